What follows belongs to an exercise in optimizing a design on an open flow for small area and few clock cycles per item; a production flow would make more cautious choices.
At most, simulation tests tie the RTL to the original design; equivalence was not proved.
The runs stand in the order in which they began. Some may have run side by side, so a run need not build on the results above it, and the first need not be the original design.
Some runs may be left out. An edit can pass the tests and still lose a function that they never use.
The RTL of runs 3 to 7 was laid out without a check of its function.
The flow treats the clock pin as an ideal source, which a real chip does not have.

<file path="design/flow/design.v">
package dot_ctrl_pkg;
    localparam int CFG_W    = 32;                   
    localparam int BITS_MAX = 16;                   
    typedef logic [4:0]  bit_idx_t;
    typedef logic [11:0] chunk_t;
    typedef logic [9:0]  epoch_t;
    typedef logic [7:0]  credit_t;                  
    typedef enum logic [3:0] {
        ST_IDLE,
        ST_START,
        ST_EPOCH,
        ST_EPOCH_WAIT,                              
        ST_SAMPLE,
        ST_CHECK_X,                                 
        ST_COMPUTE,
        ST_END
    } seq_state_t;
endpackage
package dot_data_pkg;
    localparam int LANE_W = 32;                     
    typedef logic signed [LANE_W-1:0] lane_t;
    localparam int GUARD_BITS = 4;
    localparam int ACC_W      = LANE_W + GUARD_BITS;
    typedef logic signed [ACC_W-1:0] acc_t;
    localparam acc_t ROUND_BIAS = acc_t'(11);       
endpackage
`timescale 1ns/1ps
module dot_config_regs #(
    parameter int LANES = 8
) (
    input  logic                           clk,
    input  logic                           rst_n,
    input  logic                           start_i,
    input  logic                           x_written_i,
    input  logic [dot_ctrl_pkg::CFG_W-1:0] num_epochs_i,
    input  logic [dot_ctrl_pkg::CFG_W-1:0] num_samples_i,
    input  logic [dot_ctrl_pkg::CFG_W-1:0] dimension_i,
    input  logic [dot_ctrl_pkg::CFG_W-1:0] num_bits_i,
    output logic                           start_o,
    output logic                           x_written_o,
    output dot_ctrl_pkg::epoch_t           num_epochs_o,
    output logic [dot_ctrl_pkg::CFG_W-1:0] num_samples_o,
    output dot_ctrl_pkg::chunk_t           last_chunk_o,
    output dot_ctrl_pkg::bit_idx_t         last_bit_o
);
    localparam int CW        = dot_ctrl_pkg::CFG_W;
    localparam int LANE_BITS = $clog2(LANES);
    logic [CW-1:0] chunk_cnt;                       
    assign chunk_cnt = (dimension_i >> LANE_BITS) + CW'(|dimension_i[LANE_BITS-1:0]);
    always_ff @(posedge clk)
    begin
        if (!rst_n)
        begin
            start_o     <= 1'b0;
            x_written_o <= 1'b0;
        end
        else
        begin
            start_o     <= start_i;                 
            x_written_o <= x_written_i;
        end
    end
    always_ff @(posedge clk)
    begin
        if (start_i)
        begin
            num_epochs_o  <= dot_ctrl_pkg::epoch_t'(num_epochs_i);
            num_samples_o <= num_samples_i;
            last_chunk_o  <= dot_ctrl_pkg::chunk_t'(chunk_cnt - 1'b1);
            last_bit_o    <= dot_ctrl_pkg::bit_idx_t'(num_bits_i - 1'b1);
        end
    end
endmodule
`timescale 1ns/1ps
module plane_fifo #(
    parameter int WIDTH      = 32,
    parameter int DEPTH_BITS = 5
) (
    input  logic                clk,
    input  logic                rst_n,
    input  logic                wr_en_i,
    input  logic [WIDTH-1:0]    wr_data_i,
    input  logic                rd_en_i,
    output logic [WIDTH-1:0]    rd_data_o,
    output logic                rd_valid_o,
    output logic                empty_o,
    output logic [DEPTH_BITS:0] count_o,
    output logic                almost_full_o
);
    localparam int DEPTH = 1 << DEPTH_BITS;
    localparam int CNT_W = DEPTH_BITS + 1;
    logic [WIDTH-1:0]      mem [DEPTH];             
    logic [DEPTH_BITS-1:0] wr_ptr;
    logic [DEPTH_BITS-1:0] rd_ptr;
    logic [CNT_W-1:0]      count_nxt;
    assign empty_o   = (count_o == '0);
    assign count_nxt = count_o + CNT_W'(wr_en_i) - CNT_W'(rd_en_i);
    always_ff @(posedge clk)
    begin
        if (wr_en_i)
            mem[wr_ptr] <= wr_data_i;
        if (rd_en_i)
            rd_data_o <= mem[rd_ptr];               
    end
    always_ff @(posedge clk)
    begin
        if (!rst_n)
        begin
            wr_ptr        <= '0;
            rd_ptr        <= '0;
            count_o       <= '0;
            rd_valid_o    <= 1'b0;
            almost_full_o <= 1'b0;
        end
        else
        begin
            if (wr_en_i)
                wr_ptr <= wr_ptr + 1'b1;
            if (rd_en_i)
                rd_ptr <= rd_ptr + 1'b1;
            count_o       <= count_nxt;
            rd_valid_o    <= rd_en_i;               
            almost_full_o <= (count_nxt >= CNT_W'(DEPTH - 4));
        end
    end
endmodule
`timescale 1ns/1ps
module sample_sequencer #(
    parameter int BANKS           = 4,
    parameter int FIFO_DEPTH_BITS = 5,
    parameter int X_ADDR_BITS     = 6
) (
    input  logic                           clk,
    input  logic                           rst_n,
    input  logic                           start_i,
    input  logic                           x_written_i,
    input  dot_ctrl_pkg::epoch_t           num_epochs_i,
    input  logic [dot_ctrl_pkg::CFG_W-1:0] num_samples_i,
    input  dot_ctrl_pkg::chunk_t           last_chunk_i,
    input  dot_ctrl_pkg::bit_idx_t         last_bit_i,
    input  dot_ctrl_pkg::credit_t          x_wr_credit_i,
    input  logic                           fifo_empty_i,
    input  logic [FIFO_DEPTH_BITS:0]       fifo_count_i,
    output logic                           fifo_rd_en_o,
    output logic                           x_rd_en_o,
    output logic [X_ADDR_BITS-1:0]         x_rd_addr_o,
    output logic                           done_o
);
    localparam int CW    = dot_ctrl_pkg::CFG_W;
    localparam int CNT_W = FIFO_DEPTH_BITS + 1;
    dot_ctrl_pkg::seq_state_t state;
    dot_ctrl_pkg::epoch_t     epoch_idx;           
    logic [CW-1:0]            sample_idx;          
    dot_ctrl_pkg::chunk_t     chunk_idx;
    dot_ctrl_pkg::bit_idx_t   bit_idx;
    dot_ctrl_pkg::credit_t    rd_credit;           
    logic                     rd_safe;
    assign rd_safe = !(fifo_empty_i || ((fifo_count_i == CNT_W'(1)) && fifo_rd_en_o));
    always_ff @(posedge clk)
    begin
        if (!rst_n)
        begin
            state        <= dot_ctrl_pkg::ST_IDLE;
            epoch_idx    <= '0;
            sample_idx   <= '0;
            chunk_idx    <= '0;
            bit_idx      <= '0;
            rd_credit    <= '0;
            fifo_rd_en_o <= 1'b0;
            x_rd_en_o    <= 1'b0;
            done_o       <= 1'b0;
        end
        else
        begin
            fifo_rd_en_o <= 1'b0;                   
            x_rd_en_o    <= 1'b0;
            case (state)
                dot_ctrl_pkg::ST_IDLE:
                begin
                    if (start_i)
                        state <= dot_ctrl_pkg::ST_START;
                end
                dot_ctrl_pkg::ST_START:
                begin
                    epoch_idx <= '0;
                    rd_credit <= '0;
                    state     <= dot_ctrl_pkg::ST_EPOCH;
                end
                dot_ctrl_pkg::ST_EPOCH:
                begin
                    sample_idx <= '0;
                    epoch_idx  <= epoch_idx + 1'b1;
                    if (epoch_idx == num_epochs_i)
                        state <= dot_ctrl_pkg::ST_END;
                    else
                        state <= dot_ctrl_pkg::ST_EPOCH_WAIT;
                end
                dot_ctrl_pkg::ST_EPOCH_WAIT:
                begin
                    if ((epoch_idx == 10'd1) || x_written_i)
                        state <= dot_ctrl_pkg::ST_SAMPLE;
                end
                dot_ctrl_pkg::ST_SAMPLE:
                begin
                    chunk_idx <= '0;
                    bit_idx   <= '0;
                    if (sample_idx == num_samples_i)
                        state <= dot_ctrl_pkg::ST_EPOCH;
                    else
                    begin
                        sample_idx <= sample_idx + CW'(BANKS);    
                        state      <= dot_ctrl_pkg::ST_CHECK_X;
                    end
                end
                dot_ctrl_pkg::ST_CHECK_X:
                begin
                    if (x_wr_credit_i != rd_credit)
                    begin
                        rd_credit <= rd_credit + 1'b1;    
                        state     <= dot_ctrl_pkg::ST_COMPUTE;
                    end
                end
                dot_ctrl_pkg::ST_COMPUTE:
                begin
                    if (rd_safe)
                    begin
                        fifo_rd_en_o <= 1'b1;
                        if (bit_idx == '0)
                        begin
                            x_rd_en_o   <= 1'b1;          
                            x_rd_addr_o <= chunk_idx[X_ADDR_BITS-1:0];
                        end
                        bit_idx <= bit_idx + 1'b1;
                        if (bit_idx == last_bit_i)
                        begin
                            bit_idx   <= '0;
                            chunk_idx <= chunk_idx + 1'b1;
                            if (chunk_idx == last_chunk_i)
                                state <= dot_ctrl_pkg::ST_SAMPLE;
                        end
                    end
                end
                dot_ctrl_pkg::ST_END:
                    done_o <= 1'b1;                 
                default:
                    state <= dot_ctrl_pkg::ST_IDLE;
            endcase
        end
    end
endmodule
`timescale 1ns/1ps
module bank_adder_tree #(
    parameter int LANES = 8
) (
    input  logic                                  clk,
    input  logic                                  rst_n,
    input  logic [LANES*dot_data_pkg::LANE_W-1:0] lanes_i,    
    input  logic [LANES-1:0]                      mask_i,
    input  logic                                  valid_i,
    output dot_data_pkg::lane_t                   sum_o,
    output logic                                  valid_o
);
    localparam int LEVELS = $clog2(LANES) + 1;      
    localparam int LW     = dot_data_pkg::LANE_W;
    logic [(2*LANES-1)*LW-1:0] node;
    logic [LEVELS-1:0]         valid_q;
    for (genvar j = 0; j < LANES; j++)
    begin : g_leaf
        always_ff @(posedge clk)
            node[(LANES-1+j)*LW +: LW] <= mask_i[j] ? lanes_i[j*LW +: LW] : '0;    
    end
    for (genvar n = 0; n < LANES-1; n++)
    begin : g_node
        always_ff @(posedge clk)
            node[n*LW +: LW] <= node[(2*n+1)*LW +: LW] + node[(2*n+2)*LW +: LW];    
    end
    always_ff @(posedge clk)
    begin
        if (!rst_n)
            valid_q <= '0;
        else
            valid_q <= {valid_q[LEVELS-2:0], valid_i};         
    end
    assign sum_o   = node[LW-1:0];
    assign valid_o = valid_q[LEVELS-1];
endmodule
`timescale 1ns/1ps
module bit_serial_accumulator #(
    parameter int BANKS = 4
) (
    input  logic                                  clk,
    input  logic                                  rst_n,
    input  logic [BANKS*dot_data_pkg::LANE_W-1:0] sums_i,     
    input  logic                                  valid_i,
    input  dot_ctrl_pkg::chunk_t                  last_chunk_i,
    input  dot_ctrl_pkg::bit_idx_t                last_bit_i,
    output logic [BANKS*dot_data_pkg::LANE_W-1:0] dot_o,
    output logic                                  dot_valid_o
);
    localparam int GB = dot_data_pkg::GUARD_BITS;
    localparam int LW = dot_data_pkg::LANE_W;
    localparam int AW = dot_data_pkg::ACC_W;
    dot_ctrl_pkg::bit_idx_t bit_idx;                
    dot_ctrl_pkg::chunk_t   chunk_idx;
    logic                   sh_valid;
    logic                   sh_first;               
    logic                   sh_last;                
    logic                   acc_done;
    always_ff @(posedge clk)
    begin
        if (!rst_n)
        begin
            bit_idx     <= '0;
            chunk_idx   <= '0;
            sh_valid    <= 1'b0;
            sh_first    <= 1'b0;
            sh_last     <= 1'b0;
            acc_done    <= 1'b0;
            dot_valid_o <= 1'b0;
        end
        else
        begin
            sh_valid    <= valid_i;
            sh_first    <= valid_i && (bit_idx == '0) && (chunk_idx == '0);
            sh_last     <= valid_i && (bit_idx == last_bit_i) && (chunk_idx == last_chunk_i);
            acc_done    <= sh_last;
            dot_valid_o <= acc_done;
            if (valid_i)
            begin
                bit_idx <= bit_idx + 1'b1;
                if (bit_idx == last_bit_i)
                begin
                    bit_idx   <= '0;
                    chunk_idx <= (chunk_idx == last_chunk_i) ? '0 : chunk_idx + 1'b1;
                end
            end
        end
    end
    for (genvar i = 0; i < BANKS; i++)
    begin : g_bank
        dot_data_pkg::acc_t shifted;
        dot_data_pkg::acc_t acc;
        always_ff @(posedge clk)
        begin
            shifted <= $signed({sums_i[i*LW +: LW], GB'(0)}) >>> (bit_idx + 1'b1);
            if (sh_valid)
                acc <= sh_first ? shifted + dot_data_pkg::ROUND_BIAS : acc + shifted;
            if (acc_done)
                dot_o[i*LW +: LW] <= acc[AW-1 -: LW];     
        end
    end
endmodule
`timescale 1ns/1ps
module dot_product_top #(
    parameter int BANKS           = 4,
    parameter int LANES           = 8,
    parameter int FIFO_DEPTH_BITS = 5,
    parameter int X_ADDR_BITS     = 6
) (
    input  logic                                  clk,
    input  logic                                  rst_n,
    input  logic                                  start_i,
    input  logic [dot_ctrl_pkg::CFG_W-1:0]        num_epochs_i,
    input  logic [dot_ctrl_pkg::CFG_W-1:0]        num_samples_i,
    input  logic [dot_ctrl_pkg::CFG_W-1:0]        dimension_i,
    input  logic [dot_ctrl_pkg::CFG_W-1:0]        num_bits_i,
    input  logic [BANKS*LANES-1:0]                a_data_i,
    input  logic                                  a_wr_en_i,
    output logic                                  a_almost_full_o,
    input  logic [7:0]                            x_wr_credit_i,
    input  logic                                  x_written_i,
    output logic                                  x_rd_en_o,
    output logic [X_ADDR_BITS-1:0]                x_rd_addr_o,
    input  logic [LANES*dot_data_pkg::LANE_W-1:0] x_rd_data_i,
    output logic [BANKS*dot_data_pkg::LANE_W-1:0] dot_o,           
    output logic                                  dot_valid_o,
    output logic                                  done_o
);
    localparam int PLANE_W = BANKS * LANES;
    localparam int LW      = dot_data_pkg::LANE_W;
    logic                           start_s;
    logic                           x_written_s;
    dot_ctrl_pkg::epoch_t           num_epochs;
    logic [dot_ctrl_pkg::CFG_W-1:0] num_samples;
    dot_ctrl_pkg::chunk_t           last_chunk;
    dot_ctrl_pkg::bit_idx_t         last_bit;
    logic                           fifo_rd_en;
    logic [PLANE_W-1:0]             fifo_rd_data;
    logic                           fifo_rd_valid;
    logic                           fifo_empty;
    logic [FIFO_DEPTH_BITS:0]       fifo_count;
    logic [PLANE_W-1:0]             plane_q;        
    logic                           plane_vld_q;
    logic                           x_rd_en_d;      
    logic [LANES*LW-1:0]            x_word_q;       
    logic [BANKS*LW-1:0]            tree_sum;
    logic [BANKS-1:0]               tree_valid;
    dot_config_regs #(.LANES(LANES)) i_dot_config_regs (
        .clk, .rst_n, .start_i, .x_written_i,
        .num_epochs_i, .num_samples_i, .dimension_i, .num_bits_i,
        .start_o       (start_s),
        .x_written_o   (x_written_s),
        .num_epochs_o  (num_epochs),
        .num_samples_o (num_samples),
        .last_chunk_o  (last_chunk),
        .last_bit_o    (last_bit)
    );
    plane_fifo #(.WIDTH(PLANE_W), .DEPTH_BITS(FIFO_DEPTH_BITS)) i_plane_fifo (
        .clk, .rst_n,
        .wr_en_i       (a_wr_en_i),
        .wr_data_i     (a_data_i),
        .rd_en_i       (fifo_rd_en),
        .rd_data_o     (fifo_rd_data),
        .rd_valid_o    (fifo_rd_valid),
        .empty_o       (fifo_empty),
        .count_o       (fifo_count),
        .almost_full_o (a_almost_full_o)
    );
    sample_sequencer #(
        .BANKS(BANKS), .FIFO_DEPTH_BITS(FIFO_DEPTH_BITS), .X_ADDR_BITS(X_ADDR_BITS)
    ) i_sample_sequencer (
        .clk, .rst_n,
        .start_i       (start_s),
        .x_written_i   (x_written_s),
        .num_epochs_i  (num_epochs),
        .num_samples_i (num_samples),
        .last_chunk_i  (last_chunk),
        .last_bit_i    (last_bit),
        .x_wr_credit_i,
        .fifo_empty_i  (fifo_empty),
        .fifo_count_i  (fifo_count),
        .fifo_rd_en_o  (fifo_rd_en),
        .x_rd_en_o, .x_rd_addr_o, .done_o
    );
    always_ff @(posedge clk)
    begin
        if (!rst_n)
        begin
            plane_vld_q <= 1'b0;
            x_rd_en_d   <= 1'b0;
        end
        else
        begin
            plane_vld_q <= fifo_rd_valid;
            x_rd_en_d   <= x_rd_en_o;
        end
    end
    always_ff @(posedge clk)
    begin
        plane_q <= fifo_rd_data;
        if (x_rd_en_d)
            x_word_q <= x_rd_data_i;
    end
    for (genvar b = 0; b < BANKS; b++)
    begin : g_bank
        bank_adder_tree #(.LANES(LANES)) i_bank_adder_tree (
            .clk, .rst_n,
            .lanes_i (x_word_q),
            .mask_i  (plane_q[b*LANES +: LANES]),    
            .valid_i (plane_vld_q),
            .sum_o   (tree_sum[b*LW +: LW]),
            .valid_o (tree_valid[b])
        );
    end
    bit_serial_accumulator #(.BANKS(BANKS)) i_bit_serial_accumulator (
        .clk, .rst_n,
        .sums_i       (tree_sum),
        .valid_i      (&tree_valid),                
        .last_chunk_i (last_chunk),
        .last_bit_i   (last_bit),
        .dot_o, .dot_valid_o
    );
endmodule
</file>
<file path="design/flow/run.sh">
#!/bin/bash
# synth_recipe.tcl (not shown) runs the flow's synth.tcl, then flattens the netlist and writes it again
# the make line also repeats each setting of config.mk as NAME=value (left out here)
make -C /OpenROAD-flow-scripts/flow DESIGN_CONFIG=/design/flow/config.mk WORK_HOME=/design/flow/orfs CLKGATE_MAP_FILE= SYNTH_SCRIPT=/design/flow/synth_recipe.tcl finish
</file>
<file path="design/flow/config.mk">
export PLATFORM = sky130hd
export DESIGN_NAME = dot_product_top
export DESIGN_NICKNAME = dot_product_top
export VERILOG_FILES = /design/flow/design.v
export SDC_FILE = /design/flow/constraint.sdc
export NUM_CORES = 4
export LEC_CHECK = 0
export CAP_MARGIN = 20
export CORE_MARGIN = 2
export CORE_UTILIZATION = 40
export SLEW_MARGIN = 20
</file>
<file path="design/flow/constraint.sdc">
create_clock -name core_clock -period 5.0 [get_ports {clk}]
set_input_delay 1.0000 -clock core_clock [delete_from_list [all_inputs] [get_ports {clk}]]
set_output_delay 1.0000 -clock core_clock [all_outputs]
set_load 0.01 [all_outputs]
</file>
==> results.tsv, run 1 <==
metric	value	unit
CTS resizes	0	
Hold Crit Endpoint	plane_q[15]$_DFF_P_	
Top Family by Delay on Critical Path	compound AO/OA/AOI/OAI gates	
post-route clock skew	0.0761	ns
Ports	567	
final setup fails	0	
period utilisation layout	84.0	%
depth of the CTS H-tree	5	
Setup TNS Final	0	ns
grt total ovfl	0	
Post-synth top cells	2215 x dfxtp_1, 1649 x edfxtp_1, 1102 x and2_1	
Initial Util	40.2	%
slew margin rel.	27.4	%
Clock Latency Late Sink	1.00	ns
run status	complete, no violations	
post-DP HPWL	344000	um
CP dominant cell by count	a21oi_1	
Worst Hold Class	register to register	
async set-reset flop share out of synthesis	0	%
FF+latch count, synth	3864	
Placer Congestion	0.935	
largest net degree at the start of global routing	144	
Tmin final	4.20	ns
area leader, netlist	edfxtp_1	
Critical Path RT	5.71	ns
synth top area cells	edfxtp_1 30%, dfxtp_1 27%, ha_1 7.7%	
setup bufs post-CTS	0	
WL final	464000	um
Post-Syn Area per Cell	12.1	um2
startpoint types	register	
vias in the first global route	102823	
syn_nets	15319	
reg2reg setup slack	0.80	ns
sequential element share of the synthesized area	56.1	%
fin nets	15975	
Mapped Cells	13822	
first-pass GRT wire length	675000	um
FF-to-FF End	i_bit_serial_accumulator.g_bank[3].acc[34]$_DFFE_PP_	
drt initial violations	8080	
CP Class	register to register	
main flop type after synthesis	dfxtp_1	
Cell Chain, Critical Path	buf_4 > or2_2 > ha_1 > inv_1 > fa_1 > nor2b_1 > o21ai_0 > a21oi_1 > o221a_2 > a21boi_0 > o31ai_1 > a221oi_1 > nor2_1 > a211o_1 > a21oi_1 > xnor2_1	
Std-Cell Core Area	417000	um2
synthesized area	167000	um2
CP max stage delay	0.55	ns
RR Startpoint	i_bit_serial_accumulator.sh_first$_SDFF_PN0_	
per-cell routed wire length	22.8	um
Max-cap violations	0	
clk root buf	clkbuf_16	
share of layout cells above drive strength 1	9.37	%
ANT nets after route	0	
Num Clock Sinks	3864	
slowest cell on the critical path	dfxtp_4	
clock-pin slew on the worst setup and hold paths	0.06	ns
die area	423000	um2
hold buffer count at cts	0	
maximum buffer depth of the clock tree	4	
Max Slew Vio Count	0	
Critical Path End Type	register	
CTS tree	built	
number of flops mapped to enable cells by yosys	1649	
Buffers & Inverters on Critical Path	2	
# port buffers	500	
Synth top area share	29.6	%
Post-route DRC	0	
DIE HEIGHT	651	um
Distinct cells, synth	90	
Data arrival, critical path	4.91	ns
Hold Startpoint	i_plane_fifo.rd_data_o[15]$_DFFE_PP_	
DR pass1 iterations	5	
CTS buffer count	410	
Worst Hold Path Cells	0	
Die Wd	651	um
antenna violations before repair	39	
Site Rows	237	
total track usage	21.3	%
RSZ-0062 raised after global routing	false	
Ys Warns	6	
Area Growth Syn to Fin	15.6	%
R2R cell count	16	
Max Clock Freq	238	MHz
worst slew pin tran	1.09	ns
final hold viol count	0	
Via density	5.24	
DR vias	106655	
Fillers	37614	
Levels on crit path	16	
CP max FO	25	
cell with the most instances after synthesis	dfxtp_1	
metrics by stage:
stage / area (um2) / hold WS, ns / utilization [%] / setup WS (ns) / cells
detailed placement: 179000 / 0.327 / 43.1 / 0.658 / 19560
CTS: 193000 / 0.322 / 46.4 / 0.820 / 20320
finish: 193000 / 0.327 / 46.4 / 0.800 / 20344
global route: 193000 / 0.327 / 46.4 / 0.398 / 20325
floorplan: 167000 / 0.323 / - / 0.770 / 13822
global placement: 179000 / 0.324 / 43.1 / 0.654 / 19560
worst max-delay path by stage:
stage                                                       startpoint                                              endpoint  slack (ns)
after global placement                                       a_wr_en_i                    i_plane_fifo.mem[20][20]$_DFFE_PP_        0.65
after floorplan                                              a_wr_en_i                     i_plane_fifo.mem[12][0]$_DFFE_PP_        0.77
after detailed placement                                     a_wr_en_i                    i_plane_fifo.mem[20][29]$_DFFE_PP_        0.66
after global routing      i_bit_serial_accumulator.sh_first$_SDFF_PN0_  i_bit_serial_accumulator.g_bank[3].acc[34]$_DFFE_PP_        0.40
after CTS                 i_bit_serial_accumulator.sh_first$_SDFF_PN0_  i_bit_serial_accumulator.g_bank[3].acc[34]$_DFFE_PP_        0.82
final                     i_bit_serial_accumulator.sh_first$_SDFF_PN0_  i_bit_serial_accumulator.g_bank[3].acc[34]$_DFFE_PP_        0.80
layout make-up:
cell class                 instances  area, um2  share of cell area (%)
clock buffer                     537      11400                    5.89
tap                             5497       6880                    3.56
inverter                         265        995                   0.514
antenna                           21       52.6                  0.0272
multi-input combinational       9311      71300                    36.9
sequential                      3864      93900                    48.6
clock inverter                   223       2530                    1.31
timing repair buffer             626       6370                    3.29
routing by layer:
layer / share of wire [%] / vias to the layer above / global-route usage (%)
met1: 44 / 51534 / 28.8
met4: 4.4 / 12 / 8.29
met5: 0.017 / - / 0
li1: - / 51526 / -
met2: 46 / 2884 / 34.9
met3: 5.0 / 699 / 2.59
cells by family (layout without fill, tap and decap cells):
group,Yosys count,after routing,synth area share (%)
and+or+nand+nor,3631,3631,11.3
xor gates and xnor gates,1089,1089,5.70
other,0,21,0
AOI/OAI and AO/OA,2976,2976,11.3
buffers and inverters,647,1651,1.45
muxes,547,547,6.00
DFF,3864,3864,56.1
adders and majority gates,1068,1068,8.14
state kept, by name, indices dropped and copies added (netlist names), 12 cells and up:
| register | count |
|---|---|
| i_plane_fifo.rd_data_o | 32 |
| i_bit_serial_accumulator.dot_o | 128 |
| i_plane_fifo.mem | 1024 |
| i_bit_serial_accumulator.g_bank.acc | 144 |
| x_word_q | 256 |
| i_bit_serial_accumulator.chunk_idx | 12 |
| g_bank.i_bank_adder_tree.node | 1920 |
| i_sample_sequencer.sample_idx | 30 |
| i_bit_serial_accumulator.g_bank.shifted | 144 |
| i_sample_sequencer.chunk_idx | 12 |
| i_dot_config_regs.last_chunk_o | 12 |
| plane_q | 32 |
| i_dot_config_regs.num_samples_o | 32 |
layout by cell type (no fill, tap or decap), types with 32 or more instances in the layout:
| cell | n |
|---|---|
| nand2_1 | 678 |
| xnor2_1 | 711 |
| o21ai_0 | 618 |
| mux2i_1 | 111 |
| fa_1 | 33 |
| mux2_2 | 80 |
| a211oi_1 | 82 |
| or2_2 | 38 |
| bufinv_16 | 41 |
| and2_1 | 1102 |
| clkinv_1 | 40 |
| dfxtp_1 | 2190 |
| o31ai_1 | 38 |
| a21o_1 | 461 |
| nor4_1 | 32 |
| nor2b_1 | 278 |
| mux4_2 | 356 |
| o211ai_1 | 72 |
| clkdlybuf4s50_1 | 489 |
| buf_12 | 36 |
| clkbuf_16 | 420 |
| nor3_1 | 126 |
| inv_1 | 263 |
| edfxtp_1 | 1649 |
| o21a_1 | 174 |
| nand3_1 | 189 |
| clkinv_2 | 70 |
| a21oi_1 | 951 |
| clkbuf_8 | 43 |
| and3_1 | 86 |
| nand2b_1 | 159 |
| nor2_1 | 721 |
| clkbuf_1 | 70 |
| or3_1 | 35 |
| ha_1 | 1034 |
| o21bai_1 | 144 |
| a31oi_1 | 73 |
| buf_4 | 87 |
| nand4_1 | 96 |
| xor2_1 | 372 |
Testbench counts, summed over its fixed seeds: cycles 20,366, planes 17,153.
Power of run 1 is not shown: the default activity estimate is doubtful for this run.
==> run 2: changes to the inputs <==
==> design/flow/design.v (replaced) <==
package dot_ctrl_pkg;
    localparam int CFG_W = 32;                      
    typedef logic [3:0] bit_idx_t;                  
    typedef logic [5:0] chunk_t;                    
    typedef logic [7:0] group_t;                    
    typedef logic [7:0] credit_t;                   
endpackage
package dot_data_pkg;
    localparam int LANE_W = 32;                     
    typedef logic signed [LANE_W-1:0] lane_t;
    localparam int GUARD_BITS = 4;
    localparam int ACC_W      = LANE_W + GUARD_BITS;
    typedef logic signed [ACC_W-1:0] acc_t;
    localparam acc_t ROUND_BIAS = acc_t'(11);       
endpackage
`timescale 1ns/1ps
module dot_config_regs (
    input  logic                           clk,
    input  logic                           start_i,
    input  logic [dot_ctrl_pkg::CFG_W-1:0] num_epochs_i,
    input  logic [dot_ctrl_pkg::CFG_W-1:0] num_samples_i,
    input  logic [dot_ctrl_pkg::CFG_W-1:0] dimension_i,
    input  logic [dot_ctrl_pkg::CFG_W-1:0] num_bits_i,
    output logic                           empty_o,         
    output dot_ctrl_pkg::group_t           last_epoch_o,
    output dot_ctrl_pkg::group_t           last_group_o,
    output dot_ctrl_pkg::chunk_t           last_chunk_o,
    output dot_ctrl_pkg::bit_idx_t         last_bit_o
);
    logic [9:0] dim_m1;
    assign dim_m1  = dimension_i[9:0] - 10'd1;
    assign empty_o = (num_epochs_i[9:0] == '0) || (num_samples_i[9:2] == '0);
    always_ff @(posedge clk)
    begin
        if (start_i)
        begin
            last_epoch_o <= num_epochs_i[7:0] - 8'd1;
            last_group_o <= num_samples_i[9:2] - 8'd1;
            last_chunk_o <= dim_m1[8:3];
            last_bit_o   <= num_bits_i[3:0] - 4'd1;
        end
    end
endmodule
`timescale 1ns/1ps
module plane_fifo #(
    parameter int WIDTH = 32
) (
    input  logic             wr_en_i,
    input  logic [WIDTH-1:0] wr_data_i,
    input  logic             x_ok_i,                    
    output logic             take_o,
    output logic [WIDTH-1:0] plane_o,                   
    output logic             almost_full_o
);
    assign almost_full_o = !x_ok_i;
    assign take_o        = wr_en_i && x_ok_i;
    assign plane_o       = wr_data_i & {WIDTH{take_o}};
endmodule
`timescale 1ns/1ps
module sample_sequencer #(
    parameter int X_ADDR_BITS = 6
) (
    input  logic                   clk,
    input  logic                   rst_n,
    input  logic                   start_i,
    input  logic                   empty_i,
    input  logic                   x_written_i,
    input  dot_ctrl_pkg::group_t   last_epoch_i,
    input  dot_ctrl_pkg::group_t   last_group_i,
    input  dot_ctrl_pkg::chunk_t   last_chunk_i,
    input  dot_ctrl_pkg::bit_idx_t last_bit_i,
    input  dot_ctrl_pkg::credit_t  x_wr_credit_i,
    input  logic                   take_i,               
    output logic                   x_ok_o,               
    output logic                   x_rd_en_o,
    output logic [X_ADDR_BITS-1:0] x_rd_addr_o,
    output dot_ctrl_pkg::bit_idx_t bit_o,                
    output logic                   first_o,              
    output logic                   last_o,               
    output logic                   done_o
);
    dot_ctrl_pkg::bit_idx_t bit_idx;
    dot_ctrl_pkg::chunk_t   chunk_idx;
    dot_ctrl_pkg::group_t   group_idx;                   
    dot_ctrl_pkg::group_t   epoch_idx;
    dot_ctrl_pkg::credit_t  rd_group;                    
    logic                   later_epoch;                 
    logic                   running;
    logic                   bit_last, chunk_last, group_last, epoch_last, job_last;
    dot_ctrl_pkg::bit_idx_t bit_nxt;
    dot_ctrl_pkg::chunk_t   chunk_nxt;
    dot_ctrl_pkg::credit_t  rd_group_nxt;
    logic                   later_nxt;
    logic                   running_nxt;
    assign bit_last   = (bit_idx == last_bit_i);
    assign chunk_last = (chunk_idx == last_chunk_i);
    assign group_last = (group_idx == last_group_i);
    assign epoch_last = (epoch_idx == last_epoch_i);
    assign last_o     = bit_last && chunk_last;
    assign first_o    = (bit_idx == '0) && (chunk_idx == '0);
    assign job_last   = last_o && group_last && epoch_last;
    assign bit_o      = bit_idx;
    assign bit_nxt      = !take_i ? bit_idx : (bit_last ? '0 : bit_idx + 1'b1);
    assign chunk_nxt    = !(take_i && bit_last) ? chunk_idx : (chunk_last ? '0 : chunk_idx + 1'b1);
    assign rd_group_nxt = rd_group + (take_i && last_o);
    assign later_nxt    = later_epoch || (take_i && last_o && group_last);
    assign running_nxt  = running && !(take_i && job_last);
    assign x_rd_en_o   = (running_nxt || start_i) && (x_wr_credit_i != rd_group_nxt) &&
                         (!later_nxt || x_written_i);
    assign x_rd_addr_o = chunk_nxt[X_ADDR_BITS-1:0];
    always_ff @(posedge clk)
    begin
        if (!rst_n)
        begin
            bit_idx     <= '0;
            chunk_idx   <= '0;
            group_idx   <= '0;
            epoch_idx   <= '0;
            rd_group    <= '0;
            later_epoch <= 1'b0;
            running     <= 1'b0;
            x_ok_o      <= 1'b0;
            done_o      <= 1'b0;
        end
        else
        begin
            bit_idx     <= bit_nxt;
            chunk_idx   <= chunk_nxt;
            rd_group    <= rd_group_nxt;
            later_epoch <= later_nxt;
            running     <= running_nxt || (start_i && !empty_i);
            x_ok_o      <= x_rd_en_o;
            if (take_i && last_o)
            begin
                group_idx <= group_last ? '0 : group_idx + 1'b1;
                if (group_last)
                    epoch_idx <= epoch_idx + 1'b1;
            end
            if ((take_i && job_last) || (start_i && empty_i))
                done_o <= 1'b1;                     
        end
    end
endmodule
`timescale 1ns/1ps
module bank_adder_tree #(
    parameter int LANES = 8
) (
    input  logic                                  clk,
    input  logic [LANES*dot_data_pkg::LANE_W-1:0] lanes_i,    
    input  logic [LANES-1:0]                      mask_i,
    output dot_data_pkg::lane_t                   sum_o
);
    localparam int LW = dot_data_pkg::LANE_W;
    logic [LW-1:0] leaf [8];
    function automatic logic [2*LW-1:0] csa(input logic [LW-1:0] a, input logic [LW-1:0] b,
                                            input logic [LW-1:0] c);
        logic [LW-1:0] s, cy;
        s  = a ^ b ^ c;
        cy = (a & b) | (a & c) | (b & c);
        csa = {cy[LW-2:0], 1'b0, s};
    endfunction
    for (genvar j = 0; j < 8; j++)
    begin : g_leaf
        assign leaf[j] = mask_i[j] ? lanes_i[j*LW +: LW] : '0;    
    end
    logic [2*LW-1:0] r1a, r1b, r2a, r2b, r3, r4;
    assign r1a = csa(leaf[0], leaf[1], leaf[2]);
    assign r1b = csa(leaf[3], leaf[4], leaf[5]);
    assign r2a = csa(r1a[LW-1:0], r1a[2*LW-1:LW], r1b[LW-1:0]);
    assign r2b = csa(r1b[2*LW-1:LW], leaf[6], leaf[7]);
    assign r3  = csa(r2a[LW-1:0], r2a[2*LW-1:LW], r2b[LW-1:0]);
    assign r4  = csa(r3[LW-1:0], r3[2*LW-1:LW], r2b[2*LW-1:LW]);
    always_ff @(posedge clk)
        sum_o <= r4[LW-1:0] + r4[2*LW-1:LW];
endmodule
`timescale 1ns/1ps
module bit_serial_accumulator #(
    parameter int BANKS = 4
) (
    input  logic                                  clk,
    input  logic [BANKS*dot_data_pkg::LANE_W-1:0] sums_i,     
    input  dot_ctrl_pkg::bit_idx_t                bit_i,      
    input  logic                                  first_i,    
    output logic [BANKS*dot_data_pkg::LANE_W-1:0] dot_o
);
    localparam int GB = dot_data_pkg::GUARD_BITS;
    localparam int LW = dot_data_pkg::LANE_W;
    localparam int AW = dot_data_pkg::ACC_W;
    for (genvar i = 0; i < BANKS; i++)
    begin : g_bank
        dot_data_pkg::acc_t half;
        dot_data_pkg::acc_t shifted;
        dot_data_pkg::acc_t acc;
        dot_data_pkg::acc_t acc_nxt;
        assign half    = $signed({sums_i[i*LW +: LW], GB'(0)}) >>> 1;
        assign shifted = half >>> bit_i;
        assign acc_nxt = (first_i ? dot_data_pkg::ROUND_BIAS : acc) + shifted;
        always_ff @(posedge clk)
            acc <= acc_nxt;
        assign dot_o[i*LW +: LW] = acc_nxt[AW-1 -: LW];     
    end
endmodule
`timescale 1ns/1ps
module dot_product_top #(
    parameter int BANKS       = 4,
    parameter int LANES       = 8,
    parameter int X_ADDR_BITS = 6
) (
    input  logic                                  clk,
    input  logic                                  rst_n,
    input  logic                                  start_i,
    input  logic [dot_ctrl_pkg::CFG_W-1:0]        num_epochs_i,
    input  logic [dot_ctrl_pkg::CFG_W-1:0]        num_samples_i,
    input  logic [dot_ctrl_pkg::CFG_W-1:0]        dimension_i,
    input  logic [dot_ctrl_pkg::CFG_W-1:0]        num_bits_i,
    input  logic [BANKS*LANES-1:0]                a_data_i,
    input  logic                                  a_wr_en_i,
    output logic                                  a_almost_full_o,
    input  logic [7:0]                            x_wr_credit_i,
    input  logic                                  x_written_i,
    output logic                                  x_rd_en_o,
    output logic [X_ADDR_BITS-1:0]                x_rd_addr_o,
    input  logic [LANES*dot_data_pkg::LANE_W-1:0] x_rd_data_i,
    output logic [BANKS*dot_data_pkg::LANE_W-1:0] dot_o,           
    output logic                                  dot_valid_o,
    output logic                                  done_o
);
    localparam int PLANE_W = BANKS * LANES;
    localparam int LW      = dot_data_pkg::LANE_W;
    logic                   empty;
    dot_ctrl_pkg::group_t   last_epoch;
    dot_ctrl_pkg::group_t   last_group;
    dot_ctrl_pkg::chunk_t   last_chunk;
    dot_ctrl_pkg::bit_idx_t last_bit;
    logic                   x_ok;
    logic                   take;
    logic [PLANE_W-1:0]     plane;
    dot_ctrl_pkg::bit_idx_t head_bit;
    logic                   head_first;
    logic                   head_last;
    dot_ctrl_pkg::bit_idx_t sum_bit;        
    logic                   sum_first;
    logic [BANKS*LW-1:0]    tree_sum;
    dot_config_regs i_dot_config_regs (
        .clk, .start_i,
        .num_epochs_i, .num_samples_i, .dimension_i, .num_bits_i,
        .empty_o      (empty),
        .last_epoch_o (last_epoch),
        .last_group_o (last_group),
        .last_chunk_o (last_chunk),
        .last_bit_o   (last_bit)
    );
    plane_fifo #(.WIDTH(PLANE_W)) i_plane_fifo (
        .wr_en_i       (a_wr_en_i),
        .wr_data_i     (a_data_i),
        .x_ok_i        (x_ok),
        .take_o        (take),
        .plane_o       (plane),
        .almost_full_o (a_almost_full_o)
    );
    sample_sequencer #(.X_ADDR_BITS(X_ADDR_BITS)) i_sample_sequencer (
        .clk, .rst_n, .start_i,
        .empty_i      (empty),
        .x_written_i,
        .last_epoch_i (last_epoch),
        .last_group_i (last_group),
        .last_chunk_i (last_chunk),
        .last_bit_i   (last_bit),
        .x_wr_credit_i,
        .take_i       (take),
        .x_ok_o       (x_ok),
        .x_rd_en_o, .x_rd_addr_o,
        .bit_o        (head_bit),
        .first_o      (head_first),
        .last_o       (head_last),
        .done_o
    );
    always_ff @(posedge clk)
    begin
        if (!rst_n)
            dot_valid_o <= 1'b0;
        else
            dot_valid_o <= take && head_last;       
    end
    always_ff @(posedge clk)
    begin
        sum_bit   <= head_bit;
        sum_first <= take && head_first;
    end
    for (genvar b = 0; b < BANKS; b++)
    begin : g_bank
        bank_adder_tree #(.LANES(LANES)) i_bank_adder_tree (
            .clk,
            .lanes_i (x_rd_data_i),
            .mask_i  (plane[b*LANES +: LANES]),      
            .sum_o   (tree_sum[b*LW +: LW])
        );
    end
    bit_serial_accumulator #(.BANKS(BANKS)) i_bit_serial_accumulator (
        .clk,
        .sums_i  (tree_sum),
        .bit_i   (sum_bit),
        .first_i (sum_first),
        .dot_o
    );
endmodule
==> results.tsv, run 2 <==
metric	value	unit
run status	finished with violations	
Layout Check Fail Reasons	setup timing	
post-route clock skew	0.0253	ns
slew margin rel.	32.1	%
Setup TNS Final	-97.13	ns
Num Clock Sinks	342	
synthesized area	52000	um2
Die Wd	364	um
Tmin final	5.95	ns
CP max FO	7	
Initial Util	40.2	%
Critical Path End Type	register	
clock-pin slew on the worst setup and hold paths	0.06	ns
CP Class	input port to register	
worst slew pin tran	1.02	ns
Mapped Cells	5951	
reg2reg setup slack	-0.87	ns
CTS tree	built	
sequential element share of the synthesized area	13.7	%
first-pass GRT wire length	327000	um
period utilisation layout	119	%
Ports	567	
Data arrival, critical path	6.48	ns
DIE HEIGHT	364	um
drt initial violations	4630	
ANT nets after route	0	
Std-Cell Core Area	129000	um2
WL final	232000	um
Post-route DRC	0	
fin nets	9136	
DR pass1 iterations	6	
total track usage	33.0	%
max reg flops	144	
Final WS setup	-0.948	ns
clk root buf	clkbuf_16	
die area	133000	um2
hold buffer count at cts	0	
CTS buffer count	41	
Synth top area share	28.4	%
grt total ovfl	0	
share of layout cells above drive strength 1	38.4	%
final setup fails	208	
FF+latch count, synth	342	
maximum buffer depth of the clock tree	3	
Max Clock Freq	168	MHz
Distinct cells, synth	83	
Finished Core Util	61.0	%
RSZ-0062 raised after global routing	true	
Post-Syn Area per Cell	8.73	um2
Critical Path RT	5.53	ns
final hold viol count	0	
# port buffers	469	
most frequent cells in the layout	1382 x buf_4, 644 x fa_1, 604 x nand2_1, 598 x inv_1, 568 x and3_1	
Fillers	10844	
depth of the CTS H-tree	2	
startpoint types	input port	
largest net degree at the start of global routing	73	
Multi-input gate area	46400	um2
sequential cell area	7130	um2
Biggest register	i_bit_serial_accumulator.g_bank.acc	
number of flops mapped to enable cells by yosys	26	
Max-cap violations	0	
cell with the most instances after synthesis	fa_1	
area leader, netlist	fa_1	
async set-reset flop share out of synthesis	0	%
synth top area cells	fa_1 28%, dfxtp_1 12%, and3_1 7.8%	
Max Slew Vio Count	0	
per-cell routed wire length	24.5	um
post-DP HPWL	182000	um
Ys Warns	6	
Post-synth top cells	736 x fa_1, 660 x nand2_1, 645 x and3_1, 645 x inv_1, 316 x dfxtp_1	
commonest non-fill, non-tap cell in the layout	buf_4	
Placer Congestion	1.02	
syn_nets	7397	
antenna violations before repair	23	
Clock Latency Late Sink	0.61	ns
Site Rows	132	
Via density	5.52	
DR vias	52337	
Worst Hold Class	register to register	
Area Growth Syn to Fin	51.7	%
main flop type after synthesis	dfxtp_1	
vias in the first global route	52664	
run 2: worst max-delay path, stage by stage:
cell and delay (ns):
buf_12 0.13, and2_4 0.19, buf_6 0.13, buf_12 0.14, buf_8 0.13, buf_6 0.12, and3_4 0.17, fa_2 0.66
inv_2 0.06, fa_1 0.48, fa_1 0.51, inv_1 0.05, fa_1 0.47, ha_2 0.22, buf_4 0.12, a21o_1 0.18
a21oi_2 0.19, o21ai_2 0.11, o211ai_1 0.10, buf_4 0.19, o21ai_4 0.08, o31ai_4 0.25, buf_6 0.15, a21oi_4 0.06
a211o_1 0.29, a21oi_2 0.16, xnor2_1 0.13
run 2: path summary, 6_finish.rpt:
path | startpoint | to | depth (start not counted)
setup / recovery | a_wr_en_i | g_bank[3].i_bank_adder_tree.sum_o[31]$_DFF_P_ | 27
hold / removal | i_sample_sequencer.bit_idx[3]$_SDFFE_PN0N_ | sum_bit[3]$_DFF_P_ | 0
setup reg to reg | i_sample_sequencer.x_ok_o$_SDFF_PN0_ | g_bank[3].i_bank_adder_tree.sum_o[31]$_DFF_P_ | 27
hold reg to reg | i_sample_sequencer.bit_idx[3]$_SDFFE_PN0N_ | sum_bit[3]$_DFF_P_ | 0
run 2: per-layer routing:
layer | vias to the layer above | wire length, um | track usage [%]
li1 | 23148 | - | -
met3 | 731 | 22700 | 7.60
met5 | - | 248 | 0
met2 | 2624 | 105000 | 53.4
met1 | 25814 | 90000 | 42.1
met4 | 20 | 14100 | 14.7
run 2: repair_timing:
action,in CTS,in global routing
gates cloned,16,15
setup buffers,175,173
pin swaps,365,588
gates resized for setup,814,1084
endpoints found under the setup margin,236,233
run 2: area by class of cell:
type                       count  share of cell area [%]
multi-input combinational   4527                    58.9
timing repair buffer        2130                    24.5
sequential                   342                    9.04
inverter                     648                    3.09
tap                         1742                    2.76
clock buffer                  55                    1.47
clock inverter                19                   0.184
antenna                       11                  0.0349
run 2: metrics by stage:
step                std cells  hold slack, ns  setup WS (ns)  cell area, um2
finish                   9474           0.412         -0.948           78800
global route             9467           0.432          -1.10           78800
CTS                      9332           0.416          -1.01           73600
detailed placement       9081           0.416          -2.18           68200
global placement         9081           0.417          -2.08           68200
floorplan                5951           0.386          -1.24           52600
run 2: cell families after synthesis:
| family | count (synthesis) | synth area share (%) |
|---|---|---|
| flip-flops | 342 | 13.7 |
| adder cells (fa/ha/maj) | 1017 | 35.1 |
| AND/OR/NAND/NOR | 2095 | 20.6 |
| XOR/XNOR | 362 | 6.10 |
| AO/OA/AOI/OAI | 897 | 11.1 |
| multiplexers | 156 | 4.67 |
| buffers and inverters | 1082 | 8.76 |
Testbench counts for the RTL of run 2, summed over its fixed seeds: cycles 17,443, planes 17,153.
Power of run 2 is not shown: the default activity estimate is doubtful for this run.
==> run 3: changes to the inputs <==
--- a/design/flow/design.v
+++ b/design/flow/design.v
@@ -54,7 +54,7 @@
 );
     assign almost_full_o = !x_ok_i;
     assign take_o        = wr_en_i && x_ok_i;
-    assign plane_o       = wr_data_i & {WIDTH{take_o}};
+    assign plane_o       = wr_data_i;
 endmodule
 `timescale 1ns/1ps
 module sample_sequencer #(
@@ -179,6 +179,7 @@
 ) (
     input  logic                                  clk,
     input  logic [BANKS*dot_data_pkg::LANE_W-1:0] sums_i,     
+    input  logic                                  valid_i,    
     input  dot_ctrl_pkg::bit_idx_t                bit_i,      
     input  logic                                  first_i,    
     output logic [BANKS*dot_data_pkg::LANE_W-1:0] dot_o
@@ -189,11 +190,17 @@
     for (genvar i = 0; i < BANKS; i++)
     begin : g_bank
         dot_data_pkg::acc_t half;
+        dot_data_pkg::acc_t sh1, sh2, sh4, sh8;
         dot_data_pkg::acc_t shifted;
         dot_data_pkg::acc_t acc;
         dot_data_pkg::acc_t acc_nxt;
         assign half    = $signed({sums_i[i*LW +: LW], GB'(0)}) >>> 1;
-        assign shifted = half >>> bit_i;
+        assign sh1     = bit_i[0] ? half >>> 1 : half;
+        assign sh2     = bit_i[1] ? sh1 >>> 2 : sh1;
+        assign sh4     = bit_i[2] ? sh2 >>> 4 : sh2;
+        assign sh8     = sh4 >>> 8;
+        assign shifted = ({AW{valid_i && bit_i[3]}} & sh8) |
+                         ({AW{valid_i && !bit_i[3]}} & sh4);
         assign acc_nxt = (first_i ? dot_data_pkg::ROUND_BIAS : acc) + shifted;
         always_ff @(posedge clk)
             acc <= acc_nxt;
@@ -240,6 +247,7 @@
     logic                   head_last;
     dot_ctrl_pkg::bit_idx_t sum_bit;        
     logic                   sum_first;
+    logic                   sum_valid;
     logic [BANKS*LW-1:0]    tree_sum;
     dot_config_regs i_dot_config_regs (
         .clk, .start_i,
@@ -278,9 +286,15 @@
     always_ff @(posedge clk)
     begin
         if (!rst_n)
+        begin
+            sum_valid   <= 1'b0;
             dot_valid_o <= 1'b0;
+        end
         else
+        begin
+            sum_valid   <= take;
             dot_valid_o <= take && head_last;       
+        end
     end
     always_ff @(posedge clk)
     begin
@@ -299,6 +313,7 @@
     bit_serial_accumulator #(.BANKS(BANKS)) i_bit_serial_accumulator (
         .clk,
         .sums_i  (tree_sum),
+        .valid_i (sum_valid),
         .bit_i   (sum_bit),
         .first_i (sum_first),
         .dot_o
==> results.tsv, run 3 <==
metric	value	unit
run status	finished with violations	
Layout Check Fail Reasons	setup timing	
first-pass GRT wire length	319000	um
DIE HEIGHT	364	um
Top Metal Used	met5	
max reg flops	144	
sequential element share of the synthesized area	13.8	%
Tmin final	6.20	ns
CP max FO	7	
ANT nets after route	0	
R2R cell count	28	
Num Clock Sinks	343	
worst slew pin tran	0.608	ns
cell with the most instances after synthesis	nand2_1	
Critical Path End Type	output pin	
CP Class	register to output pin	
Distinct cells, synth	87	
Synth top area share	28.4	%
DR pass1 iterations	6	
commonest non-fill, non-tap cell in the layout	buf_4	
clock-pin slew on the worst setup and hold paths	0.07	ns
fin nets	9110	
async set-reset flop share out of synthesis	0	%
die area	132000	um2
Ports	567	
Max Clock Freq	161	MHz
syn_nets	7325	
maximum buffer depth of the clock tree	3	
RSZ-0062 raised after global routing	true	
Mapped Cells	5879	
Fillers	10714	
Biggest register	i_bit_serial_accumulator.g_bank.acc	
total track usage	32.0	%
main flop type after synthesis	dfxtp_1	
Area Growth Syn to Fin	50.8	%
WL final	219000	um
Initial Util	40.2	%
post-route clock skew	0.0298	ns
final hold viol count	0	
Post-synth top cells	748 x nand2_1, 736 x fa_1, 654 x inv_1	
CTS buffer count	39	
antenna violations before repair	9	
Ys Warns	6	
drt initial violations	3771	
vias in the first global route	51683	
Placer Congestion	1.00	
period utilisation layout	124	%
per-cell routed wire length	23.2	um
DR vias	50624	
grt total ovfl	0	
Worst Hold Path Cells	0	
Max Slew Vio Count	0	
worst slack, placed	-1.85	ns
slew margin rel.	59.2	%
synthesized area	51800	um2
Max-cap violations	0	
# port buffers	469	
post-DP HPWL	171000	um
Critical Path RT	4.00	ns
largest net degree at the start of global routing	38	
Std-Cell Core Area	129000	um2
most frequent cells in the layout	1388 x buf_4, 665 x nand2_1, 659 x fa_1, 594 x inv_1, 567 x and2_1	
share of layout cells above drive strength 1	38.9	%
Data arrival, critical path	5.20	ns
number of flops mapped to enable cells by yosys	26	
Final WS setup	-1.20	ns
clk root buf	clkbuf_16	
Die Wd	364	um
met3 WL	18100	um
final setup fails	166	
area leader, netlist	fa_1	
FF+latch count, synth	343	
Clock Latency Late Sink	0.61	ns
synth top area cells	fa_1 28%, dfxtp_1 12%, and2_1 7.5%	
Worst Hold Class	register to register	
Site Rows	132	
Metal-1 WL	88600	um
WL met2	101000	um
Post-route DRC	0	
CTS tree	built	
Post-Syn Area per Cell	8.82	um2
depth of the CTS H-tree	2	
startpoint types	register	
Via density	5.36	
## run 3: cell count changes after synthesis, sizes merged, moves of 34 or more
cell / previous run / this run
and3: 645 / 57
and2: 77 / 623
nand2: 660 / 748
clkbuf: 272 / 212
a31oi: 86 / 32
nand3: 113 / 61
a211oi: 54 / 95
a311oi: 4 / 45
a21oi: 271 / 237
mux2i: 57 / 91
## run 3: logic make-up after synthesis
kind of cell / synth area share [%]
muxes: 5.15
buffers and inverters: 8.32
DFF: 13.8
and+or+nand+nor: 20.2
adders and majority gates: 35.2
AOI/OAI and AO/OA: 11.5
xor gates and xnor gates: 5.95
## run 3: final timing paths
check | startpoint | to | slack, ns
worst max-delay path | sum_bit[0]$_DFF_P_ | dot_o[21] | -1.20
worst min-delay path | i_sample_sequencer.bit_idx[3]$_SDFFE_PN0P_ | sum_bit[3]$_DFF_P_ | 0.43
worst max register to register | sum_bit[0]$_DFF_P_ | i_bit_serial_accumulator.g_bank[0].acc[24]$_DFF_P_ | 0.25
worst min register to register | i_sample_sequencer.bit_idx[3]$_SDFFE_PN0P_ | sum_bit[3]$_DFF_P_ | 0.43
## run 3: layout make-up
class                           count  area [um2]  share of cell area, %
Clock buffer                       51        1100                   1.41
Tap cell                         1742        2180                   2.79
Timing Repair Buffer             2106       18500                   23.7
Clock inverter                     21         365                  0.468
Inverter                          657        2470                   3.16
Antenna cell                        7        17.5                 0.0224
Multi-Input combinational cell   4517       46300                   59.3
Sequential cell                   343        7150                   9.15
## run 3: critical path, cell delays in order (launching register included)
cell and delay (ns):
dfxtp_4 0.41, buf_12 0.15, buf_12 0.12, buf_12 0.14
buf_4 0.14, mux2_4 0.32, nor2_4 0.11, a21oi_2 0.05
mux2i_1 0.21, nand2_1 0.08, o21ai_1 0.09, nor2_1 0.07
buf_4 0.16, ha_4 0.23, a21oi_2 0.16, nand4b_1 0.18
nand3_2 0.11, a31o_1 0.22, a21o_1 0.23, a221o_1 0.41
a221oi_2 0.37, o21bai_1 0.13, a21oi_2 0.19, xnor2_2 0.15
buf_2 0.17
## run 3: metal layers
layer / vias to the layer above / track usage (%)
met5: - / 0
met4: 6 / 11.7
met3: 529 / 5.98
met2: 2302 / 52.7
met1: 25211 / 41.8
li1: 22576 / -
## run 3: repair_timing
action                     in CTS  in global routing
pin swaps                     520                490
setup buffers                 231                143
gates cloned                   13                  3
setup endpoints to repair     215                202
gates resized for setup      1613                684
hold buffers                    0                  0
## run 3: through the flow
step	cells	area, um2	TNS, ns	hold WS, ns	util (%)
after floorplan	5879	52700	-14.43	0.381	-
after global placement	9053	68100	-170.28	0.409	52.8
after detailed placement	9053	68100	-179.06	0.421	52.8
after CTS	9335	74700	-85.97	0.431	57.9
after global routing	9439	78100	-113.39	0.435	60.6
final	9444	78100	-88.87	0.430	60.6
Power of run 3 is not shown: the default activity estimate is doubtful for this run.
==> run 4: changes to the inputs <==
--- a/design/flow/design.v
+++ b/design/flow/design.v
@@ -148,9 +148,12 @@
     input  logic                                  clk,
     input  logic [LANES*dot_data_pkg::LANE_W-1:0] lanes_i,    
     input  logic [LANES-1:0]                      mask_i,
-    output dot_data_pkg::lane_t                   sum_o
+    output logic [dot_data_pkg::LANE_W/2-1:0]     sum_lo_o,
+    output logic [dot_data_pkg::LANE_W/2-1:0]     sum_hi_o,   
+    output logic                                  carry_o
 );
     localparam int LW = dot_data_pkg::LANE_W;
+    localparam int HW = LW / 2;
     logic [LW-1:0] leaf [8];
     function automatic logic [2*LW-1:0] csa(input logic [LW-1:0] a, input logic [LW-1:0] b,
                                             input logic [LW-1:0] c);
@@ -171,7 +174,10 @@
     assign r3  = csa(r2a[LW-1:0], r2a[2*LW-1:LW], r2b[LW-1:0]);
     assign r4  = csa(r3[LW-1:0], r3[2*LW-1:LW], r2b[2*LW-1:LW]);
     always_ff @(posedge clk)
-        sum_o <= r4[LW-1:0] + r4[2*LW-1:LW];
+    begin
+        {carry_o, sum_lo_o} <= (HW+1)'(r4[HW-1:0]) + (HW+1)'(r4[LW +: HW]);
+        sum_hi_o            <= r4[HW +: HW] + r4[LW+HW +: HW];
+    end
 endmodule
 `timescale 1ns/1ps
 module bit_serial_accumulator #(
@@ -179,6 +185,7 @@
 ) (
     input  logic                                  clk,
     input  logic [BANKS*dot_data_pkg::LANE_W-1:0] sums_i,     
+    input  logic [BANKS-1:0]                      carries_i,  
     input  logic                                  valid_i,    
     input  dot_ctrl_pkg::bit_idx_t                bit_i,      
     input  logic                                  first_i,    
@@ -189,12 +196,14 @@
     localparam int AW = dot_data_pkg::ACC_W;
     for (genvar i = 0; i < BANKS; i++)
     begin : g_bank
+        dot_data_pkg::lane_t sum;
         dot_data_pkg::acc_t half;
         dot_data_pkg::acc_t sh1, sh2, sh4, sh8;
         dot_data_pkg::acc_t shifted;
         dot_data_pkg::acc_t acc;
         dot_data_pkg::acc_t acc_nxt;
-        assign half    = $signed({sums_i[i*LW +: LW], GB'(0)}) >>> 1;
+        assign sum     = {sums_i[i*LW+LW/2 +: LW/2] + (LW/2)'(carries_i[i]), sums_i[i*LW +: LW/2]};
+        assign half    = $signed({sum, GB'(0)}) >>> 1;
         assign sh1     = bit_i[0] ? half >>> 1 : half;
         assign sh2     = bit_i[1] ? sh1 >>> 2 : sh1;
         assign sh4     = bit_i[2] ? sh2 >>> 4 : sh2;
@@ -204,7 +213,7 @@
         assign acc_nxt = (first_i ? dot_data_pkg::ROUND_BIAS : acc) + shifted;
         always_ff @(posedge clk)
             acc <= acc_nxt;
-        assign dot_o[i*LW +: LW] = acc_nxt[AW-1 -: LW];     
+        assign dot_o[i*LW +: LW] = acc[AW-1 -: LW];         
     end
 endmodule
 `timescale 1ns/1ps
@@ -249,6 +258,8 @@
     logic                   sum_first;
     logic                   sum_valid;
     logic [BANKS*LW-1:0]    tree_sum;
+    logic [BANKS-1:0]       tree_carry;
+    logic                   sum_last;
     dot_config_regs i_dot_config_regs (
         .clk, .start_i,
         .num_epochs_i, .num_samples_i, .dimension_i, .num_bits_i,
@@ -288,12 +299,14 @@
         if (!rst_n)
         begin
             sum_valid   <= 1'b0;
+            sum_last    <= 1'b0;
             dot_valid_o <= 1'b0;
         end
         else
         begin
             sum_valid   <= take;
-            dot_valid_o <= take && head_last;       
+            sum_last    <= take && head_last;
+            dot_valid_o <= sum_last;                
         end
     end
     always_ff @(posedge clk)
@@ -307,12 +320,15 @@
             .clk,
             .lanes_i (x_rd_data_i),
             .mask_i  (plane[b*LANES +: LANES]),      
-            .sum_o   (tree_sum[b*LW +: LW])
+            .sum_lo_o (tree_sum[b*LW +: LW/2]),
+            .sum_hi_o (tree_sum[b*LW+LW/2 +: LW/2]),
+            .carry_o  (tree_carry[b])
         );
     end
     bit_serial_accumulator #(.BANKS(BANKS)) i_bit_serial_accumulator (
         .clk,
-        .sums_i  (tree_sum),
+        .sums_i    (tree_sum),
+        .carries_i (tree_carry),
         .valid_i (sum_valid),
         .bit_i   (sum_bit),
         .first_i (sum_first),
--- a/design/flow/config.mk
+++ b/design/flow/config.mk
@@ -8,4 +8,5 @@
 export CAP_MARGIN = 20
 export CORE_MARGIN = 2
 export CORE_UTILIZATION = 40
+export GPL_TIMING_DRIVEN = 0
 export SLEW_MARGIN = 20
==> results.tsv, run 4 <==
metric	value	unit
Buffers & Inverters on Critical Path	4	
CP dominant cell by count	fa_1	
Num Clock Sinks	348	
most frequent cells in the layout	761 x nand2_1, 694 x fa_1, 649 x inv_1, 528 x and2_1, 367 x buf_4	
# port buffers	469	
# placed instances	8439	
Max Slew Vio Count	0	
Post-route DRC	0	
RSZ-0062 raised after global routing	true	
Layout Check Fail Reasons	setup timing	
Setup TNS Final	-10.53	ns
RR Startpoint	g_bank[0].i_bank_adder_tree.sum_hi_o[6]$_DFF_P_	
CTS buffer count	40	
syn_nets	7681	
run status	finished with violations	
ANT nets after route	0	
synthesized area	53200	um2
Data arrival, critical path	6.18	ns
Worst Hold Path Cells	0	
post-route clock skew	0.0218	ns
Top Family by Delay on Critical Path	adder cells	
Biggest register	i_bit_serial_accumulator.g_bank.acc	
post-DP HPWL	188000	um
Site Rows	133	
slew margin rel.	25.5	%
DR pass1 iterations	6	
vias in the first global route	49605	
max reg flops	144	
DR vias	49663	
Initial Util	40.4	%
Final WS setup	-0.675	ns
Max-cap violations	0	
Tmin final	5.67	ns
Distinct cells, synth	91	
FF+latch count, synth	348	
maximum buffer depth of the clock tree	3	
antenna violations before repair	28	
per-cell routed wire length	27.0	um
synth top area cells	fa_1 28%, dfxtp_1 12%, ha_1 7.0%	
Std-Cell Core Area	132000	um2
worst slew pin tran	1.12	ns
slowest cell on the critical path	or4_4	
main flop type after synthesis	dfxtp_1	
R2R cell count	20	
sequential element share of the synthesized area	13.6	%
Final Non-Filler Cells	8784	
Worst Hold Class	register to register	
final setup fails	41	
Post-synth top cells	777 x nand2_1, 740 x fa_1, 681 x inv_1	
routing usage on met2	53.8	%
commonest non-fill, non-tap cell in the layout	nand2_1	
reg2reg setup slack	0.06	ns
Placer Congestion	1.04	
Synth top area share	27.9	%
async set-reset flop share out of synthesis	0	%
Critical Path RT	5.51	ns
Hold Startpoint	i_sample_sequencer.bit_idx[0]$_SDFFE_PN0P_	
period utilisation layout	113	%
CP max stage delay	0.55	ns
share of layout cells above drive strength 1	20.3	%
DIE HEIGHT	369	um
GR Layer Usage met1	41.7	%
FF-to-FF End	i_bit_serial_accumulator.g_bank[0].acc[35]$_DFF_P_	
Post-Syn Area per Cell	8.56	um2
Area Growth Syn to Fin	29.4	%
Die Wd	369	um
clk root buf	clkbuf_16	
largest net degree at the start of global routing	30	
Levels on crit path	20	
startpoint types	input port	
Clock Latency Late Sink	0.61	ns
Via density	5.65	
Ys Warns	6	
CP max FO	6	
grt total ovfl	0	
WL final	237000	um
area leader, netlist	fa_1	
fin nets	8448	
die area	136000	um2
Ports	567	
CTS tree	built	
Max Clock Freq	176	MHz
clock-pin slew on the worst setup and hold paths	0.07	ns
drt initial violations	4950	
depth of the CTS H-tree	2	
first-pass GRT wire length	335000	um
Mapped Cells	6215	
total track usage	33.9	%
Top Usage Layer GRT	met2	
cell with the most instances after synthesis	nand2_1	
Critical Path End Type	register	
met3 Use GR	7.82	%
number of flops mapped to enable cells by yosys	26	
final hold viol count	0	
Finished Core Util	52.3	%
Cell Chain, Critical Path	buf_12 > clkbuf_16 > and2_4 > fa_1 > inv_1 > fa_1 > fa_1 > inv_1 > fa_1 > ha_1 > a21o_1 > a21oi_2 > o21ai_2 > a21oi_2 > nand2b_4 > a21boi_4 > o31a_1 > or4_4 > a2111o_1 > nand3_4	
CP Class	input port to register	
Hold Crit Endpoint	sum_bit[0]$_DFF_P_	
-- run 4: cell count changes after synthesis, sizes merged, moves of 34 or more --
cell	before	now
mux4	67	28
o21ai	161	195
and2	623	564
a21oi	237	300
a311oi	45	4
nor3	44	87
nor2	233	346
-- run 4: area by class of cell --
cell class | count | area [um2]
sequential | 348 | 7260
antenna | 15 | 37.5
inverter | 684 | 2570
clock inverter | 18 | 294
buffer | 368 | 3470
multi-input combinational | 4797 | 44600
clock buffer | 56 | 1210
fill | 12241 | 62800
tap | 1755 | 2200
timing repair buffer | 743 | 7140
-- run 4: what timing repair did --
action	CTS	global route
setup endpoints to repair	225	101
pin swaps	173	173
gates resized for setup	1061	453
setup buffers	182	99
cloned	3	1
hold buffers	0	0
-- run 4: per-layer routing --
metal  up-vias  wire, um
li1      21577         -
met2      2814    105000
met4        24     18600
met3       790     23600
met1     24458     89800
met5         -       156
-- run 4: how the worst max path moves through the flow --
stage                      start                                          endpoint
floorplan           a_data_i[29]  g_bank[3].i_bank_adder_tree.sum_lo_o[15]$_DFF_P_
global placement     a_data_i[3]  g_bank[0].i_bank_adder_tree.sum_lo_o[14]$_DFF_P_
detailed placement   a_data_i[3]  g_bank[0].i_bank_adder_tree.sum_lo_o[14]$_DFF_P_
CTS                 a_data_i[13]  g_bank[1].i_bank_adder_tree.sum_hi_o[14]$_DFF_P_
global route         a_data_i[5]  g_bank[0].i_bank_adder_tree.sum_lo_o[15]$_DFF_P_
finish               a_data_i[5]  g_bank[0].i_bank_adder_tree.sum_lo_o[15]$_DFF_P_
-- run 4: cells by family (layout without fill, tap and decap cells) --
| logic type | after synthesis | in the layout | synth area share [%] |
|---|---|---|---|
| AOI/OAI and AO/OA | 953 | 953 | 11.6 |
| xor gates and xnor gates | 380 | 380 | 6.27 |
| adders and majority gates | 1037 | 1037 | 34.8 |
| buffers and inverters | 1070 | 1869 | 8.52 |
| DFF | 348 | 348 | 13.6 |
| muxes | 178 | 178 | 4.13 |
| other | 0 | 15 | 0 |
| and+or+nand+nor | 2249 | 2249 | 21.0 |
-- run 4: stage by stage --
| step | setup slack [ns] | area [um2] | hold WS [ns] |
|---|---|---|---|
| after detailed placement | -2.88 | 60500 | 0.415 |
| after floorplan | -0.567 | 53600 | 0.382 |
| after global routing | -0.788 | 68800 | 0.419 |
| after global placement | -2.98 | 60500 | 0.416 |
| after CTS | -0.625 | 66500 | 0.419 |
| final | -0.675 | 68800 | 0.414 |
Power of run 4 is not shown: the default activity estimate is doubtful for this run.
==> run 5: changes to the inputs <==
--- a/design/flow/design.v
+++ b/design/flow/design.v
@@ -148,12 +148,11 @@
     input  logic                                  clk,
     input  logic [LANES*dot_data_pkg::LANE_W-1:0] lanes_i,    
     input  logic [LANES-1:0]                      mask_i,
-    output logic [dot_data_pkg::LANE_W/2-1:0]     sum_lo_o,
-    output logic [dot_data_pkg::LANE_W/2-1:0]     sum_hi_o,   
-    output logic                                  carry_o
+    output dot_data_pkg::lane_t                   sum_o,      
+    output logic [dot_data_pkg::LANE_W/8-1:1]     carry_o     
 );
     localparam int LW = dot_data_pkg::LANE_W;
-    localparam int HW = LW / 2;
+    localparam int NB = LW / 8;
     logic [LW-1:0] leaf [8];
     function automatic logic [2*LW-1:0] csa(input logic [LW-1:0] a, input logic [LW-1:0] b,
                                             input logic [LW-1:0] c);
@@ -173,10 +172,18 @@
     assign r2b = csa(r1b[2*LW-1:LW], leaf[6], leaf[7]);
     assign r3  = csa(r2a[LW-1:0], r2a[2*LW-1:LW], r2b[LW-1:0]);
     assign r4  = csa(r3[LW-1:0], r3[2*LW-1:LW], r2b[2*LW-1:LW]);
-    always_ff @(posedge clk)
-    begin
-        {carry_o, sum_lo_o} <= (HW+1)'(r4[HW-1:0]) + (HW+1)'(r4[LW +: HW]);
-        sum_hi_o            <= r4[HW +: HW] + r4[LW+HW +: HW];
+    for (genvar i = 0; i < NB; i++)
+    begin : g_byte
+        if (i < NB - 1)
+        begin : g_carry
+            always_ff @(posedge clk)
+                {carry_o[i+1], sum_o[8*i +: 8]} <= 9'(r4[8*i +: 8]) + 9'(r4[LW+8*i +: 8]);
+        end
+        else
+        begin : g_top
+            always_ff @(posedge clk)
+                sum_o[8*i +: 8] <= r4[8*i +: 8] + r4[LW+8*i +: 8];    
+        end
     end
 endmodule
 `timescale 1ns/1ps
@@ -185,7 +192,7 @@
 ) (
     input  logic                                  clk,
     input  logic [BANKS*dot_data_pkg::LANE_W-1:0] sums_i,     
-    input  logic [BANKS-1:0]                      carries_i,  
+    input  logic [BANKS*3-1:0]                    carries_i,  
     input  logic                                  valid_i,    
     input  dot_ctrl_pkg::bit_idx_t                bit_i,      
     input  logic                                  first_i,    
@@ -194,15 +201,22 @@
     localparam int GB = dot_data_pkg::GUARD_BITS;
     localparam int LW = dot_data_pkg::LANE_W;
     localparam int AW = dot_data_pkg::ACC_W;
+    localparam int NB = 4;                              
+    localparam int BW = AW / NB;                        
     for (genvar i = 0; i < BANKS; i++)
     begin : g_bank
         dot_data_pkg::lane_t sum;
-        dot_data_pkg::acc_t half;
-        dot_data_pkg::acc_t sh1, sh2, sh4, sh8;
-        dot_data_pkg::acc_t shifted;
-        dot_data_pkg::acc_t acc;
-        dot_data_pkg::acc_t acc_nxt;
-        assign sum     = {sums_i[i*LW+LW/2 +: LW/2] + (LW/2)'(carries_i[i]), sums_i[i*LW +: LW/2]};
+        dot_data_pkg::acc_t  half;
+        dot_data_pkg::acc_t  sh1, sh2, sh4, sh8;
+        dot_data_pkg::acc_t  shifted;
+        dot_data_pkg::acc_t  base;
+        dot_data_pkg::acc_t  acc;                       
+        dot_data_pkg::acc_t  acc_nxt;
+        logic [NB-1:1]       pend;                      
+        logic [NB-1:1]       pend_nxt;
+        dot_data_pkg::acc_t  pend_vec;
+        assign sum     = sums_i[i*LW +: LW] + {7'b0, carries_i[3*i+2], 7'b0, carries_i[3*i+1],
+                                               7'b0, carries_i[3*i], 8'b0};
         assign half    = $signed({sum, GB'(0)}) >>> 1;
         assign sh1     = bit_i[0] ? half >>> 1 : half;
         assign sh2     = bit_i[1] ? sh1 >>> 2 : sh1;
@@ -210,10 +224,39 @@
         assign sh8     = sh4 >>> 8;
         assign shifted = ({AW{valid_i && bit_i[3]}} & sh8) |
                          ({AW{valid_i && !bit_i[3]}} & sh4);
-        assign acc_nxt = (first_i ? dot_data_pkg::ROUND_BIAS : acc) + shifted;
+        assign base    = first_i ? dot_data_pkg::ROUND_BIAS : acc;
+        for (genvar j = 0; j < NB; j++)
+        begin : g_blk
+            logic cin;
+            if (j == 0)
+            begin : g_first
+                assign cin = 1'b0;
+            end
+            else
+            begin : g_rest
+                assign cin = pend[j] && !first_i;
+            end
+            if (j < NB - 1)
+            begin : g_carry
+                assign {pend_nxt[j+1], acc_nxt[j*BW +: BW]} =
+                    (BW+1)'(base[j*BW +: BW]) + (BW+1)'(shifted[j*BW +: BW]) + (BW+1)'(cin);
+            end
+            else
+            begin : g_top
+                assign acc_nxt[j*BW +: BW] = base[j*BW +: BW] + shifted[j*BW +: BW] + BW'(cin);
+            end
+        end
         always_ff @(posedge clk)
-            acc <= acc_nxt;
-        assign dot_o[i*LW +: LW] = acc[AW-1 -: LW];         
+        begin
+            acc  <= acc_nxt;
+            pend <= pend_nxt;
+        end
+        for (genvar j = 1; j < NB; j++)
+        begin : g_pend
+            assign pend_vec[j*BW +: BW] = BW'(pend[j]);
+        end
+        assign pend_vec[BW-1:0] = '0;
+        assign dot_o[i*LW +: LW] = 32'((acc + pend_vec) >> GB);   
     end
 endmodule
 `timescale 1ns/1ps
@@ -258,7 +301,7 @@
     logic                   sum_first;
     logic                   sum_valid;
     logic [BANKS*LW-1:0]    tree_sum;
-    logic [BANKS-1:0]       tree_carry;
+    logic [BANKS*3-1:0]     tree_carry;
     logic                   sum_last;
     dot_config_regs i_dot_config_regs (
         .clk, .start_i,
@@ -320,9 +363,8 @@
             .clk,
             .lanes_i (x_rd_data_i),
             .mask_i  (plane[b*LANES +: LANES]),      
-            .sum_lo_o (tree_sum[b*LW +: LW/2]),
-            .sum_hi_o (tree_sum[b*LW+LW/2 +: LW/2]),
-            .carry_o  (tree_carry[b])
+            .sum_o   (tree_sum[b*LW +: LW]),
+            .carry_o (tree_carry[3*b +: 3])
         );
     end
     bit_serial_accumulator #(.BANKS(BANKS)) i_bit_serial_accumulator (
==> results.tsv, run 5 <==
metric	value	unit
Ys Warns	6	
met3 Use GR	6.27	%
Hold Crit Endpoint	dot_valid_o$_SDFF_PN0_	
CP max stage delay	0.51	ns
Initial Util	40.4	%
Std-Cell Core Area	136000	um2
async set-reset flop share out of synthesis	0	%
routing usage on met2	56.5	%
FF+latch count, synth	368	
clock-pin slew on the worst setup and hold paths	0.06	ns
total track usage	35.4	%
post-DP HPWL	208000	um
Ports	567	
Num Clock Sinks	368	
grt total ovfl	0	
DR vias	50453	
CP dominant cell by count	fa_1	
# port buffers	469	
synth top area cells	fa_1 28%, dfxtp_1 12%, ha_1 6.9%	
final hold viol count	0	
RSZ-0062 raised after global routing	true	
worst slew pin tran	1.16	ns
WL final	253000	um
run status	finished with violations	
Post-Syn Area per Cell	8.48	um2
Max Slew Vio Count	0	
CP max FO	10	
Site Rows	135	
Clock Latency Late Sink	0.63	ns
Post-synth top cells	906 x inv_1, 822 x nand2_1, 772 x fa_1	
R2R cell count	18	
per-cell routed wire length	28.6	um
number of flops mapped to enable cells by yosys	26	
simple-gate share of the synthesized area	20.3	%
Biggest register	i_bit_serial_accumulator.g_bank.acc	
reg2reg setup slack	0.09	ns
post-synthesis mux area share	2.93	%
Tmin final	5.02	ns
commonest non-fill, non-tap cell in the layout	inv_1	
largest net degree at the start of global routing	30	
Max Clock Freq	199	MHz
CP Class	input port to register	
max reg flops	144	
XOR/XNOR Fraction of Synth Area	7.39	%
Final WS setup	-0.0167	ns
clk root buf	clkbuf_16	
Post-route DRC	0	
Via density	5.70	
slew margin rel.	22.1	%
complex-gate fraction of the synthesized area	11.9	%
GR Layer Usage met1	43.8	%
Top Family by Delay on Critical Path	adder cells	
most frequent cells in the layout	906 x inv_1, 821 x nand2_1, 757 x fa_1, 511 x and2_1, 382 x clkdlybuf4s50_1	
Layout Check Fail Reasons	setup timing	
Worst Hold Path Cells	1	
Synth top area share	28.2	%
DIE HEIGHT	374	um
DR pass1 iterations	8	
drt initial violations	5012	
sequential element share of the synthesized area	13.9	%
Data arrival, critical path	5.48	ns
vias in the first global route	51344	
depth of the CTS H-tree	2	
CTS tree	built	
Max-cap violations	0	
Critical Path RT	5.47	ns
CTS buffer count	40	
Distinct cells, synth	99	
Critical Path End Type	register	
Adder-Cell Fraction of Synth Area	35.0	%
Cell Chain, Critical Path	clkdlybuf4s15_2 > buf_2 > and2_1 > fa_1 > inv_1 > fa_1 > fa_1 > inv_1 > fa_1 > ha_1 > a21oi_2 > o21bai_1 > a21oi_1 > o21bai_1 > a21oi_1 > xnor2_1	
antenna violations before repair	28	
first-pass GRT wire length	359000	um
main flop type after synthesis	dfxtp_1	
Area Growth Syn to Fin	19.9	%
post-route clock skew	0.0390	ns
fin nets	8530	
Mapped Cells	6466	
FF-to-FF End	i_bit_serial_accumulator.g_bank[0].acc[26]$_DFF_P_	
Top Usage Layer GRT	met2	
Die Wd	374	um
syn_nets	7968	
startpoint types	input port	
Worst Hold Class	register to register	
maximum buffer depth of the clock tree	3	
synthesized area	54800	um2
ANT nets after route	0	
cell with the most instances after synthesis	inv_1	
area leader, netlist	fa_1	
worst slack, placed	-2.12	ns
period utilisation layout	100	%
die area	140000	um2
Placer Congestion	1.06	
largest family of logic cells by synthesized area	adder cells	
slowest cell on the critical path	fa_1	
final setup fails	2	
share of layout cells above drive strength 1	9.27	%
Buffers & Inverters on Critical Path	4	
RR Startpoint	g_bank[0].i_bank_adder_tree.carry_o[1]$_DFF_P_	
Hold Startpoint	sum_last$_SDFF_PN0_	
-- run 5: how the worst max path moves through the flow --
stage                                                               from                                                 end  slack, ns  cells past startpoint
after floorplan                                              a_data_i[5]      g_bank[0].i_bank_adder_tree.carry_o[3]$_DFF_P_    -0.0004                     20
after global placement                                      a_data_i[24]       g_bank[3].i_bank_adder_tree.sum_o[14]$_DFF_P_      -2.22                     18
after detailed placement                                     a_data_i[5]      g_bank[0].i_bank_adder_tree.carry_o[2]$_DFF_P_      -2.12                     19
after CTS                 g_bank[1].i_bank_adder_tree.carry_o[1]$_DFF_P_  i_bit_serial_accumulator.g_bank[1].pend[3]$_DFF_P_      -0.02                     18
after global routing      g_bank[2].i_bank_adder_tree.carry_o[2]$_DFF_P_  i_bit_serial_accumulator.g_bank[2].acc[17]$_DFF_P_      -0.04                     19
final                                                       a_data_i[16]       g_bank[2].i_bank_adder_tree.sum_o[15]$_DFF_P_      -0.02                     16
-- run 5: final cells by class --
class,count,area [um2]
clock inverters,17,198
plain buffers,292,2410
diodes,13,32.5
inverters,907,3410
fillers,13289,70100
multi-input cells,4891,43600
well taps,1781,2230
flip-flops and latches,368,7630
repair buffers,528,5110
clock buffers,54,1110
-- run 5: repair_timing --
item                       4_1_cts  5_1_grt
hold buffers                     0        0
cloned                           0        3
setup endpoints to repair      249       76
setup buffers                   26       28
pin swaps                       13       40
resized for setup              527      270
-- run 5: routing by layer --
metal,share of wire (%),vias to the layer above
li1,-,21911
met1,38,24696
met2,44,2978
met3,8.7,848
met4,8.6,20
met5,0.053,-
-- run 5: cells by family after synthesis --
family | after synthesis
AND/OR/NAND/NOR | 2233
buffers and inverters | 1207
adder cells (fa/ha/maj) | 1073
AO/OA/AOI/OAI | 979
XOR/XNOR | 462
flip-flops | 368
multiplexers | 144
-- run 5: through the flow --
| stage | utilization [%] | cells | hold slack (ns) | setup TNS (ns) | cell area, um2 |
|---|---|---|---|---|---|
| after floorplan | - | 6466 | 0.382 | -0.000368 | 54900 |
| after global placement | 45.5 | 8716 | 0.420 | -255.24 | 61800 |
| after detailed placement | 45.5 | 8718 | 0.422 | -225.66 | 61800 |
| after CTS | 47.7 | 8814 | 0.431 | -0.0263 | 64700 |
| after global routing | 48.4 | 8842 | 0.446 | -0.109 | 65700 |
| final | 48.4 | 8851 | 0.432 | -0.0216 | 65700 |
Power of run 5 is not shown: the default activity estimate is doubtful for this run.
==> run 6: changes to the inputs <==
--- a/design/flow/design.v
+++ b/design/flow/design.v
@@ -90,6 +90,8 @@
     dot_ctrl_pkg::bit_idx_t bit_nxt;
     dot_ctrl_pkg::chunk_t   chunk_nxt;
     dot_ctrl_pkg::credit_t  rd_group_nxt;
+    dot_ctrl_pkg::credit_t  rd_group_inc;
+    logic                   granted;
     logic                   later_nxt;
     logic                   running_nxt;
     assign bit_last   = (bit_idx == last_bit_i);
@@ -105,8 +107,10 @@
     assign rd_group_nxt = rd_group + (take_i && last_o);
     assign later_nxt    = later_epoch || (take_i && last_o && group_last);
     assign running_nxt  = running && !(take_i && job_last);
-    assign x_rd_en_o   = (running_nxt || start_i) && (x_wr_credit_i != rd_group_nxt) &&
-                         (!later_nxt || x_written_i);
+    assign rd_group_inc = rd_group + 1'b1;
+    assign granted      = (take_i && last_o) ? (x_wr_credit_i != rd_group_inc) :
+                                               (x_wr_credit_i != rd_group);
+    assign x_rd_en_o    = (running_nxt || start_i) && granted && (!later_nxt || x_written_i);
     assign x_rd_addr_o = chunk_nxt[X_ADDR_BITS-1:0];
     always_ff @(posedge clk)
     begin
@@ -142,6 +146,75 @@
     end
 endmodule
 `timescale 1ns/1ps
+module prefix_carry #(
+    parameter int W = 8
+) (
+    input  logic [W-1:0] g_i,
+    input  logic [W-1:0] p_i,
+    output logic [W-1:0] c_o
+);
+    localparam int L = $clog2(W);
+    logic [W-1:0] g [L+1];
+    logic [W-1:0] p [L+1];
+    assign g[0] = g_i;
+    assign p[0] = p_i;
+    for (genvar l = 0; l < L; l++)
+    begin : g_lvl
+        for (genvar i = 0; i < W; i++)
+        begin : g_bit
+            if (i >= (1 << l))
+            begin : g_op
+                assign g[l+1][i] = g[l][i] | (p[l][i] & g[l][i - (1 << l)]);
+                assign p[l+1][i] = p[l][i] & p[l][i - (1 << l)];
+            end
+            else
+            begin : g_pass
+                assign g[l+1][i] = g[l][i];
+                assign p[l+1][i] = p[l][i];
+            end
+        end
+    end
+    assign c_o = g[L];
+endmodule
+module prefix_adder #(
+    parameter int W = 8
+) (
+    input  logic [W-1:0] a_i,
+    input  logic [W-1:0] b_i,
+    input  logic         c_i,
+    output logic [W-1:0] s_o,
+    output logic         c_o
+);
+    localparam int L = $clog2(W);
+    logic [W-1:0] g [L+1];                          
+    logic [W-1:0] p [L+1];                          
+    logic [W:0]   c;
+    assign g[0] = a_i & b_i;
+    assign p[0] = a_i ^ b_i;
+    for (genvar l = 0; l < L; l++)
+    begin : g_lvl
+        for (genvar i = 0; i < W; i++)
+        begin : g_bit
+            if (i >= (1 << l))
+            begin : g_op
+                assign g[l+1][i] = g[l][i] | (p[l][i] & g[l][i - (1 << l)]);
+                assign p[l+1][i] = p[l][i] & p[l][i - (1 << l)];
+            end
+            else
+            begin : g_pass
+                assign g[l+1][i] = g[l][i];
+                assign p[l+1][i] = p[l][i];
+            end
+        end
+    end
+    assign c[0] = c_i;
+    for (genvar i = 0; i < W; i++)
+    begin : g_c
+        assign c[i+1] = g[L][i] | (p[L][i] & c_i);
+    end
+    assign s_o = p[0] ^ c[W-1:0];
+    assign c_o = c[W];
+endmodule
 module bank_adder_tree #(
     parameter int LANES = 8
 ) (
@@ -149,10 +222,10 @@
     input  logic [LANES*dot_data_pkg::LANE_W-1:0] lanes_i,    
     input  logic [LANES-1:0]                      mask_i,
     output dot_data_pkg::lane_t                   sum_o,      
-    output logic [dot_data_pkg::LANE_W/8-1:1]     carry_o     
+    output logic [dot_data_pkg::LANE_W/4-1:1]     carry_o     
 );
     localparam int LW = dot_data_pkg::LANE_W;
-    localparam int NB = LW / 8;
+    localparam int NB = LW / 4;
     logic [LW-1:0] leaf [8];
     function automatic logic [2*LW-1:0] csa(input logic [LW-1:0] a, input logic [LW-1:0] b,
                                             input logic [LW-1:0] c);
@@ -172,18 +245,22 @@
     assign r2b = csa(r1b[2*LW-1:LW], leaf[6], leaf[7]);
     assign r3  = csa(r2a[LW-1:0], r2a[2*LW-1:LW], r2b[LW-1:0]);
     assign r4  = csa(r3[LW-1:0], r3[2*LW-1:LW], r2b[2*LW-1:LW]);
+    logic [LW-1:0] nib_sum;
+    logic [NB:1]   nib_carry;                                       
     for (genvar i = 0; i < NB; i++)
-    begin : g_byte
-        if (i < NB - 1)
-        begin : g_carry
-            always_ff @(posedge clk)
-                {carry_o[i+1], sum_o[8*i +: 8]} <= 9'(r4[8*i +: 8]) + 9'(r4[LW+8*i +: 8]);
-        end
-        else
-        begin : g_top
-            always_ff @(posedge clk)
-                sum_o[8*i +: 8] <= r4[8*i +: 8] + r4[LW+8*i +: 8];    
-        end
+    begin : g_nib
+        prefix_adder #(.W(4)) i_prefix_adder (
+            .a_i (r4[4*i +: 4]),
+            .b_i (r4[LW+4*i +: 4]),
+            .c_i (1'b0),
+            .s_o (nib_sum[4*i +: 4]),
+            .c_o (nib_carry[i+1])
+        );
+    end
+    always_ff @(posedge clk)
+    begin
+        sum_o   <= nib_sum;
+        carry_o <= nib_carry[NB-1:1];
     end
 endmodule
 `timescale 1ns/1ps
@@ -192,9 +269,9 @@
 ) (
     input  logic                                  clk,
     input  logic [BANKS*dot_data_pkg::LANE_W-1:0] sums_i,     
-    input  logic [BANKS*3-1:0]                    carries_i,  
-    input  logic                                  valid_i,    
-    input  dot_ctrl_pkg::bit_idx_t                bit_i,      
+    input  logic [BANKS*7-1:0]                    carries_i,  
+    input  logic [3:0]                            shift_lo_i,  
+    input  logic [3:0]                            shift_hi_i,  
     input  logic                                  first_i,    
     output logic [BANKS*dot_data_pkg::LANE_W-1:0] dot_o
 );
@@ -207,7 +284,9 @@
     begin : g_bank
         dot_data_pkg::lane_t sum;
         dot_data_pkg::acc_t  half;
-        dot_data_pkg::acc_t  sh1, sh2, sh4, sh8;
+        dot_data_pkg::acc_t  half_sh [4];
+        dot_data_pkg::acc_t  part;
+        dot_data_pkg::acc_t  part_sh [4];
         dot_data_pkg::acc_t  shifted;
         dot_data_pkg::acc_t  base;
         dot_data_pkg::acc_t  acc;                       
@@ -215,15 +294,34 @@
         logic [NB-1:1]       pend;                      
         logic [NB-1:1]       pend_nxt;
         dot_data_pkg::acc_t  pend_vec;
-        assign sum     = sums_i[i*LW +: LW] + {7'b0, carries_i[3*i+2], 7'b0, carries_i[3*i+1],
-                                               7'b0, carries_i[3*i], 8'b0};
+        logic [7:0] nib_in;
+        logic [6:0] nib_gen;                            
+        logic [6:0] nib_all;                            
+        for (genvar j = 0; j < 7; j++)
+        begin : g_nib_gp
+            assign nib_gen[j] = carries_i[7*i+j];
+            assign nib_all[j] = &sums_i[i*LW+4*j +: 4];
+        end
+        prefix_carry #(.W(7)) i_prefix_carry (
+            .g_i (nib_gen),
+            .p_i (nib_all),
+            .c_o (nib_in[7:1])
+        );
+        assign nib_in[0] = 1'b0;
+        for (genvar j = 0; j < 8; j++)
+        begin : g_nib
+            assign sum[4*j +: 4] = sums_i[i*LW+4*j +: 4] + 4'(nib_in[j]);
+        end
         assign half    = $signed({sum, GB'(0)}) >>> 1;
-        assign sh1     = bit_i[0] ? half >>> 1 : half;
-        assign sh2     = bit_i[1] ? sh1 >>> 2 : sh1;
-        assign sh4     = bit_i[2] ? sh2 >>> 4 : sh2;
-        assign sh8     = sh4 >>> 8;
-        assign shifted = ({AW{valid_i && bit_i[3]}} & sh8) |
-                         ({AW{valid_i && !bit_i[3]}} & sh4);
+        for (genvar k = 0; k < 4; k++)
+        begin : g_sh
+            assign half_sh[k] = half >>> k;
+            assign part_sh[k] = part >>> (4 * k);
+        end
+        assign part    = ({AW{shift_lo_i[0]}} & half_sh[0]) | ({AW{shift_lo_i[1]}} & half_sh[1]) |
+                         ({AW{shift_lo_i[2]}} & half_sh[2]) | ({AW{shift_lo_i[3]}} & half_sh[3]);
+        assign shifted = ({AW{shift_hi_i[0]}} & part_sh[0]) | ({AW{shift_hi_i[1]}} & part_sh[1]) |
+                         ({AW{shift_hi_i[2]}} & part_sh[2]) | ({AW{shift_hi_i[3]}} & part_sh[3]);
         assign base    = first_i ? dot_data_pkg::ROUND_BIAS : acc;
         for (genvar j = 0; j < NB; j++)
         begin : g_blk
@@ -236,14 +334,17 @@
             begin : g_rest
                 assign cin = pend[j] && !first_i;
             end
+            logic cout;
+            prefix_adder #(.W(BW)) i_prefix_adder (
+                .a_i (base[j*BW +: BW]),
+                .b_i (shifted[j*BW +: BW]),
+                .c_i (cin),
+                .s_o (acc_nxt[j*BW +: BW]),
+                .c_o (cout)
+            );
             if (j < NB - 1)
             begin : g_carry
-                assign {pend_nxt[j+1], acc_nxt[j*BW +: BW]} =
-                    (BW+1)'(base[j*BW +: BW]) + (BW+1)'(shifted[j*BW +: BW]) + (BW+1)'(cin);
-            end
-            else
-            begin : g_top
-                assign acc_nxt[j*BW +: BW] = base[j*BW +: BW] + shifted[j*BW +: BW] + BW'(cin);
+                assign pend_nxt[j+1] = cout;
             end
         end
         always_ff @(posedge clk)
@@ -297,11 +398,11 @@
     dot_ctrl_pkg::bit_idx_t head_bit;
     logic                   head_first;
     logic                   head_last;
-    dot_ctrl_pkg::bit_idx_t sum_bit;        
+    logic [3:0]             sum_shift_lo;   
+    logic [3:0]             sum_shift_hi;
     logic                   sum_first;
-    logic                   sum_valid;
     logic [BANKS*LW-1:0]    tree_sum;
-    logic [BANKS*3-1:0]     tree_carry;
+    logic [BANKS*7-1:0]     tree_carry;
     logic                   sum_last;
     dot_config_regs i_dot_config_regs (
         .clk, .start_i,
@@ -341,21 +442,21 @@
     begin
         if (!rst_n)
         begin
-            sum_valid   <= 1'b0;
+            sum_shift_hi <= '0;
             sum_last    <= 1'b0;
             dot_valid_o <= 1'b0;
         end
         else
         begin
-            sum_valid   <= take;
+            sum_shift_hi <= take ? 4'(1 << head_bit[3:2]) : '0;    
             sum_last    <= take && head_last;
             dot_valid_o <= sum_last;                
         end
     end
     always_ff @(posedge clk)
     begin
-        sum_bit   <= head_bit;
-        sum_first <= take && head_first;
+        sum_shift_lo <= 4'(1 << head_bit[1:0]);
+        sum_first    <= take && head_first;
     end
     for (genvar b = 0; b < BANKS; b++)
     begin : g_bank
@@ -364,15 +465,15 @@
             .lanes_i (x_rd_data_i),
             .mask_i  (plane[b*LANES +: LANES]),      
             .sum_o   (tree_sum[b*LW +: LW]),
-            .carry_o (tree_carry[3*b +: 3])
+            .carry_o (tree_carry[7*b +: 7])
         );
     end
     bit_serial_accumulator #(.BANKS(BANKS)) i_bit_serial_accumulator (
         .clk,
         .sums_i    (tree_sum),
         .carries_i (tree_carry),
-        .valid_i (sum_valid),
-        .bit_i   (sum_bit),
+        .shift_lo_i (sum_shift_lo),
+        .shift_hi_i (sum_shift_hi),
         .first_i (sum_first),
         .dot_o
     );
==> results.tsv, run 6 <==
metric	value	unit
CP max FO	7	
FF-to-FF End	i_bit_serial_accumulator.g_bank[1].acc[26]$_DFF_P_	
DR vias	48220	
reg2reg setup slack	-0.03	ns
RR Startpoint	g_bank[1].i_bank_adder_tree.sum_o[5]$_DFF_P_	
# port buffers	469	
Max Slew Vio Count	0	
Area Growth Syn to Fin	19.4	%
# placed instances	8607	
Post-Syn Area per Cell	8.48	um2
Die Wd	371	um
WL final	232000	um
R2R cell count	21	
DR pass1 iterations	13	
first-pass GRT wire length	330000	um
die area	138000	um2
largest net degree at the start of global routing	30	
Mapped Cells	6361	
CTS tree	built	
ANT nets after route	0	
most frequent cells in the layout	1309 x inv_1, 816 x nand2_1, 776 x fa_1, 657 x and2_1, 449 x clkdlybuf4s50_1	
worst slack, placed	-1.53	ns
final setup fails	4	
Max Clock Freq	197	MHz
drt initial violations	5476	
antenna violations before repair	37	
hold buffer count at cts	0	
period utilisation layout	101	%
Biggest register	i_bit_serial_accumulator.g_bank.acc	
per-cell routed wire length	26.4	um
post-route clock skew	0.0226	ns
run status	finished with violations	
Clock Latency Late Sink	0.61	ns
Final Non-Filler Cells	8776	
main flop type after synthesis	dfxtp_1	
Site Rows	134	
synthesized area	54000	um2
Placer Congestion	1.02	
Layout Check Fail Reasons	setup timing	
fin nets	8508	
cell with the most instances after synthesis	inv_1	
Initial Util	40.4	%
async set-reset flop share out of synthesis	0	%
Critical path origin	a_data_i[6]	
Worst Setup EP	g_bank[0].i_bank_adder_tree.sum_o[31]$_DFF_P_	
DIE HEIGHT	371	um
number of flops mapped to enable cells by yosys	26	
grt total ovfl	0	
synth top area cells	fa_1 29%, dfxtp_1 13%, inv_1 9.1%	
Std-Cell Core Area	134000	um2
Num Clock Sinks	387	
slew margin rel.	28.9	%
Tmin final	5.07	ns
startpoint types	input port	
vias in the first global route	48214	
syn_nets	7923	
Data arrival, critical path	5.52	ns
Ys Warns	31	
share of layout cells above drive strength 1	6.22	%
clk root buf	clkbuf_16	
post-DP HPWL	188000	um
sequential element share of the synthesized area	14.8	%
worst hold slack	0.436	ns
Setup TNS Final	-0.124	ns
max reg flops	144	
FF+latch count, synth	387	
Post-synth top cells	1310 x inv_1, 824 x nand2_1, 776 x fa_1	
Worst Hold Class	register to register	
Max-cap violations	0	
depth of the CTS H-tree	2	
Via density	5.49	
Post-route DRC	0	
total track usage	33.3	%
clock-pin slew on the worst setup and hold paths	0.06	ns
Critical Path RT	5.45	ns
Final WS setup	-0.0742	ns
CTS buffer count	42	
Critical Path End Type	register	
Synth top area share	28.8	%
RSZ-0062 raised after global routing	true	
commonest non-fill, non-tap cell in the layout	inv_1	
maximum buffer depth of the clock tree	3	
area leader, netlist	fa_1	
Ports	567	
worst slew pin tran	1.06	ns
Distinct cells, synth	58	
final hold viol count	0	
CP Class	input port to register	
==> run 6: cell types whose count changed after synthesis, moves of 95 or more <==
cell and change:
inv_1 +404, a22oi_1 +161, a21oi_1 -157, and2_1 +146, nor2_1 -117, a222oi_1 +116, o21ai_0 -100, mux2i_1 -95
==> run 6: how the worst min path moves through the flow <==
| stage | startpoint | to | slack, ns | cells after the start |
|---|---|---|---|---|
| 6_report | sum_last$_SDFF_PN0_ | dot_valid_o$_SDFF_PN0_ | 0.44 | 1 |
| 3_5_place_dp | sum_last$_SDFF_PN0_ | dot_valid_o$_SDFF_PN0_ | 0.42 | 1 |
| 3_3_place_gp | sum_last$_SDFF_PN0_ | dot_valid_o$_SDFF_PN0_ | 0.42 | 1 |
| 5_1_grt | sum_last$_SDFF_PN0_ | dot_valid_o$_SDFF_PN0_ | 0.47 | 1 |
| 4_1_cts | sum_last$_SDFF_PN0_ | dot_valid_o$_SDFF_PN0_ | 0.44 | 1 |
| 2_1_floorplan | sum_last$_SDFF_PN0_ | dot_valid_o$_SDFF_PN0_ | 0.41 | 1 |
==> run 6: worst max-delay path, stage by stage <==
cell	delay [ns]
clkdlybuf4s50_1	0.68
clkbuf_4	0.38
buf_16	0.20
nand2_1	0.09
fa_1	0.51
inv_1	0.05
fa_1	0.64
inv_1	0.10
fa_1	0.55
inv_1	0.06
ha_1	0.27
a21o_1	0.20
a21oi_4	0.22
xnor2_1	0.13
xnor2_2	0.42
==> run 6: through the flow <==
step / utilization, % / instance area [um2]
6_report: 48.2 / 64400
5_1_grt: 48.2 / 64400
4_1_cts: 47.7 / 63700
3_5_place_dp: 45.8 / 61200
3_3_place_gp: 45.5 / 60900
2_1_floorplan: - / 54000
==> run 6: kinds of logic after synthesis <==
kind of cell	after synthesis	synth area share (%)
simple gates	2140	20.1
buf+inv	1563	11.0
fa+ha+maj	1133	37.1
compound gates	684	9.53
xor+xnor	453	7.35
flops	387	14.8
mux	1	0.0186
==> run 6: area by class of cell <==
type                    instances  area (um2)
fillers                     13011       69200
clock buffers                  53        1190
well taps                    1768        2210
diodes                         29        72.6
inverters                    1310        4920
clock inverters                24         280
multi-input cells            4411       40800
plain buffers                 253        1560
flip-flops and latches        387        8010
repair buffers                541        5400
==> run 6: timing repair <==
item	4_1_cts	5_1_grt
gates cloned	0	0
pin swaps	79	103
endpoints found under the setup margin	144	94
resized for setup	224	160
setup buffers	40	26
==> run 6: per-layer routing <==
layer  track usage (%)  vias to the layer above  share of wire [%]  routed length (um)
met3              7.12                      640                 10               23200
met4              16.2                       20                5.6               13100
met2              53.2                     2847                 45              104000
li1                  -                    20962                  -                   -
met5                 0                        -              0.053                 123
met1              42.8                    23751                 40               91900
Power of run 6 is not shown: the default activity estimate is doubtful for this run.
==> run 7: changes to the inputs <==
--- a/design/flow/design.v
+++ b/design/flow/design.v
@@ -278,7 +278,7 @@
     localparam int GB = dot_data_pkg::GUARD_BITS;
     localparam int LW = dot_data_pkg::LANE_W;
     localparam int AW = dot_data_pkg::ACC_W;
-    localparam int NB = 4;                              
+    localparam int NB = 9;                              
     localparam int BW = AW / NB;                        
     for (genvar i = 0; i < BANKS; i++)
     begin : g_bank
==> design/flow/flow/run.sh (new file) <==
#!/bin/bash
# The standard layout, with two changes to how it is made:
#  - ports are buffered with the plain buf_1 cell (the resizer may size it up)
#    instead of the delay-buffer cell buffer_ports picks by itself;
#  - after global routing, gates on paths with slack are sized down again.
# Each step's full log is in orfs/logs/; make's own output goes to flow_make.log.
set -euo pipefail
export BUFFER_PORTS_ARGS="-buffer_cell sky130_fd_sc_hd__buf_1"
export RECOVER_POWER=100
bash standard.sh > flow_make.log 2>&1
==> design/flow/standard.sh (new file) <==
#!/bin/bash
# synth_recipe.tcl (not shown) runs the flow's synth.tcl, then flattens the netlist and writes it again
# the make line also repeats each setting of config.mk as NAME=value (left out here)
make -C /OpenROAD-flow-scripts/flow DESIGN_CONFIG=/design/flow/config.mk WORK_HOME=/design/flow/orfs CLKGATE_MAP_FILE= SYNTH_SCRIPT=/design/flow/synth_recipe.tcl "${@:-finish}"
removed: design/flow/run.sh
==> results.tsv, run 7 <==
metric	value	unit
run status	finished with violations	
Layout Check Fail Reasons	capacitance limit, slew limit, setup timing	
FF+latch count, synth	407	
largest net degree at the start of global routing	29	
slew margin rel.	-2.39	%
Post-route DRC	0	
Worst Hold Class	register to register	
CTS tree	built	
Initial Util	40.3	%
Data arrival, critical path	5.52	ns
per-cell routed wire length	26.4	um
Ys Warns	28	
final hold viol count	0	
Std-Cell Core Area	137000	um2
main flop type after synthesis	dfxtp_1	
Die Wd	376	um
Placer Congestion	1.02	
DIE HEIGHT	376	um
Max Clock Freq	198	MHz
depth of the CTS H-tree	2	
final setup fails	4	
CP dominant cell by count	fa_1	
fin nets	8586	
Tmin final	5.06	ns
total track usage	32.9	%
share of layout cells above drive strength 1	2.88	%
Max-cap violations	1	
area leader, netlist	fa_1	
Clock Latency Late Sink	0.62	ns
post-route clock skew	0.0357	ns
sequential element share of the synthesized area	15.2	%
Final WS setup	-0.0631	ns
slowest cell on the critical path	fa_1	
die area	141000	um2
commonest non-fill, non-tap cell in the layout	inv_1	
Mapped Cells	6464	
clk root buf	clkbuf_16	
period utilisation layout	101	%
Site Rows	136	
Num Clock Sinks	407	
drt initial violations	5333	
CP max stage delay	0.50	ns
Biggest register	i_bit_serial_accumulator.g_bank.acc	
Cell Chain, Critical Path	clkbuf_1 > clkbuf_1 > buf_6 > nand2_1 > fa_1 > fa_1 > inv_1 > fa_1 > inv_1 > fa_1 > inv_1 > ha_1 > inv_1 > fa_1 > xnor2_1	
Post-synth top cells	1301 x inv_1, 826 x nand2_1, 796 x fa_1	
Via density	5.49	
Critical Path End Type	register	
Area Growth Syn to Fin	10.8	%
cell with the most instances after synthesis	inv_1	
max reg flops	144	
ANT nets after route	0	
Top Family by Delay on Critical Path	adder cells	
grt total ovfl	0	
synthesized area	55300	um2
async set-reset flop share out of synthesis	0	%
Critical Path RT	5.45	ns
maximum buffer depth of the clock tree	3	
startpoint types	input port	
worst hold slack	0.447	ns
first-pass GRT wire length	337000	um
antenna violations before repair	82	
DR vias	48778	
CTS buffer count	44	
setup bufs post-CTS	0	
Synth top area share	28.8	%
WL final	235000	um
post-DP HPWL	191000	um
Distinct cells, synth	61	
DR pass1 iterations	14	
synth top area cells	fa_1 29%, dfxtp_1 14%, inv_1 8.8%	
Ports	567	
# port buffers	469	
CP max FO	6	
vias in the first global route	48995	
syn_nets	8063	
most frequent cells in the layout	1301 x inv_1, 826 x nand2_1, 796 x fa_1, 623 x and2_1, 470 x buf_1	
Max Slew Vio Count	29	
clock-pin slew on the worst setup and hold paths	0.06	ns
Post-Syn Area per Cell	8.56	um2
number of flops mapped to enable cells by yosys	26	
CP Class	input port to register	
Buffers & Inverters on Critical Path	7	
worst slew pin tran	1.54	ns
==> run 7: changes by cell type in the layout (fill, tap and decap cells not counted), sizes merged, moves of 20 or more <==
cell           change
a22oi             +25
and2              +29
buf              +325
clkbuf            +78
clkdlybuf4s50    -449
dfxtp             +20
diode             +35
fa                +20
nand2b            +45
nor2              -65
nor2b             +28
o21ai             +43
==> run 7: cell families (layout without fill, tap and decap cells) <==
kind of cell / Yosys count / count (layout) / synth area share [%]
compound gates: 708 / 708 / 9.30
xor+xnor: 458 / 458 / 7.25
fa+ha+maj: 1170 / 1170 / 37.2
mux: 1 / 1 / 0.0181
buf+inv: 1544 / 2101 / 10.5
flops: 407 / 407 / 15.2
other cells: 0 / 64 / 0
simple gates: 2176 / 2176 / 20.5
==> run 7: timing repair <==
item                       4_1_cts  5_1_grt
setup endpoints to repair       22       28
hold buffers                     0        0
resized for setup               20       67
gates cloned                     0        0
==> run 7: path summary, 6_finish.rpt <==
| kind | startpoint | end | slack, ns | depth (start not counted) |
|---|---|---|---|---|
| worst min-delay path | sum_last$_SDFF_PN0_ | dot_valid_o$_SDFF_PN0_ | 0.45 | 1 |
| worst min register to register | sum_last$_SDFF_PN0_ | dot_valid_o$_SDFF_PN0_ | 0.45 | 1 |
| worst max-delay path | a_data_i[16] | g_bank[2].i_bank_adder_tree.sum_o[30]$_DFF_P_ | -0.06 | 15 |
| worst max register to register | g_bank[0].i_bank_adder_tree.carry_o[1]$_DFF_P_ | i_bit_serial_accumulator.g_bank[0].pend[8]$_DFF_P_ | 0.22 | 19 |
==> run 7: routing by layer <==
layer,vias to the layer above,global-route usage (%),share of wire [%]
met1,23913,40.6,39
met2,2860,51.2,44
met5,-,0.755,0.092
li1,21239,-,-
met4,34,19.0,6.6
met3,732,9.41,11
==> run 7: per-stage QoR <==
stage	std cells	setup slack (ns)	setup TNS, ns	util (%)	area [um2]
2_1_floorplan	6464	0.550	0	-	55300
3_3_place_gp	8727	-1.13	-81.75	43.2	59300
3_5_place_dp	8735	-1.07	-48.23	43.3	59500
4_1_cts	8815	-0.0552	-0.0552	44.5	61100
5_1_grt	8836	-0.0118	-0.0128	44.6	61200
6_report	8879	-0.0631	-0.133	44.6	61300
==> run 7: worst reg2reg max path, stage by stage (launching register included) <==
cell,delay (ns)
dfxtp_1,0.31
and3_1,0.17
a31o_2,0.25
a21o_1,0.24
a21o_1,0.24
a211oi_1,0.24
o31ai_1,0.12
ha_1,0.20
nand3_1,0.09
xor2_1,0.66
o21ai_0,0.55
a22oi_1,0.31
nand2_1,0.15
ha_1,0.33
and3b_1,0.19
o21ai_0,0.14
nand2b_1,0.10
and2_0,0.17
o21ai_0,0.16
nand2b_1,0.07
==> run 7: cell type report <==
| cell class | instances | area [um2] |
|---|---|---|
| fillers | 13799 | 76000 |
| multi-input cells | 4513 | 41200 |
| flip-flops and latches | 407 | 8410 |
| inverters | 1303 | 4890 |
| well taps | 1794 | 2240 |
| repair buffers | 477 | 1850 |
| clock buffers | 64 | 1280 |
| plain buffers | 241 | 1020 |
| clock inverters | 16 | 264 |
| diodes | 64 | 160 |
Power of run 7 is not shown: the default activity estimate is doubtful for this run.
==> run 8: changes to the inputs <==
--- a/design/flow/design.v
+++ b/design/flow/design.v
@@ -222,10 +222,10 @@
     input  logic [LANES*dot_data_pkg::LANE_W-1:0] lanes_i,    
     input  logic [LANES-1:0]                      mask_i,
     output dot_data_pkg::lane_t                   sum_o,      
-    output logic [dot_data_pkg::LANE_W/4-1:1]     carry_o     
+    output logic [dot_data_pkg::LANE_W/2-1:1]     carry_o     
 );
     localparam int LW = dot_data_pkg::LANE_W;
-    localparam int NB = LW / 4;
+    localparam int NB = LW / 2;
     logic [LW-1:0] leaf [8];
     function automatic logic [2*LW-1:0] csa(input logic [LW-1:0] a, input logic [LW-1:0] b,
                                             input logic [LW-1:0] c);
@@ -249,11 +249,11 @@
     logic [NB:1]   nib_carry;                                       
     for (genvar i = 0; i < NB; i++)
     begin : g_nib
-        prefix_adder #(.W(4)) i_prefix_adder (
-            .a_i (r4[4*i +: 4]),
-            .b_i (r4[LW+4*i +: 4]),
+        prefix_adder #(.W(2)) i_prefix_adder (
+            .a_i (r4[2*i +: 2]),
+            .b_i (r4[LW+2*i +: 2]),
             .c_i (1'b0),
-            .s_o (nib_sum[4*i +: 4]),
+            .s_o (nib_sum[2*i +: 2]),
             .c_o (nib_carry[i+1])
         );
     end
@@ -269,7 +269,7 @@
 ) (
     input  logic                                  clk,
     input  logic [BANKS*dot_data_pkg::LANE_W-1:0] sums_i,     
-    input  logic [BANKS*7-1:0]                    carries_i,  
+    input  logic [BANKS*15-1:0]                   carries_i,  
     input  logic [3:0]                            shift_lo_i,  
     input  logic [3:0]                            shift_hi_i,  
     input  logic                                  first_i,    
@@ -294,23 +294,23 @@
         logic [NB-1:1]       pend;                      
         logic [NB-1:1]       pend_nxt;
         dot_data_pkg::acc_t  pend_vec;
-        logic [7:0] nib_in;
-        logic [6:0] nib_gen;                            
-        logic [6:0] nib_all;                            
-        for (genvar j = 0; j < 7; j++)
-        begin : g_nib_gp
-            assign nib_gen[j] = carries_i[7*i+j];
-            assign nib_all[j] = &sums_i[i*LW+4*j +: 4];
-        end
-        prefix_carry #(.W(7)) i_prefix_carry (
-            .g_i (nib_gen),
-            .p_i (nib_all),
-            .c_o (nib_in[7:1])
+        logic [15:0] pr_in;
+        logic [14:0] pr_gen;                            
+        logic [14:0] pr_all;                            
+        for (genvar j = 0; j < 15; j++)
+        begin : g_pr_gp
+            assign pr_gen[j] = carries_i[15*i+j];
+            assign pr_all[j] = &sums_i[i*LW+2*j +: 2];
+        end
+        prefix_carry #(.W(15)) i_prefix_carry (
+            .g_i (pr_gen),
+            .p_i (pr_all),
+            .c_o (pr_in[15:1])
         );
-        assign nib_in[0] = 1'b0;
-        for (genvar j = 0; j < 8; j++)
-        begin : g_nib
-            assign sum[4*j +: 4] = sums_i[i*LW+4*j +: 4] + 4'(nib_in[j]);
+        assign pr_in[0] = 1'b0;
+        for (genvar j = 0; j < 16; j++)
+        begin : g_pr
+            assign sum[2*j +: 2] = sums_i[i*LW+2*j +: 2] + 2'(pr_in[j]);
         end
         assign half    = $signed({sum, GB'(0)}) >>> 1;
         for (genvar k = 0; k < 4; k++)
@@ -402,7 +402,7 @@
     logic [3:0]             sum_shift_hi;
     logic                   sum_first;
     logic [BANKS*LW-1:0]    tree_sum;
-    logic [BANKS*7-1:0]     tree_carry;
+    logic [BANKS*15-1:0]    tree_carry;
     logic                   sum_last;
     dot_config_regs i_dot_config_regs (
         .clk, .start_i,
@@ -465,7 +465,7 @@
             .lanes_i (x_rd_data_i),
             .mask_i  (plane[b*LANES +: LANES]),      
             .sum_o   (tree_sum[b*LW +: LW]),
-            .carry_o (tree_carry[7*b +: 7])
+            .carry_o (tree_carry[15*b +: 15])
         );
     end
     bit_serial_accumulator #(.BANKS(BANKS)) i_bit_serial_accumulator (
==> design/flow/flow/run.sh (replaced) <==
#!/bin/bash
# The standard layout (standard.sh), with two changes to how it is made:
#  - synthesis is the standard flow's script with -noabc added to Yosys's synth command, so
#    the quick abc pass inside synth does not run before extract_fa; the full
#    adders are then found without inverters between them. Registers, their
#    names and cells are the standard synthesis's; abc still maps the rest.
#  - ports are buffered with the plain buf_1 cell (the resizer may size it up)
#    instead of the delay-buffer cell buffer_ports picks by itself;
#  - clock tree synthesis uses clkbuf_8 instead of clkbuf_16 and adds no dummy
#    loads; the tree stays balanced as clock_tree_synthesis builds it.
# Each step's full log is in orfs/logs/; make's own output goes to flow_make.log.
set -euo pipefail
work=$(pwd)
sed 's/yosys synth -nofsm -noshare /yosys synth -nofsm -noshare -noabc /' synth_recipe.tcl > flow_synth.tcl
grep -q -- '-noabc' flow_synth.tcl
sed "s|SYNTH_SCRIPT=[^ ]*synth_recipe.tcl|SYNTH_SCRIPT=$work/flow_synth.tcl|" standard.sh > flow_standard.sh
grep -q 'flow_synth.tcl' flow_standard.sh
export BUFFER_PORTS_ARGS="-buffer_cell sky130_fd_sc_hd__buf_1"
export CTS_ARGS="-sink_clustering_enable -repair_clock_nets -dont_use_dummy_load -buf_list sky130_fd_sc_hd__clkbuf_8"
bash flow_standard.sh > flow_make.log 2>&1
--- a/design/flow/config.mk
+++ b/design/flow/config.mk
@@ -9,4 +9,5 @@
 export CORE_MARGIN = 2
 export CORE_UTILIZATION = 40
 export GPL_TIMING_DRIVEN = 0
+export SETUP_SLACK_MARGIN = 0.25
 export SLEW_MARGIN = 20
==> results.tsv, run 8 <==
metric	value	unit
worst hold slack	0.434	ns
CTS buffer count	76	
CTS tree	built	
RSZ-0062 raised after global routing	false	
DR vias	41974	
Critical Path RT	5.49	ns
worst slew pin tran	1.19	ns
final hold viol count	0	
final setup fails	0	
Site Rows	130	
run status	complete, no violations	
met3 WL	16200	um
# port buffers	469	
Biggest register	i_bit_serial_accumulator.g_bank.acc	
post-route clock skew	0.0701	ns
Area Growth Syn to Fin	10.3	%
synth top area cells	fa_1 32%, dfxtp_1 16%, and2_1 13%	
period utilisation layout	95.5	%
FF+latch count, synth	435	
sequential cell area	8970	um2
CP max FO	10	
WL met2	92100	um
Max Slew Vio Count	0	
Ports	567	
CP Class	input port to register	
synthesized area	50800	um2
max reg flops	144	
commonest non-fill, non-tap cell in the layout	and2_1	
Final WS setup	0.225	ns
drt initial violations	4684	
cell with the most instances after synthesis	and2_1	
Num Clock Sinks	435	
largest net degree at the start of global routing	30	
Multi-input gate area	41000	um2
Worst Hold Class	register to register	
DR pass1 iterations	11	
Clock Latency Late Sink	0.68	ns
Synth top area share	32.3	%
vias in the first global route	43113	
Std-Cell Core Area	126000	um2
fin nets	7190	
syn_nets	6641	
WL final	202000	um
Max-cap violations	0	
post-DP HPWL	169000	um
Fillers	12317	
share of layout cells above drive strength 1	3.49	%
Critical Path End Type	register	
Distinct cells, synth	70	
ANT nets after route	0	
area leader, netlist	fa_1	
Post-Syn Area per Cell	10.0	um2
Metal-1 WL	83400	um
DIE HEIGHT	360	um
Post-route DRC	0	
per-cell routed wire length	27.7	um
Initial Util	40.4	%
Data arrival, critical path	5.27	ns
first-pass GRT wire length	292000	um
clock-pin slew on the worst setup and hold paths	0.06	ns
antenna violations before repair	29	
total track usage	30.6	%
grt total ovfl	0	
die area	130000	um2
most frequent cells in the layout	1045 x and2_1, 820 x fa_1, 526 x nand2_1, 473 x buf_1, 409 x dfxtp_1	
sequential element share of the synthesized area	17.6	%
async set-reset flop share out of synthesis	0	%
Mapped Cells	5076	
Placer Congestion	1.01	
Ys Warns	31	
Via density	5.75	
Max Clock Freq	209	MHz
Tmin final	4.78	ns
main flop type after synthesis	dfxtp_1	
Top Metal Used	met5	
Post-synth top cells	1045 x and2_1, 820 x fa_1, 527 x nand2_1	
number of flops mapped to enable cells by yosys	26	
Die Wd	360	um
startpoint types	input port	
slew margin rel.	20.5	%
worst slack, placed	-1.02	ns
==> run 8: per-layer routing <==
layer | track usage (%) | up-vias
met5 | 0 | -
met4 | 13.8 | 8
met3 | 5.19 | 447
met2 | 49.0 | 2113
met1 | 40.7 | 21224
li1 | - | 18182
==> run 8: cell families (layout without fill, tap and decap cells) <==
group | after synthesis | in the layout | share of synthesized area, %
and+or+nand+nor | 2169 | 2169 | 23.7
adders and majority gates | 1136 | 1136 | 40.1
AOI/OAI and AO/OA | 640 | 640 | 9.44
DFF | 435 | 435 | 17.6
xor gates and xnor gates | 403 | 403 | 6.96
buffers and inverters | 290 | 837 | 2.17
muxes | 3 | 3 | 0.0591
other | 0 | 21 | 0
==> run 8: critical path, stage by stage <==
cell and delay [ns]:
buf_1 0.52, clkbuf_2 0.43, and2_1 0.21, fa_1 0.46, fa_1 0.57, fa_1 0.45, fa_1 0.45, ha_1 0.23
xor2_1 0.16, xnor2_1 0.19, xnor2_1 0.11, xnor2_1 0.49
==> run 8: what timing repair did <==
action | in CTS | in global routing
resized for setup | 44 | 46
setup buffers | 0 | 2
pin swaps | 0 | 3
hold buffers | 0 | 0
setup endpoints to repair | 68 | 37
==> run 8: metrics by stage <==
| step | TNS, ns | instance area, um2 | std cells | util, % |
|---|---|---|---|---|
| after floorplan | 0 | 50800 | 5076 | - |
| after CTS | 0 | 55800 | 7271 | 44.3 |
| after detailed placement | -42.09 | 54700 | 7195 | 43.4 |
| final | 0 | 56100 | 7294 | 44.5 |
| after global placement | -46.55 | 54700 | 7195 | 43.4 |
| after global routing | 0 | 56100 | 7289 | 44.5 |
==> run 8: area by class of cell <==
cell class,count,area share [%]
tap,1650,3.68
sequential,435,16.0
timing repair buffer,471,3.22
multi-input combinational,4351,73.1
clock buffer,76,1.87
inverter,48,0.321
buffer,242,1.73
antenna,21,0.0937
==> run 8: path summary, 6_finish.rpt <==
kind	start	endpoint	slack [ns]	cells past startpoint
min reg2reg	sum_last$_SDFF_PN0_	dot_valid_o$_SDFF_PN0_	0.43	1
max reg2reg	g_bank[0].i_bank_adder_tree.sum_o[6]$_DFF_P_	i_bit_serial_accumulator.g_bank[0].pend[8]$_DFF_P_	0.51	18
max	a_data_i[12]	g_bank[1].i_bank_adder_tree.sum_o[31]$_DFF_P_	0.22	12
min	sum_last$_SDFF_PN0_	dot_valid_o$_SDFF_PN0_	0.43	1
Testbench counts for the RTL of run 8, summed over its fixed seeds: cycles 17,588, planes 17,153.
Power of run 8 is not shown: the default activity estimate is doubtful for this run.
==> run 9: changes to the inputs <==
==> design/flow/flow/run.sh (replaced) <==
#!/bin/bash
# The standard layout (standard.sh), with two changes to how it is made:
#  - synthesis is the standard flow's script with -noabc added to Yosys's synth command, so
#    the quick abc pass inside synth does not run before extract_fa; the full
#    adders are then found without inverters between them. Registers, their
#    names and cells are the standard synthesis's; abc still maps the rest.
#  - ports are buffered with the plain buf_1 cell (the resizer may size it up)
#    instead of the delay-buffer cell buffer_ports picks by itself.
# Each step's full log is in orfs/logs/; make's own output goes to flow_make.log.
set -euo pipefail
work=$(pwd)
sed 's/yosys synth -nofsm -noshare /yosys synth -nofsm -noshare -noabc /' synth_recipe.tcl > flow_synth.tcl
grep -q -- '-noabc' flow_synth.tcl
sed "s|SYNTH_SCRIPT=[^ ]*synth_recipe.tcl|SYNTH_SCRIPT=$work/flow_synth.tcl|" standard.sh > flow_standard.sh
grep -q 'flow_synth.tcl' flow_standard.sh
export BUFFER_PORTS_ARGS="-buffer_cell sky130_fd_sc_hd__buf_1"
bash flow_standard.sh > flow_make.log 2>&1
--- a/design/flow/config.mk
+++ b/design/flow/config.mk
@@ -9,5 +9,5 @@
 export CORE_MARGIN = 2
 export CORE_UTILIZATION = 40
 export GPL_TIMING_DRIVEN = 0
-export SETUP_SLACK_MARGIN = 0.25
+export SETUP_SLACK_MARGIN = 0.1
 export SLEW_MARGIN = 20
==> results.tsv, run 9 <==
metric	value	unit
run status	complete, no violations	
first-pass GRT wire length	292000	um
Synth top area share	32.3	%
drt initial violations	4600	
Num Clock Sinks	435	
post-DP HPWL	169000	um
hold buffer count at cts	0	
startpoint types	input port	
clock-pin slew on the worst setup and hold paths	0.06	ns
area leader, netlist	fa_1	
async set-reset flop share out of synthesis	0	%
CP max FO	10	
Critical Path RT	5.40	ns
CTS tree	built	
die area	130000	um2
final setup fails	0	
grt total ovfl	0	
Tmin final	4.91	ns
slew margin rel.	21.0	%
Setup TNS Final	0	ns
largest net degree at the start of global routing	30	
Biggest register	i_bit_serial_accumulator.g_bank.acc	
Mapped Cells	5076	
Fillers	12287	
sequential element share of the synthesized area	17.6	%
number of flops mapped to enable cells by yosys	26	
clk root buf	clkbuf_16	
Max Slew Vio Count	0	
Distinct cells, synth	70	
Ys Warns	31	
antenna violations before repair	29	
reg2reg setup slack	0.34	ns
CP Class	input port to register	
Die Wd	360	um
Clock Latency Late Sink	0.59	ns
ANT nets after route	0	
Initial Util	40.4	%
Worst Hold Class	register to register	
cell with the most instances after synthesis	and2_1	
WL final	202000	um
Site Rows	130	
FF+latch count, synth	435	
vias in the first global route	42965	
Max-cap violations	0	
CTS buffer count	48	
total track usage	30.5	%
Ports	567	
period utilisation layout	98.2	%
final hold viol count	0	
met3 WL	16400	um
share of layout cells above drive strength 1	3.25	%
Post-synth top cells	1045 x and2_1, 820 x fa_1, 527 x nand2_1	
syn_nets	6641	
maximum buffer depth of the clock tree	3	
DIE HEIGHT	360	um
Via density	5.75	
fin nets	7161	
Max Clock Freq	204	MHz
main flop type after synthesis	dfxtp_1	
post-route clock skew	0.0202	ns
Top Metal Used	met5	
Post-route DRC	0	
DR pass1 iterations	13	
Std-Cell Core Area	126000	um2
Metal-1 WL	82900	um
Area Growth Syn to Fin	11.2	%
worst slew pin tran	1.19	ns
Critical Path End Type	register	
commonest non-fill, non-tap cell in the layout	and2_1	
# port buffers	469	
WL met2	92700	um
DR vias	42017	
per-cell routed wire length	27.7	um
Placer Congestion	1.01	
RSZ-0062 raised after global routing	false	
depth of the CTS H-tree	2	
synth top area cells	fa_1 32%, dfxtp_1 16%, and2_1 13%	
Data arrival, critical path	5.32	ns
Post-Syn Area per Cell	10.0	um2
most frequent cells in the layout	1045 x and2_1, 820 x fa_1, 527 x nand2_1, 473 x buf_1, 409 x dfxtp_1	
max reg flops	144	
synthesized area	50800	um2
==> run 9: area by class of cell <==
cell class	count	area, um2	area share, %
diodes	21	52.6	0.0930
well taps	1650	2060	3.65
inverters	48	180	0.319
multi-input cells	4351	40900	72.4
repair buffers	470	1790	3.17
flip-flops and latches	435	8970	15.9
clock buffers	68	1390	2.46
plain buffers	242	966	1.71
clock inverters	18	206	0.365
==> run 9: cells by family (layout without fill, tap and decap cells) <==
family / count (synthesis) / count (layout) / synth area share (%)
buffers and inverters: 290 / 846 / 2.17
adder cells (fa/ha/maj): 1136 / 1136 / 40.1
flip-flops: 435 / 435 / 17.6
multiplexers: 3 / 3 / 0.0591
XOR/XNOR: 403 / 403 / 6.96
AO/OA/AOI/OAI: 640 / 640 / 9.44
AND/OR/NAND/NOR: 2169 / 2169 / 23.7
other: 0 / 21 / 0
==> run 9: through the flow <==
stage                     area [um2]  setup WS (ns)  utilization, %  std cells  hold WS, ns
after global placement         54700          -1.09            43.4       7195        0.422
after global routing           56500          0.106            44.9       7299        0.464
after CTS                      56300          0.107            44.7       7281        0.436
after detailed placement       54700          -1.02            43.4       7195        0.422
after floorplan                50800          0.828               -       5076        0.412
final                          56500         0.0875            44.9       7303        0.434
==> run 9: routing by layer <==
layer | up-vias | track usage [%]
li1 | 18168 | -
met1 | 21182 | 40.7
met2 | 2212 | 49.2
met3 | 447 | 4.89
met4 | 8 | 13.2
met5 | - | 0
==> run 9: final timing paths <==
kind	startpoint	to	cells after the start
worst max-delay path	a_data_i[12]	g_bank[1].i_bank_adder_tree.sum_o[31]$_DFF_P_	12
worst min-delay path	sum_last$_SDFF_PN0_	dot_valid_o$_SDFF_PN0_	1
worst max register to register	g_bank[0].i_bank_adder_tree.sum_o[5]$_DFF_P_	i_bit_serial_accumulator.g_bank[0].pend[7]$_DFF_P_	17
worst min register to register	sum_last$_SDFF_PN0_	dot_valid_o$_SDFF_PN0_	1
==> run 9: timing repair <==
item,in CTS,in global routing
pin swaps,0,1
resized for setup,37,37
setup buffers,0,1
setup endpoints to repair,51,40
==> run 9: worst max-delay path, cell delays in order <==
cell      delay [ns]
buf_1           0.52
clkbuf_2        0.43
and2_1          0.21
fa_1            0.46
fa_1            0.57
fa_1            0.45
fa_1            0.45
ha_1            0.23
xor2_1          0.16
xnor2_1         0.19
xnor2_1         0.11
xnor2_1         0.53
Power of run 9 is not shown: the default activity estimate is doubtful for this run.
==> run 10: changes to the inputs <==
--- a/design/flow/design.v
+++ b/design/flow/design.v
@@ -278,7 +278,7 @@
     localparam int GB = dot_data_pkg::GUARD_BITS;
     localparam int LW = dot_data_pkg::LANE_W;
     localparam int AW = dot_data_pkg::ACC_W;
-    localparam int NB = 9;                              
+    localparam int NB = 6;                              
     localparam int BW = AW / NB;                        
     for (genvar i = 0; i < BANKS; i++)
     begin : g_bank
--- a/design/flow/flow/run.sh
+++ b/design/flow/flow/run.sh
@@ -5,7 +5,9 @@
 #    adders are then found without inverters between them. Registers, their
 #    names and cells are the standard synthesis's; abc still maps the rest.
 #  - ports are buffered with the plain buf_1 cell (the resizer may size it up)
-#    instead of the delay-buffer cell buffer_ports picks by itself.
+#    instead of the delay-buffer cell buffer_ports picks by itself;
+#  - clock tree synthesis uses clkbuf_8 instead of clkbuf_16 and adds no dummy
+#    loads; the tree stays balanced as clock_tree_synthesis builds it.
 # Each step's full log is in orfs/logs/; make's own output goes to flow_make.log.
 set -euo pipefail
 work=$(pwd)
@@ -14,4 +16,5 @@
 sed "s|SYNTH_SCRIPT=[^ ]*synth_recipe.tcl|SYNTH_SCRIPT=$work/flow_synth.tcl|" standard.sh > flow_standard.sh
 grep -q 'flow_synth.tcl' flow_standard.sh
 export BUFFER_PORTS_ARGS="-buffer_cell sky130_fd_sc_hd__buf_1"
+export CTS_ARGS="-sink_clustering_enable -repair_clock_nets -dont_use_dummy_load -buf_list sky130_fd_sc_hd__clkbuf_8"
 bash flow_standard.sh > flow_make.log 2>&1
--- a/design/flow/config.mk
+++ b/design/flow/config.mk
@@ -9,5 +9,5 @@
 export CORE_MARGIN = 2
 export CORE_UTILIZATION = 40
 export GPL_TIMING_DRIVEN = 0
-export SETUP_SLACK_MARGIN = 0.1
+export SETUP_SLACK_MARGIN = 0.25
 export SLEW_MARGIN = 20
==> results.tsv, run 10 <==
metric	value	unit
Post-synth top cells	1012 x and2_1, 808 x fa_1, 562 x nand2_1	
Top Family by Delay on Critical Path	compound AO/OA/AOI/OAI gates	
run status	complete, no violations	
# port buffers	469	
commonest non-fill, non-tap cell in the layout	and2_1	
Max Clock Freq	208	MHz
share of layout cells above drive strength 1	6.42	%
DR pass1 iterations	13	
most frequent cells in the layout	1012 x and2_1, 808 x fa_1, 540 x nand2_1, 462 x buf_1, 390 x dfxtp_1	
RSZ-0062 raised after global routing	true	
CP max FO	4	
async set-reset flop share out of synthesis	0	%
Critical Path RT	5.55	ns
drt initial violations	4445	
CTS buffer count	75	
Data arrival, critical path	5.36	ns
final hold viol count	0	
Mapped Cells	5020	
ANT nets after route	0	
worst slew pin tran	1.24	ns
number of flops mapped to enable cells by yosys	26	
max reg flops	144	
Distinct cells, synth	70	
first-pass GRT wire length	294000	um
Initial Util	40.2	%
Post-Syn Area per Cell	9.89	um2
grt total ovfl	0	
Post-route DRC	0	
DIE HEIGHT	356	um
CP max stage delay	0.46	ns
synth top area cells	fa_1 33%, dfxtp_1 16%, and2_1 13%	
Biggest register	i_bit_serial_accumulator.g_bank.acc	
CTS tree	built	
slew margin rel.	17.2	%
Max Slew Vio Count	0	
cell area after layout	55900	um2
area leader, netlist	fa_1	
main flop type after synthesis	dfxtp_1	
DR vias	42127	
Cell Chain, Critical Path	a31o_1 > a31o_4 > a31o_4 > a221o_2 > o31ai_4 > a21oi_2 > a31o_1 > ha_4 > a222oi_1 > nand2_2 > a22oi_1 > nand2_1 > ha_1 > and3b_1 > o21ai_2 > a21boi_2 > o21a_1 > o21a_1 > nor2_1 > xnor2_1	
FF+latch count, synth	423	
Clock Latency Late Sink	0.70	ns
Num Clock Sinks	423	
Synth top area share	32.6	%
syn_nets	6561	
Ys Warns	31	
Ports	567	
period utilisation layout	96.3	%
slowest cell on the critical path	a221o_2	
cell with the most instances after synthesis	and2_1	
Critical Path End Type	register	
sequential element share of the synthesized area	17.6	%
Buffers & Inverters on Critical Path	0	
Tmin final	4.81	ns
startpoint types	register	
R2R cell count	20	
WL final	206000	um
Max-cap violations	0	
CP Class	register to register	
hold buffer count at cts	0	
Worst Hold Path Cells	1	
synthesized area	49700	um2
post-route clock skew	0.101	ns
Std-Cell Core Area	123000	um2
per-cell routed wire length	28.3	um
Worst Hold Class	register to register	
clock-pin slew on the worst setup and hold paths	0.05	ns
vias in the first global route	42665	
Placer Congestion	1.03	
dpl cell area	53500	um2
post-DP HPWL	169000	um
die area	127000	um2
antenna violations before repair	32	
Die Wd	356	um
largest net degree at the start of global routing	30	
Site Rows	129	
Via density	5.79	
total track usage	32.0	%
final setup fails	0	
Area Growth Syn to Fin	12.6	%
Levels on crit path	20	
fin nets	7164	
[run 10: changes by cell type after synthesis, moves of 19 or more]
| cell | previous run | this run |
|---|---|---|
| nand2b_1 | 78 | 35 |
| nor2_1 | 120 | 202 |
| nand2_1 | 527 | 562 |
| xnor2_1 | 213 | 190 |
| o21a_1 | 1 | 40 |
| a21boi_1 | 2 | 21 |
| o21ai_0 | 57 | 27 |
| nor3_1 | 18 | 54 |
| and2_1 | 1045 | 1012 |
| xor2_1 | 189 | 166 |
| a21oi_1 | 57 | 37 |
[run 10: what timing repair did]
action	in CTS	in global routing
setup buffers	29	28
pin swaps	66	112
resized for setup	115	108
endpoints found under the setup margin	93	42
[run 10: worst paths after layout]
path                                                 from                                            endpoint  slack [ns]
max          g_bank[2].i_bank_adder_tree.sum_o[4]$_DFF_P_  i_bit_serial_accumulator.g_bank[2].acc[17]$_DFF_P_        0.19
max reg2reg  g_bank[2].i_bank_adder_tree.sum_o[4]$_DFF_P_  i_bit_serial_accumulator.g_bank[2].acc[17]$_DFF_P_        0.19
min                                   sum_last$_SDFF_PN0_                              dot_valid_o$_SDFF_PN0_        0.45
min reg2reg                           sum_last$_SDFF_PN0_                              dot_valid_o$_SDFF_PN0_        0.45
[run 10: area by class of cell]
| type | instances | area (um2) |
|---|---|---|
| antenna | 24 | 60.1 |
| tap | 1637 | 2050 |
| timing repair buffer | 526 | 2240 |
| clock buffer | 75 | 1030 |
| sequential | 423 | 8740 |
| inverter | 58 | 218 |
| fill | 11993 | 67600 |
| buffer | 246 | 1020 |
| multi-input combinational | 4293 | 40600 |
[run 10: routing by layer]
| metal | share of wire (%) | track usage, % | vias to the layer above | routed length (um) |
|---|---|---|---|---|
| met3 | 8.8 | 6.29 | 508 | 18000 |
| met2 | 46 | 51.7 | 2325 | 94800 |
| li1 | - | - | 18014 | - |
| met4 | 5.3 | 14.8 | 18 | 10900 |
| met5 | 0.058 | 0 | - | 119 |
| met1 | 40 | 41.3 | 21262 | 82200 |
[run 10: cell families after synthesis]
group / count (synthesis) / share of synthesized area, %
AO/OA/AOI/OAI: 609 / 9.47
AND/OR/NAND/NOR: 2212 / 24.0
multiplexers: 3 / 0.0605
flip-flops: 423 / 17.6
XOR/XNOR: 357 / 6.31
adder cells (fa/ha/maj): 1112 / 40.2
buffers and inverters: 304 / 2.37
[run 10: per-stage QoR]
step | utilization (%) | TNS (ns) | cells | setup WS, ns | hold WS, ns
after global routing | 45.3 | 0 | 7271 | 0.0567 | 0.462
after CTS | 44.7 | 0 | 7230 | 0.130 | 0.453
after global placement | 43.3 | -57.98 | 7126 | -1.17 | 0.438
final | 45.3 | 0 | 7282 | 0.186 | 0.450
after floorplan | - | 0 | 5020 | 0.746 | 0.412
after detailed placement | 43.3 | -59.74 | 7126 | -1.18 | 0.440
Testbench counts for the RTL of run 10, summed over its fixed seeds: cycles 17,588, planes 17,153.
Power of run 10 is not shown: the default activity estimate is doubtful for this run.
==> run 11: changes to the inputs <==
--- a/design/flow/flow/run.sh
+++ b/design/flow/flow/run.sh
@@ -6,8 +6,8 @@
 #    names and cells are the standard synthesis's; abc still maps the rest.
 #  - ports are buffered with the plain buf_1 cell (the resizer may size it up)
 #    instead of the delay-buffer cell buffer_ports picks by itself;
-#  - clock tree synthesis uses clkbuf_8 instead of clkbuf_16 and adds no dummy
-#    loads; the tree stays balanced as clock_tree_synthesis builds it.
+#  - clock tree synthesis adds no dummy loads (same buffers and clustering as
+#    the standard flow otherwise).
 # Each step's full log is in orfs/logs/; make's own output goes to flow_make.log.
 set -euo pipefail
 work=$(pwd)
@@ -16,5 +16,5 @@
 sed "s|SYNTH_SCRIPT=[^ ]*synth_recipe.tcl|SYNTH_SCRIPT=$work/flow_synth.tcl|" standard.sh > flow_standard.sh
 grep -q 'flow_synth.tcl' flow_standard.sh
 export BUFFER_PORTS_ARGS="-buffer_cell sky130_fd_sc_hd__buf_1"
-export CTS_ARGS="-sink_clustering_enable -repair_clock_nets -dont_use_dummy_load -buf_list sky130_fd_sc_hd__clkbuf_8"
+export CTS_ARGS="-sink_clustering_enable -repair_clock_nets -dont_use_dummy_load"
 bash flow_standard.sh > flow_make.log 2>&1
--- a/design/flow/config.mk
+++ b/design/flow/config.mk
@@ -7,7 +7,7 @@
 export LEC_CHECK = 0
 export CAP_MARGIN = 20
 export CORE_MARGIN = 2
-export CORE_UTILIZATION = 40
+export CORE_UTILIZATION = 60
 export GPL_TIMING_DRIVEN = 0
 export SETUP_SLACK_MARGIN = 0.25
 export SLEW_MARGIN = 20
==> results.tsv, run 11 <==
metric	value	unit
Ys Warns	31	
Post-synth top cells	1012 x and2_1, 808 x fa_1, 562 x nand2_1	
DIE HEIGHT	292	um
final hold viol count	0	
synth top area cells	fa_1 33%, dfxtp_1 16%, and2_1 13%	
most frequent cells in the layout	1012 x and2_1, 808 x fa_1, 544 x nand2_1, 472 x buf_1, 393 x dfxtp_1	
antenna violations before repair	27	
startpoint types	register	
WL final	189000	um
Via density	6.41	
clock-pin slew on the worst setup and hold paths	0.05	ns
DR pass1 iterations	14	
post-route clock skew	0.0734	ns
Layout Check Fail Reasons	setup timing	
dpl cell area	52800	um2
largest net degree at the start of global routing	30	
Final WS setup	-0.00934	ns
cell with the most instances after synthesis	and2_1	
area leader, netlist	fa_1	
# port buffers	469	
ANT nets after route	0	
Max-cap violations	0	
Site Rows	105	
clk root buf	clkbuf_16	
Std-Cell Core Area	82000	um2
max reg flops	144	
async set-reset flop share out of synthesis	0	%
Distinct cells, synth	70	
Fillers	6636	
commonest non-fill, non-tap cell in the layout	and2_1	
R2R cell count	19	
CP Class	register to register	
total track usage	44.1	%
main flop type after synthesis	dfxtp_1	
final setup fails	1	
RSZ-0062 raised after global routing	true	
Tmin final	5.01	ns
fin nets	7118	
post-DP HPWL	152000	um
Critical Path RT	5.53	ns
die area	85100	um2
worst slew pin tran	1.22	ns
Worst Hold Class	register to register	
DR vias	42714	
slew margin rel.	18.5	%
drt initial violations	5673	
depth of the CTS H-tree	2	
Die Wd	292	um
Placer Congestion	1.05	
cell area after layout	55000	um2
period utilisation layout	100	%
Ports	567	
Data arrival, critical path	5.54	ns
synthesized area	49700	um2
Area Growth Syn to Fin	10.8	%
Num Clock Sinks	423	
Post-route DRC	0	
Synth top area share	32.6	%
Clock Latency Late Sink	0.62	ns
Initial Util	60.6	%
vias in the first global route	43141	
run status	finished with violations	
Max Slew Vio Count	0	
per-cell routed wire length	28.4	um
sequential element share of the synthesized area	17.6	%
Max Clock Freq	200	MHz
Worst Hold Path Cells	1	
syn_nets	6561	
FF+latch count, synth	423	
first-pass GRT wire length	276000	um
Biggest register	i_bit_serial_accumulator.g_bank.acc	
grt total ovfl	0	
number of flops mapped to enable cells by yosys	26	
CTS buffer count	47	
Critical Path End Type	register	
Mapped Cells	5020	
Post-Syn Area per Cell	9.89	um2
maximum buffer depth of the clock tree	3	
CP max FO	4	
CTS tree	built	
share of layout cells above drive strength 1	5.15	%
Setup TNS Final	-0.00934	ns
==> run 11: changes by cell type in the layout (fill, tap and decap cells not counted), sizes merged <==
cell           change
diode              -7
buf               -23
clkbuf            -25
clkdlybuf4s15      +2
==> run 11: area by class of cell <==
class | instances | area (um2) | share of cell area [%]
repair buffers | 508 | 2070 | 3.76
plain buffers | 246 | 1030 | 1.87
diodes | 17 | 42.5 | 0.0773
flip-flops and latches | 423 | 8730 | 15.9
clock buffers | 47 | 1180 | 2.14
multi-input cells | 4293 | 40400 | 73.5
inverters | 58 | 218 | 0.396
well taps | 1070 | 1340 | 2.43
==> run 11: cell families (layout without fill, tap and decap cells) <==
kind of cell    count (synthesis)  count (layout)  share of synthesized area, %
compound gates                609             609                          9.47
xor+xnor                      357             357                          6.31
fa+ha+maj                    1112            1112                          40.2
buf+inv                       304             859                          2.37
flops                         423             423                          17.6
mux                             3               3                        0.0605
other cells                     0              17                             0
simple gates                 2212            2212                          24.0
==> run 11: per-layer routing <==
layer,up-vias,share of wire (%),global-route usage [%]
li1,17932,-,-
met1,21018,37,55.8
met2,3014,44,68.2
met3,720,12,13.0
met4,30,6.5,24.1
met5,-,0.11,0
==> run 11: worst max-delay path, stage by stage (launching register included) <==
cell,delay (ns)
dfxtp_2,0.32
a31o_4,0.26
a31o_4,0.25
a31o_1,0.25
a221o_2,0.46
o31ai_4,0.30
a21oi_2,0.10
ha_1,0.37
a222oi_1,0.43
nand2_1,0.34
a22oi_2,0.30
nand2_2,0.14
ha_4,0.23
and3b_1,0.19
o21ai_2,0.17
a21boi_2,0.09
o21a_1,0.22
o21a_1,0.21
nor2_1,0.15
xnor2_1,0.14
==> run 11: final timing paths <==
| kind | from | end | slack, ns |
|---|---|---|---|
| max reg2reg | g_bank[2].i_bank_adder_tree.sum_o[5]$_DFF_P_ | i_bit_serial_accumulator.g_bank[2].acc[23]$_DFF_P_ | -0.009 |
| min reg2reg | sum_last$_SDFF_PN0_ | dot_valid_o$_SDFF_PN0_ | 0.45 |
| min | sum_last$_SDFF_PN0_ | dot_valid_o$_SDFF_PN0_ | 0.45 |
| max | g_bank[2].i_bank_adder_tree.sum_o[5]$_DFF_P_ | i_bit_serial_accumulator.g_bank[2].acc[23]$_DFF_P_ | -0.009 |
==> run 11: what timing repair did <==
action / 4_1_cts / 5_1_grt
endpoints found under the setup margin: 77 / 69
setup buffers: 14 / 25
endpoints found under the hold margin: 0 / 0
hold buffers: 0 / 0
resized for setup: 82 / 102
pin swaps: 24 / 89
==> run 11: through the flow <==
stage,hold WS (ns),setup WS (ns),utilization [%],std cells
2_1_floorplan,0.412,0.746,-,5020
3_3_place_gp,0.423,-0.913,64.4,6559
6_report,0.448,-0.00934,67.1,6662
3_5_place_dp,0.426,-0.933,64.4,6559
5_1_grt,0.469,-0.0841,67.1,6652
4_1_cts,0.453,0.254,66.3,6620
Power of run 11 is not shown: the default activity estimate is doubtful for this run.
==> run 12: changes to the inputs <==
--- a/design/flow/flow/run.sh
+++ b/design/flow/flow/run.sh
@@ -6,8 +6,8 @@
 #    names and cells are the standard synthesis's; abc still maps the rest.
 #  - ports are buffered with the plain buf_1 cell (the resizer may size it up)
 #    instead of the delay-buffer cell buffer_ports picks by itself;
-#  - clock tree synthesis adds no dummy loads (same buffers and clustering as
-#    the standard flow otherwise).
+#  - clock tree synthesis adds no dummy loads and clusters up to 30 sinks per
+#    leaf buffer (same buffer cells as the standard flow).
 # Each step's full log is in orfs/logs/; make's own output goes to flow_make.log.
 set -euo pipefail
 work=$(pwd)
@@ -16,5 +16,5 @@
 sed "s|SYNTH_SCRIPT=[^ ]*synth_recipe.tcl|SYNTH_SCRIPT=$work/flow_synth.tcl|" standard.sh > flow_standard.sh
 grep -q 'flow_synth.tcl' flow_standard.sh
 export BUFFER_PORTS_ARGS="-buffer_cell sky130_fd_sc_hd__buf_1"
-export CTS_ARGS="-sink_clustering_enable -repair_clock_nets -dont_use_dummy_load"
+export CTS_ARGS="-sink_clustering_enable -repair_clock_nets -dont_use_dummy_load -sink_clustering_size 30 -sink_clustering_max_diameter 100"
 bash flow_standard.sh > flow_make.log 2>&1
--- a/design/flow/config.mk
+++ b/design/flow/config.mk
@@ -7,7 +7,7 @@
 export LEC_CHECK = 0
 export CAP_MARGIN = 20
 export CORE_MARGIN = 2
-export CORE_UTILIZATION = 60
+export CORE_UTILIZATION = 40
 export GPL_TIMING_DRIVEN = 0
-export SETUP_SLACK_MARGIN = 0.25
+export SETUP_SLACK_MARGIN = 0.15
 export SLEW_MARGIN = 20
==> results.tsv, run 12 <==
metric	value	unit
run status	complete, no violations	
Site Rows	129	
vias in the first global route	42139	
area leader, netlist	fa_1	
most frequent cells in the layout	1012 x and2_1, 808 x fa_1, 545 x nand2_1, 464 x buf_1, 391 x dfxtp_1	
antenna violations before repair	27	
total track usage	31.6	%
die area	127000	um2
# port buffers	469	
WL final	204000	um
hold buffer count at cts	0	
Die Wd	356	um
grt total ovfl	0	
Post-route DRC	0	
Std-Cell Core Area	123000	um2
post-DP HPWL	169000	um
synthesized area	49700	um2
Synth top area share	32.6	%
drt initial violations	4612	
Critical Path End Type	register	
Ys Warns	31	
DR vias	41540	
Post-synth top cells	1012 x and2_1, 808 x fa_1, 562 x nand2_1	
Placer Congestion	1.03	
Initial Util	40.2	%
CP dominant cell by count	fa_1	
CTS buffer count	23	
maximum buffer depth of the clock tree	3	
number of flops mapped to enable cells by yosys	26	
first-pass GRT wire length	292000	um
max reg flops	144	
synth top area cells	fa_1 33%, dfxtp_1 16%, and2_1 13%	
sequential element share of the synthesized area	17.6	%
CTS tree	built	
Max Slew Vio Count	0	
dpl cell area	53500	um2
Tmin final	4.82	ns
post-route clock skew	0.0746	ns
Max Clock Freq	208	MHz
Buffers & Inverters on Critical Path	2	
Worst Hold Class	register to register	
Biggest register	i_bit_serial_accumulator.g_bank.acc	
DIE HEIGHT	356	um
main flop type after synthesis	dfxtp_1	
Clock Latency Late Sink	0.62	ns
cell area after layout	55000	um2
final hold viol count	0	
fin nets	7087	
CP Class	input port to register	
Final WS setup	0.182	ns
reg2reg setup slack	0.19	ns
worst slack, placed	-1.18	ns
Critical Path RT	5.42	ns
Ports	567	
period utilisation layout	96.4	%
share of layout cells above drive strength 1	4.47	%
cell with the most instances after synthesis	and2_1	
CP max FO	10	
DR pass1 iterations	14	
Area Growth Syn to Fin	10.7	%
FF+latch count, synth	423	
async set-reset flop share out of synthesis	0	%
RSZ-0062 raised after global routing	true	
Max-cap violations	0	
per-cell routed wire length	28.4	um
clock-pin slew on the worst setup and hold paths	0.09	ns
clk root buf	clkbuf_16	
slowest cell on the critical path	clkbuf_1	
Mapped Cells	5020	
worst slew pin tran	1.21	ns
final setup fails	0	
Top Family by Delay on Critical Path	adder cells	
Cell Chain, Critical Path	buf_1 > clkbuf_1 > and2_1 > fa_1 > fa_1 > fa_1 > fa_1 > ha_1 > fa_1	
slew margin rel.	19.3	%
Data arrival, critical path	5.24	ns
depth of the CTS H-tree	1	
# placed instances	7126	
largest net degree at the start of global routing	31	
syn_nets	6561	
Post-Syn Area per Cell	9.89	um2
commonest non-fill, non-tap cell in the layout	and2_1	
Distinct cells, synth	70	
Via density	5.77	
Num Clock Sinks	423	
Fillers	12047	
CP max stage delay	0.94	ns
startpoint types	input port	
Final Non-Filler Cells	7202	
ANT nets after route	0	
[run 12: cell counts after synthesis]
Identical to the previous run, type by type.
[run 12: kinds of logic (layout without fill, tap and decap cells)]
group	Yosys count	in the layout	synth area share [%]
and+or+nand+nor	2212	2212	24.0
adders and majority gates	1112	1112	40.2
AOI/OAI and AO/OA	609	609	9.47
DFF	423	423	17.6
xor gates and xnor gates	357	357	6.31
buffers and inverters	304	828	2.37
muxes	3	3	0.0605
other	0	21	0
[run 12: worst paths after layout]
kind | start | endpoint | depth (start not counted)
setup / recovery | a_data_i[26] | g_bank[3].i_bank_adder_tree.sum_o[3]$_DFF_P_ | 9
hold / removal | sum_last$_SDFF_PN0_ | dot_valid_o$_SDFF_PN0_ | 1
setup reg to reg | g_bank[2].i_bank_adder_tree.sum_o[4]$_DFF_P_ | i_bit_serial_accumulator.g_bank[2].acc[29]$_DFF_P_ | 20
hold reg to reg | sum_last$_SDFF_PN0_ | dot_valid_o$_SDFF_PN0_ | 1
[run 12: area by class of cell]
type	instances	area, um2	share of cell area, %
Inverter	58	218	0.396
Buffer	246	1010	1.83
Sequential cell	423	8740	15.9
Tap cell	1637	2050	3.72
Clock buffer	23	576	1.05
Timing Repair Buffer	501	2030	3.69
Multi-Input combinational cell	4293	40300	73.3
Antenna cell	21	52.6	0.0955
[run 12: per-stage QoR]
stage	hold WS, ns	TNS [ns]	util, %
after global routing	0.471	0	44.5
final	0.456	0	44.5
after global placement	0.438	-57.98	43.3
after detailed placement	0.440	-59.74	43.3
after floorplan	0.412	0	-
after CTS	0.461	0	44.1
[run 12: what timing repair did]
item,4_1_cts,5_1_grt
pin swaps,27,63
setup buffers,12,20
endpoints found under the setup margin,81,40
gates cloned,0,0
resized for setup,78,93
[run 12: metal layers]
metal  up-vias  share of wire (%)  global-route usage [%]
met5         -              0.041                       0
met4        14                5.4                    14.5
met3       472                8.4                    5.39
met2      2224                 46                    51.1
met1     20980                 40                    41.4
li1      17850                  -                       -
Power of run 12 is not shown: the default activity estimate is doubtful for this run.
==> run 13: changes to the inputs <==
--- a/design/flow/flow/run.sh
+++ b/design/flow/flow/run.sh
@@ -6,8 +6,8 @@
 #    names and cells are the standard synthesis's; abc still maps the rest.
 #  - ports are buffered with the plain buf_1 cell (the resizer may size it up)
 #    instead of the delay-buffer cell buffer_ports picks by itself;
-#  - clock tree synthesis adds no dummy loads and clusters up to 30 sinks per
-#    leaf buffer (same buffer cells as the standard flow).
+#  - clock tree synthesis adds no dummy loads (same buffers and clustering as
+#    the standard flow otherwise).
 # Each step's full log is in orfs/logs/; make's own output goes to flow_make.log.
 set -euo pipefail
 work=$(pwd)
@@ -16,5 +16,5 @@
 sed "s|SYNTH_SCRIPT=[^ ]*synth_recipe.tcl|SYNTH_SCRIPT=$work/flow_synth.tcl|" standard.sh > flow_standard.sh
 grep -q 'flow_synth.tcl' flow_standard.sh
 export BUFFER_PORTS_ARGS="-buffer_cell sky130_fd_sc_hd__buf_1"
-export CTS_ARGS="-sink_clustering_enable -repair_clock_nets -dont_use_dummy_load -sink_clustering_size 30 -sink_clustering_max_diameter 100"
+export CTS_ARGS="-sink_clustering_enable -repair_clock_nets -dont_use_dummy_load"
 bash flow_standard.sh > flow_make.log 2>&1
--- a/design/flow/config.mk
+++ b/design/flow/config.mk
@@ -9,5 +9,5 @@
 export CORE_MARGIN = 2
 export CORE_UTILIZATION = 40
 export GPL_TIMING_DRIVEN = 0
-export SETUP_SLACK_MARGIN = 0.15
+export SETUP_SLACK_MARGIN = 0.25
 export SLEW_MARGIN = 20
==> results.tsv, run 13 <==
metric	value	unit
run status	complete, no violations	
CP max FO	4	
Top Family by Delay on Critical Path	compound AO/OA/AOI/OAI gates	
Top Usage Layer GRT	met2	
final setup fails	0	
CP max stage delay	0.65	ns
Clock Latency Late Sink	0.61	ns
worst slew pin tran	1.20	ns
die area	127000	um2
CP Class	register to register	
post-DP HPWL	169000	um
Max-cap violations	0	
Via density	5.77	
reg2reg setup slack	0.12	ns
sequential element share of the synthesized area	17.6	%
Max Slew Vio Count	0	
FF+latch count, synth	423	
grt total ovfl	0	
Placer Congestion	1.03	
synthesized area	49700	um2
met3 Use GR	5.75	%
GR Layer Usage met1	41.6	%
ANT nets after route	0	
Data arrival, critical path	5.42	ns
first-pass GRT wire length	294000	um
largest net degree at the start of global routing	30	
Finished Core Util	45.3	%
Initial Util	40.2	%
async set-reset flop share out of synthesis	0	%
largest family of logic cells by synthesized area	adder cells	
Area Growth Syn to Fin	12.7	%
Mapped Cells	5020	
Synth top area share	32.6	%
vias in the first global route	42436	
routing usage on met2	51.5	%
complex-gate fraction of the synthesized area	9.47	%
WL final	206000	um
Post-Syn Area per Cell	9.89	um2
post-synthesis mux area share	0.0605	%
slowest cell on the critical path	a222oi_1	
antenna violations before repair	27	
period utilisation layout	97.7	%
Biggest register	i_bit_serial_accumulator.g_bank.acc	
Site Rows	129	
Post-synth top cells	1012 x and2_1, 808 x fa_1, 562 x nand2_1	
commonest non-fill, non-tap cell in the layout	and2_1	
total track usage	31.9	%
slew margin rel.	19.9	%
RSZ-0062 raised after global routing	true	
# port buffers	469	
clock-pin slew on the worst setup and hold paths	0.06	ns
CTS buffer count	48	
Critical Path RT	5.54	ns
startpoint types	register	
Cell Chain, Critical Path	a31o_1 > a31o_4 > a31o_4 > a221o_2 > o31ai_4 > nand2b_1 > ha_2 > a222oi_1 > nand2_1 > buf_4 > a22oi_1 > nand2_1 > ha_1 > and3b_1 > o21ai_2 > a21boi_2 > o21a_1 > o21a_1 > nor2_1 > xnor2_1	
share of layout cells above drive strength 1	5.79	%
depth of the CTS H-tree	2	
Adder-Cell Fraction of Synth Area	40.2	%
post-route clock skew	0.0514	ns
Max Clock Freq	205	MHz
number of flops mapped to enable cells by yosys	26	
fin nets	7137	
clk root buf	clkbuf_16	
cell with the most instances after synthesis	and2_1	
maximum buffer depth of the clock tree	3	
Buffers & Inverters on Critical Path	1	
area leader, netlist	fa_1	
synth top area cells	fa_1 33%, dfxtp_1 16%, and2_1 13%	
final hold viol count	0	
DR vias	41854	
Tmin final	4.88	ns
Critical Path End Type	register	
Distinct cells, synth	70	
main flop type after synthesis	dfxtp_1	
Ports	567	
CTS tree	built	
DR pass1 iterations	9	
Worst Hold Class	register to register	
drt initial violations	4367	
max reg flops	144	
Std-Cell Core Area	123000	um2
DIE HEIGHT	356	um
Fillers	11937	
Post-route DRC	0	
Final Non-Filler Cells	7248	
# placed instances	7126	
Num Clock Sinks	423	
most frequent cells in the layout	1012 x and2_1, 808 x fa_1, 544 x nand2_1, 460 x buf_1, 390 x dfxtp_1	
per-cell routed wire length	28.4	um
syn_nets	6561	
simple-gate share of the synthesized area	24.0	%
Ys Warns	31	
XOR/XNOR Fraction of Synth Area	6.31	%
Die Wd	356	um
[run 13: cell counts after synthesis]
Identical to the previous run, type by type.
[run 13: what timing repair did]
action / in CTS / in global routing
hold buffers: 0 / 0
setup endpoints to repair: 116 / 40
gates cloned: 0 / 0
gates resized for setup: 111 / 108
pin swaps: 43 / 79
setup buffers: 20 / 37
[run 13: cell type report]
class / count / area, um2 / share of cell area (%)
Buffer: 246 / 1020 / 1.83
Clock buffer: 48 / 1200 / 2.15
Sequential cell: 423 / 8740 / 15.6
Inverter: 58 / 218 / 0.389
Timing Repair Buffer: 526 / 2230 / 3.98
Multi-Input combinational cell: 4293 / 40500 / 72.3
Antenna cell: 17 / 42.5 / 0.0760
Tap cell: 1637 / 2050 / 3.66
[run 13: stage by stage]
stage	setup TNS (ns)	worst slack (ns)	hold WS (ns)	area, um2
after floorplan	0	0.746	0.412	49700
final	0	0.117	0.451	56000
after CTS	0	0.105	0.452	55200
after global placement	-57.98	-1.17	0.438	53500
after detailed placement	-59.74	-1.18	0.440	53500
after global routing	0	0.0152	0.461	55900
[run 13: routing by layer]
layer  routed length (um)  part of all wire [%]
met1                82700                    40
met2                94300                    46
met3                17300                   8.4
met4                11200                   5.5
met5                   81                 0.039
[run 13: path summary, 6_finish.rpt]
path / start / end / cells after the start
max: g_bank[2].i_bank_adder_tree.sum_o[4]$_DFF_P_ / i_bit_serial_accumulator.g_bank[2].acc[17]$_DFF_P_ / 20
min: sum_last$_SDFF_PN0_ / dot_valid_o$_SDFF_PN0_ / 1
max reg2reg: g_bank[2].i_bank_adder_tree.sum_o[4]$_DFF_P_ / i_bit_serial_accumulator.g_bank[2].acc[17]$_DFF_P_ / 20
min reg2reg: sum_last$_SDFF_PN0_ / dot_valid_o$_SDFF_PN0_ / 1
[run 13: cell families (layout without fill, tap and decap cells)]
logic type | Yosys count | in the layout
muxes | 3 | 3
other | 0 | 17
adders and majority gates | 1112 | 1112
AOI/OAI and AO/OA | 609 | 609
buffers and inverters | 304 | 878
xor gates and xnor gates | 357 | 357
and+or+nand+nor | 2212 | 2212
DFF | 423 | 423
Power of run 13 is not shown: the default activity estimate is doubtful for this run.
==> run 14: changes to the inputs <==
--- a/design/flow/design.v
+++ b/design/flow/design.v
@@ -278,7 +278,7 @@
     localparam int GB = dot_data_pkg::GUARD_BITS;
     localparam int LW = dot_data_pkg::LANE_W;
     localparam int AW = dot_data_pkg::ACC_W;
-    localparam int NB = 6;                              
+    localparam int NB = 9;                              
     localparam int BW = AW / NB;                        
     for (genvar i = 0; i < BANKS; i++)
     begin : g_bank
--- a/design/flow/flow/run.sh
+++ b/design/flow/flow/run.sh
@@ -6,8 +6,8 @@
 #    names and cells are the standard synthesis's; abc still maps the rest.
 #  - ports are buffered with the plain buf_1 cell (the resizer may size it up)
 #    instead of the delay-buffer cell buffer_ports picks by itself;
-#  - clock tree synthesis adds no dummy loads (same buffers and clustering as
-#    the standard flow otherwise).
+#  - clock tree synthesis adds no dummy loads and clusters up to 22 sinks per
+#    leaf buffer (same buffer cells as the standard flow).
 # Each step's full log is in orfs/logs/; make's own output goes to flow_make.log.
 set -euo pipefail
 work=$(pwd)
@@ -16,5 +16,5 @@
 sed "s|SYNTH_SCRIPT=[^ ]*synth_recipe.tcl|SYNTH_SCRIPT=$work/flow_synth.tcl|" standard.sh > flow_standard.sh
 grep -q 'flow_synth.tcl' flow_standard.sh
 export BUFFER_PORTS_ARGS="-buffer_cell sky130_fd_sc_hd__buf_1"
-export CTS_ARGS="-sink_clustering_enable -repair_clock_nets -dont_use_dummy_load"
+export CTS_ARGS="-sink_clustering_enable -repair_clock_nets -dont_use_dummy_load -sink_clustering_size 22 -sink_clustering_max_diameter 100"
 bash flow_standard.sh > flow_make.log 2>&1
--- a/design/flow/config.mk
+++ b/design/flow/config.mk
@@ -9,5 +9,5 @@
 export CORE_MARGIN = 2
 export CORE_UTILIZATION = 40
 export GPL_TIMING_DRIVEN = 0
-export SETUP_SLACK_MARGIN = 0.25
+export SETUP_SLACK_MARGIN = 0.15
 export SLEW_MARGIN = 20
==> results.tsv, run 14 <==
metric	value	unit
run status	complete, no violations	
Worst Hold Class	register to register	
CP max stage delay	0.60	ns
final hold viol count	0	
syn_nets	6641	
Ys Warns	31	
FF-to-FF End	i_bit_serial_accumulator.g_bank[3].acc[31]$_DFF_P_	
Tmin final	4.79	ns
R2R cell count	19	
CP max FO	10	
worst slew pin tran	1.17	ns
Via density	5.76	
met3 Use GR	4.15	%
Site Rows	130	
CP dominant cell by count	fa_1	
die area	130000	um2
antenna violations before repair	27	
Worst Setup EP	g_bank[0].i_bank_adder_tree.sum_o[31]$_DFF_P_	
post-DP HPWL	169000	um
Std-Cell Core Area	126000	um2
clock-pin slew on the worst setup and hold paths	0.10	ns
DR vias	41722	
DR pass1 iterations	13	
Synth top area share	32.3	%
Placer Congestion	1.01	
clk root buf	clkbuf_16	
maximum buffer depth of the clock tree	3	
Finished Core Util	44.1	%
period utilisation layout	95.8	%
Clock Latency Late Sink	0.59	ns
Distinct cells, synth	70	
reg2reg setup slack	0.42	ns
synthesized area	50800	um2
synth top area cells	fa_1 32%, dfxtp_1 16%, and2_1 13%	
commonest non-fill, non-tap cell in the layout	and2_1	
most frequent cells in the layout	1045 x and2_1, 820 x fa_1, 527 x nand2_1, 475 x buf_1, 409 x dfxtp_1	
Critical Path RT	5.43	ns
Post-route DRC	0	
grt total ovfl	0	
Max Clock Freq	209	MHz
Cell Chain, Critical Path	buf_1 > clkbuf_4 > and2_1 > fa_1 > fa_1 > fa_1 > fa_1 > ha_1 > xor2_1 > xnor2_1 > xnor2_1 > xnor2_2	
Max-cap violations	0	
depth of the CTS H-tree	1	
ANT nets after route	0	
Biggest register	i_bit_serial_accumulator.g_bank.acc	
Top Usage Layer GRT	met2	
Mapped Cells	5076	
Post-Syn Area per Cell	10.0	um2
Ports	567	
routing usage on met2	49.3	%
cell with the most instances after synthesis	and2_1	
largest net degree at the start of global routing	30	
Critical Path End Type	register	
WL final	201000	um
first-pass GRT wire length	291000	um
main flop type after synthesis	dfxtp_1	
Die Wd	360	um
share of layout cells above drive strength 1	2.42	%
CP Class	input port to register	
FF+latch count, synth	435	
Data arrival, critical path	5.22	ns
# port buffers	469	
DIE HEIGHT	360	um
Post-synth top cells	1045 x and2_1, 820 x fa_1, 527 x nand2_1	
RSZ-0062 raised after global routing	false	
Area Growth Syn to Fin	9.35	%
sequential element share of the synthesized area	17.6	%
GR Layer Usage met1	40.8	%
async set-reset flop share out of synthesis	0	%
CTS buffer count	25	
Fillers	12352	
CTS tree	built	
final setup fails	0	
drt initial violations	4686	
RR Startpoint	g_bank[3].i_bank_adder_tree.sum_o[4]$_DFF_P_	
max reg flops	144	
Critical path origin	a_data_i[3]	
startpoint types	input port	
number of flops mapped to enable cells by yosys	26	
fin nets	7138	
Num Clock Sinks	435	
per-cell routed wire length	27.8	um
post-route clock skew	0.0560	ns
Max Slew Vio Count	0	
area leader, netlist	fa_1	
total track usage	30.4	%
slew margin rel.	22.2	%
vias in the first global route	42750	
Initial Util	40.4	%
slowest cell on the critical path	fa_1	
[run 14: cell count changes after synthesis, moves of 19 or more]
cell	delta
a21boi_1	-19
xnor2_1	+23
a21oi_1	+20
nor3_1	-36
o21a_1	-39
nor2_1	-82
nand2_1	-35
nand2b_1	+43
xor2_1	+23
and2_1	+33
o21ai_0	+30
[run 14: kinds of logic after synthesis]
kind of cell	count (synthesis)	synth area share [%]
fa+ha+maj	1136	40.1
simple gates	2169	23.7
flops	435	17.6
buf+inv	290	2.17
compound gates	640	9.44
mux	3	0.0591
xor+xnor	403	6.96
[run 14: critical path: cells and delay by family]
family                     cells  cell delay [ns]
xor gates and xnor gates       4             0.84
adders and majority gates      5             2.23
buffers and inverters          2             0.94
and+or+nand+nor                1             0.19
[run 14: what timing repair did]
item,4_1_cts,5_1_grt
endpoints found under the setup margin,59,35
setup buffers,0,1
pin swaps,0,1
hold buffers,0,0
resized for setup,45,32
[run 14: layout make-up]
type                            count  area [um2]  share of cell area [%]
Tap cell                         1650        2060                    3.71
Buffer                            242         972                    1.75
Timing Repair Buffer              470        1790                    3.21
Antenna cell                       20        50.0                  0.0900
Sequential cell                   435        8970                    16.1
Multi-Input combinational cell   4351       40900                    73.6
Clock buffer                       25         626                    1.13
Inverter                           48         180                   0.324
[run 14: how the worst min path moves through the flow]
stage / from / endpoint / slack [ns] / cells after the start
2_1_floorplan: sum_last$_SDFF_PN0_ / dot_valid_o$_SDFF_PN0_ / 0.41 / 1
3_3_place_gp: sum_last$_SDFF_PN0_ / dot_valid_o$_SDFF_PN0_ / 0.42 / 1
3_5_place_dp: sum_last$_SDFF_PN0_ / dot_valid_o$_SDFF_PN0_ / 0.42 / 1
4_1_cts: sum_last$_SDFF_PN0_ / dot_valid_o$_SDFF_PN0_ / 0.44 / 1
5_1_grt: sum_last$_SDFF_PN0_ / dot_valid_o$_SDFF_PN0_ / 0.47 / 1
6_report: sum_last$_SDFF_PN0_ / dot_valid_o$_SDFF_PN0_ / 0.45 / 1
[run 14: through the flow]
stage                     std cells  hold WS (ns)  TNS, ns  worst slack (ns)  area, um2
after global routing           7235         0.473        0             0.150      55600
after global placement         7195         0.422   -46.55             -1.09      54700
final                          7241         0.454        0             0.208      55600
after detailed placement       7195         0.422   -42.09             -1.02      54700
after floorplan                5076         0.412        0             0.828      50800
after CTS                      7220         0.443        0             0.151      55400
[run 14: routing by layer]
layer | vias up | wire (um)
li1 | 18096 | -
met5 | - | 83
met4 | 12 | 9620
met1 | 21145 | 83800
met2 | 2052 | 92600
met3 | 417 | 15200
Testbench counts for the RTL of run 14, summed over its fixed seeds: cycles 17,588, planes 17,153.
Power of run 14 is not shown: the default activity estimate is doubtful for this run.
==> run 15: changes to the inputs <==
--- a/design/flow/design.v
+++ b/design/flow/design.v
@@ -278,7 +278,7 @@
     localparam int GB = dot_data_pkg::GUARD_BITS;
     localparam int LW = dot_data_pkg::LANE_W;
     localparam int AW = dot_data_pkg::ACC_W;
-    localparam int NB = 9;                              
+    localparam int NB = 6;                              
     localparam int BW = AW / NB;                        
     for (genvar i = 0; i < BANKS; i++)
     begin : g_bank
==> results.tsv, run 15 <==
metric	value	unit
run status	complete, no violations	
number of flops mapped to enable cells by yosys	26	
Placer Congestion	1.03	
Std-Cell Core Area	123000	um2
fin nets	7093	
reg2reg setup slack	0.12	ns
grt total ovfl	0	
vias in the first global route	42172	
Num Clock Sinks	423	
drt initial violations	4408	
depth of the CTS H-tree	1	
period utilisation layout	97.6	%
Worst Hold Class	register to register	
die area	127000	um2
syn_nets	6561	
post-route clock skew	0.0661	ns
maximum buffer depth of the clock tree	3	
Post-synth top cells	1012 x and2_1, 808 x fa_1, 562 x nand2_1	
FF+latch count, synth	423	
max reg flops	144	
ANT nets after route	0	
Initial Util	40.2	%
Area Growth Syn to Fin	10.9	%
cell area after layout	55100	um2
synth top area cells	fa_1 33%, dfxtp_1 16%, and2_1 13%	
Max Clock Freq	205	MHz
most frequent cells in the layout	1012 x and2_1, 808 x fa_1, 545 x nand2_1, 465 x buf_1, 395 x dfxtp_1	
Post-Syn Area per Cell	9.89	um2
Multi-input gate area	40300	um2
per-cell routed wire length	28.4	um
clock-pin slew on the worst setup and hold paths	0.09	ns
clk root buf	clkbuf_16	
startpoint types	register	
largest net degree at the start of global routing	30	
RSZ-0062 raised after global routing	true	
Mapped Cells	5020	
DR vias	41573	
sequential element share of the synthesized area	17.6	%
main flop type after synthesis	dfxtp_1	
share of layout cells above drive strength 1	4.50	%
total track usage	31.7	%
Tmin final	4.88	ns
CTS tree	built	
commonest non-fill, non-tap cell in the layout	and2_1	
WL final	205000	um
area leader, netlist	fa_1	
# port buffers	469	
DR pass1 iterations	10	
antenna violations before repair	27	
first-pass GRT wire length	292000	um
Site Rows	129	
Post-route DRC	0	
Clock Latency Late Sink	0.63	ns
CP Class	register to register	
Via density	5.77	
cell with the most instances after synthesis	and2_1	
CP max FO	4	
Max-cap violations	0	
dpl cell area	53500	um2
Synth top area share	32.6	%
Ports	567	
async set-reset flop share out of synthesis	0	%
slew margin rel.	18.1	%
final setup fails	0	
Critical Path RT	5.57	ns
Max Slew Vio Count	0	
Distinct cells, synth	70	
post-DP HPWL	169000	um
CTS buffer count	26	
Critical Path End Type	register	
Biggest register	i_bit_serial_accumulator.g_bank.acc	
final hold viol count	0	
Fillers	12044	
sequential cell area	8730	um2
DIE HEIGHT	356	um
Die Wd	356	um
worst slew pin tran	1.23	ns
Data arrival, critical path	5.44	ns
synthesized area	49700	um2
Ys Warns	31	
==> run 15: area by class of cell <==
cell class,count,area share [%]
timing repair buffer,504,3.72
antenna,17,0.0773
inverter,58,0.395
tap,1637,3.72
sequential,423,15.9
buffer,246,1.82
clock buffer,26,1.18
multi-input combinational,4293,73.2
==> run 15: timing repair <==
item | CTS | global route
gates resized for setup | 82 | 82
gates cloned | 0 | 0
hold buffers | 0 | 0
pin swaps | 27 | 54
setup buffers | 14 | 21
endpoints found under the setup margin | 79 | 40
==> run 15: kinds of logic (layout without fill, tap and decap cells) <==
| group | after synthesis | after routing | synth area share [%] |
|---|---|---|---|
| buf+inv | 304 | 834 | 2.37 |
| xor+xnor | 357 | 357 | 6.31 |
| other cells | 0 | 17 | 0 |
| fa+ha+maj | 1112 | 1112 | 40.2 |
| compound gates | 609 | 609 | 9.47 |
| mux | 3 | 3 | 0.0605 |
| simple gates | 2212 | 2212 | 24.0 |
| flops | 423 | 423 | 17.6 |
==> run 15: routing by layer <==
layer | up-vias | share of wire [%] | routed length (um) | GRT usage (%)
li1 | 17876 | - | - | -
met1 | 21102 | 41 | 83000 | 41.4
met2 | 2104 | 46 | 94300 | 51.2
met3 | 477 | 8.1 | 16500 | 5.58
met4 | 14 | 5.3 | 10800 | 14.5
met5 | - | 0.042 | 87 | 0
==> run 15: worst max-delay path, stage by stage (launching register included) <==
cell and delay, ns:
dfxtp_2 0.33, a31o_1 0.23, a31o_4 0.25, a31o_4 0.24, a221o_2 0.46, or2_1 0.26
a31o_1 0.26, ha_4 0.28, a222oi_1 0.58, nand2_1 0.11, buf_4 0.17, a22oi_1 0.13
nand2_1 0.14, ha_1 0.29, and3b_1 0.20, o21ai_2 0.16, a21boi_2 0.09, o21a_1 0.19
o21a_1 0.20, nor2_1 0.12, xnor2_1 0.12
==> run 15: worst paths after layout <==
check / from / to / cells past startpoint
min: sum_last$_SDFF_PN0_ / dot_valid_o$_SDFF_PN0_ / 1
min reg2reg: sum_last$_SDFF_PN0_ / dot_valid_o$_SDFF_PN0_ / 1
max reg2reg: g_bank[2].i_bank_adder_tree.sum_o[4]$_DFF_P_ / i_bit_serial_accumulator.g_bank[2].acc[17]$_DFF_P_ / 20
max: g_bank[2].i_bank_adder_tree.sum_o[4]$_DFF_P_ / i_bit_serial_accumulator.g_bank[2].acc[17]$_DFF_P_ / 20
==> run 15: metrics by stage <==
| step | hold WS, ns | std cells | TNS [ns] | utilization, % | setup slack [ns] |
|---|---|---|---|---|---|
| after floorplan | 0.412 | 5020 | 0 | - | 0.746 |
| after global placement | 0.438 | 7126 | -57.98 | 43.3 | -1.17 |
| after detailed placement | 0.440 | 7126 | -59.74 | 43.3 | -1.18 |
| after CTS | 0.462 | 7166 | 0 | 44.1 | 0.124 |
| after global routing | 0.472 | 7200 | 0 | 44.6 | 0.0178 |
| final | 0.455 | 7204 | 0 | 44.6 | 0.121 |
Testbench counts for the RTL of run 15, summed over its fixed seeds: cycles 17,588, planes 17,153.
Power of run 15 is not shown: the default activity estimate is doubtful for this run.
==> run 16: changes to the inputs <==
==> design/flow/flow/run.sh (replaced) <==
#!/bin/bash
# The standard layout (standard.sh), with these changes to how it is made:
#  - synthesis is the standard flow's script with -noabc added to Yosys's synth command, so
#    the quick abc pass inside synth does not run before extract_fa; the full
#    adders are then found without inverters between them. The final abc
#    mapping runs ORFS's abc_speed.script up to &put (flow/abc_map.script),
#    without its buffering and sizing steps; the placer's repair sizes and
#    buffers instead. Registers, their names and cells are the standard
#    synthesis's.
#  - ports are buffered with the plain buf_1 cell (the resizer may size it up)
#    instead of the delay-buffer cell buffer_ports picks by itself;
#  - clock tree synthesis adds no dummy loads and clusters up to 22 sinks per
#    leaf buffer (same buffer cells as the standard flow).
# Each step's full log is in orfs/logs/; make's own output goes to flow_make.log.
set -euo pipefail
work=$(pwd)
{
  echo 'proc synth {args} { yosys synth -nofsm -noshare -noabc {*}$args }'
  echo 'proc abc {args} {'
  echo '  set i [lsearch -exact $args -script]'
  echo "  if {\$i >= 0} { lset args [expr {\$i + 1}] $work/flow/abc_map.script }"
  echo '  yosys abc {*}$args'
  echo '}'
  tail -n +2 synth_recipe.tcl
} > flow_synth.tcl
grep -q 'yosys synth -nofsm -noshare {\*}$args' synth_recipe.tcl
grep -q 'source $::env(SCRIPTS_DIR)/synth.tcl' flow_synth.tcl
sed "s|SYNTH_SCRIPT=[^ ]*synth_recipe.tcl|SYNTH_SCRIPT=$work/flow_synth.tcl|" standard.sh > flow_standard.sh
grep -q 'flow_synth.tcl' flow_standard.sh
export BUFFER_PORTS_ARGS="-buffer_cell sky130_fd_sc_hd__buf_1"
export CTS_ARGS="-sink_clustering_enable -repair_clock_nets -dont_use_dummy_load -sink_clustering_size 22 -sink_clustering_max_diameter 100"
bash flow_standard.sh > flow_make.log 2>&1
==> design/flow/flow/abc_map.script (new file) <==
&get -n
&st
&dch
&nf
&st
&syn2
&if -g -K 6
&synch2
&nf
&st
&syn2
&if -g -K 6
&synch2
&nf
&st
&syn2
&if -g -K 6
&synch2
&nf
&st
&syn2
&if -g -K 6
&synch2
&nf
&st
&syn2
&if -g -K 6
&synch2
&nf
&put
==> results.tsv, run 16 <==
metric	value	unit
Worst Hold Class	register to register	
Metal-1 WL	69100	um
Top Family by Delay on Critical Path	compound AO/OA/AOI/OAI gates	
slew margin rel.	41.0	%
Final Non-Filler Cells	6990	
dpl cell area	53400	um2
Max-cap violations	0	
syn_nets	6323	
Buffers & Inverters on Critical Path	0	
die area	124000	um2
R2R cell count	20	
CP Class	register to register	
CP max stage delay	0.46	ns
vias in the first global route	40646	
synth top area cells	fa_1 33%, dfxtp_1 16%, and2_0 13%	
Clock Latency Late Sink	0.64	ns
Finished Core Util	45.6	%
DIE HEIGHT	353	um
Levels on crit path	20	
commonest non-fill, non-tap cell in the layout	and2_0	
CP dominant cell by count	a31o_1	
Final WS setup	0.180	ns
Biggest register	i_bit_serial_accumulator.g_bank.acc	
run status	complete, no violations	
post-DP HPWL	134000	um
first-pass GRT wire length	249000	um
Max Slew Vio Count	0	
DR pass1 iterations	14	
Post-route DRC	0	
Post-Syn Area per Cell	10.2	um2
RSZ-0062 raised after global routing	true	
per-cell routed wire length	23.5	um
Data arrival, critical path	5.27	ns
DR vias	38911	
CTS buffer count	26	
FF+latch count, synth	423	
Site Rows	127	
Num Clock Sinks	423	
CTS tree	built	
area leader, netlist	fa_1	
max reg flops	144	
Via density	5.57	
worst slew pin tran	0.878	ns
period utilisation layout	96.4	%
largest net degree at the start of global routing	73	
maximum buffer depth of the clock tree	3	
met3 WL	13400	um
hold buffer count at cts	0	
sequential element share of the synthesized area	17.9	%
Max Clock Freq	207	MHz
# placed instances	6907	
total track usage	26.2	%
final setup fails	0	
startpoint types	register	
# port buffers	469	
grt total ovfl	0	
Die Wd	353	um
final hold viol count	0	
fin nets	6904	
ANT nets after route	0	
slowest cell on the critical path	a221o_2	
Tmin final	4.82	ns
number of flops mapped to enable cells by yosys	26	
Std-Cell Core Area	120000	um2
main flop type after synthesis	dfxtp_1	
depth of the CTS H-tree	1	
share of layout cells above drive strength 1	4.29	%
post-route clock skew	0.0838	ns
most frequent cells in the layout	1012 x and2_0, 808 x fa_1, 561 x nand2_1, 436 x buf_1, 381 x dfxtp_1	
CP max FO	4	
drt initial violations	3376	
async set-reset flop share out of synthesis	0	%
antenna violations before repair	41	
Critical Path RT	5.45	ns
Critical Path End Type	register	
cell area after layout	54900	um2
worst slack, placed	-1.06	ns
WL met2	75600	um
Ys Warns	31	
clock-pin slew on the worst setup and hold paths	0.09	ns
Cell Chain, Critical Path	a31o_1 > a31o_1 > a31o_1 > a221o_2 > o31ai_4 > a21oi_2 > a31o_1 > ha_4 > a222oi_1 > nand2_1 > a22oi_1 > nand3_1 > ha_1 > and3b_1 > o21ai_2 > a21boi_2 > o21a_1 > o21a_1 > o21ai_1 > nand2b_1	
Post-synth top cells	1012 x and2_0, 808 x fa_1, 563 x nand2_1	
cell with the most instances after synthesis	and2_0	
Placer Congestion	0.930	
Top Metal Used	met5	
Ports	567	
Distinct cells, synth	52	
Initial Util	40.4	%
Mapped Cells	4782	
Area Growth Syn to Fin	12.8	%
clk root buf	clkbuf_16	
synthesized area	48700	um2
Synth top area share	33.2	%
WL final	164000	um
Worst Hold Path Cells	1	
-- run 16: timing repair --
item                       in CTS  in global routing
gates resized for setup        50                 73
cloned                          0                  0
setup buffers                   7                 33
pin swaps                      18                 66
setup endpoints to repair      77                 39
-- run 16: path summary, 6_finish.rpt --
kind | from | slack (ns) | to
setup / recovery | g_bank[2].i_bank_adder_tree.carry_o[2]$_DFF_P_ | 0.18 | i_bit_serial_accumulator.g_bank[2].pend[5]$_DFF_P_
hold / removal | sum_last$_SDFF_PN0_ | 0.48 | dot_valid_o$_SDFF_PN0_
setup reg to reg | g_bank[2].i_bank_adder_tree.carry_o[2]$_DFF_P_ | 0.18 | i_bit_serial_accumulator.g_bank[2].pend[5]$_DFF_P_
hold reg to reg | sum_last$_SDFF_PN0_ | 0.48 | dot_valid_o$_SDFF_PN0_
-- run 16: stage by stage --
stage	TNS (ns)	hold slack, ns
global placement	-270.49	0.445
detailed placement	-23.69	0.456
finish	0	0.478
floorplan	0	0.413
CTS	0	0.484
global route	-0.0139	0.521
-- run 16: cells by family (layout without fill, tap and decap cells) --
logic type	after synthesis	after routing	synth area share, %
fa+ha+maj	1112	1112	41.1
simple gates	2212	2212	24.4
other cells	0	17	0
compound gates	609	609	9.55
buf+inv	66	645	0.571
mux	3	3	0.0617
flops	423	423	17.9
xor+xnor	357	357	6.43
-- run 16: cell type report --
class / count / area, um2
antenna: 17 / 42.5
buffer: 8 / 60.1
clock buffer: 26 / 651
fill: 11504 / 65400
inverter: 58 / 218
multi-input combinational: 4293 / 40100
sequential: 423 / 8770
tap: 1612 / 2020
timing repair buffer: 553 / 3020
-- run 16: layer usage --
layer,vias to the layer above,track usage (%)
li1,17488,-
met1,19435,34.4
met2,1574,42.8
met3,370,5.96
met4,44,8.30
met5,-,0
Power of run 16 is not shown: the default activity estimate is doubtful for this run.
==> run 17: changes to the inputs <==
--- a/design/flow/config.mk
+++ b/design/flow/config.mk
@@ -9,5 +9,6 @@
 export CORE_MARGIN = 2
 export CORE_UTILIZATION = 40
 export GPL_TIMING_DRIVEN = 0
-export SETUP_SLACK_MARGIN = 0.15
+export PLACE_DENSITY = 0.75
+export SETUP_SLACK_MARGIN = 0.1
 export SLEW_MARGIN = 20
==> results.tsv, run 17 <==
metric	value	unit
run status	complete, no violations	
final setup fails	0	
post-route clock skew	0.0892	ns
R2R cell count	20	
Hold Startpoint	sum_last$_SDFF_PN0_	
post-DP HPWL	136000	um
Synth top area share	33.2	%
startpoint types	input port	
sequential element share of the synthesized area	17.9	%
drt initial violations	4414	
cell with the most instances after synthesis	and2_0	
Mapped Cells	4782	
Placer Congestion	0.970	
hold buffer count at cts	0	
CP Class	input port to register	
DR vias	40002	
Post-synth top cells	1012 x and2_0, 808 x fa_1, 563 x nand2_1	
period utilisation layout	95.8	%
Top Family by Delay on Critical Path	adder cells	
Tmin final	4.79	ns
Ys Warns	31	
Distinct cells, synth	52	
Data arrival, critical path	5.23	ns
Buffers & Inverters on Critical Path	2	
syn_nets	6323	
reg2reg setup slack	0.27	ns
total track usage	26.3	%
Max Slew Vio Count	0	
CP max stage delay	0.62	ns
Std-Cell Core Area	120000	um2
Site Rows	127	
FF+latch count, synth	423	
Critical path origin	a_data_i[20]	
maximum buffer depth of the clock tree	3	
per-cell routed wire length	23.8	um
vias in the first global route	41453	
CP dominant cell by count	fa_1	
Ports	567	
Max-cap violations	0	
worst slew pin tran	0.919	ns
slew margin rel.	38.2	%
CTS buffer count	26	
Num Clock Sinks	423	
final hold viol count	0	
RR Startpoint	g_bank[3].i_bank_adder_tree.sum_o[7]$_DFF_P_	
DIE HEIGHT	353	um
number of flops mapped to enable cells by yosys	26	
async set-reset flop share out of synthesis	0	%
antenna violations before repair	62	
Worst Hold Class	register to register	
Critical Path End Type	register	
synth top area cells	fa_1 33%, dfxtp_1 16%, and2_0 13%	
Clock Latency Late Sink	0.64	ns
Post-route DRC	0	
ANT nets after route	0	
max reg flops	144	
largest net degree at the start of global routing	77	
# port buffers	469	
WL final	166000	um
Cell Chain, Critical Path	buf_2 > buf_12 > and2_0 > fa_1 > fa_1 > fa_1 > fa_1 > ha_1 > xor2_1 > xnor2_1 > xnor2_1 > xnor2_1	
first-pass GRT wire length	251000	um
Worst Hold Path Cells	1	
fin nets	6885	
clock-pin slew on the worst setup and hold paths	0.09	ns
Levels on crit path	12	
Max Clock Freq	209	MHz
CTS tree	built	
Die Wd	353	um
Fillers	11255	
share of layout cells above drive strength 1	3.65	%
depth of the CTS H-tree	1	
Initial Util	40.4	%
RSZ-0062 raised after global routing	false	
synthesized area	48700	um2
die area	124000	um2
Setup TNS Final	0	ns
area leader, netlist	fa_1	
Biggest register	i_bit_serial_accumulator.g_bank.acc	
grt total ovfl	0	
main flop type after synthesis	dfxtp_1	
CP max FO	21	
Post-Syn Area per Cell	10.2	um2
Critical Path RT	5.44	ns
Via density	5.72	
slowest cell on the critical path	xnor2_1	
commonest non-fill, non-tap cell in the layout	and2_0	
clk root buf	clkbuf_16	
Area Growth Syn to Fin	12.5	%
DR pass1 iterations	13	
most frequent cells in the layout	1012 x and2_0, 808 x fa_1, 562 x nand2_1, 436 x buf_1, 386 x dfxtp_1	
[run 17: per-layer routing]
metal	global-route usage (%)	wire length [um]	share of wire (%)	up-vias
met4	11.1	7760	4.7	44
met3	8.04	18900	11	482
li1	-	-	-	17472
met5	0	306	0.18	-
met1	33.7	64800	39	19848
met2	41.3	74600	45	2156
[run 17: worst reg2reg max path, delay by kind of cell, from the launching register on]
kind	cells	cell delay, ns
fa+ha+maj	2	0.67
flops	1	0.39
compound gates	12	2.61
simple gates	5	0.73
buf+inv	1	0.21
[run 17: path summary, 6_finish.rpt]
kind | to
worst max-delay path | g_bank[2].i_bank_adder_tree.sum_o[31]$_DFF_P_
worst min-delay path | dot_valid_o$_SDFF_PN0_
worst max register to register | i_bit_serial_accumulator.g_bank[3].pend[5]$_DFF_P_
worst min register to register | dot_valid_o$_SDFF_PN0_
[run 17: final cells by class]
class / count / area, um2 / area share [%]
multi-input combinational: 4293 / 40000 / 73.1
sequential: 423 / 8760 / 16.0
timing repair buffer: 534 / 2910 / 5.32
tap: 1612 / 2020 / 3.68
clock buffer: 26 / 651 / 1.19
inverter: 58 / 218 / 0.398
antenna: 34 / 85.1 / 0.155
buffer: 8 / 60.1 / 0.110
[run 17: kinds of logic (layout without fill, tap and decap cells)]
logic type / after synthesis / in the layout / share of synthesized area, %
compound gates: 609 / 609 / 9.55
xor+xnor: 357 / 357 / 6.43
fa+ha+maj: 1112 / 1112 / 41.1
buf+inv: 66 / 626 / 0.571
mux: 3 / 3 / 0.0617
flops: 423 / 423 / 17.9
simple gates: 2212 / 2212 / 24.4
other cells: 0 / 34 / 0
[run 17: timing repair]
| action | CTS | global route |
|---|---|---|
| gates resized for setup | 25 | 71 |
| setup buffers | 5 | 16 |
| endpoints found under the setup margin | 55 | 42 |
| pin swaps | 8 | 31 |
[run 17: stage by stage]
stage	instances	hold WS [ns]	worst slack (ns)	area (um2)	util (%)
global placement	6863	0.416	-1.85	52400	43.6
CTS	6938	0.457	0.0874	54300	45.1
finish	6988	0.455	0.208	54800	45.5
detailed placement	6907	0.433	-0.870	53500	44.5
floorplan	4782	0.413	0.222	48700	-
global route	6965	0.482	0.0398	54700	45.5
Power of run 17 is not shown: the default activity estimate is doubtful for this run.
==> run 18: changes to the inputs <==
--- a/design/flow/config.mk
+++ b/design/flow/config.mk
@@ -9,6 +9,5 @@
 export CORE_MARGIN = 2
 export CORE_UTILIZATION = 40
 export GPL_TIMING_DRIVEN = 0
-export PLACE_DENSITY = 0.75
 export SETUP_SLACK_MARGIN = 0.1
 export SLEW_MARGIN = 20
==> results.tsv, run 18 <==
metric	value	unit
CP max FO	4	
Biggest register	i_bit_serial_accumulator.g_bank.acc	
commonest non-fill, non-tap cell in the layout	and2_0	
vias in the first global route	40588	
clk root buf	clkbuf_16	
final setup fails	0	
synthesized area	48700	um2
Buffers & Inverters on Critical Path	0	
fin nets	6893	
Num Clock Sinks	423	
CTS tree	built	
CP Class	register to register	
Post-Syn Area per Cell	10.2	um2
Std-Cell Core Area	120000	um2
share of layout cells above drive strength 1	3.98	%
Worst Setup EP	i_bit_serial_accumulator.g_bank[2].pend[5]$_DFF_P_	
synth top area cells	fa_1 33%, dfxtp_1 16%, and2_0 13%	
Ports	567	
Ys Warns	31	
period utilisation layout	95.8	%
Tmin final	4.79	ns
Mapped Cells	4782	
R2R cell count	20	
depth of the CTS H-tree	1	
ANT nets after route	0	
drt initial violations	3397	
slew margin rel.	40.5	%
post-route clock skew	0.0834	ns
Via density	5.56	
async set-reset flop share out of synthesis	0	%
Data arrival, critical path	5.24	ns
die area	124000	um2
cell with the most instances after synthesis	and2_0	
Area Growth Syn to Fin	12.6	%
Setup TNS Final	0	ns
Max Clock Freq	209	MHz
Max Slew Vio Count	0	
number of flops mapped to enable cells by yosys	26	
DIE HEIGHT	353	um
first-pass GRT wire length	249000	um
final hold viol count	0	
# port buffers	469	
max reg flops	144	
syn_nets	6323	
Site Rows	127	
Max-cap violations	0	
Worst Hold Class	register to register	
clock-pin slew on the worst setup and hold paths	0.09	ns
run status	complete, no violations	
area leader, netlist	fa_1	
sequential element share of the synthesized area	17.9	%
Levels on crit path	20	
CTS buffer count	26	
antenna violations before repair	41	
maximum buffer depth of the clock tree	3	
Placer Congestion	0.930	
RSZ-0062 raised after global routing	true	
largest net degree at the start of global routing	73	
total track usage	26.1	%
Cell Chain, Critical Path	a31o_1 > a31o_1 > a31o_1 > a221o_2 > o31ai_4 > a21oi_2 > a31o_1 > ha_4 > a222oi_1 > nand2_1 > a22oi_1 > nand3_1 > ha_1 > and3b_1 > o21ai_2 > a21boi_2 > o21a_1 > o21a_1 > o21ai_1 > nand2b_1	
grt total ovfl	0	
main flop type after synthesis	dfxtp_1	
worst hold slack	0.476	ns
FF+latch count, synth	423	
CP max stage delay	0.47	ns
Post-route DRC	0	
post-DP HPWL	134000	um
per-cell routed wire length	23.5	um
DR pass1 iterations	11	
startpoint types	register	
reg2reg setup slack	0.21	ns
hold buffer count at cts	0	
Distinct cells, synth	52	
Critical path origin	g_bank[2].i_bank_adder_tree.sum_o[4]$_DFF_P_	
Clock Latency Late Sink	0.64	ns
FF-to-FF End	i_bit_serial_accumulator.g_bank[2].pend[5]$_DFF_P_	
most frequent cells in the layout	1012 x and2_0, 808 x fa_1, 562 x nand2_1, 436 x buf_1, 382 x dfxtp_1	
slowest cell on the critical path	a221o_2	
Die Wd	353	um
Synth top area share	33.2	%
CP dominant cell by count	a31o_1	
worst slew pin tran	0.886	ns
WL final	164000	um
RR Startpoint	g_bank[2].i_bank_adder_tree.sum_o[4]$_DFF_P_	
DR vias	38839	
Critical Path End Type	register	
Initial Util	40.4	%
Critical Path RT	5.45	ns
Post-synth top cells	1012 x and2_0, 808 x fa_1, 563 x nand2_1	
Top Family by Delay on Critical Path	compound AO/OA/AOI/OAI gates	
-- run 18: cell count changes in the layout (fill, tap and decap cells not counted), moves of 4 or more --
cell | before | now
dfxtp_2 | 2 | 6
o21ai_1 | 13 | 17
dfxtp_1 | 386 | 382
o21ai_0 | 58 | 51
buf_4 | 30 | 38
diode_2 | 34 | 19
buf_16 | 13 | 8
buf_12 | 29 | 34
-- run 18: layout make-up --
class                      count  area (um2)
fill                       11504       65500
clock buffer                  26         651
buffer                         8        60.1
sequential                   423        8770
antenna                       19        47.5
multi-input combinational   4293       40100
timing repair buffer         542        2930
inverter                      58         218
tap                         1612        2020
-- run 18: cells by family after synthesis --
group	after synthesis	synth area share [%]
buffers and inverters	66	0.571
muxes	3	0.0617
AOI/OAI and AO/OA	609	9.55
DFF	423	17.9
adders and majority gates	1112	41.1
and+or+nand+nor	2212	24.4
xor gates and xnor gates	357	6.43
-- run 18: repair_timing --
item | CTS | global route
gates resized for setup | 40 | 77
setup buffers | 4 | 25
pin swaps | 15 | 53
cloned | 0 | 0
setup endpoints to repair | 71 | 40
-- run 18: worst min-delay path by stage --
stage	from	to	slack (ns)	depth (start not counted)
2_1_floorplan	sum_last$_SDFF_PN0_	dot_valid_o$_SDFF_PN0_	0.41	1
3_3_place_gp	i_sample_sequencer.later_epoch$_SDFF_PN0_	i_sample_sequencer.later_epoch$_SDFF_PN0_	0.44	2
3_5_place_dp	i_sample_sequencer.later_epoch$_SDFF_PN0_	i_sample_sequencer.later_epoch$_SDFF_PN0_	0.46	2
4_1_cts	i_sample_sequencer.later_epoch$_SDFF_PN0_	i_sample_sequencer.later_epoch$_SDFF_PN0_	0.48	2
5_1_grt	sum_last$_SDFF_PN0_	dot_valid_o$_SDFF_PN0_	0.52	1
6_report	sum_last$_SDFF_PN0_	dot_valid_o$_SDFF_PN0_	0.48	1
-- run 18: metrics by stage --
stage / util [%] / instance area, um2 / cells / worst slack (ns)
global placement: 43.6 / 52400 / 6863 / -2.05
CTS: 45.1 / 54300 / 6937 / 0.0816
detailed placement: 44.4 / 53400 / 6907 / -1.06
global route: 45.5 / 54800 / 6967 / 0.0156
finish: 45.5 / 54800 / 6981 / 0.212
floorplan: - / 48700 / 4782 / 0.222
-- run 18: per-layer routing --
layer / part of all wire, % / routed length (um) / up-vias / GRT usage [%]
met4: 3.6 / 5980 / 36 / 8.61
met3: 8.5 / 14000 / 349 / 5.87
met2: 46 / 75600 / 1553 / 42.6
met1: 42 / 68500 / 19440 / 34.4
met5: 0.14 / 230 / - / 0
li1: - / - / 17461 / -
-- run 18: worst reg2reg max path: cells and delay by family, from the launching register on --
| kind | cells | cell delay [ns] |
|---|---|---|
| and+or+nand+nor | 4 | 0.58 |
| AOI/OAI and AO/OA | 14 | 3.14 |
| DFF | 1 | 0.32 |
| adders and majority gates | 2 | 0.57 |
Power of run 18 is not shown: the default activity estimate is doubtful for this run.
==> run 19: changes to the inputs <==
--- a/design/flow/design.v
+++ b/design/flow/design.v
@@ -278,7 +278,7 @@
     localparam int GB = dot_data_pkg::GUARD_BITS;
     localparam int LW = dot_data_pkg::LANE_W;
     localparam int AW = dot_data_pkg::ACC_W;
-    localparam int NB = 6;                              
+    localparam int NB = 4;                              
     localparam int BW = AW / NB;                        
     for (genvar i = 0; i < BANKS; i++)
     begin : g_bank
==> results.tsv, run 19 <==
metric	value	unit
Tmin final	4.88	ns
largest family of logic cells by synthesized area	adder cells	
Mapped Cells	4691	
CTS buffer count	26	
DR vias	38516	
hold buffer count at cts	0	
post-synthesis mux area share	0.126	%
CP max FO	21	
die area	124000	um2
per-cell routed wire length	23.8	um
worst slack, placed	-0.743	ns
clk root buf	clkbuf_16	
routing usage on met2	43.3	%
Hold Crit Endpoint	dot_valid_o$_SDFF_PN0_	
Placer Congestion	0.919	
clock-pin slew on the worst setup and hold paths	0.09	ns
Post-synth top cells	1014 x and2_0, 800 x fa_1, 525 x nand2_1	
worst slew pin tran	0.913	ns
Hold Startpoint	sum_last$_SDFF_PN0_	
slew margin rel.	38.9	%
largest net degree at the start of global routing	69	
area leader, netlist	fa_1	
DR pass1 iterations	12	
slowest cell on the critical path	xnor2_1	
Top Family by Delay on Critical Path	adder cells	
reg2reg setup slack	0.31	ns
Worst Hold Class	register to register	
async set-reset flop share out of synthesis	0	%
Site Rows	127	
sequential element share of the synthesized area	17.7	%
FF-to-FF End	i_bit_serial_accumulator.g_bank[3].pend[3]$_DFF_P_	
Cell Chain, Critical Path	buf_2 > buf_12 > and2_0 > fa_1 > fa_1 > fa_1 > fa_1 > ha_1 > xor2_1 > xnor2_1 > xnor2_1 > xnor2_1	
cell with the most instances after synthesis	and2_0	
# placed instances	6815	
Critical Path End Type	register	
XOR/XNOR Fraction of Synth Area	7.53	%
Final Non-Filler Cells	6869	
Max Clock Freq	205	MHz
complex-gate fraction of the synthesized area	10.1	%
main flop type after synthesis	dfxtp_1	
Max Slew Vio Count	0	
post-DP HPWL	134000	um
total track usage	26.2	%
Buffers & Inverters on Critical Path	2	
Via density	5.61	
synth top area cells	fa_1 33%, dfxtp_1 16%, and2_0 13%	
Data arrival, critical path	5.26	ns
Ys Warns	31	
Initial Util	40.4	%
Top Usage Layer GRT	met2	
Adder-Cell Fraction of Synth Area	40.7	%
Final WS setup	0.122	ns
post-route clock skew	0.0681	ns
Clock Latency Late Sink	0.63	ns
share of layout cells above drive strength 1	3.34	%
Biggest register	i_bit_serial_accumulator.g_bank.acc	
Finished Core Util	45.2	%
antenna violations before repair	49	
Ports	567	
period utilisation layout	97.6	%
Std-Cell Core Area	120000	um2
ANT nets after route	0	
first-pass GRT wire length	248000	um
number of flops mapped to enable cells by yosys	26	
# port buffers	469	
RSZ-0062 raised after global routing	false	
Die Wd	352	um
Post-Syn Area per Cell	10.3	um2
Synth top area share	33.0	%
WL final	164000	um
Max-cap violations	0	
RR Startpoint	g_bank[3].i_bank_adder_tree.carry_o[2]$_DFF_P_	
Num Clock Sinks	415	
syn_nets	6216	
run status	complete, no violations	
CP Class	input port to register	
fin nets	6768	
drt initial violations	3525	
GR Layer Usage met1	34.6	%
Critical Path RT	5.39	ns
final setup fails	0	
Area Growth Syn to Fin	12.0	%
Worst Hold Path Cells	1	
worst hold slack	0.475	ns
startpoint types	input port	
met3 Use GR	5.77	%
CP dominant cell by count	fa_1	
most frequent cells in the layout	1014 x and2_0, 800 x fa_1, 523 x nand2_1, 435 x buf_1, 380 x dfxtp_1	
CP max stage delay	0.66	ns
synthesized area	48500	um2
DIE HEIGHT	352	um
CTS tree	built	
max reg flops	144	
depth of the CTS H-tree	1	
vias in the first global route	40483	
final hold viol count	0	
commonest non-fill, non-tap cell in the layout	and2_0	
Post-route DRC	0	
R2R cell count	17	
grt total ovfl	0	
FF+latch count, synth	415	
maximum buffer depth of the clock tree	3	
simple-gate share of the synthesized area	23.3	%
Distinct cells, synth	51	
[run 19: routing by layer]
| layer | part of all wire [%] | vias up |
|---|---|---|
| li1 | - | 17207 |
| met1 | 42 | 19395 |
| met2 | 47 | 1545 |
| met3 | 8.2 | 321 |
| met4 | 2.9 | 48 |
| met5 | 0.19 | - |
[run 19: worst max path at each step]
stage	start	to	slack, ns	cells after the start
floorplan	sum_shift_lo[3]$_SDFF_PN0_	i_bit_serial_accumulator.g_bank[0].acc[34]$_DFF_P_	0.25	10
global placement	sum_shift_lo[3]$_SDFF_PN0_	i_bit_serial_accumulator.g_bank[3].acc[34]$_DFF_P_	-2.02	10
detailed placement	g_bank[3].i_bank_adder_tree.sum_o[5]$_DFF_P_	i_bit_serial_accumulator.g_bank[3].pend[3]$_DFF_P_	-0.74	17
CTS	g_bank[3].i_bank_adder_tree.carry_o[8]$_DFF_P_	i_bit_serial_accumulator.g_bank[3].pend[3]$_DFF_P_	0.12	17
global route	g_bank[0].i_bank_adder_tree.carry_o[2]$_DFF_P_	i_bit_serial_accumulator.g_bank[0].acc[24]$_DFF_P_	0.08	18
finish	a_data_i[28]	g_bank[3].i_bank_adder_tree.sum_o[31]$_DFF_P_	0.12	12
[run 19: per-stage QoR]
| step | setup TNS [ns] | cell area [um2] |
|---|---|---|
| 2_1_floorplan | 0 | 48500 |
| 3_3_place_gp | -321.84 | 52300 |
| 3_5_place_dp | -12.61 | 53300 |
| 4_1_cts | 0 | 54000 |
| 5_1_grt | 0 | 54300 |
| 6_report | 0 | 54300 |
[run 19: timing repair]
item / in CTS / in global routing
pin swaps: 3 / 12
resized for setup: 16 / 24
hold endpoints to repair: 0 / 0
setup buffers: 2 / 10
endpoints found under the setup margin: 52 / 33
[run 19: worst reg2reg max path, cell delays in order (launching register included)]
cell,delay [ns]
dfxtp_1,0.37
a31oi_2,0.16
a211oi_4,0.43
a211oi_4,0.18
o31ai_4,0.34
a31o_1,0.22
a31o_1,0.26
ha_2,0.36
a222oi_1,0.39
nand2_2,0.19
a22oi_1,0.24
nand2_1,0.14
ha_1,0.30
a21o_1,0.18
a31o_1,0.27
a41oi_2,0.26
a21oi_1,0.14
a21o_1,0.19
[run 19: kinds of logic after synthesis]
group	Yosys count
multiplexers	6
AO/OA/AOI/OAI	629
flip-flops	415
adder cells (fa/ha/maj)	1096
XOR/XNOR	417
AND/OR/NAND/NOR	2076
buffers and inverters	52
[run 19: final cells by class]
cell class,instances,area (um2)
antenna,16,40.0
buffer,20,150
multi-input combinational,4224,39900
tap,1612,2020
inverter,32,120
sequential,415,8600
fill,11603,65800
clock buffer,26,651
timing repair buffer,524,2820
Testbench counts for the RTL of run 19, summed over its fixed seeds: cycles 17,588, planes 17,153.
Power of run 19 is not shown: the default activity estimate is doubtful for this run.
==> run 20: changes to the inputs <==
--- a/design/flow/config.mk
+++ b/design/flow/config.mk
@@ -9,5 +9,5 @@
 export CORE_MARGIN = 2
 export CORE_UTILIZATION = 40
 export GPL_TIMING_DRIVEN = 0
-export SETUP_SLACK_MARGIN = 0.1
+export SETUP_SLACK_MARGIN = 0.2
 export SLEW_MARGIN = 20
==> results.tsv, run 20 <==
metric	value	unit
sequential element share of the synthesized area	17.7	%
worst slew pin tran	0.840	ns
Die Wd	352	um
fin nets	6768	
most frequent cells in the layout	1014 x and2_0, 800 x fa_1, 524 x nand2_1, 435 x buf_1, 379 x dfxtp_1	
antenna violations before repair	50	
Ports	567	
startpoint types	register	
clock-pin slew on the worst setup and hold paths	0.09	ns
CP max FO	4	
async set-reset flop share out of synthesis	0	%
syn_nets	6216	
Post-Syn Area per Cell	10.3	um2
FF+latch count, synth	415	
Max Slew Vio Count	0	
Ys Warns	31	
synth top area cells	fa_1 33%, dfxtp_1 16%, and2_0 13%	
die area	124000	um2
# placed instances	6815	
commonest non-fill, non-tap cell in the layout	and2_0	
Initial Util	40.4	%
Via density	5.60	
Max Clock Freq	213	MHz
area leader, netlist	fa_1	
Num Clock Sinks	415	
Clock Latency Late Sink	0.63	ns
max reg flops	144	
synthesized area	48500	um2
GR Layer Usage met1	34.6	%
DIE HEIGHT	352	um
Std-Cell Core Area	120000	um2
Synth top area share	33.0	%
slew margin rel.	43.8	%
CTS tree	built	
met3 Use GR	5.77	%
DR vias	38498	
total track usage	26.2	%
worst slack, placed	-0.743	ns
R2R cell count	18	
Final WS setup	0.306	ns
largest net degree at the start of global routing	69	
Critical path origin	g_bank[3].i_bank_adder_tree.carry_o[2]$_DFF_P_	
clk root buf	clkbuf_16	
RR Startpoint	g_bank[3].i_bank_adder_tree.carry_o[2]$_DFF_P_	
Placer Congestion	0.919	
Critical Path End Type	register	
ANT nets after route	0	
hold buffer count at cts	0	
Area Growth Syn to Fin	12.1	%
final hold viol count	0	
Mapped Cells	4691	
Worst Hold Class	register to register	
Max-cap violations	0	
post-DP HPWL	134000	um
Setup TNS Final	0	ns
CTS buffer count	26	
Worst Setup EP	i_bit_serial_accumulator.g_bank[3].acc[34]$_DFF_P_	
final setup fails	0	
number of flops mapped to enable cells by yosys	26	
first-pass GRT wire length	248000	um
maximum buffer depth of the clock tree	3	
Biggest register	i_bit_serial_accumulator.g_bank.acc	
run status	complete, no violations	
share of layout cells above drive strength 1	3.51	%
DR pass1 iterations	12	
routing usage on met2	43.4	%
Data arrival, critical path	5.21	ns
cell with the most instances after synthesis	and2_0	
reg2reg setup slack	0.31	ns
Critical Path RT	5.51	ns
main flop type after synthesis	dfxtp_1	
WL final	164000	um
post-route clock skew	0.0733	ns
vias in the first global route	40507	
Distinct cells, synth	51	
Site Rows	127	
drt initial violations	3415	
Top Usage Layer GRT	met2	
grt total ovfl	0	
Post-route DRC	0	
# port buffers	469	
RSZ-0062 raised after global routing	true	
Tmin final	4.69	ns
FF-to-FF End	i_bit_serial_accumulator.g_bank[3].acc[34]$_DFF_P_	
Final Non-Filler Cells	6869	
depth of the CTS H-tree	1	
period utilisation layout	93.9	%
per-cell routed wire length	23.8	um
Post-synth top cells	1014 x and2_0, 800 x fa_1, 525 x nand2_1	
CP Class	register to register	
-- run 20: worst min path at each step --
stage                              to                start  cells past startpoint
5_1_grt        dot_valid_o$_SDFF_PN0_  sum_last$_SDFF_PN0_                      1
4_1_cts        dot_valid_o$_SDFF_PN0_  sum_last$_SDFF_PN0_                      1
3_5_place_dp   dot_valid_o$_SDFF_PN0_  sum_last$_SDFF_PN0_                      1
3_3_place_gp   dot_valid_o$_SDFF_PN0_  sum_last$_SDFF_PN0_                      1
2_1_floorplan  dot_valid_o$_SDFF_PN0_  sum_last$_SDFF_PN0_                      1
6_report       dot_valid_o$_SDFF_PN0_  sum_last$_SDFF_PN0_                      1
-- run 20: per-layer routing --
| metal | up-vias | part of all wire [%] |
|---|---|---|
| met1 | 19437 | 42 |
| met5 | - | 0.18 |
| met3 | 329 | 8.0 |
| li1 | 17197 | - |
| met4 | 44 | 2.8 |
| met2 | 1491 | 47 |
-- run 20: repair_timing --
item                       4_1_cts  5_1_grt
setup endpoints to repair       63       38
gates resized for setup         23       27
setup buffers                    2       10
hold endpoints to repair         0        0
pin swaps                        3       17
-- run 20: final cells by class --
type | instances | area [um2]
multi-input combinational | 4224 | 40000
clock buffer | 26 | 651
tap | 1612 | 2020
timing repair buffer | 524 | 2820
fill | 11591 | 65800
sequential | 415 | 8600
antenna | 16 | 40.0
inverter | 32 | 120
buffer | 20 | 150
-- run 20: cells by family (layout without fill, tap and decap cells) --
family / after synthesis / after routing / synth area share (%)
XOR/XNOR: 417 / 417 / 7.53
adder cells (fa/ha/maj): 1096 / 1096 / 40.7
AO/OA/AOI/OAI: 629 / 629 / 10.1
multiplexers: 6 / 6 / 0.126
buffers and inverters: 52 / 602 / 0.557
AND/OR/NAND/NOR: 2076 / 2076 / 23.3
other: 0 / 16 / 0
flip-flops: 415 / 415 / 17.7
-- run 20: worst max-delay path, cell delays in order, from the launching register on --
cell      delay, ns
dfxtp_1        0.37
a31oi_2        0.16
a211oi_4       0.41
a211oi_4       0.10
buf_4          0.18
o31ai_4        0.31
a31o_1         0.22
a31o_1         0.29
ha_4           0.27
a222oi_1       0.33
nand2_1        0.25
a22oi_1        0.23
nand2_1        0.14
ha_1           0.31
a21o_1         0.17
a31o_1         0.27
a41oi_2        0.26
a21boi_0       0.14
xor2_1         0.16
-- run 20: per-stage QoR --
step	utilization, %	instance area (um2)	hold slack [ns]
floorplan	-	48500	0.413
global placement	43.5	52300	0.439
detailed placement	44.3	53300	0.453
CTS	45.0	54100	0.475
global route	45.2	54300	0.483
finish	45.3	54400	0.475
Power of run 20 is not shown: the default activity estimate is doubtful for this run.

-- static timing again, ports no longer ideal --
Ports are ideal in the flow. The routed layouts listed here were re-timed in OpenROAD.
Step 1 (the two cells are an assumption about what drives the block):
set clk [get_ports {clk}]
set_driving_cell -lib_cell sky130_fd_sc_hd__clkbuf_16 $clk
set_driving_cell -lib_cell sky130_fd_sc_hd__buf_2 [delete_from_list [all_inputs] $clk]
Step 2 adds t to the input delays and takes it off the output delays; t is the mean of the earliest and latest rising clock arrival at the registers after step 1. Input paths then give back, and output paths get back, about the clock's delay inside the block.
a / b / c = ideal / step 1 / step 2; a / b = the first two.
run	shift t [ns]	slack for setup (ns)	worst setup path after step 2	clock arrival spread, ns	pins driven straight from the clock port
run 1	1.099	0.800 / 0.800 / 0.662	input to register	0.096 / 0.097	1
run 2	0.671	-0.948 / -1.010 / -1.589	input to register	0.027 / 0.027	1
run 3	0.667	-1.197 / -1.264 / -1.342	input to register	0.031 / 0.031	1
run 4	0.669	-0.675 / -0.651 / -1.320	input to register	0.023 / 0.022	1
run 5	0.683	-0.017 / 0.038 / -0.645	input to register	0.043 / 0.043	1
run 6	0.667	-0.074 / -0.030 / -0.693	input to register	0.022 / 0.023	1
run 7	0.671	-0.063 / -0.014 / -0.685	input to register	0.036 / 0.036	1
run 8	0.711	0.225 / 0.262 / -0.449	input to register	0.070 / 0.070	1
run 9	0.645	0.088 / 0.127 / -0.518	input to register	0.021 / 0.021	1
run 10	0.718	0.186 / 0.186 / -0.406	input to register	0.106 / 0.105	1
run 11	0.659	-0.009 / -0.009 / -0.411	input to register	0.076 / 0.077	1
run 12	0.653	0.182 / 0.185 / -0.447	input to register	0.088 / 0.089	1
run 13	0.653	0.117 / 0.117 / -0.362	input to register	0.062 / 0.063	1
run 14	0.637	0.208 / 0.253 / -0.384	input to register	0.059 / 0.058	1
run 15	0.669	0.121 / 0.121 / -0.431	input to register	0.070 / 0.070	1
run 16	0.665	0.180 / 0.180 / -0.414	input to register	0.097 / 0.097	1
run 17	0.659	0.208 / 0.252 / -0.407	input to register	0.089 / 0.090	1
run 18	0.664	0.212 / 0.212 / -0.349	input to register	0.096 / 0.096	1
run 19	0.668	0.122 / 0.170 / -0.498	input to register	0.070 / 0.070	1
run 20	0.665	0.306 / 0.306 / -0.185	input to register	0.075 / 0.075	1
With both steps, setup timing fails in 12 of these runs, where it was met with ideal ports. For run 8, which loses most, drivers alone change the setup slack by +0.037 ns; drivers and shift together by -0.674 ns.
